This design comes from an exercise in tuning for a short achievable clock period and few clock cycles on the open sky130 flow, not from production work. Where RTL was checked, it was by simulation tests only, not by an equivalence proof against the original. The runs stand in the order in which they began. Some may have run side by side, so a run need not build on the results above it, and the first need not be the original design. Not every run is shown, and edits may drop behaviour that the tests do not exercise. The RTL of run 10 was laid out without a check of its function. Power and IR drop assume default switching activity.

### design/flow/run.sh
#!/bin/bash
# synth_recipe.tcl (not shown) runs the flow's synth.tcl, then flattens the netlist and writes it again
# the make line also repeats each setting of config.mk as NAME=value (left out here)
make -C /OpenROAD-flow-scripts/flow DESIGN_CONFIG=/design/flow/config.mk WORK_HOME=/design/flow/orfs CLKGATE_MAP_FILE= SYNTH_SCRIPT=/design/flow/synth_recipe.tcl finish
### design/flow/config.mk
export PLATFORM = sky130hd
export DESIGN_NAME = core_top
export DESIGN_NICKNAME = core_top
export VERILOG_FILES = /design/flow/design.v
export SDC_FILE = /design/flow/constraint.sdc
export NUM_CORES = 4
export LEC_CHECK = 0
export ABC_CLOCK_PERIOD_IN_PS = 2500
export CAP_MARGIN = 20
export CELL_PAD_IN_SITES_DETAIL_PLACEMENT = 1
export CELL_PAD_IN_SITES_GLOBAL_PLACEMENT = 2
export CORE_MARGIN = 2
export CORE_UTILIZATION = 35
export SETUP_SLACK_MARGIN = 5
export SLEW_MARGIN = 20
### design/flow/constraint.sdc
create_clock -name core_clock -period 10.0 [get_ports {clk_i}]
set_input_delay 2.0000 -clock core_clock [delete_from_list [all_inputs] [get_ports {clk_i}]]
set_output_delay 2.0000 -clock core_clock [all_outputs]
set_load 0.01 [all_outputs]
### design/flow/design.v
`default_nettype none
package core_pkg;
	localparam int XLEN       = 32;
	localparam int REG_ADDR_W = 5;
	localparam logic [XLEN-1:0] RESET_PC = 32'h0000_0000;
	localparam logic [2:0] F3_ADD_SUB = 3'b000;
	localparam logic [2:0] F3_XOR     = 3'b100;
	localparam logic [2:0] F3_OR      = 3'b110;
	localparam logic [2:0] F3_AND     = 3'b111;
	localparam logic [2:0] F3_WORD    = 3'b010;
	localparam logic [2:0] F3_BEQ     = 3'b000;
	localparam logic [2:0] F3_BNE     = 3'b001;
	localparam logic [6:0] F7_BASE    = 7'b000_0000;
	localparam logic [6:0] F7_SUB     = 7'b010_0000;
	typedef enum logic [6:0] {
		OPC_LUI    = 7'b011_0111,
		OPC_OP_IMM = 7'b001_0011,
		OPC_OP     = 7'b011_0011,
		OPC_LOAD   = 7'b000_0011,
		OPC_STORE  = 7'b010_0011,
		OPC_BRANCH = 7'b110_0011,
		OPC_JAL    = 7'b110_1111
	} opcode_e;
	typedef enum logic [2:0] {
		ALU_ADD,
		ALU_SUB,
		ALU_AND,
		ALU_OR,
		ALU_XOR,
		ALU_PASS_B
	} alu_op_e;
	typedef enum logic [1:0] {
		WAIT_INSTR,
		EXECUTE,
		WAIT_DATA
	} ctrl_state_e;
	typedef struct packed {
		alu_op_e               alu_op;
		logic [REG_ADDR_W-1:0] rs1;
		logic [REG_ADDR_W-1:0] rs2;
		logic [REG_ADDR_W-1:0] rd;
		logic [XLEN-1:0]       imm;
		logic                  reg_write;
		logic                  use_imm;
		logic                  is_load;
		logic                  is_store;
		logic                  is_branch;
		logic                  branch_on_ne;
		logic                  is_jal;
		logic                  illegal;
	} decoded_instr_t;
	typedef struct packed {
		logic            we;
		logic [XLEN-1:0] addr;
		logic [XLEN-1:0] wdata;
	} lsu_req_t;
	typedef struct packed {
		logic            req;
		logic            we;
		logic [XLEN-1:0] addr;
		logic [XLEN-1:0] wdata;
	} data_bus_req_t;
endpackage
`default_nettype wire
`default_nettype none
module register_file (
	input  logic        clk_i,
	input  logic        rst_n_i,
	input  logic [4:0]  raddr_a_i,
	input  logic [4:0]  raddr_b_i,
	output logic [31:0] rdata_a_o,
	output logic [31:0] rdata_b_o,
	input  logic        we_i,
	input  logic [4:0]  waddr_i,
	input  logic [31:0] wdata_i
);
	logic [31:0] regs_q [1:31];
	always_ff @(posedge clk_i or negedge rst_n_i) begin
		if (!rst_n_i) begin
			for (int i = 1; i < 32; i++) begin
				regs_q[i] <= '0;
			end
		end else if (we_i && waddr_i != '0) begin
			regs_q[waddr_i] <= wdata_i;
		end
	end
	assign rdata_a_o = (raddr_a_i == '0) ? '0 : regs_q[raddr_a_i];
	assign rdata_b_o = (raddr_b_i == '0) ? '0 : regs_q[raddr_b_i];
endmodule
`default_nettype wire
`default_nettype none
module core_top (
	input  logic        clk_i,
	input  logic        rst_n_i,
	input  logic        fetch_enable_i,
	output logic        instr_req_o,
	output logic [31:0] instr_addr_o,
	input  logic        instr_gnt_i,
	input  logic        instr_rvalid_i,
	input  logic [31:0] instr_rdata_i,
	output logic        data_req_o,
	output logic        data_we_o,
	output logic [31:0] data_addr_o,
	output logic [31:0] data_wdata_o,
	input  logic        data_gnt_i,
	input  logic        data_rvalid_i,
	input  logic [31:0] data_rdata_i,
	output logic        core_busy_o
);
	logic        f_req_q;
	logic [31:0] f_pc_q;
	logic        f_out_q;
	logic        f_kill_q;
	logic [31:0] f_out_pc_q;
	logic        f_pend_q;
	logic [31:0] f_pend_pc_q;
	logic        d_valid_q;
	logic [31:0] d_instr_q;
	logic [31:0] d_pc_q;
	logic        d_pred_q;
	logic        e_valid_q;
	logic        e_regwrite_q;
	logic [4:0]  e_rd_q;
	logic        e_load_q;
	logic        e_mem_q;
	logic        e_store_q;
	logic        e_br_q;
	logic        e_bne_q;
	logic        e_jal_q;
	logic        e_pred_q;
	logic [31:0] e_alt_q;
	logic [31:0] e_a_q;
	logic [31:0] e_b_q;
	logic [31:0] e_s_q;
	logic [2:0]  e_fa_q;    
	logic [2:0]  e_fb_q;
	logic [2:0]  e_fs_q;
	logic        e_sub_q;
	logic        e_op_add_q;
	logic        e_op_xor_q;
	logic        e_op_or_q;
	logic        e_op_and_q;
	logic        e_op_b_q;
	logic        m_regwrite_q;
	logic [4:0]  m_rd_q;
	logic        m_load_q;
	logic        m_req_q;
	logic        m_we_q;
	logic [31:0] m_result_q;
	logic [31:0] m_wdata_q;
	logic        w_regwrite_q;
	logic [4:0]  w_rd_q;
	logic        w_load_q;
	logic [31:0] w_result_q;
	logic        dout_q;
	logic        busy_q;
	logic stall;        
	logic hazard;       
	logic d_adv;        
	logic e_redirect;
	logic [31:0] rf_wdata;
	logic        rf_we;
	assign stall = (w_load_q & ~data_rvalid_i) | (m_req_q & ~data_gnt_i);
	logic        arr;
	logic        accept;
	logic        replay;
	logic        p_jal;
	logic        p_bwd;
	logic        p_pred;
	logic        i_redir;
	logic [31:0] i_tgt;
	logic [31:0] rdi;
	assign rdi    = instr_rdata_i;
	assign arr    = f_out_q & instr_rvalid_i & ~f_kill_q;
	assign accept = arr & (~d_valid_q | d_adv) & ~e_redirect;
	assign replay = arr & d_valid_q & ~d_adv & ~e_redirect;
	assign p_jal  = (rdi[6:0] == 7'b1101111);
	assign p_bwd  = (rdi[6:0] == 7'b1100011) & (rdi[14:13] == 2'b00) & rdi[31];
	assign p_pred = p_jal | p_bwd;
	assign i_redir = accept & p_pred;
	logic [21:0] j_lo;
	logic [13:0] b_lo;
	logic [10:0] j_hi;
	logic [18:0] b_hi;
	logic [10:0] j_hi_p1;
	logic [10:0] j_hi_m1;
	logic [18:0] b_hi_m1;
	assign j_lo    = {1'b0, f_out_pc_q[20:0]} +
		{1'b0, rdi[31], rdi[19:12], rdi[20], rdi[30:21], 1'b0};
	assign b_lo    = {1'b0, f_out_pc_q[12:0]} +
		{1'b0, rdi[31], rdi[7], rdi[30:25], rdi[11:8], 1'b0};
	assign j_hi_p1 = f_out_pc_q[31:21] + 11'd1;
	assign j_hi_m1 = f_out_pc_q[31:21] - 11'd1;
	assign b_hi_m1 = f_out_pc_q[31:13] - 19'd1;
	assign j_hi = (rdi[31] == j_lo[21]) ? f_out_pc_q[31:21] :
		(j_lo[21] ? j_hi_p1 : j_hi_m1);
	assign b_hi = b_lo[13] ? f_out_pc_q[31:13] : b_hi_m1;
	assign i_tgt = rdi[3] ? {j_hi, j_lo[20:0]} : {b_hi, b_lo[12:0]};
	logic        f_gnt;
	logic        f_wait;
	logic        redirect_any;
	logic [31:0] early_tgt;
	logic [31:0] seq_pc;
	logic [31:0] redir_pc;
	assign f_gnt        = f_req_q & instr_gnt_i;
	assign f_wait       = f_req_q & ~instr_gnt_i;
	assign redirect_any = e_redirect | i_redir | replay;
	assign early_tgt    = e_redirect ? e_alt_q : f_out_pc_q;
	assign seq_pc       = f_pend_q ? f_pend_pc_q : (f_gnt ? f_pc_q + 32'd4 : f_pc_q);
	assign redir_pc     = i_redir ? i_tgt : early_tgt;
	always_ff @(posedge clk_i or negedge rst_n_i) begin
		if (!rst_n_i) begin
			f_req_q     <= 1'b0;
			f_pc_q      <= 32'd0;
			f_out_q     <= 1'b0;
			f_kill_q    <= 1'b0;
			f_out_pc_q  <= 32'd0;
			f_pend_q    <= 1'b0;
			f_pend_pc_q <= 32'd0;
		end else begin
			if (f_wait) begin
				if (redirect_any) begin
					f_pend_q    <= 1'b1;
					f_pend_pc_q <= redir_pc;
				end
			end else begin
				f_req_q  <= fetch_enable_i;
				f_pc_q   <= i_redir ? i_tgt : ((e_redirect | replay) ? early_tgt : seq_pc);
				f_pend_q <= 1'b0;
			end
			if (f_gnt) begin
				f_out_q    <= 1'b1;
				f_out_pc_q <= f_pc_q;
				f_kill_q   <= redirect_any | f_pend_q;
			end else begin
				if (instr_rvalid_i) begin
					f_out_q <= 1'b0;
				end
				if (redirect_any) begin
					f_kill_q <= 1'b1;
				end
			end
		end
	end
	assign instr_req_o  = f_req_q;
	assign instr_addr_o = f_pc_q;
	logic [6:0]  opc;
	logic [2:0]  f3;
	logic [6:0]  f7;
	logic [4:0]  rs1;
	logic [4:0]  rs2;
	logic [4:0]  rd;
	logic        alu_f3;
	logic        is_lui;
	logic        is_opimm;
	logic        is_op;
	logic        is_load;
	logic        is_store;
	logic        is_br;
	logic        is_jal;
	logic        writes;
	logic        regwrite;
	logic        use1;
	logic        use2;
	logic        b_imm;
	logic [31:0] imm;
	logic [31:0] pc4;
	logic [31:0] pc_br;
	logic [31:0] rf_a;
	logic [31:0] rf_b;
	logic [31:0] va;
	logic [31:0] vb;
	logic        a_m;
	logic        a_w;
	logic        b_m;
	logic        b_w;
	assign opc = d_instr_q[6:0];
	assign f3  = d_instr_q[14:12];
	assign f7  = d_instr_q[31:25];
	assign rs1 = d_instr_q[19:15];
	assign rs2 = d_instr_q[24:20];
	assign rd  = d_instr_q[11:7];
	assign alu_f3   = (f3 == 3'b000) | (f3 == 3'b100) | (f3 == 3'b110) | (f3 == 3'b111);
	assign is_lui   = (opc == 7'b0110111);
	assign is_opimm = (opc == 7'b0010011) & alu_f3;
	assign is_op    = (opc == 7'b0110011) & alu_f3 &
		((f7 == 7'b0000000) | ((f7 == 7'b0100000) & (f3 == 3'b000)));
	assign is_load  = (opc == 7'b0000011) & (f3 == 3'b010);
	assign is_store = (opc == 7'b0100011) & (f3 == 3'b010);
	assign is_br    = (opc == 7'b1100011) & (f3[2:1] == 2'b00);
	assign is_jal   = (opc == 7'b1101111);
	assign writes   = is_lui | is_opimm | is_op | is_load | is_jal;
	assign regwrite = writes & (rd != 5'd0);
	assign use1     = is_opimm | is_op | is_load | is_store | is_br;
	assign use2     = is_op | is_store | is_br;
	assign b_imm    = ~is_op;
	assign pc4   = d_pc_q + 32'd4;
	assign pc_br = d_pc_q + {{19{d_instr_q[31]}}, d_instr_q[31], d_instr_q[7],
		d_instr_q[30:25], d_instr_q[11:8], 1'b0};
	always_comb begin
		if (is_lui) begin
			imm = {d_instr_q[31:12], 12'd0};
		end else if (is_jal) begin
			imm = pc4;
		end else if (opc[5] & ~opc[4]) begin
			imm = {{20{d_instr_q[31]}}, d_instr_q[31:25], d_instr_q[11:7]};
		end else begin
			imm = {{20{d_instr_q[31]}}, d_instr_q[31:20]};
		end
	end
	register_file u_register_file (
		.clk_i     (clk_i),
		.rst_n_i   (rst_n_i),
		.raddr_a_i (rs1),
		.raddr_b_i (rs2),
		.rdata_a_o (rf_a),
		.rdata_b_o (rf_b),
		.we_i      (rf_we),
		.waddr_i   (w_rd_q),
		.wdata_i   (rf_wdata)
	);
	assign va = (rf_we & (w_rd_q == rs1) & (rs1 != 5'd0)) ? rf_wdata : rf_a;
	assign vb = (rf_we & (w_rd_q == rs2) & (rs2 != 5'd0)) ? rf_wdata : rf_b;
	assign a_m = e_regwrite_q & (e_rd_q == rs1);
	assign a_w = m_regwrite_q & (m_rd_q == rs1) & ~a_m;
	assign b_m = e_regwrite_q & (e_rd_q == rs2);
	assign b_w = m_regwrite_q & (m_rd_q == rs2) & ~b_m;
	assign hazard = d_valid_q & (
		(e_regwrite_q & e_load_q & ((use1 & (e_rd_q == rs1)) | (use2 & (e_rd_q == rs2)))) |
		(m_regwrite_q & m_load_q & ((use1 & (m_rd_q == rs1)) | (use2 & (m_rd_q == rs2)))));
	assign d_adv = ~stall & ~hazard;
	always_ff @(posedge clk_i or negedge rst_n_i) begin
		if (!rst_n_i) begin
			d_valid_q <= 1'b0;
		end else begin
			if (accept) begin
				d_valid_q <= 1'b1;
			end else if (d_adv | e_redirect) begin
				d_valid_q <= 1'b0;
			end
		end
	end
	always_ff @(posedge clk_i) begin
		if (~d_valid_q | d_adv) begin
			d_instr_q <= rdi;
			d_pc_q    <= f_out_pc_q;
			d_pred_q  <= p_pred;
		end
	end
	logic        e_go;
	assign e_go = d_valid_q & d_adv & ~e_redirect;
	always_ff @(posedge clk_i or negedge rst_n_i) begin
		if (!rst_n_i) begin
			e_valid_q    <= 1'b0;
			e_regwrite_q <= 1'b0;
			e_load_q     <= 1'b0;
			e_mem_q      <= 1'b0;
			e_br_q       <= 1'b0;
			e_jal_q      <= 1'b0;
			e_pred_q     <= 1'b0;
		end else if (!stall) begin
			e_valid_q    <= e_go;
			e_regwrite_q <= e_go & regwrite;
			e_load_q     <= e_go & is_load;
			e_mem_q      <= e_go & (is_load | is_store);
			e_br_q       <= e_go & is_br;
			e_jal_q      <= e_go & is_jal;
			e_pred_q     <= e_go & d_pred_q;
		end
	end
	always_ff @(posedge clk_i) begin
		if (!stall) begin
			e_rd_q     <= rd;
			e_store_q  <= is_store;
			e_bne_q    <= f3[0];
			e_alt_q    <= d_pred_q ? pc4 : pc_br;
			e_a_q      <= va;
			e_b_q      <= b_imm ? imm : vb;
			e_s_q      <= vb;
			e_fa_q     <= {a_m & use1, a_w & use1, ~((a_m | a_w) & use1)};
			e_fb_q     <= {b_m & ~b_imm, b_w & ~b_imm, ~((b_m | b_w) & ~b_imm)};
			e_fs_q     <= {b_m & use2, b_w & use2, ~((b_m | b_w) & use2)};
			e_sub_q    <= is_op & f7[5];
			e_op_add_q <= is_load | is_store | ((is_opimm | is_op) & (f3 == 3'b000));
			e_op_xor_q <= (is_opimm | is_op) & (f3 == 3'b100);
			e_op_or_q  <= (is_opimm | is_op) & (f3 == 3'b110);
			e_op_and_q <= (is_opimm | is_op) & (f3 == 3'b111);
			e_op_b_q   <= is_lui | is_jal;
		end
	end
	logic [31:0] ea;
	logic [31:0] eb;
	logic [31:0] es;
	logic [31:0] sum;
	logic [31:0] res;
	logic        taken;
	assign ea = ({32{e_fa_q[2]}} & m_result_q) | ({32{e_fa_q[1]}} & w_result_q) |
		({32{e_fa_q[0]}} & e_a_q);
	assign eb = ({32{e_fb_q[2]}} & m_result_q) | ({32{e_fb_q[1]}} & w_result_q) |
		({32{e_fb_q[0]}} & e_b_q);
	assign es = ({32{e_fs_q[2]}} & m_result_q) | ({32{e_fs_q[1]}} & w_result_q) |
		({32{e_fs_q[0]}} & e_s_q);
	assign sum = ea + (eb ^ {32{e_sub_q}}) + {31'd0, e_sub_q};
	assign res = ({32{e_op_add_q}} & sum) | ({32{e_op_xor_q}} & (ea ^ eb)) |
		({32{e_op_or_q}} & (ea | eb)) | ({32{e_op_and_q}} & (ea & eb)) |
		({32{e_op_b_q}} & eb);
	assign taken      = e_jal_q | (e_br_q & ((ea == es) ^ e_bne_q));
	assign e_redirect = e_valid_q & (taken ^ e_pred_q) & ~stall;
	always_ff @(posedge clk_i or negedge rst_n_i) begin
		if (!rst_n_i) begin
			m_regwrite_q <= 1'b0;
			m_load_q     <= 1'b0;
			m_req_q      <= 1'b0;
		end else if (!stall) begin
			m_regwrite_q <= e_regwrite_q;
			m_load_q     <= e_load_q;
			m_req_q      <= e_mem_q;
		end
	end
	always_ff @(posedge clk_i) begin
		if (!stall) begin
			m_rd_q     <= e_rd_q;
			m_we_q     <= e_store_q;
			m_result_q <= res;
			m_wdata_q  <= es;
		end
	end
	assign data_req_o   = m_req_q;
	assign data_we_o    = m_we_q;
	assign data_addr_o  = m_result_q;
	assign data_wdata_o = m_wdata_q;
	always_ff @(posedge clk_i or negedge rst_n_i) begin
		if (!rst_n_i) begin
			w_regwrite_q <= 1'b0;
			w_load_q     <= 1'b0;
		end else if (!stall) begin
			w_regwrite_q <= m_regwrite_q;
			w_load_q     <= m_load_q;
		end else if (data_rvalid_i) begin
			w_load_q     <= 1'b0;
		end
	end
	always_ff @(posedge clk_i) begin
		if (!stall) begin
			w_rd_q     <= m_rd_q;
			w_result_q <= m_result_q;
		end else if (w_load_q) begin
			w_result_q <= data_rdata_i;
		end
	end
	assign rf_we    = w_regwrite_q & (~w_load_q | data_rvalid_i);
	assign rf_wdata = w_load_q ? data_rdata_i : w_result_q;
	always_ff @(posedge clk_i or negedge rst_n_i) begin
		if (!rst_n_i) begin
			dout_q <= 1'b0;
			busy_q <= 1'b0;
		end else begin
			if (m_req_q & data_gnt_i) begin
				dout_q <= 1'b1;
			end else if (data_rvalid_i) begin
				dout_q <= 1'b0;
			end
			busy_q <= fetch_enable_i | f_req_q | f_out_q | d_valid_q | e_valid_q |
				m_req_q | w_load_q | dout_q;
		end
	end
	assign core_busy_o = busy_q;
endmodule
`default_nettype wire
==> results of run 1 <==
## through the flow
stage | util | power (uW) | hold WS [ns] | cell area (sq um) | setup WS, ns
CTS | 0.413 | 16100 | 0.433 | 86800 | 4.81
detailed placement | 0.382 | 9290 | 0.434 | 80300 | 2.43
floorplan | - | 8080 | 0.400 | 74500 | 2.74
finish | 0.415 | 16100 | 0.423 | 87200 | 4.82
global route | 0.415 | 16600 | 0.433 | 87200 | 4.73
global placement | 0.382 | 9300 | 0.407 | 80200 | 2.48
## final timing paths
path	slack (ns)	depth (start not counted)	to
max in group asynchronous	6.72	3	u_register_file.regs_q[13][27]
worst min register to register	0.42	0	m_we_q
min in group asynchronous	1.19	1	u_register_file.regs_q[11][3]
worst max register to register	4.93	10	e_b_q[19]
worst max-delay path	4.82	19	f_pc_q[30]
worst min-delay path	0.42	0	m_we_q
## kinds of logic (layout without fill, tap and decap cells)
family / count (synthesis) / after routing / share of synthesized area
compound gates: 2863 / 2864 / 0.253
simple gates: 2206 / 2210 / 0.132
flops: 1429 / 1429 / 0.500
buf+inv: 798 / 939 / 0.0411
xor+xnor: 232 / 232 / 0.0274
fa+ha+maj: 167 / 167 / 0.0287
mux: 124 / 124 / 0.0176
other cells: 0 / 12 / 0
## synthesized netlist by cell type, types with 9 or more instances
master and n:
a211oi_1 31, a21boi_0 9, a21o_1 68, a21oi_1 785, a221o_1 19, a221oi_1 207
a222oi_1 131, a22o_1 162, a22oi_1 573, a31oi_1 39, and2_1 18, and3_1 23
and4_1 11, buf_1 26, buf_2 27, clkbuf_1 604, dfrtp_1 1107, dfxtp_1 32
edfxtp_1 290, ha_1 162, inv_1 137, mux2_2 53, mux2i_1 71, nand2_1 765
nand2b_1 66, nand3_1 132, nand4_1 165, nand4b_1 12, nor2_1 795, nor2b_1 12
nor3_1 70, nor4_1 45, o211ai_1 13, o21a_1 14, o21ai_0 679, o221ai_1 9
o22ai_1 13, o31ai_1 50, or2_2 12, or3_1 24, or4_1 22, xnor2_1 107
xor2_1 125
## state kept, by name, indices dropped and copies added (netlist names), 3 cells and up
name,cells
f_pc_q,32
w_rd_q,5
e_alt_q,32
f_pend_pc_q,32
e_a_q,32
e_s_q,32
f_out_pc_q,32
d_instr_q,32
m_wdata_q,32
m_rd_q,5
w_result_q,32
e_rd_q,5
u_register_file.regs_q,992
m_result_q,32
e_fs_q,3
e_fb_q,3
e_fa_q,3
e_b_q,32
d_pc_q,32
## layout make-up
cell class	count	area, sq um
repair buffers	486	4270
diodes	12	30.0
well taps	2805	3510
multi-input cells	5597	36100
clock inverters	63	752
repair inverters	1	5.00
clock buffers	252	5010
fillers	23200	123000
flip-flops and latches	1429	37100
inverters	137	522
## timing repair
item,CTS,global route
cloned,3,3
setup buffers,42,26
setup endpoints to repair,219,149
resized for setup,126,31
hold buffers,0,0
pin swaps,42,27
## power breakdown
group	leakage [uW]	total (uW)	switching, uW	internal (uW)
Clock	0.00285	6580	2770	3810
Combinational	0.0147	2690	1610	1080
Sequential	0.0188	6810	544	6270
## per-layer routing
layer / vias up / part of all wire / GRT usage / wire [um]
met5: - / 0.00029 / 0 / 121
met4: 22 / 0.054 / 0.179 / 22600
met3: 918 / 0.086 / 0.0783 / 36100
met2: 3736 / 0.43 / 0.569 / 182000
met1: 36700 / 0.43 / 0.524 / 179000
li1: 29100 / - / - / -
==> results.json, run 1 <==
{
  "status": "no timing/DRC/antenna violations",
  "slowest_delay_ns": 0.49,
  "async_flop_share": 0.775,
  "finalSetupViolCount": 0,
  "final_nets": 8062,
  "final_cell_mix": "dfrtp_1 (1,106), a21oi_1 (772), nand2_1 (743), nor2_1 (719), o21ai_0 (659)",
  "gp_congestion": 0.874,
  "clock_tree.buffer_depth": 3,
  "synth_cell_types": 82,
  "die_area_sq_mm": 0.215,
  "cts-root-buf": "clkbuf_16",
  "route.antenna.remaining_nets": 0,
  "routed_wl_um": 420000,
  "fmax_mhz": 193,
  "fin_skew_ns": 0.0487,
  "h-tree-depth": 4,
  "worstPathArrival_ns": 5.88,
  "ys_ff_latch": 1429,
  "drc": 0,
  "max-cap-violations": 0,
  "p_leak_uw": 0.0364,
  "end_kind": "flip-flop",
  "vias_per_cell": 6.54,
  "grt_pass1_wl_um": 580000,
  "port_buffers": 170,
  "synth_flop_cell": "dfrtp_1",
  "synth_seq_area_share": 0.500,
  "layout.cells.non_filler": 10800,
  "die-width_um": 464,
  "avgSynthCellArea_sq_um": 9.47,
  "vdd_drop_max_uv": 176,
  "start_kind": "primary input",
  "synth.area.top_cells": "dfrtp_1 (37%), edfxtp_1 (12%), a22oi_1 (5.8%)",
  "layout-drive-gt1-share": 0.118,
  "clk_latency_ns": 0.85,
  "grt_overflow": 0,
  "syn_nets": 8057,
  "die_y_um": 464,
  "synth_area_leader_cell": "dfrtp_1",
  "rsz0062_at_grt": "yes",
  "worstSetupStartpoint": "instr_rdata_i[28]",
  "cts_tree": "built",
  "syn_inst": 7819,
  "setup.worst_path.class": "in -> reg",
  "critPathSlowestCell": "or4_4",
  "numCtsBuffers": 172,
  "track_usage": 0.380,
  "tns_ns": 0,
  "cts_sinks": 1429,
  "grt_pass1_vias": 69800,
  "yosysWarningCount": 3,
  "hold_start": "e_store_q",
  "crit_buf_inv": 2,
  "syn_to_final_growth_pct": 17.8,
  "cp_cell_sequence": "buf_4, ha_4, nand4_1, a211o_1, o2111a_2, a211oi_4, o31a_1, clkinvlp_4, ha_4, a21o_1, a21oi_2, o21ai_2, or4_4, a31o_4, a21oi_2, xor2_1, o22ai_1, o21ai_2, a31oi_1",
  "core_area_sq_mm": 0.210,
  "max_slew.worst_pin.slew_ns": 1.33,
  "slew_viol_final": 0,
  "row_count": 168,
  "hp-class": "reg -> reg",
  "crit_required_ns": 10.70,
  "synth_top_area_share": 0.374,
  "max-slew-margin-rel": 0.109,
  "antenna_found_initial": 28,
  "wl_per_cell_um": 39.0,
  "layout_commonest_cell": "dfrtp_1",
  "grt_max_degree": 151,
  "r2r_start": "d_instr_q[24]",
  "syn_area_sq_mm": 0.0741,
  "placedCellCount": 10400,
  "dr.pass1.iters": 9,
  "p_per_area_mw_per_mm2": 184,
  "synth_edf_count": 290,
  "finalHoldViolCount": 0,
  "critPathTopFamily": "compound AO/OA/AOI/OAI gates",
  "finalCriticalPeriod_ns": 5.18,
  "finalCritPeriodShare": 0.518,
  "design.portCount": 171,
  "vias": 70500,
  "drtIter0Drc": 9342,
  "start_util": 0.353,
  "dp_hpwl_um": 258000,
  "clk_pin_slew_ns": 0.06,
  "path_max_fanout": 4
}
Testbench counts, summed over its fixed seeds: cycles 12,285.
==> run 2, diff against run 1 <==
--- a/design/flow/design.v
+++ b/design/flow/design.v
@@ -64,9 +64,44 @@
 `default_nettype wire
 `default_nettype none
+module add_pp #(
+	parameter int W = 32
+) (
+	input  logic [W-1:0] a_i,
+	input  logic [W-1:0] b_i,
+	input  logic         cin_i,
+	output logic [W-1:0] sum_o,
+	output logic         cout_o
+);
+	localparam int L = (W > 16) ? 5 : (W > 8) ? 4 : (W > 4) ? 3 : (W > 2) ? 2 : 1;
+	logic [W-1:0] g [0:L];
+	logic [W-1:0] p [0:L];
+	logic [W-1:0] hp;
+	assign hp = a_i ^ b_i;
+	always_comb begin
+		g[0] = a_i & b_i;
+		p[0] = hp;
+		g[0][0] = (a_i[0] & b_i[0]) | (hp[0] & cin_i);
+		for (int l = 1; l <= L; l++) begin
+			for (int i = 0; i < W; i++) begin
+				if (i >= (1 << (l - 1))) begin
+					g[l][i] = g[l-1][i] | (p[l-1][i] & g[l-1][i - (1 << (l - 1))]);
+					p[l][i] = p[l-1][i] & p[l-1][i - (1 << (l - 1))];
+				end else begin
+					g[l][i] = g[l-1][i];
+					p[l][i] = p[l-1][i];
+				end
+			end
+		end
+	end
+	assign sum_o  = hp ^ {g[L][W-2:0], cin_i};
+	assign cout_o = g[L][W-1];
+endmodule
+`default_nettype wire
+`default_nettype none
 module register_file (
 	input  logic        clk_i,
 	input  logic        rst_n_i,
-	input  logic [4:0]  raddr_a_i,
-	input  logic [4:0]  raddr_b_i,
+	input  logic [31:1] sel_a_i,
+	input  logic [31:1] sel_b_i,
 	output logic [31:0] rdata_a_o,
 	output logic [31:0] rdata_b_o,
@@ -85,6 +120,12 @@
 		end
 	end
-	assign rdata_a_o = (raddr_a_i == '0) ? '0 : regs_q[raddr_a_i];
-	assign rdata_b_o = (raddr_b_i == '0) ? '0 : regs_q[raddr_b_i];
+	always_comb begin
+		rdata_a_o = '0;
+		rdata_b_o = '0;
+		for (int i = 1; i < 32; i++) begin
+			rdata_a_o = rdata_a_o | ({32{sel_a_i[i]}} & regs_q[i]);
+			rdata_b_o = rdata_b_o | ({32{sel_b_i[i]}} & regs_q[i]);
+		end
+	end
 endmodule
 `default_nettype wire
@@ -119,4 +160,6 @@
 	logic [31:0] d_pc_q;
 	logic        d_pred_q;
+	logic [31:1] d_s1_q;
+	logic [31:1] d_s2_q;
 	logic        e_valid_q;
 	logic        e_regwrite_q;
@@ -149,4 +192,5 @@
 	logic [31:0] m_result_q;
 	logic [31:0] m_wdata_q;
+	logic [31:0] m_addr_q;
 	logic        w_regwrite_q;
 	logic [4:0]  w_rd_q;
@@ -179,4 +223,12 @@
 	assign p_pred = p_jal | p_bwd;
 	assign i_redir = accept & p_pred;
+	logic [31:1] s1_dec;
+	logic [31:1] s2_dec;
+	always_comb begin
+		for (int i = 1; i < 32; i++) begin
+			s1_dec[i] = (rdi[19:15] == 5'(i));
+			s2_dec[i] = (rdi[24:20] == 5'(i));
+		end
+	end
 	logic [21:0] j_lo;
 	logic [13:0] b_lo;
@@ -186,8 +238,18 @@
 	logic [10:0] j_hi_m1;
 	logic [18:0] b_hi_m1;
-	assign j_lo    = {1'b0, f_out_pc_q[20:0]} +
-		{1'b0, rdi[31], rdi[19:12], rdi[20], rdi[30:21], 1'b0};
-	assign b_lo    = {1'b0, f_out_pc_q[12:0]} +
-		{1'b0, rdi[31], rdi[7], rdi[30:25], rdi[11:8], 1'b0};
+	add_pp #(.W(21)) u_add_j (
+		.a_i    (f_out_pc_q[20:0]),
+		.b_i    ({rdi[31], rdi[19:12], rdi[20], rdi[30:21], 1'b0}),
+		.cin_i  (1'b0),
+		.sum_o  (j_lo[20:0]),
+		.cout_o (j_lo[21])
+	);
+	add_pp #(.W(13)) u_add_b (
+		.a_i    (f_out_pc_q[12:0]),
+		.b_i    ({rdi[31], rdi[7], rdi[30:25], rdi[11:8], 1'b0}),
+		.cin_i  (1'b0),
+		.sum_o  (b_lo[12:0]),
+		.cout_o (b_lo[13])
+	);
 	assign j_hi_p1 = f_out_pc_q[31:21] + 11'd1;
 	assign j_hi_m1 = f_out_pc_q[31:21] - 11'd1;
@@ -312,6 +374,6 @@
 		.clk_i     (clk_i),
 		.rst_n_i   (rst_n_i),
-		.raddr_a_i (rs1),
-		.raddr_b_i (rs2),
+		.sel_a_i   (d_s1_q),
+		.sel_b_i   (d_s2_q),
 		.rdata_a_o (rf_a),
 		.rdata_b_o (rf_b),
@@ -346,4 +408,6 @@
 			d_pc_q    <= f_out_pc_q;
 			d_pred_q  <= p_pred;
+			d_s1_q    <= s1_dec;
+			d_s2_q    <= s2_dec;
 		end
 	end
@@ -401,5 +465,11 @@
 	assign es = ({32{e_fs_q[2]}} & m_result_q) | ({32{e_fs_q[1]}} & w_result_q) |
 		({32{e_fs_q[0]}} & e_s_q);
-	assign sum = ea + (eb ^ {32{e_sub_q}}) + {31'd0, e_sub_q};
+	add_pp #(.W(32)) u_add_e (
+		.a_i    (ea),
+		.b_i    (eb ^ {32{e_sub_q}}),
+		.cin_i  (e_sub_q),
+		.sum_o  (sum),
+		.cout_o ()
+	);
 	assign res = ({32{e_op_add_q}} & sum) | ({32{e_op_xor_q}} & (ea ^ eb)) |
 		({32{e_op_or_q}} & (ea | eb)) | ({32{e_op_and_q}} & (ea & eb)) |
@@ -426,7 +496,12 @@
 		end
 	end
+	always_ff @(posedge clk_i) begin
+		if (!stall && e_mem_q) begin
+			m_addr_q <= sum;
+		end
+	end
 	assign data_req_o   = m_req_q;
 	assign data_we_o    = m_we_q;
-	assign data_addr_o  = m_result_q;
+	assign data_addr_o  = m_addr_q;
 	assign data_wdata_o = m_wdata_q;
 	always_ff @(posedge clk_i or negedge rst_n_i) begin
==> run 2 against run 1 <==
Compared with the run above: synthesized cell count increased by 0.20%; design area increased by 2.8%; sequential share of layout area increased by 2.0 points; power increased by 1.2%.
==> results.json, run 2 <==
{
  "final_cell_mix": "dfrtp_1 (1,105), a21oi_1 (1,096), nor2_1 (1,068), nand2_1 (499), a22oi_1 (431)",
  "clk_pin_slew_ns": 0.06,
  "layout_commonest_cell": "dfrtp_1",
  "port_buffers": 170,
  "setup_ws_ns": 5.02,
  "dp_slack_ns": 2.47,
  "core_area_sq_mm": 0.217,
  "row_count": 171,
  "grt_max_degree": 156,
  "tns_ns": 0,
  "dr.pass1.iters": 10,
  "busiest_layer": "met2",
  "crit_cells": 8,
  "grt_overflow": 0,
  "top_register": "u_register_file.regs_q",
  "synth_cell_types": 83,
  "p_per_area_mw_per_mm2": 182,
  "vias_per_cell": 6.60,
  "cts_tree": "built",
  "design.portCount": 171,
  "max_slew.worst_pin.slew_ns": 1.25,
  "finalHoldViolCount": 0,
  "grtUsageMet1": 0.528,
  "h-tree-depth": 4,
  "p_int_uw": 11600,
  "fmax_mhz": 201,
  "fin_skew_ns": 0.0264,
  "largest_reg_flops": 992,
  "routed_wl_um": 435000,
  "p_seq_frac": 0.437,
  "start_util": 0.352,
  "slowest_delay_ns": 0.78,
  "critPathSlowestCell": "a21oi_1",
  "critPathTopFamily": "buffers and inverters",
  "yosys-top-cells-count": "dfrtp_1 (1,107), a21oi_1 (1,103), nor2_1 (1,099)",
  "max-slew-margin-rel": 0.165,
  "reg2reg_depth": 11,
  "status": "no timing/DRC/antenna violations",
  "track_usage": 0.381,
  "syn_area_sq_mm": 0.0765,
  "max-cap-violations": 0,
  "hp-class": "reg -> reg",
  "start_kind": "primary input",
  "cp_common_cell": "buf_4",
  "clk_latency_ns": 0.84,
  "slew_viol_final": 0,
  "vias": 72000,
  "min_delay_path_depth": 0,
  "die_area_sq_mm": 0.222,
  "syn_to_final_growth_pct": 17.3,
  "drtIter0Drc": 10400,
  "layout-drive-gt1-share": 0.109,
  "synth_seq_area_share": 0.521,
  "die_y_um": 471,
  "crit_buf_inv": 3,
  "synth.most_common_cell": "dfrtp_1",
  "clock_tree.buffer_depth": 3,
  "synth_flop_cell": "dfrtp_1",
  "syn_inst": 7835,
  "route.antenna.remaining_nets": 0,
  "p_comb_frac": 0.135,
  "dp_hpwl_um": 266000,
  "grt_pass1_wl_um": 593000,
  "placedCellCount": 10500,
  "finalCriticalPeriod_ns": 4.98,
  "rsz0062_at_grt": "yes",
  "end_kind": "flip-flop",
  "cts-root-buf": "clkbuf_16",
  "numCtsBuffers": 184,
  "p_leak_uw": 0.0382,
  "grt_util_met2": 0.560,
  "syn_nets": 8073,
  "yosysWarningCount": 12,
  "synth.area.top_cells": "dfrtp_1 (36%), edfxtp_1 (15%), a21oi_1 (7.2%)",
  "setup.worst_path.class": "in -> reg",
  "vdd_drop_max_uv": 140,
  "pwr-share-clk": 0.429,
  "synth_area_leader_cell": "dfrtp_1",
  "wl_per_cell_um": 39.8,
  "antenna_found_initial": 23,
  "final_nets": 8126,
  "die-width_um": 471,
  "synth_edf_count": 384,
  "cts_sinks": 1523,
  "grt_use_met3": 0.0872,
  "path_max_fanout": 17,
  "grt_pass1_vias": 70400,
  "synth_top_area_share": 0.362,
  "async_flop_share": 0.727,
  "nFillCells": 23900,
  "cp_cell_sequence": "clkdlybuf4s50_1, nand2b_4, nand2_1, nor4_2, buf_4, buf_4, nor4_1, a21oi_1",
  "layout.cells.non_filler": 10900,
  "hold_buffers": 0,
  "utilization": 0.413,
  "crit_required_ns": 10.49,
  "worstPathArrival_ns": 5.48,
  "ys_ff_latch": 1523,
  "finalCritPeriodShare": 0.498,
  "avgSynthCellArea_sq_um": 9.76,
  "gp_congestion": 0.902,
  "p_switching_uw": 4730,
  "drc": 0,
  "power.share.switching": 0.290,
  "finalSetupViolCount": 0
}
run 2: cell type report:
type	instances	area [sq um]	area share
Clock buffer	273	5510	0.0614
Sequential cell	1523	39900	0.445
Multi-Input combinational cell	5515	34900	0.390
Timing Repair Buffer	515	4550	0.0507
Timing Repair inverter	1	5.00	0.0000558
Clock inverter	68	649	0.00724
Antenna cell	11	27.5	0.000307
Tap cell	2854	3570	0.0398
Inverter	148	559	0.00624
run 2: logic make-up after synthesis:
kind of cell | synth area share
buffers and inverters | 0.0394
multiplexers | 0.0135
AO/OA/AOI/OAI | 0.246
adder cells (fa/ha/maj) | 0.0278
AND/OR/NAND/NOR | 0.125
XOR/XNOR | 0.0268
flip-flops | 0.521
run 2: timing repair:
| item | in CTS | in global routing |
|---|---|---|
| endpoints found under the setup margin | 80 | 66 |
| setup buffers | 52 | 18 |
| pin swaps | 43 | 22 |
| cloned | 1 | 1 |
| gates resized for setup | 140 | 35 |
run 2: metrics by stage:
stage	hold slack, ns	total power, uW	instance area [sq um]
after floorplan	0.400	8120	76600
after global placement	0.405	9200	82300
after detailed placement	0.409	9200	82400
after CTS	0.422	16300	89300
after global routing	0.425	16800	89700
final	0.427	16300	89700
run 2: power groups by stage:
stage / sequential [uW] / combinational, uW / clock, uW
after global routing: 7130 / 2360 / 7290
after detailed placement: 7200 / 2000 / 0
after floorplan: 6960 / 1160 / 0
after global placement: 7210 / 1990 / 0
final: 7110 / 2190 / 6980
after CTS: 7100 / 2120 / 7060
run 2: worst paths after layout:
kind	from	slack (ns)	endpoint
min	e_store_q	0.43	m_we_q
min reg2reg	e_store_q	0.43	m_we_q
max in group asynchronous	rst_n_i	6.81	f_pend_q
max	data_rvalid_i	5.02	e_a_q[9]
max reg2reg	e_fa_q[2]	5.30	f_pc_q[29]
min in group asynchronous	rst_n_i	1.14	u_register_file.regs_q[2][3]
run 2: per-layer routing:
metal,up-vias,part of all wire
met5,-,0.00037
met4,20,0.056
met3,1059,0.094
met2,4064,0.42
met1,37500,0.42
li1,29400,-
Testbench counts for the RTL of run 2, summed over its fixed seeds: cycles 12,285.
==> run 3, diff against run 2 <==
==> design/flow/flow/run.sh (new file) <==
#!/bin/bash
# Standard layout, with timing repair aiming well below the clock period.
set -euo pipefail
bash standard.sh finish SETUP_SLACK_MARGIN=6.5 > flow_make.log 2>&1
==> design/flow/standard.sh (new file) <==
#!/bin/bash
# synth_recipe.tcl (not shown) runs the flow's synth.tcl, then flattens the netlist and writes it again
# the make line also repeats each setting of config.mk as NAME=value (left out here)
make -C /OpenROAD-flow-scripts/flow DESIGN_CONFIG=/design/flow/config.mk WORK_HOME=/design/flow/orfs CLKGATE_MAP_FILE= SYNTH_SCRIPT=/design/flow/synth_recipe.tcl "${@:-finish}"
removed: design/flow/run.sh
==> run 3 against run 2 <==
Compared with the run above: sequential share of layout area shrank 4.0 points; clock power is essentially flat; cell count grew 4.1%; still clean; global-route usage grew 2.0 points; combinational power grew about 20%; power grew 2.9%.
==> results.json, run 3 <==
{
  "p_per_area_mw_per_mm2": 170,
  "row_count": 171,
  "drtIter0Drc": 11600,
  "slew_viol_final": 0,
  "h-tree-depth": 4,
  "yosysWarningCount": 12,
  "tns_ns": 0,
  "p_int_uw": 11800,
  "final_cell_mix": "dfrtp_1 (1,072), nor2_1 (1,057), a21oi_1 (1,029), buf_4 (494), nand2_1 (453)",
  "finalSetupViolCount": 0,
  "layout-drive-gt1-share": 0.212,
  "p_switching_uw": 4990,
  "syn_inst": 7835,
  "yosys-top-cells-count": "dfrtp_1 (1,107), a21oi_1 (1,103), nor2_1 (1,099)",
  "finalHoldViolCount": 0,
  "synth_flop_cell": "dfrtp_1",
  "synth.most_common_cell": "dfrtp_1",
  "clk_latency_ns": 0.84,
  "cts-root-buf": "clkbuf_16",
  "die_y_um": 471,
  "p_leak_uw": 0.0422,
  "core_area_sq_mm": 0.217,
  "power.share.switching": 0.298,
  "async_flop_share": 0.727,
  "end_kind": "flip-flop",
  "nFillCells": 23400,
  "final_area_sq_mm": 0.0987,
  "crit_required_ns": 10.70,
  "hold_buffers": 0,
  "avgSynthCellArea_sq_um": 9.76,
  "start_kind": "primary input",
  "synth.area.top_cells": "dfrtp_1 (36%), edfxtp_1 (15%), a21oi_1 (7.2%)",
  "path_max_fanout": 6,
  "ys_ff_latch": 1523,
  "grt_pass1_vias": 73200,
  "grt_pass1_wl_um": 622000,
  "p_comb_frac": 0.157,
  "synth_edf_count": 384,
  "hp-class": "reg -> reg",
  "finalCriticalPeriod_ns": 4.97,
  "antenna_found_initial": 35,
  "largest_reg_flops": 992,
  "syn_to_final_growth_pct": 29.1,
  "die-width_um": 471,
  "max-cap-violations": 0,
  "track_usage": 0.401,
  "dp_hpwl_um": 266000,
  "synth_area_leader_cell": "dfrtp_1",
  "syn_area_sq_mm": 0.0765,
  "vdd_drop_max_uv": 148,
  "vias_per_cell": 6.70,
  "routed_wl_um": 470000,
  "worst_hold_slack_ns": 0.413,
  "fmax_mhz": 201,
  "place_area_sq_mm": 0.0824,
  "rsz0062_at_grt": "yes",
  "layout_commonest_cell": "dfrtp_1",
  "route.antenna.remaining_nets": 0,
  "setup.worst_path.class": "in -> reg",
  "fin_skew_ns": 0.0318,
  "multi_input_area_sq_mm": 0.0383,
  "grt_overflow": 0,
  "cts_tree": "built",
  "final_nets": 8562,
  "wl_per_cell_um": 41.4,
  "vias": 76000,
  "clock_tree.buffer_depth": 3,
  "max-slew-margin-rel": 0.163,
  "design.portCount": 171,
  "top_register": "u_register_file.regs_q",
  "drc": 0,
  "gp_congestion": 0.902,
  "synth_top_area_share": 0.362,
  "port_buffers": 170,
  "p_seq_frac": 0.425,
  "status": "no timing/DRC/antenna violations",
  "worstPathArrival_ns": 5.68,
  "syn_nets": 8073,
  "clk_pin_slew_ns": 0.06,
  "pwr-share-clk": 0.419,
  "grt_max_degree": 156,
  "synth_cell_types": 83,
  "start_util": 0.352,
  "die_area_sq_mm": 0.222,
  "synth_seq_area_share": 0.521,
  "max_slew.worst_pin.slew_ns": 1.26,
  "finalCritPeriodShare": 0.497,
  "dr.pass1.iters": 9,
  "numCtsBuffers": 184,
  "cts_sinks": 1523,
  "ff_latch_area_sq_mm": 0.0399
}
## run 3: cell families (layout without fill, tap and decap cells)
logic type      count (synthesis)  in the layout  share of synthesized area
compound gates               2819           2820                      0.246
fa+ha+maj                     167            167                     0.0278
xor+xnor                      234            234                     0.0268
other cells                     0             18                          0
buf+inv                       798           1431                     0.0394
mux                            98             98                     0.0135
simple gates                 2196           2206                      0.125
flops                        1523           1523                      0.521
## run 3: layout make-up
type | instances | share of cell area
Antenna cell | 18 | 0.000456
Clock buffer | 273 | 0.0558
Clock inverter | 68 | 0.00658
Inverter | 148 | 0.00577
Multi-Input combinational cell | 5525 | 0.388
Sequential cell | 1523 | 0.404
Tap cell | 2854 | 0.0362
Timing Repair Buffer | 941 | 0.103
Timing Repair inverter | 1 | 0.0000507
## run 3: final timing paths
kind	from	end	slack (ns)	cells after the start
hold reg to reg	e_store_q	m_we_q	0.41	0
max in group asynchronous	rst_n_i	f_out_pc_q[28]	6.74	3
setup reg to reg	f_out_pc_q[2]	f_pc_q[30]	5.56	19
hold / removal	e_store_q	m_we_q	0.41	0
min in group asynchronous	rst_n_i	u_register_file.regs_q[2][3]	1.15	1
setup / recovery	instr_rdata_i[21]	f_pc_q[30]	5.03	21
## run 3: routing by layer
layer  part of all wire  wire length [um]  GRT usage
met5            0.00032               150          0
met4              0.063             29700      0.209
met3               0.11             49600     0.0983
met2               0.42            198000      0.585
met1               0.41            193000      0.549
## run 3: power by group through the flow
| stage | clock network, uW | registers [uW] | logic, uW |
|---|---|---|---|
| finish | 7010 | 7110 | 2620 |
| global route | 7290 | 7120 | 2780 |
| CTS | 7060 | 7070 | 2410 |
| detailed placement | 0 | 7200 | 2000 |
| global placement | 0 | 7210 | 1990 |
| floorplan | 0 | 6960 | 1160 |
## run 3: repair_timing
| item | in CTS | in global routing |
|---|---|---|
| resized for setup | 1095 | 399 |
| gates cloned | 42 | 25 |
| pin swaps | 209 | 179 |
| setup buffers | 316 | 126 |
| endpoints found under the setup margin | 1549 | 586 |
## run 3: per-stage QoR
step	power (uW)	setup slack (ns)	util	instances
floorplan	8120	2.73	-	7835
global placement	9200	2.48	0.379	10500
detailed placement	9200	2.47	0.379	10500
CTS	16500	5.04	0.438	11200
global route	17200	4.93	0.454	11300
finish	16700	5.03	0.455	11400
## run 3: worst max-delay path, stage by stage
cell	delay, ns
buf_12	0.08
ha_4	0.13
inv_2	0.04
fa_2	0.33
nand2b_4	0.16
a211oi_4	0.26
o211ai_1	0.19
a41oi_2	0.27
nor2_4	0.10
buf_6	0.13
buf_6	0.12
ha_4	0.23
or3_4	0.37
a41o_1	0.25
a21oi_2	0.19
xnor2_2	0.10
a211oi_2	0.21
buf_4	0.16
nor3_2	0.04
a221oi_2	0.19
o21ai_1	0.11
==> run 4, diff against run 3 <==
--- a/design/flow/design.v
+++ b/design/flow/design.v
@@ -156,4 +156,8 @@
 	logic        f_pend_q;
 	logic [31:0] f_pend_pc_q;
+	logic        f_out_btb_q;    
+	logic        btb_v_q;
+	logic [31:0] btb_pc_q;
+	logic [31:0] btb_tgt_q;
 	logic        d_valid_q;
 	logic [31:0] d_instr_q;
@@ -172,4 +176,5 @@
 	logic        e_jal_q;
 	logic        e_pred_q;
+	logic        e_done_q;    
 	logic [31:0] e_alt_q;
 	logic [31:0] e_a_q;
@@ -213,4 +218,5 @@
 	logic        p_pred;
 	logic        i_redir;
+	logic        i_back;
 	logic [31:0] i_tgt;
 	logic [31:0] rdi;
@@ -222,5 +228,6 @@
 	assign p_bwd  = (rdi[6:0] == 7'b1100011) & (rdi[14:13] == 2'b00) & rdi[31];
 	assign p_pred = p_jal | p_bwd;
-	assign i_redir = accept & p_pred;
+	assign i_redir = accept & p_pred & ~f_out_btb_q;
+	assign i_back  = accept & ~p_pred & f_out_btb_q;
 	logic [31:1] s1_dec;
 	logic [31:1] s2_dec;
@@ -267,7 +274,10 @@
 	assign f_gnt        = f_req_q & instr_gnt_i;
 	assign f_wait       = f_req_q & ~instr_gnt_i;
-	assign redirect_any = e_redirect | i_redir | replay;
-	assign early_tgt    = e_redirect ? e_alt_q : f_out_pc_q;
-	assign seq_pc       = f_pend_q ? f_pend_pc_q : (f_gnt ? f_pc_q + 32'd4 : f_pc_q);
+	logic        btb_hit;
+	assign btb_hit      = btb_v_q & (btb_pc_q == f_pc_q);
+	assign redirect_any = e_redirect | i_redir | replay | i_back;
+	assign early_tgt    = e_redirect ? e_alt_q : (i_back ? f_out_pc_q + 32'd4 : f_out_pc_q);
+	assign seq_pc       = f_pend_q ? f_pend_pc_q :
+		(f_gnt ? (btb_hit ? btb_tgt_q : f_pc_q + 32'd4) : f_pc_q);
 	assign redir_pc     = i_redir ? i_tgt : early_tgt;
 	always_ff @(posedge clk_i or negedge rst_n_i) begin
@@ -280,5 +290,14 @@
 			f_pend_q    <= 1'b0;
 			f_pend_pc_q <= 32'd0;
+			f_out_btb_q <= 1'b0;
+			btb_v_q     <= 1'b0;
+			btb_pc_q    <= 32'd0;
+			btb_tgt_q   <= 32'd0;
 		end else begin
+			if (i_redir) begin
+				btb_v_q   <= 1'b1;
+				btb_pc_q  <= f_out_pc_q;
+				btb_tgt_q <= i_tgt;
+			end
 			if (f_wait) begin
 				if (redirect_any) begin
@@ -288,10 +307,11 @@
 			end else begin
 				f_req_q  <= fetch_enable_i;
-				f_pc_q   <= i_redir ? i_tgt : ((e_redirect | replay) ? early_tgt : seq_pc);
+				f_pc_q   <= i_redir ? i_tgt : ((e_redirect | replay | i_back) ? early_tgt : seq_pc);
 				f_pend_q <= 1'b0;
 			end
 			if (f_gnt) begin
-				f_out_q    <= 1'b1;
-				f_out_pc_q <= f_pc_q;
+				f_out_q     <= 1'b1;
+				f_out_pc_q  <= f_pc_q;
+				f_out_btb_q <= btb_hit & ~f_pend_q;
 				f_kill_q   <= redirect_any | f_pend_q;
 			end else begin
@@ -476,5 +496,12 @@
 		({32{e_op_b_q}} & eb);
 	assign taken      = e_jal_q | (e_br_q & ((ea == es) ^ e_bne_q));
-	assign e_redirect = e_valid_q & (taken ^ e_pred_q) & ~stall;
+	assign e_redirect = e_valid_q & (taken ^ e_pred_q) & ~e_done_q;
+	always_ff @(posedge clk_i or negedge rst_n_i) begin
+		if (!rst_n_i) begin
+			e_done_q <= 1'b0;
+		end else begin
+			e_done_q <= stall & (e_done_q | e_redirect);
+		end
+	end
 	always_ff @(posedge clk_i or negedge rst_n_i) begin
 		if (!rst_n_i) begin
==> design/flow/run.sh (new file) <==
#!/bin/bash
# synth_recipe.tcl (not shown) runs the flow's synth.tcl, then flattens the netlist and writes it again
# the make line also repeats each setting of config.mk as NAME=value (left out here)
make -C /OpenROAD-flow-scripts/flow DESIGN_CONFIG=/design/flow/config.mk WORK_HOME=/design/flow/orfs CLKGATE_MAP_FILE= SYNTH_SCRIPT=/design/flow/synth_recipe.tcl finish
removed: design/flow/flow/run.sh
removed: design/flow/standard.sh
==> run 4 against run 3 <==
Compared with the run above: worst hold slack gained 0.029 ns; sequential cell count grew 66; first-iteration DRC count shrank 7.1%; sequential power grew 7.9%; synthesized area grew 4.7%; non-clock buffer count shrank 391; clock skew grew 0.00090 ns; cell count grew 1.0%; critical endpoint unchanged; combinational power grew 48%.
==> results.json, run 4 <==
{
  "status": "no timing/DRC/antenna violations",
  "grt_pass1_wl_um": 628000,
  "hp-class": "reg -> reg",
  "slew_viol_final": 0,
  "start_kind": "primary input",
  "clk_latency_ns": 0.86,
  "grt_max_degree": 164,
  "cts_tree": "built",
  "dp_hpwl_um": 284000,
  "syn_area_sq_mm": 0.0800,
  "antenna_found_initial": 40,
  "syn_inst": 8223,
  "h-tree-depth": 4,
  "grt_pass1_vias": 73700,
  "place_area_sq_mm": 0.0863,
  "setup.worst_path.class": "in -> reg",
  "fin_skew_ns": 0.0327,
  "final_cell_mix": "dfrtp_1 (1,171), a21oi_1 (1,098), nor2_1 (1,084), nand2_1 (620), a22oi_1 (419)",
  "cts-root-buf": "clkbuf_16",
  "synth_area_leader_cell": "dfrtp_1",
  "die_y_um": 482,
  "synth_edf_count": 384,
  "avgSynthCellArea_sq_um": 9.73,
  "vdd_drop_max_uv": 172,
  "drtIter0Drc": 10800,
  "tns_ns": 0,
  "design.portCount": 171,
  "top_register": "u_register_file.regs_q",
  "synth_flop_cell": "dfrtp_1",
  "layout-drive-gt1-share": 0.108,
  "p_leak_uw": 0.0399,
  "crit_required_ns": 10.77,
  "clock_tree.buffer_depth": 3,
  "vias_per_cell": 6.59,
  "start_util": 0.352,
  "cts_sinks": 1589,
  "final_area_sq_mm": 0.0937,
  "max_slew.worst_pin.slew_ns": 1.24,
  "vias": 75500,
  "routed_wl_um": 462000,
  "wl_per_cell_um": 40.3,
  "layout_commonest_cell": "dfrtp_1",
  "p_per_area_mw_per_mm2": 200,
  "async_flop_share": 0.738,
  "grt_overflow": 0,
  "rsz0062_at_grt": "yes",
  "fmax_mhz": 192,
  "yosysWarningCount": 12,
  "finalSetupViolCount": 0,
  "end_kind": "flip-flop",
  "max-slew-margin-rel": 0.173,
  "worstPathArrival_ns": 5.99,
  "gp_congestion": 0.887,
  "max-cap-violations": 0,
  "port_buffers": 170,
  "cp_cell_sequence": "buf_12, ha_4, inv_2, fa_2, nand2b_4, o2bb2ai_4, o221a_4, a21oi_4, o221ai_4, ha_4, a21o_1, a21oi_2, nor2b_1, o21a_1, or4_4, a31o_4, a21oi_4, xnor2_2, o2111ai_2, a31oi_1",
  "numCtsBuffers": 191,
  "path_max_fanout": 5,
  "final_nets": 8522,
  "track_usage": 0.388,
  "synth_cell_types": 91,
  "route.antenna.remaining_nets": 0,
  "synth.area.top_cells": "dfrtp_1 (37%), edfxtp_1 (14%), a21oi_1 (6.9%)",
  "core_area_sq_mm": 0.227,
  "dr.pass1.iters": 10,
  "finalHoldViolCount": 0,
  "critPathSlowestCell": "or4_4",
  "drc": 0,
  "finalCriticalPeriod_ns": 5.22,
  "yosys-top-cells-count": "dfrtp_1 (1,173), a21oi_1 (1,109), nor2_1 (1,107)",
  "row_count": 175,
  "hold_buffers": 0,
  "finalCritPeriodShare": 0.522,
  "die-width_um": 482,
  "syn_to_final_growth_pct": 17.1,
  "clk_pin_slew_ns": 0.06,
  "synth_top_area_share": 0.367,
  "syn_nets": 8463,
  "largest_reg_flops": 992,
  "synth.most_common_cell": "dfrtp_1",
  "die_area_sq_mm": 0.233,
  "synth_seq_area_share": 0.519,
  "slowest_delay_ns": 0.54,
  "ys_ff_latch": 1589
}
-- run 4: per-stage QoR --
step	total power (uW)	std cells	util	hold slack [ns]	worst slack, ns
6_report	18800	11500	0.412	0.442	4.78
3_5_place_dp	11300	11000	0.380	0.440	2.78
5_1_grt	19400	11500	0.412	0.451	4.65
3_3_place_gp	11200	11000	0.380	0.434	2.73
2_1_floorplan	9500	8223	-	0.400	3.41
4_1_cts	18600	11400	0.410	0.454	4.85
-- run 4: critical path, delay by kind of cell --
family | cells | cell delay (ns)
buf+inv | 2 | 0.12
compound gates | 11 | 2.20
fa+ha+maj | 3 | 0.76
xor+xnor | 1 | 0.13
simple gates | 3 | 0.77
-- run 4: logic make-up (layout without fill, tap and decap cells) --
family / after synthesis / in the layout / share of synthesized area
AND/OR/NAND/NOR: 2366 / 2366 / 0.129
AO/OA/AOI/OAI: 2867 / 2867 / 0.240
multiplexers: 100 / 100 / 0.0131
other: 0 / 14 / 0
flip-flops: 1589 / 1589 / 0.519
buffers and inverters: 841 / 1059 / 0.0404
adder cells (fa/ha/maj): 169 / 169 / 0.0269
XOR/XNOR: 291 / 291 / 0.0318
-- run 4: cell type report --
class / count / area (sq um)
timing repair buffer: 550 / 4800
antenna: 14 / 35.0
sequential: 1589 / 41500
clock inverter: 67 / 712
tap: 3009 / 3760
fill: 25200 / 134000
clock buffer: 285 / 5600
multi-input combinational: 5793 / 36700
inverter: 157 / 596
-- run 4: timing repair --
action | CTS | global route
cloned | 0 | 1
gates resized for setup | 93 | 38
setup endpoints to repair | 136 | 70
setup buffers | 43 | 35
pin swaps | 41 | 31
-- run 4: layer usage --
metal,vias to the layer above,wire length [um],track usage
met2,4410,198000,0.572
met4,24,23400,0.171
met1,39200,195000,0.535
met5,-,165,0
met3,1099,45600,0.102
li1,30700,-,-
-- run 4: final timing paths --
kind | from | endpoint | slack, ns | cells after the start
min in group asynchronous | rst_n_i | u_register_file.regs_q[7][5] | 0.99 | 1
worst max register to register | e_fa_q[2] | f_pc_q[30] | 5.00 | 12
worst max-delay path | instr_rdata_i[21] | f_pc_q[30] | 4.78 | 20
max in group asynchronous | rst_n_i | u_register_file.regs_q[8][24] | 6.34 | 4
worst min-delay path | e_store_q | m_we_q | 0.44 | 0
worst min register to register | e_store_q | m_we_q | 0.44 | 0
-- run 4: power by group --
part | total (uW) | leakage, uW | switching (uW) | internal (uW)
registers | 7670 | 0.0207 | 663 | 7010
clock network | 7210 | 0.00310 | 3060 | 4150
logic | 3880 | 0.0162 | 2370 | 1510
total | 18800 | 0.0399 | 6090 | 12700
Testbench counts for the RTL of run 4, summed over its fixed seeds: cycles 12,079.
==> run 5, diff against run 4 <==
==> design/flow/flow/run.sh (new file) <==
#!/bin/bash
# Standard layout with two changes: adders are left to ABC as plain logic
# (no full/half-adder cells), and timing repair aims well below the period.
set -euo pipefail
bash standard.sh finish ADDER_MAP_FILE= SETUP_SLACK_MARGIN=6.5 > flow_make.log 2>&1
==> design/flow/standard.sh (new file) <==
#!/bin/bash
# synth_recipe.tcl (not shown) runs the flow's synth.tcl, then flattens the netlist and writes it again
# the make line also repeats each setting of config.mk as NAME=value (left out here)
make -C /OpenROAD-flow-scripts/flow DESIGN_CONFIG=/design/flow/config.mk WORK_HOME=/design/flow/orfs CLKGATE_MAP_FILE= SYNTH_SCRIPT=/design/flow/synth_recipe.tcl "${@:-finish}"
removed: design/flow/run.sh
==> run 5 against run 4 <==
Compared with the run above: die area decreased by 1.4%; sequential share of layout area decreased by 3.8 points; utilization increased by 4.5 points; still clean; synthesized cell count decreased by 0.13%; maximum frequency increased by 12%; clock-buffer cell count decreased by 16; clock skew increased by 0.00093 ns; synthesized area decreased by 1.4%; design area increased by 9.5%; combinational power decreased by 45%; via count increased by 5.2%; highest routed layer unchanged; sequential cell count unchanged.
==> results.json, run 5 <==
{
  "critPathTopFamily": "compound AO/OA/AOI/OAI gates",
  "p_per_area_mw_per_mm2": 165,
  "port_buffers": 170,
  "die_area_sq_mm": 0.229,
  "worst_hold_slack_ns": 0.422,
  "hold_buffers": 0,
  "synth_flop_cell": "dfrtp_1",
  "path_max_fanout": 6,
  "synth.area.top_cells": "dfrtp_1 (37%), edfxtp_1 (15%), a21oi_1 (6.8%)",
  "synth_area_leader_cell": "dfrtp_1",
  "hold_start": "e_store_q",
  "whs_endpoint": "m_we_q",
  "synth_cell_types": 87,
  "wl_per_cell_um": 41.0,
  "finalCriticalPeriod_ns": 4.65,
  "cts-root-buf": "clkbuf_16",
  "syn_nets": 8283,
  "synth_compound_area_frac": 0.238,
  "max_slew.worst_pin.slew_ns": 1.12,
  "synth_comb_area_leader": "compound AO/OA/AOI/OAI gates",
  "grt_pass1_wl_um": 652000,
  "ys_ff_latch": 1589,
  "syn_to_final_growth_pct": 30.1,
  "routed_wl_um": 488000,
  "crit_required_ns": 10.75,
  "syn_inst": 8212,
  "start_kind": "primary input",
  "cts_tree": "built",
  "fin_skew_ns": 0.0337,
  "h-tree-depth": 4,
  "design.portCount": 171,
  "synth_xor_area_frac": 0.0400,
  "cp_cell_sequence": "buf_6, a31oi_4, o31ai_4, maj3_2, a2111oi_4, o211ai_1, or4_4, o22ai_4, nand2_4, buf_4, o21ai_0, xor2_1, a22oi_1, a31oi_1",
  "layout-drive-gt1-share": 0.228,
  "drtIter0Drc": 12500,
  "dp_hpwl_um": 276000,
  "final_cell_mix": "dfrtp_1 (1,140), nor2_1 (1,064), a21oi_1 (1,027), buf_4 (598), nand2_1 (514)",
  "r2r_end": "f_pend_pc_q[19]",
  "slew_viol_final": 0,
  "status": "no timing/DRC/antenna violations",
  "syn_area_sq_mm": 0.0789,
  "total_power_uw": 17000,
  "die_y_um": 479,
  "nFillCells": 24300,
  "synth_edf_count": 384,
  "critPathSlowestCell": "or4_4",
  "synth_seq_area_share": 0.526,
  "core_area_sq_mm": 0.224,
  "clock_tree.buffer_depth": 3,
  "synth_top_area_share": 0.372,
  "avgSynthCellArea_sq_um": 9.61,
  "yosysWarningCount": 12,
  "start_util": 0.352,
  "vias": 79400,
  "rsz0062_at_grt": "yes",
  "worstPathArrival_ns": 5.40,
  "slowest_delay_ns": 0.59,
  "max-cap-violations": 0,
  "finalSetupViolCount": 0,
  "crit_buf_inv": 2,
  "synth.most_common_cell": "dfrtp_1",
  "largest_reg_flops": 992,
  "end_kind": "flip-flop",
  "drc": 0,
  "vias_per_cell": 6.67,
  "finalHoldViolCount": 0,
  "muxShareOfSynthArea": 0.0143,
  "synthAdderAreaFrac": 0.00536,
  "setup.worst_path.class": "in -> reg",
  "min_delay_path_depth": 0,
  "clk_latency_ns": 0.86,
  "dr.pass1.iters": 13,
  "grt_max_degree": 161,
  "finalCritPeriodShare": 0.465,
  "layout_commonest_cell": "dfrtp_1",
  "hp-class": "reg -> reg",
  "track_usage": 0.406,
  "p_leak_uw": 0.0432,
  "synthSimpleGateAreaFrac": 0.135,
  "row_count": 174,
  "yosys-top-cells-count": "dfrtp_1 (1,173), nor2_1 (1,131), a21oi_1 (1,065)",
  "gp_congestion": 0.902,
  "r2r_start": "e_fa_q[1]",
  "tns_ns": 0,
  "vdd_drop_max_uv": 170,
  "antenna_found_initial": 41,
  "numCtsBuffers": 188,
  "async_flop_share": 0.738,
  "clk_pin_slew_ns": 0.06,
  "regToRegSetupSlack_ns": 5.36,
  "final_nets": 8803,
  "top_register": "u_register_file.regs_q",
  "fmax_mhz": 215,
  "cts_sinks": 1589,
  "reg2reg_depth": 24,
  "route.antenna.remaining_nets": 0,
  "die-width_um": 479,
  "max-slew-margin-rel": 0.249,
  "grt_overflow": 0,
  "grt_pass1_vias": 77100
}
[run 5: cell types whose count changed after synthesis, moves of 33 or more]
cell      delta
a21oi_1     -44
buf_2       -33
clkbuf_1   +104
ha_1       -164
inv_1       -69
maj3_1      +40
nor3_1      +48
nor4_1      -46
o21ai_0     +44
xnor2_1    +121
xor2_1      -52
[run 5: power by group]
part	switching [uW]	internal, uW	leakage, uW
clock	3050	4370	0.00322
sequential	520	6910	0.0208
combinational	1280	845	0.0192
[run 5: repair_timing]
item	in CTS	in global routing
setup endpoints to repair	1542	749
pin swaps	291	202
gates cloned	54	13
gates resized for setup	1247	385
hold endpoints to repair	0	0
setup buffers	441	79
[run 5: final cells by class]
type / instances / area (sq um) / share of cell area
clock inverter: 82 / 966 / 0.00941
multi-input combinational: 5781 / 38700 / 0.377
inverter: 88 / 338 / 0.00329
tap: 2992 / 3740 / 0.0365
antenna: 17 / 42.5 / 0.000414
sequential: 1589 / 41600 / 0.405
timing repair inverter: 2 / 12.5 / 0.000122
clock buffer: 269 / 5560 / 0.0542
timing repair buffer: 1082 / 11700 / 0.114
[run 5: per-stage QoR]
step                      area, sq um  instances  utilization  setup slack, ns
final                          103000      11900        0.457             5.35
after global routing           103000      11900        0.457             5.18
after CTS                      100000      11800        0.445             5.54
after detailed placement        85200      10900        0.379             3.19
after global placement          85100      10900        0.379             2.92
after floorplan                 79400       8212            -             2.40
[run 5: worst max path at each step]
stage                startpoint              end  cells past startpoint
6_report       instr_rdata_i[8]       f_pc_q[26]                     14
5_1_grt               e_fa_q[1]  f_pend_pc_q[19]                     24
3_5_place_dp   instr_rdata_i[8]       f_pc_q[31]                     14
4_1_cts               e_fa_q[1]       f_pc_q[29]                     21
2_1_floorplan     data_rvalid_i   f_pend_pc_q[7]                     10
3_3_place_gp   instr_rdata_i[8]       f_pc_q[28]                     14
[run 5: cell families (layout without fill, tap and decap cells)]
kind of cell / Yosys count / in the layout
XOR/XNOR: 360 / 360
flip-flops: 1589 / 1589
adder cells (fa/ha/maj): 42 / 42
multiplexers: 109 / 109
AO/OA/AOI/OAI: 2814 / 2814
AND/OR/NAND/NOR: 2447 / 2456
buffers and inverters: 851 / 1523
other: 0 / 17
[run 5: metal layers]
layer	up-vias	routed length [um]	track usage
met4	34	32200	0.219
met5	-	230	0
met3	1425	53600	0.107
met2	5423	204000	0.584
met1	41000	198000	0.556
li1	31500	-	-
==> run 6, diff against run 5 <==
--- a/design/flow/design.v
+++ b/design/flow/design.v
@@ -154,16 +154,10 @@
 	logic        f_kill_q;
 	logic [31:0] f_out_pc_q;
+	logic        f_out_btb_q;    
 	logic        f_pend_q;
 	logic [31:0] f_pend_pc_q;
-	logic        f_out_btb_q;    
 	logic        btb_v_q;
 	logic [31:0] btb_pc_q;
 	logic [31:0] btb_tgt_q;
-	logic        d_valid_q;
-	logic [31:0] d_instr_q;
-	logic [31:0] d_pc_q;
-	logic        d_pred_q;
-	logic [31:1] d_s1_q;
-	logic [31:1] d_s2_q;
 	logic        e_valid_q;
 	logic        e_regwrite_q;
@@ -179,8 +173,8 @@
 	logic [31:0] e_alt_q;
 	logic [31:0] e_a_q;
-	logic [31:0] e_b_q;
 	logic [31:0] e_s_q;
+	logic [31:0] e_imm_q;
 	logic [2:0]  e_fa_q;    
-	logic [2:0]  e_fb_q;
+	logic [3:0]  e_fb_q;    
 	logic [2:0]  e_fs_q;
 	logic        e_sub_q;
@@ -196,6 +190,6 @@
 	logic        m_we_q;
 	logic [31:0] m_result_q;
-	logic [31:0] m_wdata_q;
 	logic [31:0] m_addr_q;
+	logic [31:0] m_wdata_q;
 	logic        w_regwrite_q;
 	logic [4:0]  w_rd_q;
@@ -204,38 +198,66 @@
 	logic        dout_q;
 	logic        busy_q;
-	logic stall;        
-	logic hazard;       
-	logic d_adv;        
-	logic e_redirect;
+	logic        stall;        
+	logic        e_redirect;
 	logic [31:0] rf_wdata;
 	logic        rf_we;
 	assign stall = (w_load_q & ~data_rvalid_i) | (m_req_q & ~data_gnt_i);
+	logic [31:0] rdi;
 	logic        arr;
-	logic        accept;
+	logic        hazard;
+	logic        go_n;
+	logic        go;
 	logic        replay;
 	logic        p_jal;
-	logic        p_bwd;
+	logic        p_br;
 	logic        p_pred;
 	logic        i_redir;
 	logic        i_back;
-	logic [31:0] i_tgt;
-	logic [31:0] rdi;
-	assign rdi    = instr_rdata_i;
+	logic [6:0]  opc;
+	logic [2:0]  f3;
+	logic [6:0]  f7;
+	logic [4:0]  rs1;
+	logic [4:0]  rs2;
+	logic [4:0]  rd;
+	logic        alu_f3;
+	logic        is_lui;
+	logic        is_opimm;
+	logic        is_op;
+	logic        is_load;
+	logic        is_store;
+	logic        writes;
+	logic        regwrite;
+	logic        use1;
+	logic        use2;
+	assign rdi = instr_rdata_i;
+	assign opc = rdi[6:0];
+	assign f3  = rdi[14:12];
+	assign f7  = rdi[31:25];
+	assign rs1 = rdi[19:15];
+	assign rs2 = rdi[24:20];
+	assign rd  = rdi[11:7];
+	assign alu_f3   = (f3 == 3'b000) | (f3 == 3'b100) | (f3 == 3'b110) | (f3 == 3'b111);
+	assign is_lui   = (opc == 7'b0110111);
+	assign is_opimm = (opc == 7'b0010011) & alu_f3;
+	assign is_op    = (opc == 7'b0110011) & alu_f3 &
+		((f7 == 7'b0000000) | ((f7 == 7'b0100000) & (f3 == 3'b000)));
+	assign is_load  = (opc == 7'b0000011) & (f3 == 3'b010);
+	assign is_store = (opc == 7'b0100011) & (f3 == 3'b010);
+	assign p_br     = (opc == 7'b1100011) & (f3[2:1] == 2'b00);
+	assign p_jal    = (opc == 7'b1101111);
+	assign writes   = is_lui | is_opimm | is_op | is_load | p_jal;
+	assign regwrite = writes & (rd != 5'd0);
+	assign use1     = is_opimm | is_op | is_load | is_store | p_br;
+	assign use2     = is_op | is_store | p_br;
+	assign p_pred = p_jal | (p_br & (rdi[31] | (~f3[0] & (rs1 == rs2))));
+	assign hazard =
+		(e_regwrite_q & e_load_q & ((use1 & (e_rd_q == rs1)) | (use2 & (e_rd_q == rs2)))) |
+		(m_regwrite_q & m_load_q & ((use1 & (m_rd_q == rs1)) | (use2 & (m_rd_q == rs2))));
 	assign arr    = f_out_q & instr_rvalid_i & ~f_kill_q;
-	assign accept = arr & (~d_valid_q | d_adv) & ~e_redirect;
-	assign replay = arr & d_valid_q & ~d_adv & ~e_redirect;
-	assign p_jal  = (rdi[6:0] == 7'b1101111);
-	assign p_bwd  = (rdi[6:0] == 7'b1100011) & (rdi[14:13] == 2'b00) & rdi[31];
-	assign p_pred = p_jal | p_bwd;
-	assign i_redir = accept & p_pred & ~f_out_btb_q;
-	assign i_back  = accept & ~p_pred & f_out_btb_q;
-	logic [31:1] s1_dec;
-	logic [31:1] s2_dec;
-	always_comb begin
-		for (int i = 1; i < 32; i++) begin
-			s1_dec[i] = (rdi[19:15] == 5'(i));
-			s2_dec[i] = (rdi[24:20] == 5'(i));
-		end
-	end
+	assign go_n   = arr & ~stall & ~hazard;
+	assign go     = go_n & ~e_redirect;
+	assign replay = arr & (stall | hazard);
+	assign i_redir = go_n & p_pred & ~f_out_btb_q;
+	assign i_back  = go_n & ~p_pred & f_out_btb_q;
 	logic [21:0] j_lo;
 	logic [13:0] b_lo;
@@ -244,5 +266,10 @@
 	logic [10:0] j_hi_p1;
 	logic [10:0] j_hi_m1;
+	logic [18:0] b_hi_p1;
 	logic [18:0] b_hi_m1;
+	logic [31:0] j_tgt;
+	logic [31:0] b_tgt;
+	logic [31:0] i_tgt;
+	logic [31:0] pc4;
 	add_pp #(.W(21)) u_add_j (
 		.a_i    (f_out_pc_q[20:0]),
@@ -261,24 +288,31 @@
 	assign j_hi_p1 = f_out_pc_q[31:21] + 11'd1;
 	assign j_hi_m1 = f_out_pc_q[31:21] - 11'd1;
+	assign b_hi_p1 = f_out_pc_q[31:13] + 19'd1;
 	assign b_hi_m1 = f_out_pc_q[31:13] - 19'd1;
 	assign j_hi = (rdi[31] == j_lo[21]) ? f_out_pc_q[31:21] :
 		(j_lo[21] ? j_hi_p1 : j_hi_m1);
-	assign b_hi = b_lo[13] ? f_out_pc_q[31:13] : b_hi_m1;
-	assign i_tgt = rdi[3] ? {j_hi, j_lo[20:0]} : {b_hi, b_lo[12:0]};
+	assign b_hi = (rdi[31] == b_lo[13]) ? f_out_pc_q[31:13] :
+		(b_lo[13] ? b_hi_p1 : b_hi_m1);
+	assign j_tgt = {j_hi, j_lo[20:0]};
+	assign b_tgt = {b_hi, b_lo[12:0]};
+	assign i_tgt = rdi[3] ? j_tgt : b_tgt;
+	assign pc4   = f_out_pc_q + 32'd4;
 	logic        f_gnt;
 	logic        f_wait;
+	logic        btb_hit;
 	logic        redirect_any;
 	logic [31:0] early_tgt;
 	logic [31:0] seq_pc;
 	logic [31:0] redir_pc;
+	logic [31:0] other_pc;
 	assign f_gnt        = f_req_q & instr_gnt_i;
 	assign f_wait       = f_req_q & ~instr_gnt_i;
-	logic        btb_hit;
 	assign btb_hit      = btb_v_q & (btb_pc_q == f_pc_q);
 	assign redirect_any = e_redirect | i_redir | replay | i_back;
-	assign early_tgt    = e_redirect ? e_alt_q : (i_back ? f_out_pc_q + 32'd4 : f_out_pc_q);
+	assign early_tgt    = i_back ? pc4 : f_out_pc_q;
 	assign seq_pc       = f_pend_q ? f_pend_pc_q :
 		(f_gnt ? (btb_hit ? btb_tgt_q : f_pc_q + 32'd4) : f_pc_q);
-	assign redir_pc     = i_redir ? i_tgt : early_tgt;
+	assign redir_pc     = e_redirect ? e_alt_q : (i_redir ? i_tgt : early_tgt);
+	assign other_pc     = i_redir ? i_tgt : ((replay | i_back) ? early_tgt : seq_pc);
 	always_ff @(posedge clk_i or negedge rst_n_i) begin
 		if (!rst_n_i) begin
@@ -288,7 +322,7 @@
 			f_kill_q    <= 1'b0;
 			f_out_pc_q  <= 32'd0;
+			f_out_btb_q <= 1'b0;
 			f_pend_q    <= 1'b0;
 			f_pend_pc_q <= 32'd0;
-			f_out_btb_q <= 1'b0;
 			btb_v_q     <= 1'b0;
 			btb_pc_q    <= 32'd0;
@@ -307,5 +341,5 @@
 			end else begin
 				f_req_q  <= fetch_enable_i;
-				f_pc_q   <= i_redir ? i_tgt : ((e_redirect | replay | i_back) ? early_tgt : seq_pc);
+				f_pc_q   <= e_redirect ? e_alt_q : other_pc;
 				f_pend_q <= 1'b0;
 			end
@@ -314,5 +348,5 @@
 				f_out_pc_q  <= f_pc_q;
 				f_out_btb_q <= btb_hit & ~f_pend_q;
-				f_kill_q   <= redirect_any | f_pend_q;
+				f_kill_q    <= redirect_any | f_pend_q;
 			end else begin
 				if (instr_rvalid_i) begin
@@ -327,26 +361,6 @@
 	assign instr_req_o  = f_req_q;
 	assign instr_addr_o = f_pc_q;
-	logic [6:0]  opc;
-	logic [2:0]  f3;
-	logic [6:0]  f7;
-	logic [4:0]  rs1;
-	logic [4:0]  rs2;
-	logic [4:0]  rd;
-	logic        alu_f3;
-	logic        is_lui;
-	logic        is_opimm;
-	logic        is_op;
-	logic        is_load;
-	logic        is_store;
-	logic        is_br;
-	logic        is_jal;
-	logic        writes;
-	logic        regwrite;
-	logic        use1;
-	logic        use2;
-	logic        b_imm;
-	logic [31:0] imm;
-	logic [31:0] pc4;
-	logic [31:0] pc_br;
+	logic [31:1] s1_dec;
+	logic [31:1] s2_dec;
 	logic [31:0] rf_a;
 	logic [31:0] rf_b;
@@ -357,36 +371,9 @@
 	logic        b_m;
 	logic        b_w;
-	assign opc = d_instr_q[6:0];
-	assign f3  = d_instr_q[14:12];
-	assign f7  = d_instr_q[31:25];
-	assign rs1 = d_instr_q[19:15];
-	assign rs2 = d_instr_q[24:20];
-	assign rd  = d_instr_q[11:7];
-	assign alu_f3   = (f3 == 3'b000) | (f3 == 3'b100) | (f3 == 3'b110) | (f3 == 3'b111);
-	assign is_lui   = (opc == 7'b0110111);
-	assign is_opimm = (opc == 7'b0010011) & alu_f3;
-	assign is_op    = (opc == 7'b0110011) & alu_f3 &
-		((f7 == 7'b0000000) | ((f7 == 7'b0100000) & (f3 == 3'b000)));
-	assign is_load  = (opc == 7'b0000011) & (f3 == 3'b010);
-	assign is_store = (opc == 7'b0100011) & (f3 == 3'b010);
-	assign is_br    = (opc == 7'b1100011) & (f3[2:1] == 2'b00);
-	assign is_jal   = (opc == 7'b1101111);
-	assign writes   = is_lui | is_opimm | is_op | is_load | is_jal;
-	assign regwrite = writes & (rd != 5'd0);
-	assign use1     = is_opimm | is_op | is_load | is_store | is_br;
-	assign use2     = is_op | is_store | is_br;
-	assign b_imm    = ~is_op;
-	assign pc4   = d_pc_q + 32'd4;
-	assign pc_br = d_pc_q + {{19{d_instr_q[31]}}, d_instr_q[31], d_instr_q[7],
-		d_instr_q[30:25], d_instr_q[11:8], 1'b0};
+	logic [31:0] imm;
 	always_comb begin
-		if (is_lui) begin
-			imm = {d_instr_q[31:12], 12'd0};
-		end else if (is_jal) begin
-			imm = pc4;
-		end else if (opc[5] & ~opc[4]) begin
-			imm = {{20{d_instr_q[31]}}, d_instr_q[31:25], d_instr_q[11:7]};
-		end else begin
-			imm = {{20{d_instr_q[31]}}, d_instr_q[31:20]};
+		for (int i = 1; i < 32; i++) begin
+			s1_dec[i] = (rs1 == 5'(i));
+			s2_dec[i] = (rs2 == 5'(i));
 		end
 	end
@@ -394,6 +381,6 @@
 		.clk_i     (clk_i),
 		.rst_n_i   (rst_n_i),
-		.sel_a_i   (d_s1_q),
-		.sel_b_i   (d_s2_q),
+		.sel_a_i   (s1_dec),
+		.sel_b_i   (s2_dec),
 		.rdata_a_o (rf_a),
 		.rdata_b_o (rf_b),
@@ -408,30 +395,15 @@
 	assign b_m = e_regwrite_q & (e_rd_q == rs2);
 	assign b_w = m_regwrite_q & (m_rd_q == rs2) & ~b_m;
-	assign hazard = d_valid_q & (
-		(e_regwrite_q & e_load_q & ((use1 & (e_rd_q == rs1)) | (use2 & (e_rd_q == rs2)))) |
-		(m_regwrite_q & m_load_q & ((use1 & (m_rd_q == rs1)) | (use2 & (m_rd_q == rs2)))));
-	assign d_adv = ~stall & ~hazard;
-	always_ff @(posedge clk_i or negedge rst_n_i) begin
-		if (!rst_n_i) begin
-			d_valid_q <= 1'b0;
+	always_comb begin
+		if (is_lui) begin
+			imm = {rdi[31:12], 12'd0};
+		end else if (p_jal) begin
+			imm = pc4;
+		end else if (opc[5] & ~opc[4]) begin
+			imm = {{20{rdi[31]}}, rdi[31:25], rdi[11:7]};
 		end else begin
-			if (accept) begin
-				d_valid_q <= 1'b1;
-			end else if (d_adv | e_redirect) begin
-				d_valid_q <= 1'b0;
-			end
-		end
-	end
-	always_ff @(posedge clk_i) begin
-		if (~d_valid_q | d_adv) begin
-			d_instr_q <= rdi;
-			d_pc_q    <= f_out_pc_q;
-			d_pred_q  <= p_pred;
-			d_s1_q    <= s1_dec;
-			d_s2_q    <= s2_dec;
+			imm = {{20{rdi[31]}}, rdi[31:20]};
 		end
 	end
-	logic        e_go;
-	assign e_go = d_valid_q & d_adv & ~e_redirect;
 	always_ff @(posedge clk_i or negedge rst_n_i) begin
 		if (!rst_n_i) begin
@@ -444,11 +416,11 @@
 			e_pred_q     <= 1'b0;
 		end else if (!stall) begin
-			e_valid_q    <= e_go;
-			e_regwrite_q <= e_go & regwrite;
-			e_load_q     <= e_go & is_load;
-			e_mem_q      <= e_go & (is_load | is_store);
-			e_br_q       <= e_go & is_br;
-			e_jal_q      <= e_go & is_jal;
-			e_pred_q     <= e_go & d_pred_q;
+			e_valid_q    <= go;
+			e_regwrite_q <= go & regwrite;
+			e_load_q     <= go & is_load;
+			e_mem_q      <= go & (is_load | is_store);
+			e_br_q       <= go & p_br;
+			e_jal_q      <= go & p_jal;
+			e_pred_q     <= go & p_pred;
 		end
 	end
@@ -458,10 +430,10 @@
 			e_store_q  <= is_store;
 			e_bne_q    <= f3[0];
-			e_alt_q    <= d_pred_q ? pc4 : pc_br;
+			e_alt_q    <= p_pred ? pc4 : b_tgt;
 			e_a_q      <= va;
-			e_b_q      <= b_imm ? imm : vb;
 			e_s_q      <= vb;
+			e_imm_q    <= imm;
 			e_fa_q     <= {a_m & use1, a_w & use1, ~((a_m | a_w) & use1)};
-			e_fb_q     <= {b_m & ~b_imm, b_w & ~b_imm, ~((b_m | b_w) & ~b_imm)};
+			e_fb_q     <= {b_m & is_op, b_w & is_op, ~(b_m | b_w) & is_op, ~is_op};
 			e_fs_q     <= {b_m & use2, b_w & use2, ~((b_m | b_w) & use2)};
 			e_sub_q    <= is_op & f7[5];
@@ -470,5 +442,5 @@
 			e_op_or_q  <= (is_opimm | is_op) & (f3 == 3'b110);
 			e_op_and_q <= (is_opimm | is_op) & (f3 == 3'b111);
-			e_op_b_q   <= is_lui | is_jal;
+			e_op_b_q   <= is_lui | p_jal;
 		end
 	end
@@ -481,6 +453,6 @@
 	assign ea = ({32{e_fa_q[2]}} & m_result_q) | ({32{e_fa_q[1]}} & w_result_q) |
 		({32{e_fa_q[0]}} & e_a_q);
-	assign eb = ({32{e_fb_q[2]}} & m_result_q) | ({32{e_fb_q[1]}} & w_result_q) |
-		({32{e_fb_q[0]}} & e_b_q);
+	assign eb = ({32{e_fb_q[3]}} & m_result_q) | ({32{e_fb_q[2]}} & w_result_q) |
+		({32{e_fb_q[1]}} & e_s_q) | ({32{e_fb_q[0]}} & e_imm_q);
 	assign es = ({32{e_fs_q[2]}} & m_result_q) | ({32{e_fs_q[1]}} & w_result_q) |
 		({32{e_fs_q[0]}} & e_s_q);
@@ -563,5 +535,5 @@
 				dout_q <= 1'b0;
 			end
-			busy_q <= fetch_enable_i | f_req_q | f_out_q | d_valid_q | e_valid_q |
+			busy_q <= fetch_enable_i | f_req_q | f_out_q | e_valid_q |
 				m_req_q | w_load_q | dout_q;
 		end
==> run 6 against run 5 <==
Compared with the run above: still clean on timing, DRC and antenna; register-to-register slack improved by 0.45 ns; maximum frequency increased by 9.5%; die area decreased by 3.3%; synthesized area decreased by 3.4%; wire length increased by 11%; critical path type unchanged; largest cell class is now multi-input combinational cells; largest power group is now clock.
==> results.json, run 6 <==
{
  "status": "no timing/DRC/antenna violations",
  "dp_hpwl_um": 276000,
  "p_leak_uw": 0.0467,
  "top_register": "u_register_file.regs_q",
  "core_area_sq_mm": 0.217,
  "rsz0062_at_grt": "yes",
  "grtUsageMet1": 0.586,
  "cts_tree": "built",
  "p_per_area_mw_per_mm2": 153,
  "port_buffers": 170,
  "crit_required_ns": 10.78,
  "max-cap-violations": 0,
  "clock_tree.buffer_depth": 3,
  "final_cell_mix": "dfrtp_1 (1,137), nor2_1 (1,029), a21oi_1 (1,016), buf_4 (721), nand2_1 (533)",
  "dr.pass1.iters": 10,
  "dp_slack_ns": 2.37,
  "cts-root-buf": "clkbuf_16",
  "cts_sinks": 1462,
  "worst_hold_slack_ns": 0.439,
  "largest_reg_flops": 992,
  "final_nets": 9340,
  "routed_wl_um": 543000,
  "finalCriticalPeriod_ns": 4.25,
  "fin_skew_ns": 0.0507,
  "start_util": 0.352,
  "clk_latency_ns": 0.93,
  "nFillCells": 23100,
  "setup.worst_path.class": "in -> reg",
  "fmax_mhz": 235,
  "setup_ws_ns": 5.75,
  "hold_buffers": 0,
  "worstPathArrival_ns": 5.03,
  "synth_cell_types": 102,
  "layout.cells.non_filler": 12300,
  "row_count": 171,
  "end_kind": "flip-flop",
  "numCtsBuffers": 177,
  "finalHoldViolCount": 0,
  "route.antenna.remaining_nets": 0,
  "syn_inst": 8265,
  "slew_viol_final": 0,
  "die_y_um": 471,
  "synth_top_area_share": 0.385,
  "start_kind": "primary input",
  "finalCritPeriodShare": 0.425,
  "syn_to_final_growth_pct": 45.1,
  "placedCellCount": 10800,
  "clk_pin_slew_ns": 0.07,
  "synth_area_leader_cell": "dfrtp_1",
  "h-tree-depth": 4,
  "utilization": 0.510,
  "finalSetupViolCount": 0,
  "max_slew.worst_pin.slew_ns": 1.35,
  "vias": 85800,
  "gp_congestion": 0.902,
  "synth_flop_cell": "dfrtp_1",
  "drc": 0,
  "ys_ff_latch": 1462,
  "wl_per_cell_um": 44.1,
  "yosysWarningCount": 12,
  "die_area_sq_mm": 0.222,
  "synth_edf_count": 258,
  "track_usage": 0.465,
  "grt_pass1_vias": 81400,
  "vdd_drop_max_uv": 190,
  "syn_area_sq_mm": 0.0763,
  "grt_max_degree": 143,
  "design.portCount": 171,
  "antenna_found_initial": 47,
  "async_flop_share": 0.802,
  "grt_pass1_wl_um": 714000,
  "max-slew-margin-rel": 0.0995,
  "tns_ns": 0,
  "yosys-top-cells-count": "dfrtp_1 (1,172), nor2_1 (1,169), a21oi_1 (1,111)",
  "grt_overflow": 0,
  "busiest_layer": "met2",
  "grt_util_met2": 0.653,
  "path_max_fanout": 6,
  "hp-class": "reg -> reg",
  "regToRegSetupSlack_ns": 5.81,
  "vias_per_cell": 6.97,
  "syn_nets": 8336,
  "drtIter0Drc": 13600,
  "die-width_um": 471,
  "layout-drive-gt1-share": 0.321,
  "synth_seq_area_share": 0.495,
  "synth.most_common_cell": "dfrtp_1",
  "synth.area.top_cells": "dfrtp_1 (38%), edfxtp_1 (10%), a21oi_1 (7.3%)",
  "grt_use_met3": 0.181,
  "avgSynthCellArea_sq_um": 9.23,
  "layout_commonest_cell": "dfrtp_1"
}
-- run 6: changes by cell type in the layout (fill, tap and decap cells not counted), moves of 40 or more --
| cell | before | now |
|---|---|---|
| nor4_4 | 14 | 70 |
| a221oi_2 | 14 | 173 |
| buf_6 | 153 | 270 |
| buf_12 | 88 | 246 |
| nor2_4 | 57 | 128 |
| buf_8 | 23 | 63 |
| a22oi_1 | 386 | 456 |
| clkbuf_2 | 0 | 40 |
| buf_4 | 598 | 721 |
| a221oi_1 | 261 | 73 |
| edfxtp_1 | 384 | 258 |
-- run 6: final timing paths --
kind                                         from                             end  cells past startpoint
worst max-delay path            instr_rdata_i[29]                      f_pc_q[15]                     14
worst min-delay path                    e_store_q                          m_we_q                      0
worst max register to register      f_out_pc_q[3]                      f_pc_q[15]                     12
worst min register to register          e_store_q                          m_we_q                      0
max in group asynchronous                 rst_n_i                      f_pc_q[30]                      3
min in group asynchronous                 rst_n_i  u_register_file.regs_q[17][18]                      1
-- run 6: report_power, final --
group	switching (uW)	internal [uW]
clock	2940	4120
combinational	2010	1290
sequential	306	6290
-- run 6: worst max-delay path: stages --
cell and delay [ns]:
buf_12 0.13, nor4_4 0.25, o211ai_1 0.24, o32ai_4 0.46
a21boi_4 0.26, o21ai_4 0.13, nand4_1 0.20, buf_6 0.16
buf_12 0.13, nor3_2 0.04, xnor2_1 0.32, o21ai_0 0.15
a211oi_1 0.41, o31ai_2 0.13
-- run 6: layout make-up --
type	instances	area, sq um	area share
Timing Repair Buffer	1563	18700	0.169
Inverter	83	359	0.00325
Sequential cell	1462	37800	0.341
Timing Repair inverter	2	32.5	0.000294
Antenna cell	36	90.1	0.000814
Clock buffer	232	4930	0.0445
Clock inverter	89	1220	0.0110
Multi-Input combinational cell	5980	43900	0.397
Tap cell	2854	3570	0.0323
-- run 6: cells by family after synthesis --
| family | synth area share |
|---|---|
| AOI/OAI and AO/OA | 0.260 |
| and+or+nand+nor | 0.141 |
| DFF | 0.495 |
| buffers and inverters | 0.0431 |
| xor gates and xnor gates | 0.0408 |
| muxes | 0.0147 |
| adders and majority gates | 0.00579 |
-- run 6: timing repair --
item | 4_1_cts | 5_1_grt
gates cloned | 110 | 20
resized for setup | 2054 | 632
pin swaps | 485 | 386
setup endpoints to repair | 1651 | 1059
setup buffers | 749 | 248
-- run 6: layer usage --
layer  routed length (um)  part of all wire
met1               203000              0.37
met2               220000              0.41
met3                71900              0.13
met4                46800             0.086
met5                  846            0.0016
-- run 6: per-stage QoR --
| step | power [uW] | cell area, sq um |
|---|---|---|
| after CTS | 16500 | 106000 |
| final | 17000 | 111000 |
| after floorplan | 7720 | 77300 |
| after global routing | 17300 | 111000 |
| after global placement | 8730 | 82700 |
| after detailed placement | 8740 | 82800 |
Testbench counts for the RTL of run 6, summed over its fixed seeds: cycles 11,462.
==> run 7, diff against run 6 <==
==> design/flow/flow/run.sh (replaced) <==
#!/bin/bash
set -euo pipefail
bash standard.sh finish ADDER_MAP_FILE= SETUP_SLACK_MARGIN=6.5 > flow_make.log 2>&1
--- a/design/flow/config.mk
+++ b/design/flow/config.mk
@@ -11,5 +11,6 @@
 export CELL_PAD_IN_SITES_GLOBAL_PLACEMENT = 2
 export CORE_MARGIN = 2
-export CORE_UTILIZATION = 35
+export CORE_UTILIZATION = 55
+export PLACE_DENSITY = 0.7
 export SETUP_SLACK_MARGIN = 5
 export SLEW_MARGIN = 20
==> run 7 against run 6 <==
Compared with the run above: the run now fails in 3_1_place_gp_skip_io; synthesized area unchanged; synthesized cell count unchanged.
==> results.json, run 7 <==
{
  "synth.area.top_cells": "dfrtp_1 (38%), edfxtp_1 (10%), a21oi_1 (7.3%)",
  "die_y_um": 376,
  "row_count": 136,
  "synth_area_leader_cell": "dfrtp_1",
  "die-width_um": 376,
  "synth_edf_count": 258,
  "syn_nets": 8336,
  "synth_top_area_share": 0.385,
  "synth.most_common_cell": "dfrtp_1",
  "synth_seq_area_share": 0.495,
  "ys_ff_latch": 1462,
  "avgSynthCellArea_sq_um": 9.23,
  "start_util": 0.555,
  "haltStage": "3_1_place_gp_skip_io",
  "status": "did not finish",
  "syn_inst": 8265,
  "synth_flop_cell": "dfrtp_1",
  "syn_area_sq_mm": 0.0763,
  "async_flop_share": 0.802,
  "yosysWarningCount": 12,
  "yosys-top-cells-count": "dfrtp_1 (1,172), nor2_1 (1,169), a21oi_1 (1,111)",
  "firstError": "[ERROR GPL-0301] Utilization 100.123 % exceeds 100%.",
  "synth_cell_types": 102
}
==> run 7: cell counts after synthesis <==
No cell type changed its count.
==> run 7: cell families after synthesis <==
family          after synthesis  synth area share
compound gates             2983             0.260
simple gates               2456             0.141
flops                      1462             0.495
buf+inv                     857            0.0431
xor+xnor                    355            0.0408
mux                         108            0.0147
fa+ha+maj                    44           0.00579
==> run 8, diff against run 7 <==
--- a/design/flow/design.v
+++ b/design/flow/design.v
@@ -100,15 +100,16 @@
 `default_nettype none
 module register_file (
-	input  logic        clk_i,
-	input  logic        rst_n_i,
-	input  logic [31:1] sel_a_i,
-	input  logic [31:1] sel_b_i,
-	output logic [31:0] rdata_a_o,
-	output logic [31:0] rdata_b_o,
-	input  logic        we_i,
-	input  logic [4:0]  waddr_i,
-	input  logic [31:0] wdata_i
+	input  logic         clk_i,
+	input  logic         rst_n_i,
+	input  logic [7:0]   grp_a_i,
+	input  logic [7:0]   grp_b_i,
+	output logic [127:0] cand_a_o,
+	output logic [127:0] cand_b_o,
+	input  logic         we_i,
+	input  logic [4:0]   waddr_i,
+	input  logic [31:0]  wdata_i
 );
 	logic [31:0] regs_q [1:31];
+	logic [31:0] regs [0:31];
 	always_ff @(posedge clk_i or negedge rst_n_i) begin
 		if (!rst_n_i) begin
@@ -121,9 +122,15 @@
 	end
 	always_comb begin
-		rdata_a_o = '0;
-		rdata_b_o = '0;
+		regs[0] = '0;
 		for (int i = 1; i < 32; i++) begin
-			rdata_a_o = rdata_a_o | ({32{sel_a_i[i]}} & regs_q[i]);
-			rdata_b_o = rdata_b_o | ({32{sel_b_i[i]}} & regs_q[i]);
+			regs[i] = regs_q[i];
+		end
+		cand_a_o = '0;
+		cand_b_o = '0;
+		for (int g = 0; g < 8; g++) begin
+			for (int k = 0; k < 4; k++) begin
+				cand_a_o[32*k +: 32] = cand_a_o[32*k +: 32] | ({32{grp_a_i[g]}} & regs[4*g + k]);
+				cand_b_o[32*k +: 32] = cand_b_o[32*k +: 32] | ({32{grp_b_i[g]}} & regs[4*g + k]);
+			end
 		end
 	end
@@ -172,10 +179,10 @@
 	logic        e_done_q;    
 	logic [31:0] e_alt_q;
-	logic [31:0] e_a_q;
-	logic [31:0] e_s_q;
+	logic [127:0] e_ca_q;   
+	logic [127:0] e_cb_q;   
 	logic [31:0] e_imm_q;
-	logic [2:0]  e_fa_q;    
-	logic [3:0]  e_fb_q;    
-	logic [2:0]  e_fs_q;
+	logic [5:0]  e_fa_q;    
+	logic [6:0]  e_fb_q;    
+	logic [5:0]  e_fs_q;
 	logic        e_sub_q;
 	logic        e_op_add_q;
@@ -250,5 +257,5 @@
 	assign use1     = is_opimm | is_op | is_load | is_store | p_br;
 	assign use2     = is_op | is_store | p_br;
-	assign p_pred = p_jal | (p_br & (rdi[31] | (~f3[0] & (rs1 == rs2))));
+	assign p_pred = (p_jal & j_short) | (p_br & (rdi[31] | (~f3[0] & (rs1 == rs2))));
 	assign hazard =
 		(e_regwrite_q & e_load_q & ((use1 & (e_rd_q == rs1)) | (use2 & (e_rd_q == rs2)))) |
@@ -260,22 +267,22 @@
 	assign i_redir = go_n & p_pred & ~f_out_btb_q;
 	assign i_back  = go_n & ~p_pred & f_out_btb_q;
-	logic [21:0] j_lo;
+	logic [13:0] j_lo;
 	logic [13:0] b_lo;
-	logic [10:0] j_hi;
+	logic [18:0] j_hi;
 	logic [18:0] b_hi;
-	logic [10:0] j_hi_p1;
-	logic [10:0] j_hi_m1;
-	logic [18:0] b_hi_p1;
-	logic [18:0] b_hi_m1;
+	logic [18:0] pc_hi_p1;
+	logic [18:0] pc_hi_m1;
+	logic        j_short;
 	logic [31:0] j_tgt;
 	logic [31:0] b_tgt;
+	logic [31:0] j_full;
 	logic [31:0] i_tgt;
 	logic [31:0] pc4;
-	add_pp #(.W(21)) u_add_j (
-		.a_i    (f_out_pc_q[20:0]),
-		.b_i    ({rdi[31], rdi[19:12], rdi[20], rdi[30:21], 1'b0}),
+	add_pp #(.W(13)) u_add_j (
+		.a_i    (f_out_pc_q[12:0]),
+		.b_i    ({rdi[12], rdi[20], rdi[30:21], 1'b0}),
 		.cin_i  (1'b0),
-		.sum_o  (j_lo[20:0]),
-		.cout_o (j_lo[21])
+		.sum_o  (j_lo[12:0]),
+		.cout_o (j_lo[13])
 	);
 	add_pp #(.W(13)) u_add_b (
@@ -286,15 +293,15 @@
 		.cout_o (b_lo[13])
 	);
-	assign j_hi_p1 = f_out_pc_q[31:21] + 11'd1;
-	assign j_hi_m1 = f_out_pc_q[31:21] - 11'd1;
-	assign b_hi_p1 = f_out_pc_q[31:13] + 19'd1;
-	assign b_hi_m1 = f_out_pc_q[31:13] - 19'd1;
-	assign j_hi = (rdi[31] == j_lo[21]) ? f_out_pc_q[31:21] :
-		(j_lo[21] ? j_hi_p1 : j_hi_m1);
+	assign pc_hi_p1 = f_out_pc_q[31:13] + 19'd1;
+	assign pc_hi_m1 = f_out_pc_q[31:13] - 19'd1;
+	assign j_hi = (rdi[31] == j_lo[13]) ? f_out_pc_q[31:13] :
+		(j_lo[13] ? pc_hi_p1 : pc_hi_m1);
 	assign b_hi = (rdi[31] == b_lo[13]) ? f_out_pc_q[31:13] :
-		(b_lo[13] ? b_hi_p1 : b_hi_m1);
-	assign j_tgt = {j_hi, j_lo[20:0]};
+		(b_lo[13] ? pc_hi_p1 : pc_hi_m1);
+	assign j_short = (rdi[19:13] == {7{rdi[31]}});
+	assign j_tgt = {j_hi, j_lo[12:0]};
 	assign b_tgt = {b_hi, b_lo[12:0]};
 	assign i_tgt = rdi[3] ? j_tgt : b_tgt;
+	assign j_full = f_out_pc_q + {{11{rdi[31]}}, rdi[31], rdi[19:12], rdi[20], rdi[30:21], 1'b0};
 	assign pc4   = f_out_pc_q + 32'd4;
 	logic        f_gnt;
@@ -306,4 +313,5 @@
 	logic [31:0] redir_pc;
 	logic [31:0] other_pc;
+	logic [31:0] other_pc_n;
 	assign f_gnt        = f_req_q & instr_gnt_i;
 	assign f_wait       = f_req_q & ~instr_gnt_i;
@@ -314,5 +322,6 @@
 		(f_gnt ? (btb_hit ? btb_tgt_q : f_pc_q + 32'd4) : f_pc_q);
 	assign redir_pc     = e_redirect ? e_alt_q : (i_redir ? i_tgt : early_tgt);
-	assign other_pc     = i_redir ? i_tgt : ((replay | i_back) ? early_tgt : seq_pc);
+	assign other_pc     = i_redir ? i_tgt : other_pc_n;
+	assign other_pc_n   = (replay | i_back) ? early_tgt : seq_pc;
 	always_ff @(posedge clk_i or negedge rst_n_i) begin
 		if (!rst_n_i) begin
@@ -341,5 +350,7 @@
 			end else begin
 				f_req_q  <= fetch_enable_i;
-				f_pc_q   <= e_redirect ? e_alt_q : other_pc;
+				f_pc_q   <= ({32{e_redirect}} & e_alt_q) |
+					({32{i_redir & ~e_redirect}} & i_tgt) |
+					({32{~i_redir & ~e_redirect}} & other_pc_n);
 				f_pend_q <= 1'b0;
 			end
@@ -361,34 +372,44 @@
 	assign instr_req_o  = f_req_q;
 	assign instr_addr_o = f_pc_q;
-	logic [31:1] s1_dec;
-	logic [31:1] s2_dec;
-	logic [31:0] rf_a;
-	logic [31:0] rf_b;
-	logic [31:0] va;
-	logic [31:0] vb;
-	logic        a_m;
-	logic        a_w;
-	logic        b_m;
-	logic        b_w;
-	logic [31:0] imm;
+	logic [7:0]   g1_dec;
+	logic [7:0]   g2_dec;
+	logic [127:0] cand_a;
+	logic [127:0] cand_b;
+	logic [127:0] ca;
+	logic [127:0] cb;
+	logic [3:0]   k1_dec;
+	logic [3:0]   k2_dec;
+	logic         a_m;
+	logic         a_w;
+	logic         b_m;
+	logic         b_w;
+	logic [31:0]  imm;
 	always_comb begin
-		for (int i = 1; i < 32; i++) begin
-			s1_dec[i] = (rs1 == 5'(i));
-			s2_dec[i] = (rs2 == 5'(i));
+		for (int g = 0; g < 8; g++) begin
+			g1_dec[g] = (rs1[4:2] == 3'(g));
+			g2_dec[g] = (rs2[4:2] == 3'(g));
+		end
+		for (int k = 0; k < 4; k++) begin
+			k1_dec[k] = (rs1[1:0] == 2'(k));
+			k2_dec[k] = (rs2[1:0] == 2'(k));
 		end
 	end
 	register_file u_register_file (
-		.clk_i     (clk_i),
-		.rst_n_i   (rst_n_i),
-		.sel_a_i   (s1_dec),
-		.sel_b_i   (s2_dec),
-		.rdata_a_o (rf_a),
-		.rdata_b_o (rf_b),
-		.we_i      (rf_we),
-		.waddr_i   (w_rd_q),
-		.wdata_i   (rf_wdata)
+		.clk_i    (clk_i),
+		.rst_n_i  (rst_n_i),
+		.grp_a_i  (g1_dec),
+		.grp_b_i  (g2_dec),
+		.cand_a_o (cand_a),
+		.cand_b_o (cand_b),
+		.we_i     (rf_we),
+		.waddr_i  (w_rd_q),
+		.wdata_i  (rf_wdata)
 	);
-	assign va = (rf_we & (w_rd_q == rs1) & (rs1 != 5'd0)) ? rf_wdata : rf_a;
-	assign vb = (rf_we & (w_rd_q == rs2) & (rs2 != 5'd0)) ? rf_wdata : rf_b;
+	always_comb begin
+		for (int k = 0; k < 4; k++) begin
+			ca[32*k +: 32] = (rf_we & (w_rd_q == {rs1[4:2], 2'(k)})) ? rf_wdata : cand_a[32*k +: 32];
+			cb[32*k +: 32] = (rf_we & (w_rd_q == {rs2[4:2], 2'(k)})) ? rf_wdata : cand_b[32*k +: 32];
+		end
+	end
 	assign a_m = e_regwrite_q & (e_rd_q == rs1);
 	assign a_w = m_regwrite_q & (m_rd_q == rs1) & ~a_m;
@@ -430,11 +451,11 @@
 			e_store_q  <= is_store;
 			e_bne_q    <= f3[0];
-			e_alt_q    <= p_pred ? pc4 : b_tgt;
-			e_a_q      <= va;
-			e_s_q      <= vb;
+			e_alt_q    <= p_pred ? pc4 : (p_jal ? j_full : b_tgt);
+			e_ca_q     <= ca;
+			e_cb_q     <= cb;
 			e_imm_q    <= imm;
-			e_fa_q     <= {a_m & use1, a_w & use1, ~((a_m | a_w) & use1)};
-			e_fb_q     <= {b_m & is_op, b_w & is_op, ~(b_m | b_w) & is_op, ~is_op};
-			e_fs_q     <= {b_m & use2, b_w & use2, ~((b_m | b_w) & use2)};
+			e_fa_q     <= {a_m & use1, a_w & use1, {4{~(a_m | a_w) & use1}} & k1_dec};
+			e_fb_q     <= {b_m & is_op, b_w & is_op, {4{~(b_m | b_w) & is_op}} & k2_dec, ~is_op};
+			e_fs_q     <= {b_m & use2, b_w & use2, {4{~(b_m | b_w) & use2}} & k2_dec};
 			e_sub_q    <= is_op & f7[5];
 			e_op_add_q <= is_load | is_store | ((is_opimm | is_op) & (f3 == 3'b000));
@@ -451,10 +472,14 @@
 	logic [31:0] res;
 	logic        taken;
-	assign ea = ({32{e_fa_q[2]}} & m_result_q) | ({32{e_fa_q[1]}} & w_result_q) |
-		({32{e_fa_q[0]}} & e_a_q);
-	assign eb = ({32{e_fb_q[3]}} & m_result_q) | ({32{e_fb_q[2]}} & w_result_q) |
-		({32{e_fb_q[1]}} & e_s_q) | ({32{e_fb_q[0]}} & e_imm_q);
-	assign es = ({32{e_fs_q[2]}} & m_result_q) | ({32{e_fs_q[1]}} & w_result_q) |
-		({32{e_fs_q[0]}} & e_s_q);
+	assign ea = ({32{e_fa_q[5]}} & m_result_q) | ({32{e_fa_q[4]}} & w_result_q) |
+		({32{e_fa_q[3]}} & e_ca_q[96 +: 32]) | ({32{e_fa_q[2]}} & e_ca_q[64 +: 32]) |
+		({32{e_fa_q[1]}} & e_ca_q[32 +: 32]) | ({32{e_fa_q[0]}} & e_ca_q[0 +: 32]);
+	assign eb = ({32{e_fb_q[6]}} & m_result_q) | ({32{e_fb_q[5]}} & w_result_q) |
+		({32{e_fb_q[4]}} & e_cb_q[96 +: 32]) | ({32{e_fb_q[3]}} & e_cb_q[64 +: 32]) |
+		({32{e_fb_q[2]}} & e_cb_q[32 +: 32]) | ({32{e_fb_q[1]}} & e_cb_q[0 +: 32]) |
+		({32{e_fb_q[0]}} & e_imm_q);
+	assign es = ({32{e_fs_q[5]}} & m_result_q) | ({32{e_fs_q[4]}} & w_result_q) |
+		({32{e_fs_q[3]}} & e_cb_q[96 +: 32]) | ({32{e_fs_q[2]}} & e_cb_q[64 +: 32]) |
+		({32{e_fs_q[1]}} & e_cb_q[32 +: 32]) | ({32{e_fs_q[0]}} & e_cb_q[0 +: 32]);
 	add_pp #(.W(32)) u_add_e (
 		.a_i    (ea),
==> design/flow/flow/run.sh (replaced) <==
#!/bin/bash
# Standard layout with two changes: adders are left to ABC as plain logic
# (no full/half-adder cells), and timing repair aims well below the period.
set -euo pipefail
bash standard.sh finish ADDER_MAP_FILE= SETUP_SLACK_MARGIN=6.5 > flow_make.log 2>&1
--- a/design/flow/config.mk
+++ b/design/flow/config.mk
@@ -11,6 +11,5 @@
 export CELL_PAD_IN_SITES_GLOBAL_PLACEMENT = 2
 export CORE_MARGIN = 2
-export CORE_UTILIZATION = 55
-export PLACE_DENSITY = 0.7
+export CORE_UTILIZATION = 35
 export SETUP_SLACK_MARGIN = 5
 export SLEW_MARGIN = 20
==> run 8 against run 7 <==
Compared with the run above: the run now finishes clean; synthesized area up 13%; synthesized cell count up 12%.
==> results.json, run 8 <==
{
  "r2r_end": "m_result_q[27]",
  "layout-drive-gt1-share": 0.294,
  "clk_latency_ns": 0.92,
  "top_register": "u_register_file.regs_q",
  "syn_inst": 9246,
  "final_cell_mix": "nor2_1 (1,293), dfrtp_1 (1,135), a21oi_1 (1,056), nand2_1 (596), buf_4 (583)",
  "r2r_start": "e_fa_q[3]",
  "drc": 0,
  "finalSetupViolCount": 0,
  "grt_pass1_vias": 85200,
  "synthAdderAreaFrac": 0.00360,
  "end_kind": "flip-flop",
  "synth_edf_count": 459,
  "max-cap-violations": 0,
  "placedCellCount": 12000,
  "layout_commonest_cell": "nor2_1",
  "synth_seq_area_share": 0.506,
  "synth_flop_cell": "dfrtp_1",
  "syn_to_final_growth_pct": 38.7,
  "yosys-top-cells-count": "nor2_1 (1,424), dfrtp_1 (1,172), a21oi_1 (1,146)",
  "cts-root-buf": "clkbuf_16",
  "p_leak_uw": 0.0499,
  "p_per_area_mw_per_mm2": 154,
  "syn_nets": 9317,
  "clk_pin_slew_ns": 0.07,
  "rsz0062_at_grt": "yes",
  "fin_skew_ns": 0.0594,
  "synth_xor_area_frac": 0.0334,
  "fmax_mhz": 219,
  "wl_per_cell_um": 42.3,
  "die_y_um": 501,
  "avgSynthCellArea_sq_um": 9.35,
  "max_slew.worst_pin.slew_ns": 1.18,
  "antenna_found_initial": 48,
  "finalCriticalPeriod_ns": 4.57,
  "min_delay_path_depth": 0,
  "start_util": 0.352,
  "largest_reg_flops": 992,
  "synth.area.top_cells": "dfrtp_1 (34%), edfxtp_1 (16%), a21oi_1 (6.6%)",
  "design.portCount": 171,
  "hold_start": "e_store_q",
  "syn_area_sq_mm": 0.0865,
  "h-tree-depth": 4,
  "gp_congestion": 0.910,
  "clock_tree.buffer_depth": 3,
  "reg.largest.list": "u_register_file.regs_q x992, e_ca_q x128, e_cb_q x128",
  "worstPathArrival_ns": 5.18,
  "setup.worst_path.class": "reg -> reg",
  "numCtsBuffers": 201,
  "synth_compound_area_frac": 0.256,
  "ys_ff_latch": 1663,
  "grt_pass1_wl_um": 742000,
  "regToRegSetupSlack_ns": 5.43,
  "whs_endpoint": "m_we_q",
  "synthSimpleGateAreaFrac": 0.133,
  "synth_cell_types": 95,
  "synth_top_area_share": 0.339,
  "max-slew-margin-rel": 0.207,
  "drtIter0Drc": 12200,
  "synth_comb_area_leader": "compound AO/OA/AOI/OAI gates",
  "die_area_sq_mm": 0.251,
  "core_area_sq_mm": 0.246,
  "muxShareOfSynthArea": 0.0261,
  "layout.cells.non_filler": 13400,
  "port_buffers": 170,
  "status": "no timing/DRC/antenna violations",
  "die-width_um": 501,
  "path_max_fanout": 32,
  "route.antenna.remaining_nets": 0,
  "crit_required_ns": 10.60,
  "cts_tree": "built",
  "finalCritPeriodShare": 0.457,
  "hp-class": "reg -> reg",
  "vdd_drop_max_uv": 146,
  "synth_area_leader_cell": "dfrtp_1",
  "dp_hpwl_um": 305000,
  "tns_ns": 0,
  "cts_sinks": 1663,
  "vias": 89600,
  "async_flop_share": 0.705,
  "yosysWarningCount": 10,
  "track_usage": 0.426,
  "synth.most_common_cell": "nor2_1",
  "vias_per_cell": 6.70,
  "dr.pass1.iters": 9,
  "start_kind": "flip-flop",
  "finalHoldViolCount": 0,
  "final_nets": 10000,
  "slew_viol_final": 0,
  "routed_wl_um": 566000,
  "reg2reg_depth": 14,
  "grt_overflow": 0,
  "row_count": 182,
  "grt_max_degree": 139
}
==> run 8: cell count changes after synthesis, moves of 60 or more <==
cell / delta
nor2_1: +255
nand4_1: -105
nand2_1: +60
a31oi_1: +231
a221oi_1: +62
a222oi_1: -88
clkbuf_1: +95
nand3_1: +61
nor4_1: -67
edfxtp_1: +201
==> run 8: routing by layer <==
metal	part of all wire	GRT usage	wire length [um]	up-vias
met3	0.12	0.132	66700	1519
met4	0.069	0.229	39100	42
met2	0.42	0.620	237000	5674
met1	0.39	0.563	223000	46500
met5	0.00074	0	419	-
li1	-	-	-	35800
==> run 8: kinds of logic (layout without fill, tap and decap cells) <==
logic type | Yosys count | after routing
buffers and inverters | 952 | 1801
AOI/OAI and AO/OA | 3352 | 3354
adders and majority gates | 31 | 31
muxes | 207 | 207
and+or+nand+nor | 2716 | 2755
other | 0 | 18
xor gates and xnor gates | 325 | 325
DFF | 1663 | 1663
==> run 8: worst max-delay path: stages, from the launching register on <==
cell	delay (ns)
edfxtp_1	0.41
buf_12	0.18
a22oi_2	0.25
buf_4	0.19
nand3_2	0.22
a22o_4	0.32
a2111oi_4	0.36
nor3_2	0.06
a221o_1	0.32
a221o_2	0.45
a211o_4	0.42
nand3b_1	0.26
nand2_2	0.11
and4_1	0.21
or3_4	0.40
==> run 8: worst max path at each step <==
stage | start | slack [ns] | cells after the start | end
6_report | e_fa_q[3] | 5.43 | 14 | m_result_q[27]
5_1_grt | e_fa_q[3] | 5.36 | 14 | m_result_q[27]
4_1_cts | e_fb_q[3] | 5.54 | 13 | m_result_q[30]
3_5_place_dp | instr_rdata_i[5] | 2.86 | 14 | f_pend_pc_q[25]
3_3_place_gp | instr_rdata_i[5] | 2.87 | 14 | f_pend_pc_q[30]
2_1_floorplan | instr_rdata_i[21] | 4.64 | 14 | e_alt_q[21]
==> run 8: report_power, final <==
part           switching, uW  internal (uW)  total, uW
sequential               310           7210       7520
combinational           1980           1340       3310
clock                   3340           4300       7640
==> run 8: timing repair <==
action,in CTS,in global routing
hold buffers,0,0
pin swaps,548,355
gates resized for setup,2080,704
setup buffers,602,226
cloned,132,28
setup endpoints to repair,1978,1032
endpoints found under the hold margin,0,0
==> run 8: layout make-up <==
class	count	area (sq um)
inverter	49	220
tap	3220	4030
timing repair buffer	1373	17200
clock buffer	306	5880
fill	26100	126000
antenna	18	45.0
timing repair inverter	2	32.5
multi-input combinational	6672	47900
sequential	1663	43800
clock inverter	71	818
==> run 8: per-stage QoR <==
stage               setup slack (ns)  utilization  instance area [sq um]  hold WS, ns  power [uW]
CTS                             5.54        0.464                 114000        0.453       18200
global placement                2.87        0.375                  92200        0.412        9710
global route                    5.36        0.488                 120000        0.455       18900
floorplan                       4.64            -                  87200        0.400        8690
finish                          5.43        0.488                 120000        0.445       18500
detailed placement              2.86        0.375                  92200        0.447        9730
Testbench counts for the RTL of run 8, summed over its fixed seeds: cycles 11,462.
==> run 9, diff against run 8 <==
==> design/flow/design.v: back to that of run 6 <==
==> design/flow/flow/run.sh (replaced) <==
#!/bin/bash
# Standard layout with: adders left to ABC as plain logic, slow complex
# gates kept out of mapping and sizing, and timing repair aiming well below
# the period.
set -euo pipefail
bash standard.sh finish ADDER_MAP_FILE= SETUP_SLACK_MARGIN=6.5 "DONT_USE_CELLS=$(cat flow/dontuse.txt)" > flow_make.log 2>&1
==> design/flow/flow/dontuse.txt (new file) <==
sky130_fd_sc_hd__probe_p_8 sky130_fd_sc_hd__probec_p_8 sky130_fd_sc_hd__lpflow_bleeder_1 sky130_fd_sc_hd__lpflow_clkbufkapwr_1 sky130_fd_sc_hd__lpflow_clkbufkapwr_16 sky130_fd_sc_hd__lpflow_clkbufkapwr_2 sky130_fd_sc_hd__lpflow_clkbufkapwr_4 sky130_fd_sc_hd__lpflow_clkbufkapwr_8 sky130_fd_sc_hd__lpflow_clkinvkapwr_1 sky130_fd_sc_hd__lpflow_clkinvkapwr_16 sky130_fd_sc_hd__lpflow_clkinvkapwr_2 sky130_fd_sc_hd__lpflow_clkinvkapwr_4 sky130_fd_sc_hd__lpflow_clkinvkapwr_8 sky130_fd_sc_hd__lpflow_decapkapwr_12 sky130_fd_sc_hd__lpflow_decapkapwr_3 sky130_fd_sc_hd__lpflow_decapkapwr_4 sky130_fd_sc_hd__lpflow_decapkapwr_6 sky130_fd_sc_hd__lpflow_decapkapwr_8 sky130_fd_sc_hd__lpflow_inputiso0n_1 sky130_fd_sc_hd__lpflow_inputiso0p_1 sky130_fd_sc_hd__lpflow_inputiso1n_1 sky130_fd_sc_hd__lpflow_inputiso1p_1 sky130_fd_sc_hd__lpflow_inputisolatch_1 sky130_fd_sc_hd__lpflow_isobufsrc_1 sky130_fd_sc_hd__lpflow_isobufsrc_16 sky130_fd_sc_hd__lpflow_isobufsrc_2 sky130_fd_sc_hd__lpflow_isobufsrc_4 sky130_fd_sc_hd__lpflow_isobufsrc_8 sky130_fd_sc_hd__lpflow_isobufsrckapwr_16 sky130_fd_sc_hd__lpflow_lsbuf_lh_hl_isowell_tap_1 sky130_fd_sc_hd__lpflow_lsbuf_lh_hl_isowell_tap_2 sky130_fd_sc_hd__lpflow_lsbuf_lh_hl_isowell_tap_4 sky130_fd_sc_hd__lpflow_lsbuf_lh_isowell_4 sky130_fd_sc_hd__lpflow_lsbuf_lh_isowell_tap_1 sky130_fd_sc_hd__lpflow_lsbuf_lh_isowell_tap_2 sky130_fd_sc_hd__lpflow_lsbuf_lh_isowell_tap_4  sky130_fd_sc_hd__a2111o_1 sky130_fd_sc_hd__a2111o_2 sky130_fd_sc_hd__a2111o_4 sky130_fd_sc_hd__a2111oi_0 sky130_fd_sc_hd__a2111oi_1 sky130_fd_sc_hd__a2111oi_2 sky130_fd_sc_hd__a2111oi_4 sky130_fd_sc_hd__a211o_1 sky130_fd_sc_hd__a211o_2 sky130_fd_sc_hd__a211o_4 sky130_fd_sc_hd__a21bo_1 sky130_fd_sc_hd__a21bo_2 sky130_fd_sc_hd__a21bo_4 sky130_fd_sc_hd__a21o_1 sky130_fd_sc_hd__a21o_2 sky130_fd_sc_hd__a21o_4 sky130_fd_sc_hd__a221o_1 sky130_fd_sc_hd__a221o_2 sky130_fd_sc_hd__a221o_4 sky130_fd_sc_hd__a221oi_1 sky130_fd_sc_hd__a221oi_2 sky130_fd_sc_hd__a221oi_4 sky130_fd_sc_hd__a222oi_1 sky130_fd_sc_hd__a22o_1 sky130_fd_sc_hd__a22o_2 sky130_fd_sc_hd__a22o_4 sky130_fd_sc_hd__a2bb2o_1 sky130_fd_sc_hd__a2bb2o_2 sky130_fd_sc_hd__a2bb2o_4 sky130_fd_sc_hd__a2bb2oi_1 sky130_fd_sc_hd__a2bb2oi_2 sky130_fd_sc_hd__a2bb2oi_4 sky130_fd_sc_hd__a311o_1 sky130_fd_sc_hd__a311o_2 sky130_fd_sc_hd__a311o_4 sky130_fd_sc_hd__a311oi_1 sky130_fd_sc_hd__a311oi_2 sky130_fd_sc_hd__a311oi_4 sky130_fd_sc_hd__a31o_1 sky130_fd_sc_hd__a31o_2 sky130_fd_sc_hd__a31o_4 sky130_fd_sc_hd__a32o_1 sky130_fd_sc_hd__a32o_2 sky130_fd_sc_hd__a32o_4 sky130_fd_sc_hd__a32oi_1 sky130_fd_sc_hd__a32oi_2 sky130_fd_sc_hd__a32oi_4 sky130_fd_sc_hd__a41o_1 sky130_fd_sc_hd__a41o_2 sky130_fd_sc_hd__a41o_4 sky130_fd_sc_hd__a41oi_1 sky130_fd_sc_hd__a41oi_2 sky130_fd_sc_hd__a41oi_4 sky130_fd_sc_hd__and4_1 sky130_fd_sc_hd__and4_2 sky130_fd_sc_hd__and4_4 sky130_fd_sc_hd__and4b_1 sky130_fd_sc_hd__and4b_2 sky130_fd_sc_hd__and4b_4 sky130_fd_sc_hd__and4bb_1 sky130_fd_sc_hd__and4bb_2 sky130_fd_sc_hd__and4bb_4 sky130_fd_sc_hd__fa_1 sky130_fd_sc_hd__fa_2 sky130_fd_sc_hd__fa_4 sky130_fd_sc_hd__fah_1 sky130_fd_sc_hd__fahcin_1 sky130_fd_sc_hd__fahcon_1 sky130_fd_sc_hd__ha_1 sky130_fd_sc_hd__ha_2 sky130_fd_sc_hd__ha_4 sky130_fd_sc_hd__maj3_1 sky130_fd_sc_hd__maj3_2 sky130_fd_sc_hd__maj3_4 sky130_fd_sc_hd__mux2_1 sky130_fd_sc_hd__mux2_2 sky130_fd_sc_hd__mux2_4 sky130_fd_sc_hd__mux2_8 sky130_fd_sc_hd__mux4_1 sky130_fd_sc_hd__mux4_2 sky130_fd_sc_hd__mux4_4 sky130_fd_sc_hd__nand4_1 sky130_fd_sc_hd__nand4_2 sky130_fd_sc_hd__nand4_4 sky130_fd_sc_hd__nand4b_1 sky130_fd_sc_hd__nand4b_2 sky130_fd_sc_hd__nand4b_4 sky130_fd_sc_hd__nand4bb_1 sky130_fd_sc_hd__nand4bb_2 sky130_fd_sc_hd__nand4bb_4 sky130_fd_sc_hd__nor4_1 sky130_fd_sc_hd__nor4_2 sky130_fd_sc_hd__nor4_4 sky130_fd_sc_hd__nor4b_1 sky130_fd_sc_hd__nor4b_2 sky130_fd_sc_hd__nor4b_4 sky130_fd_sc_hd__nor4bb_1 sky130_fd_sc_hd__nor4bb_2 sky130_fd_sc_hd__nor4bb_4 sky130_fd_sc_hd__o2111a_1 sky130_fd_sc_hd__o2111a_2 sky130_fd_sc_hd__o2111a_4 sky130_fd_sc_hd__o2111ai_1 sky130_fd_sc_hd__o2111ai_2 sky130_fd_sc_hd__o2111ai_4 sky130_fd_sc_hd__o211a_1 sky130_fd_sc_hd__o211a_2 sky130_fd_sc_hd__o211a_4 sky130_fd_sc_hd__o21a_1 sky130_fd_sc_hd__o21a_2 sky130_fd_sc_hd__o21a_4 sky130_fd_sc_hd__o21ba_1 sky130_fd_sc_hd__o21ba_2 sky130_fd_sc_hd__o21ba_4 sky130_fd_sc_hd__o221a_1 sky130_fd_sc_hd__o221a_2 sky130_fd_sc_hd__o221a_4 sky130_fd_sc_hd__o221ai_1 sky130_fd_sc_hd__o221ai_2 sky130_fd_sc_hd__o221ai_4 sky130_fd_sc_hd__o22a_1 sky130_fd_sc_hd__o22a_2 sky130_fd_sc_hd__o22a_4 sky130_fd_sc_hd__o2bb2a_1 sky130_fd_sc_hd__o2bb2a_2 sky130_fd_sc_hd__o2bb2a_4 sky130_fd_sc_hd__o2bb2ai_1 sky130_fd_sc_hd__o2bb2ai_2 sky130_fd_sc_hd__o2bb2ai_4 sky130_fd_sc_hd__o311a_1 sky130_fd_sc_hd__o311a_2 sky130_fd_sc_hd__o311a_4 sky130_fd_sc_hd__o311ai_0 sky130_fd_sc_hd__o311ai_1 sky130_fd_sc_hd__o311ai_2 sky130_fd_sc_hd__o311ai_4 sky130_fd_sc_hd__o31a_1 sky130_fd_sc_hd__o31a_2 sky130_fd_sc_hd__o31a_4 sky130_fd_sc_hd__o32a_1 sky130_fd_sc_hd__o32a_2 sky130_fd_sc_hd__o32a_4 sky130_fd_sc_hd__o32ai_1 sky130_fd_sc_hd__o32ai_2 sky130_fd_sc_hd__o32ai_4 sky130_fd_sc_hd__o41a_1 sky130_fd_sc_hd__o41a_2 sky130_fd_sc_hd__o41a_4 sky130_fd_sc_hd__o41ai_1 sky130_fd_sc_hd__o41ai_2 sky130_fd_sc_hd__o41ai_4 sky130_fd_sc_hd__or4_1 sky130_fd_sc_hd__or4_2 sky130_fd_sc_hd__or4_4 sky130_fd_sc_hd__or4b_1 sky130_fd_sc_hd__or4b_2 sky130_fd_sc_hd__or4b_4 sky130_fd_sc_hd__or4bb_1 sky130_fd_sc_hd__or4bb_2 sky130_fd_sc_hd__or4bb_4 sky130_fd_sc_hd__xnor3_1 sky130_fd_sc_hd__xnor3_2 sky130_fd_sc_hd__xnor3_4 sky130_fd_sc_hd__xor3_1 sky130_fd_sc_hd__xor3_2 sky130_fd_sc_hd__xor3_4
==> run 9 against run 8 <==
Compared with the run above: sequential cell count is 201 lower; register-to-register slack better by 0.38 ns; synthesized cell count is 0.85% lower; non-clock buffer count is 79 lower; utilization is 0.42 points higher; global-route usage is 0.78 points higher; setup slack better by 0.26 ns; clock-buffer cell count is 46 lower.
==> results.json, run 9 <==
{
  "worstPathArrival_ns": 5.07,
  "finalSetupViolCount": 0,
  "crit_cells": 19,
  "synth_top_area_share": 0.378,
  "syn_nets": 9238,
  "status": "no timing/DRC/antenna violations",
  "r2r_start": "e_s_q[4]",
  "finalHoldViolCount": 0,
  "synth.area.top_cells": "dfrtp_1 (38%), a22oi_1 (10%), edfxtp_1 (10%)",
  "start_util": 0.353,
  "place_area_sq_mm": 0.0841,
  "finalCriticalPeriod_ns": 4.32,
  "layout_commonest_cell": "nor2_1",
  "clk_latency_ns": 0.88,
  "p_per_area_mw_per_mm2": 148,
  "syn_area_sq_mm": 0.0776,
  "final_area_sq_mm": 0.108,
  "critPathTopFamily": "buffers and inverters",
  "top_register": "u_register_file.regs_q",
  "track_usage": 0.434,
  "routed_wl_um": 514000,
  "row_count": 172,
  "synth_seq_area_share": 0.486,
  "placedCellCount": 11800,
  "p_seq_frac": 0.410,
  "p_int_uw": 11100,
  "max_slew.worst_pin.slew_ns": 1.06,
  "grt_overflow": 0,
  "grt_pass1_wl_um": 681000,
  "vias": 84700,
  "dp_hpwl_um": 279000,
  "drc": 0,
  "slew_viol_final": 0,
  "syn_inst": 9167,
  "largest_reg_flops": 992,
  "dr.pass1.iters": 8,
  "syn_to_final_growth_pct": 39.5,
  "final_nets": 9961,
  "max-cap-violations": 0,
  "cts_tree": "built",
  "critPathSlowestCell": "mux2i_1",
  "core_area_sq_mm": 0.220,
  "synth.most_common_cell": "nor2_1",
  "max-slew-margin-rel": 0.294,
  "yosys-top-cells-count": "nor2_1 (1,443), nand2_1 (1,270), a21oi_1 (1,255)",
  "p_switching_uw": 4890,
  "clk_pin_slew_ns": 0.07,
  "port_buffers": 170,
  "die_area_sq_mm": 0.225,
  "vdd_drop_max_uv": 161,
  "grt_max_degree": 160,
  "power.share.switching": 0.306,
  "final_cell_mix": "nor2_1 (1,228), a21oi_1 (1,165), dfrtp_1 (1,133), nand2_1 (1,047), a22oi_1 (864)",
  "layout-drive-gt1-share": 0.291,
  "ys_ff_latch": 1462,
  "rsz0062_at_grt": "yes",
  "wl_per_cell_um": 39.5,
  "start_kind": "primary input",
  "tns_ns": 0,
  "gp_congestion": 0.876,
  "synth_cell_types": 61,
  "cts_sinks": 1462,
  "fin_skew_ns": 0.0629,
  "p_leak_uw": 0.0471,
  "hp-class": "reg -> reg",
  "path_max_fanout": 8,
  "yosysWarningCount": 12,
  "h-tree-depth": 4,
  "drtIter0Drc": 11500,
  "cp_cell_sequence": "buf_6, buf_8, nand2_4, o21ai_4, and3b_2, a22oi_2, buf_4, o22ai_4, a211oi_4, buf_6, buf_6, and3_4, nor2_4, nand2_4, o21ai_4, buf_12, buf_12, a31oi_4, mux2i_1",
  "fmax_mhz": 232,
  "cts-root-buf": "clkbuf_16",
  "synth_flop_cell": "dfrtp_1",
  "r2r_end": "f_pc_q[0]",
  "pwr-share-clk": 0.419,
  "die_y_um": 475,
  "clock_tree.buffer_depth": 3,
  "crit_required_ns": 10.75,
  "vias_per_cell": 6.51,
  "route.antenna.remaining_nets": 0,
  "synth_area_leader_cell": "dfrtp_1",
  "die-width_um": 475,
  "slowest_delay_ns": 0.38,
  "antenna_found_initial": 34,
  "worstSetupStartpoint": "instr_rdata_i[13]",
  "setup.worst_path.class": "in -> reg",
  "synth_edf_count": 258,
  "reg2reg_depth": 18,
  "worst_hold_slack_ns": 0.421,
  "grt_pass1_vias": 81900,
  "layout.cells.non_filler": 13000,
  "design.portCount": 171,
  "numCtsBuffers": 176,
  "avgSynthCellArea_sq_um": 8.46,
  "regToRegSetupSlack_ns": 5.81,
  "crit_buf_inv": 7,
  "timing.critical_path.to": "f_pc_q[0]",
  "cp_common_cell": "buf_6",
  "finalCritPeriodShare": 0.432,
  "end_kind": "flip-flop",
  "p_comb_frac": 0.171,
  "async_flop_share": 0.802
}
[run 9: changes by cell type after synthesis, moves of 65 or more]
cell / delta
a21oi_1: +109
a221oi_1: -321
a22o_1: -316
a22oi_1: +521
a31oi_1: -206
clkbuf_1: -117
edfxtp_1: -201
mux2_2: -90
nand2_1: +589
nand3_1: +80
nand4_1: -65
nor3_1: +98
[run 9: power groups by stage]
stage | sequential [uW] | combinational [uW] | clock (uW)
detailed placement | 6680 | 1830 | 0
floorplan | 6520 | 1100 | 0
CTS | 6520 | 2420 | 6710
finish | 6550 | 2730 | 6690
global placement | 6680 | 1820 | 0
global route | 6560 | 2820 | 6950
[run 9: per-layer routing]
metal,vias to the layer above,track usage,part of all wire
met5,-,0,0.00022
met4,16,0.253,0.075
li1,33900,-,-
met1,43400,0.569,0.39
met2,5654,0.641,0.42
met3,1722,0.117,0.11
[run 9: cell type report]
type	count	area (sq um)
Clock inverter	61	686
Multi-Input combinational cell	6897	45000
Tap cell	2958	3700
Timing Repair Buffer	1294	15600
Antenna cell	23	57.6
Inverter	59	233
Clock buffer	260	5140
Sequential cell	1462	37800
Fill cell	24300	112000
[run 9: kinds of logic (layout without fill, tap and decap cells)]
group           Yosys count  after routing  share of synthesized area
simple gates           3452           3477                      0.184
compound gates         2995           2995                      0.238
flops                  1462           1462                      0.486
buf+inv                 833           1674                     0.0426
xor+xnor                359            359                     0.0407
mux                      66             66                    0.00868
other cells               0             23                          0
[run 9: how the worst min path moves through the flow]
stage                        startpoint         end  slack [ns]  depth (start not counted)
after floorplan               e_store_q      m_we_q        0.40                          0
after global placement    f_out_pc_q[0]  e_alt_q[0]        0.43                          0
after detailed placement      e_store_q      m_we_q        0.41                          0
after CTS                     e_store_q      m_we_q        0.43                          0
after global routing          e_store_q      m_we_q        0.44                          0
final                         e_store_q      m_we_q        0.42                          0
[run 9: repair_timing]
item / CTS / global route
pin swaps: 468 / 408
cloned: 71 / 21
setup buffers: 591 / 201
gates resized for setup: 2006 / 744
setup endpoints to repair: 1395 / 1121
hold buffers: 0 / 0
[run 9: per-stage QoR]
step / setup WS, ns / power [uW] / util
CTS: 5.80 / 15600 / 0.467
finish: 5.68 / 16000 / 0.492
global placement: 3.13 / 8500 / 0.382
floorplan: 3.81 / 7620 / -
detailed placement: 3.03 / 8510 / 0.382
global route: 5.72 / 16300 / 0.492
Testbench counts for the RTL of run 9, summed over its fixed seeds: cycles 11,462.
==> run 10, diff against run 9 <==
--- a/design/flow/design.v
+++ b/design/flow/design.v
@@ -100,15 +100,16 @@
 `default_nettype none
 module register_file (
-	input  logic        clk_i,
-	input  logic        rst_n_i,
-	input  logic [31:1] sel_a_i,
-	input  logic [31:1] sel_b_i,
-	output logic [31:0] rdata_a_o,
-	output logic [31:0] rdata_b_o,
-	input  logic        we_i,
-	input  logic [4:0]  waddr_i,
-	input  logic [31:0] wdata_i
+	input  logic         clk_i,
+	input  logic         rst_n_i,
+	input  logic [7:0]   grp_a_i,
+	input  logic [7:0]   grp_b_i,
+	output logic [127:0] cand_a_o,
+	output logic [127:0] cand_b_o,
+	input  logic         we_i,
+	input  logic [4:0]   waddr_i,
+	input  logic [31:0]  wdata_i
 );
 	logic [31:0] regs_q [1:31];
+	logic [31:0] regs [0:31];
 	always_ff @(posedge clk_i or negedge rst_n_i) begin
 		if (!rst_n_i) begin
@@ -121,9 +122,15 @@
 	end
 	always_comb begin
-		rdata_a_o = '0;
-		rdata_b_o = '0;
+		regs[0] = '0;
 		for (int i = 1; i < 32; i++) begin
-			rdata_a_o = rdata_a_o | ({32{sel_a_i[i]}} & regs_q[i]);
-			rdata_b_o = rdata_b_o | ({32{sel_b_i[i]}} & regs_q[i]);
+			regs[i] = regs_q[i];
+		end
+		cand_a_o = '0;
+		cand_b_o = '0;
+		for (int g = 0; g < 8; g++) begin
+			for (int k = 0; k < 4; k++) begin
+				cand_a_o[32*k +: 32] = cand_a_o[32*k +: 32] | ({32{grp_a_i[g]}} & regs[4*g + k]);
+				cand_b_o[32*k +: 32] = cand_b_o[32*k +: 32] | ({32{grp_b_i[g]}} & regs[4*g + k]);
+			end
 		end
 	end
@@ -172,10 +179,10 @@
 	logic        e_done_q;    
 	logic [31:0] e_alt_q;
-	logic [31:0] e_a_q;
-	logic [31:0] e_s_q;
+	logic [127:0] e_ca_q;   
+	logic [127:0] e_cb_q;   
 	logic [31:0] e_imm_q;
-	logic [2:0]  e_fa_q;    
-	logic [3:0]  e_fb_q;    
-	logic [2:0]  e_fs_q;
+	logic [5:0]  e_fa_q;    
+	logic [6:0]  e_fb_q;    
+	logic [5:0]  e_fs_q;
 	logic        e_sub_q;
 	logic        e_op_add_q;
@@ -250,5 +257,5 @@
 	assign use1     = is_opimm | is_op | is_load | is_store | p_br;
 	assign use2     = is_op | is_store | p_br;
-	assign p_pred = p_jal | (p_br & (rdi[31] | (~f3[0] & (rs1 == rs2))));
+	assign p_pred = (p_jal & j_short) | (p_br & (rdi[31] | (~f3[0] & (rs1 == rs2))));
 	assign hazard =
 		(e_regwrite_q & e_load_q & ((use1 & (e_rd_q == rs1)) | (use2 & (e_rd_q == rs2)))) |
@@ -260,22 +267,22 @@
 	assign i_redir = go_n & p_pred & ~f_out_btb_q;
 	assign i_back  = go_n & ~p_pred & f_out_btb_q;
-	logic [21:0] j_lo;
+	logic [13:0] j_lo;
 	logic [13:0] b_lo;
-	logic [10:0] j_hi;
+	logic [18:0] j_hi;
 	logic [18:0] b_hi;
-	logic [10:0] j_hi_p1;
-	logic [10:0] j_hi_m1;
-	logic [18:0] b_hi_p1;
-	logic [18:0] b_hi_m1;
+	logic [18:0] pc_hi_p1;
+	logic [18:0] pc_hi_m1;
+	logic        j_short;
 	logic [31:0] j_tgt;
 	logic [31:0] b_tgt;
+	logic [31:0] j_full;
 	logic [31:0] i_tgt;
 	logic [31:0] pc4;
-	add_pp #(.W(21)) u_add_j (
-		.a_i    (f_out_pc_q[20:0]),
-		.b_i    ({rdi[31], rdi[19:12], rdi[20], rdi[30:21], 1'b0}),
+	add_pp #(.W(13)) u_add_j (
+		.a_i    (f_out_pc_q[12:0]),
+		.b_i    ({rdi[12], rdi[20], rdi[30:21], 1'b0}),
 		.cin_i  (1'b0),
-		.sum_o  (j_lo[20:0]),
-		.cout_o (j_lo[21])
+		.sum_o  (j_lo[12:0]),
+		.cout_o (j_lo[13])
 	);
 	add_pp #(.W(13)) u_add_b (
@@ -286,15 +293,26 @@
 		.cout_o (b_lo[13])
 	);
-	assign j_hi_p1 = f_out_pc_q[31:21] + 11'd1;
-	assign j_hi_m1 = f_out_pc_q[31:21] - 11'd1;
-	assign b_hi_p1 = f_out_pc_q[31:13] + 19'd1;
-	assign b_hi_m1 = f_out_pc_q[31:13] - 19'd1;
-	assign j_hi = (rdi[31] == j_lo[21]) ? f_out_pc_q[31:21] :
-		(j_lo[21] ? j_hi_p1 : j_hi_m1);
+	assign pc_hi_p1 = f_out_pc_q[31:13] + 19'd1;
+	assign pc_hi_m1 = f_out_pc_q[31:13] - 19'd1;
+	assign j_hi = (rdi[31] == j_lo[13]) ? f_out_pc_q[31:13] :
+		(j_lo[13] ? pc_hi_p1 : pc_hi_m1);
 	assign b_hi = (rdi[31] == b_lo[13]) ? f_out_pc_q[31:13] :
-		(b_lo[13] ? b_hi_p1 : b_hi_m1);
-	assign j_tgt = {j_hi, j_lo[20:0]};
+		(b_lo[13] ? pc_hi_p1 : pc_hi_m1);
+	assign j_short = (rdi[19:13] == {7{rdi[31]}});
+	assign j_tgt = {j_hi, j_lo[12:0]};
 	assign b_tgt = {b_hi, b_lo[12:0]};
 	assign i_tgt = rdi[3] ? j_tgt : b_tgt;
+	logic [21:0] jf_lo;
+	logic [10:0] jf_hi;
+	add_pp #(.W(21)) u_add_jf (
+		.a_i    (f_out_pc_q[20:0]),
+		.b_i    ({rdi[31], rdi[19:12], rdi[20], rdi[30:21], 1'b0}),
+		.cin_i  (1'b0),
+		.sum_o  (jf_lo[20:0]),
+		.cout_o (jf_lo[21])
+	);
+	assign jf_hi  = (rdi[31] == jf_lo[21]) ? f_out_pc_q[31:21] :
+		(jf_lo[21] ? (f_out_pc_q[31:21] + 11'd1) : (f_out_pc_q[31:21] - 11'd1));
+	assign j_full = {jf_hi, jf_lo[20:0]};
 	assign pc4   = f_out_pc_q + 32'd4;
 	logic        f_gnt;
@@ -306,4 +324,5 @@
 	logic [31:0] redir_pc;
 	logic [31:0] other_pc;
+	logic [31:0] other_pc_n;
 	assign f_gnt        = f_req_q & instr_gnt_i;
 	assign f_wait       = f_req_q & ~instr_gnt_i;
@@ -314,5 +333,6 @@
 		(f_gnt ? (btb_hit ? btb_tgt_q : f_pc_q + 32'd4) : f_pc_q);
 	assign redir_pc     = e_redirect ? e_alt_q : (i_redir ? i_tgt : early_tgt);
-	assign other_pc     = i_redir ? i_tgt : ((replay | i_back) ? early_tgt : seq_pc);
+	assign other_pc     = i_redir ? i_tgt : other_pc_n;
+	assign other_pc_n   = (replay | i_back) ? early_tgt : seq_pc;
 	always_ff @(posedge clk_i or negedge rst_n_i) begin
 		if (!rst_n_i) begin
@@ -341,5 +361,7 @@
 			end else begin
 				f_req_q  <= fetch_enable_i;
-				f_pc_q   <= e_redirect ? e_alt_q : other_pc;
+				f_pc_q   <= ({32{e_redirect}} & e_alt_q) |
+					({32{i_redir & ~e_redirect}} & i_tgt) |
+					({32{~i_redir & ~e_redirect}} & other_pc_n);
 				f_pend_q <= 1'b0;
 			end
@@ -361,34 +383,44 @@
 	assign instr_req_o  = f_req_q;
 	assign instr_addr_o = f_pc_q;
-	logic [31:1] s1_dec;
-	logic [31:1] s2_dec;
-	logic [31:0] rf_a;
-	logic [31:0] rf_b;
-	logic [31:0] va;
-	logic [31:0] vb;
-	logic        a_m;
-	logic        a_w;
-	logic        b_m;
-	logic        b_w;
-	logic [31:0] imm;
+	logic [7:0]   g1_dec;
+	logic [7:0]   g2_dec;
+	logic [127:0] cand_a;
+	logic [127:0] cand_b;
+	logic [127:0] ca;
+	logic [127:0] cb;
+	logic [3:0]   k1_dec;
+	logic [3:0]   k2_dec;
+	logic         a_m;
+	logic         a_w;
+	logic         b_m;
+	logic         b_w;
+	logic [31:0]  imm;
 	always_comb begin
-		for (int i = 1; i < 32; i++) begin
-			s1_dec[i] = (rs1 == 5'(i));
-			s2_dec[i] = (rs2 == 5'(i));
+		for (int g = 0; g < 8; g++) begin
+			g1_dec[g] = (rs1[4:2] == 3'(g));
+			g2_dec[g] = (rs2[4:2] == 3'(g));
+		end
+		for (int k = 0; k < 4; k++) begin
+			k1_dec[k] = (rs1[1:0] == 2'(k));
+			k2_dec[k] = (rs2[1:0] == 2'(k));
 		end
 	end
 	register_file u_register_file (
-		.clk_i     (clk_i),
-		.rst_n_i   (rst_n_i),
-		.sel_a_i   (s1_dec),
-		.sel_b_i   (s2_dec),
-		.rdata_a_o (rf_a),
-		.rdata_b_o (rf_b),
-		.we_i      (rf_we),
-		.waddr_i   (w_rd_q),
-		.wdata_i   (rf_wdata)
+		.clk_i    (clk_i),
+		.rst_n_i  (rst_n_i),
+		.grp_a_i  (g1_dec),
+		.grp_b_i  (g2_dec),
+		.cand_a_o (cand_a),
+		.cand_b_o (cand_b),
+		.we_i     (rf_we),
+		.waddr_i  (w_rd_q),
+		.wdata_i  (rf_wdata)
 	);
-	assign va = (rf_we & (w_rd_q == rs1) & (rs1 != 5'd0)) ? rf_wdata : rf_a;
-	assign vb = (rf_we & (w_rd_q == rs2) & (rs2 != 5'd0)) ? rf_wdata : rf_b;
+	always_comb begin
+		for (int k = 0; k < 4; k++) begin
+			ca[32*k +: 32] = (rf_we & (w_rd_q == {rs1[4:2], 2'(k)})) ? rf_wdata : cand_a[32*k +: 32];
+			cb[32*k +: 32] = (rf_we & (w_rd_q == {rs2[4:2], 2'(k)})) ? rf_wdata : cand_b[32*k +: 32];
+		end
+	end
 	assign a_m = e_regwrite_q & (e_rd_q == rs1);
 	assign a_w = m_regwrite_q & (m_rd_q == rs1) & ~a_m;
@@ -430,11 +462,11 @@
 			e_store_q  <= is_store;
 			e_bne_q    <= f3[0];
-			e_alt_q    <= p_pred ? pc4 : b_tgt;
-			e_a_q      <= va;
-			e_s_q      <= vb;
+			e_alt_q    <= p_pred ? pc4 : (p_jal ? j_full : b_tgt);
+			e_ca_q     <= ca;
+			e_cb_q     <= cb;
 			e_imm_q    <= imm;
-			e_fa_q     <= {a_m & use1, a_w & use1, ~((a_m | a_w) & use1)};
-			e_fb_q     <= {b_m & is_op, b_w & is_op, ~(b_m | b_w) & is_op, ~is_op};
-			e_fs_q     <= {b_m & use2, b_w & use2, ~((b_m | b_w) & use2)};
+			e_fa_q     <= {a_m & use1, a_w & use1, {4{~(a_m | a_w) & use1}} & k1_dec};
+			e_fb_q     <= {b_m & is_op, b_w & is_op, {4{~(b_m | b_w) & is_op}} & k2_dec, ~is_op};
+			e_fs_q     <= {b_m & use2, b_w & use2, {4{~(b_m | b_w) & use2}} & k2_dec};
 			e_sub_q    <= is_op & f7[5];
 			e_op_add_q <= is_load | is_store | ((is_opimm | is_op) & (f3 == 3'b000));
@@ -451,10 +483,14 @@
 	logic [31:0] res;
 	logic        taken;
-	assign ea = ({32{e_fa_q[2]}} & m_result_q) | ({32{e_fa_q[1]}} & w_result_q) |
-		({32{e_fa_q[0]}} & e_a_q);
-	assign eb = ({32{e_fb_q[3]}} & m_result_q) | ({32{e_fb_q[2]}} & w_result_q) |
-		({32{e_fb_q[1]}} & e_s_q) | ({32{e_fb_q[0]}} & e_imm_q);
-	assign es = ({32{e_fs_q[2]}} & m_result_q) | ({32{e_fs_q[1]}} & w_result_q) |
-		({32{e_fs_q[0]}} & e_s_q);
+	assign ea = ({32{e_fa_q[5]}} & m_result_q) | ({32{e_fa_q[4]}} & w_result_q) |
+		({32{e_fa_q[3]}} & e_ca_q[96 +: 32]) | ({32{e_fa_q[2]}} & e_ca_q[64 +: 32]) |
+		({32{e_fa_q[1]}} & e_ca_q[32 +: 32]) | ({32{e_fa_q[0]}} & e_ca_q[0 +: 32]);
+	assign eb = ({32{e_fb_q[6]}} & m_result_q) | ({32{e_fb_q[5]}} & w_result_q) |
+		({32{e_fb_q[4]}} & e_cb_q[96 +: 32]) | ({32{e_fb_q[3]}} & e_cb_q[64 +: 32]) |
+		({32{e_fb_q[2]}} & e_cb_q[32 +: 32]) | ({32{e_fb_q[1]}} & e_cb_q[0 +: 32]) |
+		({32{e_fb_q[0]}} & e_imm_q);
+	assign es = ({32{e_fs_q[5]}} & m_result_q) | ({32{e_fs_q[4]}} & w_result_q) |
+		({32{e_fs_q[3]}} & e_cb_q[96 +: 32]) | ({32{e_fs_q[2]}} & e_cb_q[64 +: 32]) |
+		({32{e_fs_q[1]}} & e_cb_q[32 +: 32]) | ({32{e_fs_q[0]}} & e_cb_q[0 +: 32]);
 	add_pp #(.W(32)) u_add_e (
 		.a_i    (ea),
==> run 10 against run 9 <==
Compared with the run above: sequential cell count grew 201; critical endpoint is now f_pc_q[18]; clock skew decreased by 0.0083 ns; sequential share of layout area is 2.5 points higher; utilization decreased by 2.1 points; global-route usage shrank 3.0 points; setup slack got worse by 0.15 ns; critical path depth unchanged; combinational power hardly changed; via count grew 3.7%; first-iteration DRC count down 4.8%; highest routed layer unchanged; synthesized cell count increased by 8.1%; sequential power up 13%.
==> results.json, run 10 <==
{
  "worst_hold_slack_ns": 0.425,
  "vias": 87800,
  "cts-root-buf": "clkbuf_16",
  "row_count": 183,
  "vias_per_cell": 6.31,
  "reg.largest.list": "u_register_file.regs_q x992, e_ca_q x128, e_cb_q x128",
  "port_buffers": 170,
  "hp-class": "reg -> reg",
  "syn_area_sq_mm": 0.0873,
  "synth_flop_cell": "dfrtp_1",
  "dp_hpwl_um": 296000,
  "layout_commonest_cell": "nand2_1",
  "synth_area_leader_cell": "dfrtp_1",
  "grt_pass1_wl_um": 715000,
  "whs_endpoint": "m_we_q",
  "start_util": 0.352,
  "route.antenna.remaining_nets": 0,
  "clk_latency_ns": 0.90,
  "critPathSlowestCell": "a22oi_2",
  "r2r_end": "f_pc_q[18]",
  "cp_cell_sequence": "buf_12, buf_16, a22oi_2, nand3_4, xor2_1, nor2_1, nand3_1, nor3_4, buf_4, nand3_2, nor3b_4, xnor2_4, buf_6, buf_6, nand3_4, buf_12, mux2i_4, a211oi_2, a21oi_1",
  "synth_cell_types": 65,
  "die_area_sq_mm": 0.253,
  "finalCritPeriodShare": 0.446,
  "largest_reg_flops": 992,
  "grt_pass1_vias": 85200,
  "drtIter0Drc": 10900,
  "max_slew.worst_pin.slew_ns": 1.20,
  "die-width_um": 503,
  "synth_edf_count": 459,
  "regToRegSetupSlack_ns": 5.54,
  "crit_required_ns": 10.72,
  "cts_sinks": 1663,
  "gp_congestion": 0.901,
  "synth.area.top_cells": "dfrtp_1 (34%), edfxtp_1 (16%), a22oi_1 (9.9%)",
  "start_kind": "flip-flop",
  "path_max_fanout": 8,
  "top_register": "u_register_file.regs_q",
  "antenna_found_initial": 28,
  "rsz0062_at_grt": "yes",
  "finalHoldViolCount": 0,
  "routed_wl_um": 539000,
  "fin_skew_ns": 0.0546,
  "setup.worst_path.class": "reg -> reg",
  "total_power_uw": 17600,
  "async_flop_share": 0.705,
  "r2r_start": "e_fa_q[1]",
  "synth_top_area_share": 0.336,
  "status": "no timing/DRC/antenna violations",
  "final_cell_mix": "nand2_1 (1,558), dfrtp_1 (1,135), a22oi_1 (1,021), nor2_1 (822), a21oi_1 (819)",
  "vdd_drop_max_uv": 164,
  "final_nets": 10500,
  "syn_to_final_growth_pct": 34.0,
  "design.portCount": 171,
  "reg2reg_depth": 19,
  "hold_start": "e_store_q",
  "avgSynthCellArea_sq_um": 8.81,
  "dp_slack_ns": 2.66,
  "hold_buffers": 0,
  "drc": 0,
  "end_kind": "flip-flop",
  "p_per_area_mw_per_mm2": 151,
  "max-cap-violations": 0,
  "tns_ns": 0,
  "finalCriticalPeriod_ns": 4.46,
  "p_leak_uw": 0.0489,
  "yosys-top-cells-count": "nand2_1 (1,663), dfrtp_1 (1,172), a22oi_1 (1,146)",
  "dr.pass1.iters": 8,
  "synth.most_common_cell": "nand2_1",
  "syn_inst": 9910,
  "synth_seq_area_share": 0.501,
  "syn_nets": 9981,
  "h-tree-depth": 4,
  "track_usage": 0.404,
  "die_y_um": 503,
  "yosysWarningCount": 13,
  "setup_ws_ns": 5.54,
  "cts_tree": "built",
  "clock_tree.buffer_depth": 3,
  "ys_ff_latch": 1663,
  "grt_max_degree": 141,
  "grt_overflow": 0,
  "slew_viol_final": 0,
  "slowest_delay_ns": 0.58,
  "wl_per_cell_um": 38.7,
  "layout-drive-gt1-share": 0.250,
  "core_area_sq_mm": 0.248,
  "utilization": 0.471,
  "clk_pin_slew_ns": 0.06,
  "min_delay_path_depth": 0,
  "finalSetupViolCount": 0,
  "fmax_mhz": 224,
  "max-slew-margin-rel": 0.202,
  "numCtsBuffers": 202,
  "worstPathArrival_ns": 5.19
}
==> run 10: cell count changes in the layout (fill, tap and decap cells not counted), sizes merged, moves of 114 or more <==
cell    delta
o21ai    +505
nor2     -503
nand2    +388
a21oi    -256
edfxtp   +201
buf      -131
a22oi    +115
nor3     +114
==> run 10: cell type report <==
cell class                      instances  area (sq um)
Timing Repair Buffer                 1172         15400
Sequential cell                      1663         43800
Antenna cell                            9          22.5
Tap cell                             3330          4170
Fill cell                           27300        131000
Inverter                               83           337
Clock buffer                          308          5870
Multi-Input combinational cell       7277         46600
Clock inverter                         71           728
==> run 10: worst max-delay path, delay by kind of cell, from the launching register on <==
kind	cells	cell delay [ns]
flip-flops	1	0.42
AO/OA/AOI/OAI	3	0.87
multiplexers	1	0.20
XOR/XNOR	2	0.54
AND/OR/NAND/NOR	7	1.23
buffers and inverters	6	1.02
==> run 10: kinds of logic after synthesis <==
| family | share of synthesized area |
|---|---|
| xor+xnor | 0.0330 |
| flops | 0.501 |
| compound gates | 0.240 |
| simple gates | 0.164 |
| buf+inv | 0.0451 |
| mux | 0.0170 |
==> run 10: per-stage QoR <==
step / instances / instance area (sq um)
floorplan: 9910 / 87700
global placement: 12800 / 92700
detailed placement: 12800 / 92700
CTS: 13700 / 112000
global route: 13900 / 117000
finish: 13900 / 117000
==> run 10: power by group <==
| group | switching [uW] | internal, uW | leakage [uW] |
|---|---|---|---|
| combinational | 1700 | 1040 | 0.0239 |
| sequential | 251 | 7150 | 0.0218 |
| clock | 3290 | 4210 | 0.00322 |
==> run 10: how the worst max path moves through the flow <==
stage	start	to	slack [ns]	cells after the start
after floorplan	data_rvalid_i	e_alt_q[0]	0.77	4
after global placement	instr_rdata_i[21]	f_pend_pc_q[31]	2.67	16
after detailed placement	instr_rdata_i[21]	f_pend_pc_q[30]	2.66	16
after CTS	e_fa_q[1]	f_pend_pc_q[25]	5.71	21
after global routing	e_fa_q[1]	f_pend_pc_q[1]	5.55	21
final	e_fa_q[1]	f_pc_q[18]	5.54	19
==> run 10: what timing repair did <==
action,CTS,global route
pin swaps,283,273
gates cloned,107,40
setup endpoints to repair,2096,1328
gates resized for setup,1831,731
setup buffers,444,174
==> run 10: routing by layer <==
layer | track usage | wire (um) | up-vias | share of wire
li1 | - | - | 36400 | -
met1 | 0.543 | 219000 | 45200 | 0.41
met2 | 0.597 | 229000 | 4848 | 0.42
met3 | 0.103 | 55900 | 1280 | 0.10
met4 | 0.209 | 35600 | 22 | 0.066
met5 | 0 | 149 | - | 0.00028
==> run 11, diff against run 10 <==
--- a/design/flow/design.v
+++ b/design/flow/design.v
@@ -100,16 +100,15 @@
 `default_nettype none
 module register_file (
-	input  logic         clk_i,
-	input  logic         rst_n_i,
-	input  logic [7:0]   grp_a_i,
-	input  logic [7:0]   grp_b_i,
-	output logic [127:0] cand_a_o,
-	output logic [127:0] cand_b_o,
-	input  logic         we_i,
-	input  logic [4:0]   waddr_i,
-	input  logic [31:0]  wdata_i
+	input  logic        clk_i,
+	input  logic        rst_n_i,
+	input  logic [31:1] sel_a_i,
+	input  logic [31:1] sel_b_i,
+	output logic [31:0] rdata_a_o,
+	output logic [31:0] rdata_b_o,
+	input  logic        we_i,
+	input  logic [4:0]  waddr_i,
+	input  logic [31:0] wdata_i
 );
 	logic [31:0] regs_q [1:31];
-	logic [31:0] regs [0:31];
 	always_ff @(posedge clk_i or negedge rst_n_i) begin
 		if (!rst_n_i) begin
@@ -122,15 +121,9 @@
 	end
 	always_comb begin
-		regs[0] = '0;
+		rdata_a_o = '0;
+		rdata_b_o = '0;
 		for (int i = 1; i < 32; i++) begin
-			regs[i] = regs_q[i];
-		end
-		cand_a_o = '0;
-		cand_b_o = '0;
-		for (int g = 0; g < 8; g++) begin
-			for (int k = 0; k < 4; k++) begin
-				cand_a_o[32*k +: 32] = cand_a_o[32*k +: 32] | ({32{grp_a_i[g]}} & regs[4*g + k]);
-				cand_b_o[32*k +: 32] = cand_b_o[32*k +: 32] | ({32{grp_b_i[g]}} & regs[4*g + k]);
-			end
+			rdata_a_o = rdata_a_o | ({32{sel_a_i[i]}} & regs_q[i]);
+			rdata_b_o = rdata_b_o | ({32{sel_b_i[i]}} & regs_q[i]);
 		end
 	end
@@ -165,4 +158,7 @@
 	logic [31:0] f_pend_pc_q;
 	logic        btb_v_q;
+	logic        btb_wr_q;       
+	logic [31:0] btb_wpc_q;
+	logic [31:0] btb_wtgt_q;
 	logic [31:0] btb_pc_q;
 	logic [31:0] btb_tgt_q;
@@ -179,10 +175,10 @@
 	logic        e_done_q;    
 	logic [31:0] e_alt_q;
-	logic [127:0] e_ca_q;   
-	logic [127:0] e_cb_q;   
+	logic [31:0] e_a_q;
+	logic [31:0] e_s_q;
 	logic [31:0] e_imm_q;
-	logic [5:0]  e_fa_q;    
-	logic [6:0]  e_fb_q;    
-	logic [5:0]  e_fs_q;
+	logic [2:0]  e_fa_q;    
+	logic [3:0]  e_fb_q;    
+	logic [2:0]  e_fs_q;
 	logic        e_sub_q;
 	logic        e_op_add_q;
@@ -257,8 +253,12 @@
 	assign use1     = is_opimm | is_op | is_load | is_store | p_br;
 	assign use2     = is_op | is_store | p_br;
-	assign p_pred = (p_jal & j_short) | (p_br & (rdi[31] | (~f3[0] & (rs1 == rs2))));
+	assign p_pred = p_jal | (p_br & (rdi[31] | (~f3[0] & (rs1 == rs2))));
+	logic rd1;
+	logic rd2;
+	assign rd1 = ~opc[2];
+	assign rd2 = opc[5] & ~opc[2];
 	assign hazard =
-		(e_regwrite_q & e_load_q & ((use1 & (e_rd_q == rs1)) | (use2 & (e_rd_q == rs2)))) |
-		(m_regwrite_q & m_load_q & ((use1 & (m_rd_q == rs1)) | (use2 & (m_rd_q == rs2))));
+		(e_regwrite_q & e_load_q & ((rd1 & (e_rd_q == rs1)) | (rd2 & (e_rd_q == rs2)))) |
+		(m_regwrite_q & m_load_q & ((rd1 & (m_rd_q == rs1)) | (rd2 & (m_rd_q == rs2))));
 	assign arr    = f_out_q & instr_rvalid_i & ~f_kill_q;
 	assign go_n   = arr & ~stall & ~hazard;
@@ -267,22 +267,22 @@
 	assign i_redir = go_n & p_pred & ~f_out_btb_q;
 	assign i_back  = go_n & ~p_pred & f_out_btb_q;
-	logic [13:0] j_lo;
+	logic [21:0] j_lo;
 	logic [13:0] b_lo;
-	logic [18:0] j_hi;
+	logic [10:0] j_hi;
 	logic [18:0] b_hi;
-	logic [18:0] pc_hi_p1;
-	logic [18:0] pc_hi_m1;
-	logic        j_short;
+	logic [10:0] j_hi_p1;
+	logic [10:0] j_hi_m1;
+	logic [18:0] b_hi_p1;
+	logic [18:0] b_hi_m1;
 	logic [31:0] j_tgt;
 	logic [31:0] b_tgt;
-	logic [31:0] j_full;
 	logic [31:0] i_tgt;
 	logic [31:0] pc4;
-	add_pp #(.W(13)) u_add_j (
-		.a_i    (f_out_pc_q[12:0]),
-		.b_i    ({rdi[12], rdi[20], rdi[30:21], 1'b0}),
+	add_pp #(.W(21)) u_add_j (
+		.a_i    (f_out_pc_q[20:0]),
+		.b_i    ({rdi[31], rdi[19:12], rdi[20], rdi[30:21], 1'b0}),
 		.cin_i  (1'b0),
-		.sum_o  (j_lo[12:0]),
-		.cout_o (j_lo[13])
+		.sum_o  (j_lo[20:0]),
+		.cout_o (j_lo[21])
 	);
 	add_pp #(.W(13)) u_add_b (
@@ -293,26 +293,15 @@
 		.cout_o (b_lo[13])
 	);
-	assign pc_hi_p1 = f_out_pc_q[31:13] + 19'd1;
-	assign pc_hi_m1 = f_out_pc_q[31:13] - 19'd1;
-	assign j_hi = (rdi[31] == j_lo[13]) ? f_out_pc_q[31:13] :
-		(j_lo[13] ? pc_hi_p1 : pc_hi_m1);
+	assign j_hi_p1 = f_out_pc_q[31:21] + 11'd1;
+	assign j_hi_m1 = f_out_pc_q[31:21] - 11'd1;
+	assign b_hi_p1 = f_out_pc_q[31:13] + 19'd1;
+	assign b_hi_m1 = f_out_pc_q[31:13] - 19'd1;
+	assign j_hi = (rdi[31] == j_lo[21]) ? f_out_pc_q[31:21] :
+		(j_lo[21] ? j_hi_p1 : j_hi_m1);
 	assign b_hi = (rdi[31] == b_lo[13]) ? f_out_pc_q[31:13] :
-		(b_lo[13] ? pc_hi_p1 : pc_hi_m1);
-	assign j_short = (rdi[19:13] == {7{rdi[31]}});
-	assign j_tgt = {j_hi, j_lo[12:0]};
+		(b_lo[13] ? b_hi_p1 : b_hi_m1);
+	assign j_tgt = {j_hi, j_lo[20:0]};
 	assign b_tgt = {b_hi, b_lo[12:0]};
 	assign i_tgt = rdi[3] ? j_tgt : b_tgt;
-	logic [21:0] jf_lo;
-	logic [10:0] jf_hi;
-	add_pp #(.W(21)) u_add_jf (
-		.a_i    (f_out_pc_q[20:0]),
-		.b_i    ({rdi[31], rdi[19:12], rdi[20], rdi[30:21], 1'b0}),
-		.cin_i  (1'b0),
-		.sum_o  (jf_lo[20:0]),
-		.cout_o (jf_lo[21])
-	);
-	assign jf_hi  = (rdi[31] == jf_lo[21]) ? f_out_pc_q[31:21] :
-		(jf_lo[21] ? (f_out_pc_q[31:21] + 11'd1) : (f_out_pc_q[31:21] - 11'd1));
-	assign j_full = {jf_hi, jf_lo[20:0]};
 	assign pc4   = f_out_pc_q + 32'd4;
 	logic        f_gnt;
@@ -324,5 +313,4 @@
 	logic [31:0] redir_pc;
 	logic [31:0] other_pc;
-	logic [31:0] other_pc_n;
 	assign f_gnt        = f_req_q & instr_gnt_i;
 	assign f_wait       = f_req_q & ~instr_gnt_i;
@@ -333,6 +321,5 @@
 		(f_gnt ? (btb_hit ? btb_tgt_q : f_pc_q + 32'd4) : f_pc_q);
 	assign redir_pc     = e_redirect ? e_alt_q : (i_redir ? i_tgt : early_tgt);
-	assign other_pc     = i_redir ? i_tgt : other_pc_n;
-	assign other_pc_n   = (replay | i_back) ? early_tgt : seq_pc;
+	assign other_pc     = i_redir ? i_tgt : ((replay | i_back) ? early_tgt : seq_pc);
 	always_ff @(posedge clk_i or negedge rst_n_i) begin
 		if (!rst_n_i) begin
@@ -346,11 +333,13 @@
 			f_pend_pc_q <= 32'd0;
 			btb_v_q     <= 1'b0;
+			btb_wr_q    <= 1'b0;
 			btb_pc_q    <= 32'd0;
 			btb_tgt_q   <= 32'd0;
 		end else begin
-			if (i_redir) begin
+			btb_wr_q <= i_redir & ~e_redirect;
+			if (btb_wr_q) begin
 				btb_v_q   <= 1'b1;
-				btb_pc_q  <= f_out_pc_q;
-				btb_tgt_q <= i_tgt;
+				btb_pc_q  <= btb_wpc_q;
+				btb_tgt_q <= btb_wtgt_q;
 			end
 			if (f_wait) begin
@@ -361,7 +350,5 @@
 			end else begin
 				f_req_q  <= fetch_enable_i;
-				f_pc_q   <= ({32{e_redirect}} & e_alt_q) |
-					({32{i_redir & ~e_redirect}} & i_tgt) |
-					({32{~i_redir & ~e_redirect}} & other_pc_n);
+				f_pc_q   <= e_redirect ? e_alt_q : other_pc;
 				f_pend_q <= 1'b0;
 			end
@@ -381,46 +368,40 @@
 		end
 	end
+	always_ff @(posedge clk_i) begin
+		btb_wpc_q  <= f_out_pc_q;
+		btb_wtgt_q <= i_tgt;
+	end
 	assign instr_req_o  = f_req_q;
 	assign instr_addr_o = f_pc_q;
-	logic [7:0]   g1_dec;
-	logic [7:0]   g2_dec;
-	logic [127:0] cand_a;
-	logic [127:0] cand_b;
-	logic [127:0] ca;
-	logic [127:0] cb;
-	logic [3:0]   k1_dec;
-	logic [3:0]   k2_dec;
-	logic         a_m;
-	logic         a_w;
-	logic         b_m;
-	logic         b_w;
-	logic [31:0]  imm;
+	logic [31:1] s1_dec;
+	logic [31:1] s2_dec;
+	logic [31:0] rf_a;
+	logic [31:0] rf_b;
+	logic [31:0] va;
+	logic [31:0] vb;
+	logic        a_m;
+	logic        a_w;
+	logic        b_m;
+	logic        b_w;
+	logic [31:0] imm;
 	always_comb begin
-		for (int g = 0; g < 8; g++) begin
-			g1_dec[g] = (rs1[4:2] == 3'(g));
-			g2_dec[g] = (rs2[4:2] == 3'(g));
-		end
-		for (int k = 0; k < 4; k++) begin
-			k1_dec[k] = (rs1[1:0] == 2'(k));
-			k2_dec[k] = (rs2[1:0] == 2'(k));
+		for (int i = 1; i < 32; i++) begin
+			s1_dec[i] = (rs1 == 5'(i));
+			s2_dec[i] = (rs2 == 5'(i));
 		end
 	end
 	register_file u_register_file (
-		.clk_i    (clk_i),
-		.rst_n_i  (rst_n_i),
-		.grp_a_i  (g1_dec),
-		.grp_b_i  (g2_dec),
-		.cand_a_o (cand_a),
-		.cand_b_o (cand_b),
-		.we_i     (rf_we),
-		.waddr_i  (w_rd_q),
-		.wdata_i  (rf_wdata)
+		.clk_i     (clk_i),
+		.rst_n_i   (rst_n_i),
+		.sel_a_i   (s1_dec),
+		.sel_b_i   (s2_dec),
+		.rdata_a_o (rf_a),
+		.rdata_b_o (rf_b),
+		.we_i      (rf_we),
+		.waddr_i   (w_rd_q),
+		.wdata_i   (rf_wdata)
 	);
-	always_comb begin
-		for (int k = 0; k < 4; k++) begin
-			ca[32*k +: 32] = (rf_we & (w_rd_q == {rs1[4:2], 2'(k)})) ? rf_wdata : cand_a[32*k +: 32];
-			cb[32*k +: 32] = (rf_we & (w_rd_q == {rs2[4:2], 2'(k)})) ? rf_wdata : cand_b[32*k +: 32];
-		end
-	end
+	assign va = (rf_we & (w_rd_q == rs1) & (rs1 != 5'd0)) ? rf_wdata : rf_a;
+	assign vb = (rf_we & (w_rd_q == rs2) & (rs2 != 5'd0)) ? rf_wdata : rf_b;
 	assign a_m = e_regwrite_q & (e_rd_q == rs1);
 	assign a_w = m_regwrite_q & (m_rd_q == rs1) & ~a_m;
@@ -462,11 +443,11 @@
 			e_store_q  <= is_store;
 			e_bne_q    <= f3[0];
-			e_alt_q    <= p_pred ? pc4 : (p_jal ? j_full : b_tgt);
-			e_ca_q     <= ca;
-			e_cb_q     <= cb;
+			e_alt_q    <= p_pred ? pc4 : b_tgt;
+			e_a_q      <= va;
+			e_s_q      <= vb;
 			e_imm_q    <= imm;
-			e_fa_q     <= {a_m & use1, a_w & use1, {4{~(a_m | a_w) & use1}} & k1_dec};
-			e_fb_q     <= {b_m & is_op, b_w & is_op, {4{~(b_m | b_w) & is_op}} & k2_dec, ~is_op};
-			e_fs_q     <= {b_m & use2, b_w & use2, {4{~(b_m | b_w) & use2}} & k2_dec};
+			e_fa_q     <= {a_m & use1, a_w & use1, ~((a_m | a_w) & use1)};
+			e_fb_q     <= {b_m & is_op, b_w & is_op, ~(b_m | b_w) & is_op, ~is_op};
+			e_fs_q     <= {b_m & use2, b_w & use2, ~((b_m | b_w) & use2)};
 			e_sub_q    <= is_op & f7[5];
 			e_op_add_q <= is_load | is_store | ((is_opimm | is_op) & (f3 == 3'b000));
@@ -483,14 +464,10 @@
 	logic [31:0] res;
 	logic        taken;
-	assign ea = ({32{e_fa_q[5]}} & m_result_q) | ({32{e_fa_q[4]}} & w_result_q) |
-		({32{e_fa_q[3]}} & e_ca_q[96 +: 32]) | ({32{e_fa_q[2]}} & e_ca_q[64 +: 32]) |
-		({32{e_fa_q[1]}} & e_ca_q[32 +: 32]) | ({32{e_fa_q[0]}} & e_ca_q[0 +: 32]);
-	assign eb = ({32{e_fb_q[6]}} & m_result_q) | ({32{e_fb_q[5]}} & w_result_q) |
-		({32{e_fb_q[4]}} & e_cb_q[96 +: 32]) | ({32{e_fb_q[3]}} & e_cb_q[64 +: 32]) |
-		({32{e_fb_q[2]}} & e_cb_q[32 +: 32]) | ({32{e_fb_q[1]}} & e_cb_q[0 +: 32]) |
-		({32{e_fb_q[0]}} & e_imm_q);
-	assign es = ({32{e_fs_q[5]}} & m_result_q) | ({32{e_fs_q[4]}} & w_result_q) |
-		({32{e_fs_q[3]}} & e_cb_q[96 +: 32]) | ({32{e_fs_q[2]}} & e_cb_q[64 +: 32]) |
-		({32{e_fs_q[1]}} & e_cb_q[32 +: 32]) | ({32{e_fs_q[0]}} & e_cb_q[0 +: 32]);
+	assign ea = ({32{e_fa_q[2]}} & m_result_q) | ({32{e_fa_q[1]}} & w_result_q) |
+		({32{e_fa_q[0]}} & e_a_q);
+	assign eb = ({32{e_fb_q[3]}} & m_result_q) | ({32{e_fb_q[2]}} & w_result_q) |
+		({32{e_fb_q[1]}} & e_s_q) | ({32{e_fb_q[0]}} & e_imm_q);
+	assign es = ({32{e_fs_q[2]}} & m_result_q) | ({32{e_fs_q[1]}} & w_result_q) |
+		({32{e_fs_q[0]}} & e_s_q);
 	add_pp #(.W(32)) u_add_e (
 		.a_i    (ea),
==> design/flow/flow/run.sh (replaced) <==
#!/bin/bash
# Standard layout with two changes: adders are left to ABC as plain logic
# (no full/half-adder cells), and timing repair aims well below the period.
set -euo pipefail
bash standard.sh finish ADDER_MAP_FILE= SETUP_SLACK_MARGIN=6.5 > flow_make.log 2>&1
removed: design/flow/flow/dontuse.txt
==> run 11 against run 10 <==
Compared with the run above: clock-buffer cell count fell by 52; die area fell by 11%; wire length down 2.3%; design area decreased by 5.2%; maximum frequency up 2.5%; non-clock buffer count is 332 higher; sequential share of layout area shrank 2.2 points; setup slack improved by 0.11 ns; first-iteration DRC count is 18% higher.
==> results.json, run 11 <==
{
  "routed_wl_um": 527000,
  "h-tree-depth": 4,
  "grt_pass1_wl_um": 699000,
  "critPathTopFamily": "simple AND/OR/NAND/NOR gates",
  "final_nets": 9316,
  "numCtsBuffers": 179,
  "synth.area.top_cells": "dfrtp_1 (38%), edfxtp_1 (9.9%), a21oi_1 (5.0%)",
  "cts_sinks": 1526,
  "start_kind": "primary input",
  "regToRegSetupSlack_ns": 5.79,
  "drc": 0,
  "hp-class": "reg -> reg",
  "crit_cells": 13,
  "synth_top_area_share": 0.376,
  "clk_latency_ns": 0.88,
  "grt_max_degree": 142,
  "setup.worst_path.class": "in -> reg",
  "async_flop_share": 0.769,
  "power.share.switching": 0.305,
  "layout-drive-gt1-share": 0.311,
  "syn_area_sq_mm": 0.0780,
  "route.antenna.remaining_nets": 0,
  "layout_commonest_cell": "dfrtp_1",
  "finalSetupViolCount": 0,
  "port_buffers": 170,
  "grt_pass1_vias": 81200,
  "synth_seq_area_share": 0.500,
  "drtIter0Drc": 13000,
  "critPathSlowestCell": "nor4_4",
  "p_seq_frac": 0.404,
  "row_count": 173,
  "max_slew.worst_pin.slew_ns": 1.18,
  "synth_cell_types": 90,
  "slew_viol_final": 0,
  "crit_required_ns": 10.56,
  "pwr-share-clk": 0.413,
  "hold_buffers": 0,
  "dr.pass1.iters": 11,
  "yosysWarningCount": 12,
  "largest_reg_flops": 992,
  "slowest_delay_ns": 1.03,
  "finalCriticalPeriod_ns": 4.36,
  "core_area_sq_mm": 0.222,
  "die-width_um": 476,
  "timing.critical_path.to": "e_s_q[16]",
  "avgSynthCellArea_sq_um": 9.38,
  "status": "no timing/DRC/antenna violations",
  "syn_nets": 8388,
  "fmax_mhz": 230,
  "start_util": 0.352,
  "final_cell_mix": "dfrtp_1 (1,134), nand2_1 (806), nor2_1 (714), buf_4 (707), a21oi_1 (689)",
  "p_comb_frac": 0.183,
  "cts_tree": "built",
  "vias": 84400,
  "worstSetupStartpoint": "instr_rdata_i[21]",
  "antenna_found_initial": 42,
  "cts-root-buf": "clkbuf_16",
  "reg2reg_depth": 14,
  "rsz0062_at_grt": "yes",
  "vdd_drop_max_uv": 155,
  "hold_start": "f_out_pc_q[1]",
  "top_register": "u_register_file.regs_q",
  "max-slew-margin-rel": 0.209,
  "grt_overflow": 0,
  "cp_cell_sequence": "buf_6, buf_12, buf_12, buf_6, or3_4, nor2_1, nor3_1, a21oi_2, nor3_4, buf_4, buf_16, nor4_4, a21oi_2",
  "yosys-top-cells-count": "dfrtp_1 (1,173), nand2_1 (858), nor2_1 (843)",
  "finalCritPeriodShare": 0.436,
  "r2r_start": "e_a_q[8]",
  "wl_per_cell_um": 42.5,
  "place_area_sq_mm": 0.0849,
  "die_area_sq_mm": 0.227,
  "clk_pin_slew_ns": 0.06,
  "path_max_fanout": 6,
  "p_leak_uw": 0.0462,
  "final_area_sq_mm": 0.111,
  "clock_tree.buffer_depth": 3,
  "p_int_uw": 11900,
  "worstPathArrival_ns": 4.92,
  "end_kind": "flip-flop",
  "die_y_um": 476,
  "finalHoldViolCount": 0,
  "p_per_area_mw_per_mm2": 155,
  "synth_area_leader_cell": "dfrtp_1",
  "p_switching_uw": 5240,
  "design.portCount": 171,
  "tns_ns": 0,
  "ys_ff_latch": 1526,
  "synth_flop_cell": "dfrtp_1",
  "vias_per_cell": 6.81,
  "track_usage": 0.447,
  "syn_inst": 8317,
  "syn_to_final_growth_pct": 42.2,
  "r2r_end": "m_result_q[30]",
  "synth.most_common_cell": "dfrtp_1",
  "max-cap-violations": 0,
  "dp_hpwl_um": 278000,
  "fin_skew_ns": 0.0410,
  "crit_buf_inv": 6,
  "gp_congestion": 0.888,
  "nFillCells": 23500,
  "synth_edf_count": 258
}
-- run 11: changes by cell type in the layout (fill, tap and decap cells not counted), moves of 111 or more --
| cell | previous run | this run |
|---|---|---|
| nor3_1 | 161 | 50 |
| nand4_1 | 0 | 187 |
| a22o_1 | 0 | 286 |
| buf_4 | 463 | 707 |
| a22oi_1 | 1021 | 422 |
| a21oi_1 | 819 | 689 |
| o21ai_0 | 760 | 615 |
| edfxtp_1 | 459 | 258 |
| a221oi_2 | 0 | 174 |
| nand2_1 | 1558 | 806 |
| a22oi_2 | 154 | 36 |
| a222oi_1 | 0 | 130 |
-- run 11: kinds of logic (layout without fill, tap and decap cells) --
| logic type | after synthesis | in the layout | synth area share |
|---|---|---|---|
| compound gates | 2973 | 2977 | 0.254 |
| xor+xnor | 365 | 365 | 0.0410 |
| fa+ha+maj | 36 | 36 | 0.00462 |
| buf+inv | 852 | 1917 | 0.0416 |
| flops | 1526 | 1526 | 0.500 |
| mux | 167 | 167 | 0.0232 |
| other cells | 0 | 32 | 0 |
| simple gates | 2398 | 2409 | 0.136 |
-- run 11: power by group through the flow --
| stage | Clock, uW | Sequential (uW) | Combinational [uW] |
|---|---|---|---|
| final | 7090 | 6940 | 3140 |
| after global routing | 7340 | 6950 | 3230 |
| after CTS | 7110 | 6930 | 2760 |
| after detailed placement | 0 | 7080 | 2070 |
| after global placement | 0 | 7080 | 2060 |
| after floorplan | 0 | 6880 | 1210 |
-- run 11: per-layer routing --
metal  GRT usage  share of wire  vias up
met5     0.00789         0.0014        -
met4       0.274          0.079       36
met3       0.161           0.12     1996
met2       0.637           0.41     6360
met1       0.575           0.38    43100
li1            -              -    32900
-- run 11: per-stage QoR --
step	total power, uW	setup WS [ns]	hold slack [ns]	instances	utilization
6_report	17200	5.64	0.397	12400	0.500
5_1_grt	17500	5.68	0.424	12400	0.499
3_5_place_dp	9150	2.90	0.385	11000	0.383
2_1_floorplan	8090	5.33	0.345	8317	-
4_1_cts	16800	5.83	0.398	12100	0.480
3_3_place_gp	9140	2.95	0.378	11000	0.382
-- run 11: repair_timing --
item                        CTS  global route
setup endpoints to repair  1545           943
pin swaps                   501           340
gates resized for setup    2000           509
setup buffers               703           228
gates cloned                 93            10
-- run 11: final cells by class --
class                   count  area (sq um)  share of cell area
repair buffers           1504         18000               0.162
clock buffers             256          5160              0.0466
repair inverters            1          8.76           0.0000790
multi-input cells        5954         43600               0.393
flip-flops and latches   1526         39100               0.352
well taps                2975          3720              0.0336
diodes                     32          80.1            0.000722
inverters                  79           317             0.00286
clock inverters            77           972             0.00877
-- run 11: worst min path at each step --
stage,end,cells after the start
floorplan,btb_wpc_q[11],0
finish,btb_wpc_q[1],0
global route,btb_wpc_q[1],0
global placement,btb_wpc_q[1],0
detailed placement,btb_wpc_q[1],0
CTS,btb_wpc_q[1],0
-- run 11: worst register-to-register path, stage by stage, from the launching register on --
cell and delay (ns):
edfxtp_1 0.84, a222oi_1 0.16, buf_4 0.19, buf_6 0.11
or3_4 0.38, a211o_1 0.31, a22oi_2 0.26, nand2_2 0.12
a211oi_4 0.28, o21ai_2 0.10, buf_4 0.15, o211ai_4 0.27
a21oi_4 0.13, or3_1 0.32, a211o_1 0.36
Testbench counts for the RTL of run 11, summed over its fixed seeds: cycles 11,470.
==> run 12, diff against run 11 <==
--- a/design/flow/design.v
+++ b/design/flow/design.v
@@ -480,5 +480,23 @@
 		({32{e_op_or_q}} & (ea | eb)) | ({32{e_op_and_q}} & (ea & eb)) |
 		({32{e_op_b_q}} & eb);
-	assign taken      = e_jal_q | (e_br_q & ((ea == es) ^ e_bne_q));
+	logic eq;
+	logic eq_mw;
+	logic eq_ms;
+	logic eq_ws;
+	logic eq_am;
+	logic eq_aw;
+	logic eq_as;
+	assign eq_mw = (m_result_q == w_result_q);
+	assign eq_ms = (m_result_q == e_s_q);
+	assign eq_ws = (w_result_q == e_s_q);
+	assign eq_am = (e_a_q == m_result_q);
+	assign eq_aw = (e_a_q == w_result_q);
+	assign eq_as = (e_a_q == e_s_q);
+	assign eq = (e_fa_q[2] & e_fs_q[2]) | (e_fa_q[1] & e_fs_q[1]) |
+		(e_fa_q[2] & e_fs_q[1] & eq_mw) | (e_fa_q[1] & e_fs_q[2] & eq_mw) |
+		(e_fa_q[2] & e_fs_q[0] & eq_ms) | (e_fa_q[1] & e_fs_q[0] & eq_ws) |
+		(e_fa_q[0] & e_fs_q[2] & eq_am) | (e_fa_q[0] & e_fs_q[1] & eq_aw) |
+		(e_fa_q[0] & e_fs_q[0] & eq_as);
+	assign taken      = e_jal_q | (e_br_q & (eq ^ e_bne_q));
 	assign e_redirect = e_valid_q & (taken ^ e_pred_q) & ~e_done_q;
 	always_ff @(posedge clk_i or negedge rst_n_i) begin
==> run 12 against run 11 <==
Compared with the run above: still clean on timing, DRC and antenna; utilization shrank 0.088 points; sequential power decreased by 2%; wire length increased by 1.1%; global-route usage down 0.76 points; via count rose by 0.79%; maximum frequency up 0.12%; die area increased by 2.3%; synthesized cell count rose by 3.0%; worst hold slack better by 0.039 ns; largest power group unchanged; highest routed layer unchanged.
==> results.json, run 12 <==
{
  "layout-drive-gt1-share": 0.303,
  "hold_buffers": 0,
  "max-cap-violations": 0,
  "clock_tree.buffer_depth": 3,
  "start_kind": "primary input",
  "wl_per_cell_um": 42.0,
  "finalSetupViolCount": 0,
  "regToRegSetupSlack_ns": 5.68,
  "p_switching_uw": 5060,
  "slowest_delay_ns": 0.50,
  "async_flop_share": 0.769,
  "top_register": "u_register_file.regs_q",
  "yosysWarningCount": 12,
  "start_util": 0.351,
  "power.share.switching": 0.300,
  "syn_to_final_growth_pct": 42.0,
  "cp_common_cell": "buf_12",
  "total_power_uw": 16900,
  "numCtsBuffers": 181,
  "track_usage": 0.439,
  "synth_seq_area_share": 0.489,
  "dp_slack_ns": 2.78,
  "synthSimpleGateAreaFrac": 0.137,
  "finalCriticalPeriod_ns": 4.35,
  "setup.worst_path.class": "in -> reg",
  "row_count": 175,
  "setup_ws_ns": 5.65,
  "gp_congestion": 0.911,
  "port_buffers": 170,
  "muxShareOfSynthArea": 0.0243,
  "crit_required_ns": 10.74,
  "die_y_um": 481,
  "layout_commonest_cell": "dfrtp_1",
  "cts-root-buf": "clkbuf_16",
  "finalHoldViolCount": 0,
  "max_slew.worst_pin.slew_ns": 1.13,
  "max-slew-margin-rel": 0.246,
  "synth.area.top_cells": "dfrtp_1 (37%), edfxtp_1 (9.7%), a21oi_1 (5.0%)",
  "hp-class": "reg -> reg",
  "syn_area_sq_mm": 0.0798,
  "synth_comb_area_leader": "compound AO/OA/AOI/OAI gates",
  "syn_nets": 8636,
  "cts_tree": "built",
  "grt_pass1_vias": 82000,
  "p_comb_frac": 0.171,
  "cp_cell_sequence": "buf_12, buf_12, a21oi_4, o221ai_2, o211ai_1, a2111o_1, nor2_4, a2111oi_4, buf_4, buf_6, or4_1, o311a_1, a21o_1, o21ai_2, mux2i_1, nand2_1",
  "avgSynthCellArea_sq_um": 9.32,
  "largest_reg_flops": 992,
  "clk_pin_slew_ns": 0.06,
  "critPathTopFamily": "compound AO/OA/AOI/OAI gates",
  "synth_compound_area_frac": 0.243,
  "antenna_found_initial": 38,
  "tns_ns": 0,
  "final_nets": 9563,
  "vias": 85100,
  "drtIter0Drc": 12400,
  "yosys-top-cells-count": "dfrtp_1 (1,173), nand2_1 (880), nor2_1 (862)",
  "h-tree-depth": 4,
  "crit_buf_inv": 4,
  "synth_xor_area_frac": 0.0569,
  "vias_per_cell": 6.71,
  "die-width_um": 481,
  "core_area_sq_mm": 0.227,
  "pwr-share-clk": 0.426,
  "final_cell_mix": "dfrtp_1 (1,136), nand2_1 (817), nor2_1 (742), a21oi_1 (720), buf_4 (699)",
  "p_per_area_mw_per_mm2": 149,
  "slew_viol_final": 0,
  "rsz0062_at_grt": "yes",
  "worstPathArrival_ns": 5.10,
  "p_int_uw": 11800,
  "dr.pass1.iters": 10,
  "status": "no timing/DRC/antenna violations",
  "fin_skew_ns": 0.0787,
  "synth_edf_count": 258,
  "p_seq_frac": 0.403,
  "vdd_drop_max_uv": 167,
  "clk_latency_ns": 0.90,
  "ff_latch_area_sq_mm": 0.0391,
  "syn_inst": 8565,
  "dp_hpwl_um": 284000,
  "synth_flop_cell": "dfrtp_1",
  "fmax_mhz": 230,
  "finalCritPeriodShare": 0.435,
  "drc": 0,
  "design.portCount": 171,
  "die_area_sq_mm": 0.232,
  "synth_area_leader_cell": "dfrtp_1",
  "routed_wl_um": 532000,
  "nFillCells": 24100,
  "worst_hold_slack_ns": 0.435,
  "utilization": 0.499,
  "critPathSlowestCell": "or4_1",
  "cts_sinks": 1526,
  "grt_overflow": 0,
  "grt_pass1_wl_um": 706000,
  "multi_input_area_sq_mm": 0.0446,
  "synth_cell_types": 106,
  "synth_top_area_share": 0.368,
  "synth.most_common_cell": "dfrtp_1",
  "end_kind": "flip-flop",
  "synthAdderAreaFrac": 0.00516,
  "route.antenna.remaining_nets": 0,
  "ys_ff_latch": 1526,
  "grt_max_degree": 141,
  "path_max_fanout": 5,
  "p_leak_uw": 0.0485
}
==> run 12: routing by layer <==
| layer | wire, um | track usage |
|---|---|---|
| met4 | 42600 | 0.279 |
| met2 | 218000 | 0.626 |
| met1 | 207000 | 0.574 |
| met3 | 65000 | 0.138 |
| met5 | 222 | 0 |
==> run 12: path summary, 6_finish.rpt <==
path | depth (start not counted) | to | startpoint
worst min-delay path | 0 | m_we_q | e_store_q
worst max register to register | 13 | m_result_q[28] | e_fb_q[1]
worst min register to register | 0 | m_we_q | e_store_q
min in group asynchronous | 1 | u_register_file.regs_q[24][20] | rst_n_i
worst max-delay path | 16 | f_pend_pc_q[23] | instr_rdata_i[20]
max in group asynchronous | 3 | f_out_pc_q[5] | rst_n_i
==> run 12: timing repair <==
action	CTS	global route
cloned	81	14
resized for setup	1948	610
pin swaps	410	357
setup buffers	758	250
setup endpoints to repair	1529	569
==> run 12: power by group through the flow <==
stage          registers, uW  clock network, uW  logic [uW]
3_5_place_dp            6960                  0        1870
2_1_floorplan           6810                  0        1080
6_report                6810               7190        2890
5_1_grt                 6820               7470        2990
3_3_place_gp            6960                  0        1870
4_1_cts                 6790               7230        2570
==> run 12: cell families after synthesis <==
family / Yosys count
AOI/OAI and AO/OA: 2919
xor gates and xnor gates: 515
adders and majority gates: 41
buffers and inverters: 910
DFF: 1526
muxes: 181
and+or+nand+nor: 2473
==> run 12: layout make-up <==
class | count | share of cell area
clock inverters | 75 | 0.00917
well taps | 3009 | 0.0332
clock buffers | 263 | 0.0468
repair buffers | 1569 | 0.169
diodes | 18 | 0.000398
flip-flops and latches | 1526 | 0.345
inverters | 75 | 0.00277
multi-input cells | 6139 | 0.393
==> run 12: worst reg2reg max path: stages, from the launching register on <==
cell and delay (ns):
edfxtp_1 0.46, buf_12 0.20, a22oi_1 0.76, nand2_1 0.38
maj3_1 0.49, mux2i_1 0.35, o22ai_1 0.16, a21oi_1 0.17
o32ai_1 0.15, a21o_1 0.22, a31oi_4 0.25, o31a_2 0.24
xor2_4 0.10, o2bb2ai_2 0.16
==> run 12: per-stage QoR <==
| step | cell area, sq um | instances |
|---|---|---|
| 6_report | 113000 | 12700 |
| 5_1_grt | 113000 | 12700 |
| 4_1_cts | 108000 | 12400 |
| 3_5_place_dp | 86100 | 11200 |
| 3_3_place_gp | 86000 | 11200 |
| 2_1_floorplan | 81000 | 8565 |
Testbench counts for the RTL of run 12, summed over its fixed seeds: cycles 11,470.
==> run 13, diff against run 12 <==
==> design/flow/design.v: back to that of run 6 <==
--- a/design/flow/config.mk
+++ b/design/flow/config.mk
@@ -12,4 +12,5 @@
 export CORE_MARGIN = 2
 export CORE_UTILIZATION = 35
+export PLACE_DENSITY = 0.7
 export SETUP_SLACK_MARGIN = 5
 export SLEW_MARGIN = 20
==> run 13 against run 12 <==
Compared with the run above: utilization grew 0.44 points; synthesized area decreased by 4.4%; die area is 4.4% lower; critical path depth unchanged; clock skew is 0.033 ns higher; worst hold slack worse by 0.0076 ns; clock power shrank 2%; setup slack worse by 0.15 ns; critical path type unchanged; critical endpoint is now e_a_q[9]; largest cell class unchanged; largest power group unchanged.
==> results.json, run 13 <==
{
  "largest_reg_flops": 992,
  "dp_hpwl_um": 257000,
  "syn_nets": 8336,
  "gp_congestion": 0.902,
  "routed_wl_um": 524000,
  "drc": 0,
  "layout-drive-gt1-share": 0.308,
  "vdd_drop_max_uv": 154,
  "final_cell_mix": "dfrtp_1 (1,133), nor2_1 (1,034), a21oi_1 (1,024), buf_4 (678), nand2_1 (497)",
  "layout_commonest_cell": "dfrtp_1",
  "synth_flop_cell": "dfrtp_1",
  "avgSynthCellArea_sq_um": 9.23,
  "worstSetupStartpoint": "instr_rdata_i[16]",
  "r2r_start": "e_fa_q[2]",
  "top_register": "u_register_file.regs_q",
  "worstPathArrival_ns": 5.09,
  "dr.pass1.iters": 15,
  "grt_pass1_wl_um": 681000,
  "hold_buffers": 0,
  "drtIter0Drc": 15200,
  "syn_area_sq_mm": 0.0763,
  "max-slew-margin-rel": 0.219,
  "hp-class": "reg -> reg",
  "ff_latch_area_sq_mm": 0.0378,
  "row_count": 171,
  "synth.area.top_cells": "dfrtp_1 (38%), edfxtp_1 (10%), a21oi_1 (7.3%)",
  "path_max_fanout": 6,
  "grt_pass1_vias": 82900,
  "max-cap-violations": 0,
  "synth_top_area_share": 0.385,
  "max_slew.worst_pin.slew_ns": 1.15,
  "setup.worst_path.class": "in -> reg",
  "cts-root-buf": "clkbuf_16",
  "die_area_sq_mm": 0.222,
  "p_leak_uw": 0.0460,
  "synth_seq_area_share": 0.495,
  "finalCriticalPeriod_ns": 4.50,
  "design.portCount": 171,
  "wl_per_cell_um": 43.0,
  "start_util": 0.352,
  "rsz0062_at_grt": "yes",
  "core_area_sq_mm": 0.217,
  "route.antenna.remaining_nets": 0,
  "total_power_uw": 16700,
  "synth.most_common_cell": "dfrtp_1",
  "fin_skew_ns": 0.112,
  "clock_tree.buffer_depth": 3,
  "yosysWarningCount": 12,
  "cts_tree": "built",
  "grt_max_degree": 170,
  "yosys-top-cells-count": "dfrtp_1 (1,172), nor2_1 (1,169), a21oi_1 (1,111)",
  "status": "no timing/DRC/antenna violations",
  "tns_ns": 0,
  "p_per_area_mw_per_mm2": 153,
  "start_kind": "primary input",
  "slew_viol_final": 0,
  "track_usage": 0.437,
  "hold_start": "e_store_q",
  "crit_required_ns": 10.59,
  "synth_cell_types": 102,
  "syn_to_final_growth_pct": 43.2,
  "fmax_mhz": 222,
  "h-tree-depth": 4,
  "vias_per_cell": 7.14,
  "die_y_um": 471,
  "final_nets": 9238,
  "numCtsBuffers": 174,
  "antenna_found_initial": 51,
  "grt_overflow": 0,
  "vias": 87100,
  "cts_sinks": 1462,
  "end_kind": "flip-flop",
  "nFillCells": 23100,
  "clk_latency_ns": 0.90,
  "syn_inst": 8265,
  "finalHoldViolCount": 0,
  "async_flop_share": 0.802,
  "ys_ff_latch": 1462,
  "synth_edf_count": 258,
  "finalCritPeriodShare": 0.450,
  "die-width_um": 471,
  "clk_pin_slew_ns": 0.06,
  "finalSetupViolCount": 0,
  "synth_area_leader_cell": "dfrtp_1",
  "placedCellCount": 10800,
  "multi_input_area_sq_mm": 0.0433,
  "layout.cells.non_filler": 12200,
  "port_buffers": 170
}
[run 13: layout make-up]
type	instances	share of cell area
multi-input combinational	5973	0.396
timing repair buffer	1471	0.165
clock inverter	70	0.00934
tap	2854	0.0327
inverter	83	0.00314
clock buffer	250	0.0469
timing repair inverter	2	0.000298
antenna	39	0.000894
sequential	1462	0.346
[run 13: per-layer routing]
| layer | vias up | routed length, um | track usage |
|---|---|---|---|
| li1 | 32600 | - | - |
| met5 | - | 714 | 0.00476 |
| met4 | 62 | 52800 | 0.321 |
| met2 | 7742 | 209000 | 0.617 |
| met3 | 2865 | 77400 | 0.185 |
| met1 | 43800 | 184000 | 0.528 |
[run 13: critical path, cell delays in order]
cell and delay, ns:
buf_12 0.08, buf_6 0.08, buf_6 0.08, buf_8 0.13, buf_16 0.12, nand3b_1 0.23
buf_12 0.16, nor2_4 0.05, buf_12 0.15, buf_12 0.15, buf_12 0.16, buf_8 0.14
a222oi_1 0.35, nand3_1 0.20, nor4_4 0.89, a21oi_2 0.06
[run 13: through the flow]
stage	worst slack, ns	hold WS [ns]	utilization	area (sq um)
after global placement	2.45	0.407	0.381	82600
after CTS	5.92	0.425	0.480	104000
after global routing	5.45	0.449	0.503	109000
after floorplan	5.46	0.400	-	77300
final	5.50	0.428	0.503	109000
after detailed placement	2.52	0.407	0.381	82600
[run 13: timing repair]
action,in CTS,in global routing
setup buffers,721,201
cloned,103,20
endpoints found under the hold margin,0,0
setup endpoints to repair,1630,564
resized for setup,2025,631
pin swaps,519,347
[run 13: power by group]
group	leakage [uW]	switching (uW)	internal [uW]
Combinational	0.0237	1880	1200
Sequential	0.0193	329	6290
Clock	0.00299	2990	4050
Total	0.0460	5190	11500
[run 13: cell families after synthesis]
kind of cell / share of synthesized area
DFF: 0.495
and+or+nand+nor: 0.141
muxes: 0.0147
buffers and inverters: 0.0431
xor gates and xnor gates: 0.0408
AOI/OAI and AO/OA: 0.260
adders and majority gates: 0.00579
[run 13: path summary, 6_finish.rpt]
kind	depth (start not counted)	to	slack (ns)
setup / recovery	16	e_a_q[9]	5.50
hold / removal	0	m_we_q	0.43
setup reg to reg	19	f_pc_q[20]	5.58
hold reg to reg	0	m_we_q	0.43
max in group asynchronous	3	f_pc_q[10]	6.65
min in group asynchronous	1	u_register_file.regs_q[5][22]	1.20
Testbench counts for the RTL of run 13, summed over its fixed seeds: cycles 11,462.
==> run 14, diff against run 13 <==
--- a/design/flow/design.v
+++ b/design/flow/design.v
@@ -158,4 +158,7 @@
 	logic [31:0] f_pend_pc_q;
 	logic        btb_v_q;
+	logic        btb_wr_q;       
+	logic [31:0] btb_wpc_q;
+	logic [31:0] btb_wtgt_q;
 	logic [31:0] btb_pc_q;
 	logic [31:0] btb_tgt_q;
@@ -184,4 +187,17 @@
 	logic        e_op_and_q;
 	logic        e_op_b_q;
+	logic [31:0] e_a_h;
+	logic [31:0] e_s_h;
+	logic [31:0] e_imm_h;
+	logic [2:0] e_fa_h;
+	logic [3:0] e_fb_h;
+	logic [2:0] e_fs_h;
+	logic        e_sub_h;
+	logic        e_op_add_h;
+	logic        e_op_xor_h;
+	logic        e_op_or_h;
+	logic        e_op_and_h;
+	logic        e_op_b_h;
+	logic [31:0] m_result_h;
 	logic        m_regwrite_q;
 	logic [4:0]  m_rd_q;
@@ -251,7 +267,11 @@
 	assign use2     = is_op | is_store | p_br;
 	assign p_pred = p_jal | (p_br & (rdi[31] | (~f3[0] & (rs1 == rs2))));
+	logic rd1;
+	logic rd2;
+	assign rd1 = ~opc[2];
+	assign rd2 = opc[5] & ~opc[2];
 	assign hazard =
-		(e_regwrite_q & e_load_q & ((use1 & (e_rd_q == rs1)) | (use2 & (e_rd_q == rs2)))) |
-		(m_regwrite_q & m_load_q & ((use1 & (m_rd_q == rs1)) | (use2 & (m_rd_q == rs2))));
+		(e_regwrite_q & e_load_q & ((rd1 & (e_rd_q == rs1)) | (rd2 & (e_rd_q == rs2)))) |
+		(m_regwrite_q & m_load_q & ((rd1 & (m_rd_q == rs1)) | (rd2 & (m_rd_q == rs2))));
 	assign arr    = f_out_q & instr_rvalid_i & ~f_kill_q;
 	assign go_n   = arr & ~stall & ~hazard;
@@ -326,11 +346,13 @@
 			f_pend_pc_q <= 32'd0;
 			btb_v_q     <= 1'b0;
+			btb_wr_q    <= 1'b0;
 			btb_pc_q    <= 32'd0;
 			btb_tgt_q   <= 32'd0;
 		end else begin
-			if (i_redir) begin
+			btb_wr_q <= i_redir & ~e_redirect;
+			if (btb_wr_q) begin
 				btb_v_q   <= 1'b1;
-				btb_pc_q  <= f_out_pc_q;
-				btb_tgt_q <= i_tgt;
+				btb_pc_q  <= btb_wpc_q;
+				btb_tgt_q <= btb_wtgt_q;
 			end
 			if (f_wait) begin
@@ -359,4 +381,8 @@
 		end
 	end
+	always_ff @(posedge clk_i) begin
+		btb_wpc_q  <= f_out_pc_q;
+		btb_wtgt_q <= i_tgt;
+	end
 	assign instr_req_o  = f_req_q;
 	assign instr_addr_o = f_pc_q;
@@ -431,18 +457,32 @@
 			e_bne_q    <= f3[0];
 			e_alt_q    <= p_pred ? pc4 : b_tgt;
-			e_a_q      <= va;
-			e_s_q      <= vb;
-			e_imm_q    <= imm;
-			e_fa_q     <= {a_m & use1, a_w & use1, ~((a_m | a_w) & use1)};
-			e_fb_q     <= {b_m & is_op, b_w & is_op, ~(b_m | b_w) & is_op, ~is_op};
-			e_fs_q     <= {b_m & use2, b_w & use2, ~((b_m | b_w) & use2)};
-			e_sub_q    <= is_op & f7[5];
-			e_op_add_q <= is_load | is_store | ((is_opimm | is_op) & (f3 == 3'b000));
-			e_op_xor_q <= (is_opimm | is_op) & (f3 == 3'b100);
-			e_op_or_q  <= (is_opimm | is_op) & (f3 == 3'b110);
-			e_op_and_q <= (is_opimm | is_op) & (f3 == 3'b111);
-			e_op_b_q   <= is_lui | p_jal;
+			e_a_h      <= va;
+			e_s_h      <= vb;
+			e_imm_h    <= imm;
+			e_fa_h     <= {a_m & use1, a_w & use1, ~((a_m | a_w) & use1)};
+			e_fb_h     <= {b_m & is_op, b_w & is_op, ~(b_m | b_w) & is_op, ~is_op};
+			e_fs_h     <= {b_m & use2, b_w & use2, ~((b_m | b_w) & use2)};
+			e_sub_h    <= is_op & f7[5];
+			e_op_add_h <= is_load | is_store | ((is_opimm | is_op) & (f3 == 3'b000));
+			e_op_xor_h <= (is_opimm | is_op) & (f3 == 3'b100);
+			e_op_or_h  <= (is_opimm | is_op) & (f3 == 3'b110);
+			e_op_and_h <= (is_opimm | is_op) & (f3 == 3'b111);
+			e_op_b_h   <= is_lui | p_jal;
 		end
 	end
+	always_ff @(posedge clk_i) begin
+		e_a_q <= stall ? e_a_h : (va);
+		e_s_q <= stall ? e_s_h : (vb);
+		e_imm_q <= stall ? e_imm_h : (imm);
+		e_fa_q <= stall ? e_fa_h : ({a_m & use1, a_w & use1, ~((a_m | a_w) & use1)});
+		e_fb_q <= stall ? e_fb_h : ({b_m & is_op, b_w & is_op, ~(b_m | b_w) & is_op, ~is_op});
+		e_fs_q <= stall ? e_fs_h : ({b_m & use2, b_w & use2, ~((b_m | b_w) & use2)});
+		e_sub_q <= stall ? e_sub_h : (is_op & f7[5]);
+		e_op_add_q <= stall ? e_op_add_h : (is_load | is_store | ((is_opimm | is_op) & (f3 == 3'b000)));
+		e_op_xor_q <= stall ? e_op_xor_h : ((is_opimm | is_op) & (f3 == 3'b100));
+		e_op_or_q <= stall ? e_op_or_h : ((is_opimm | is_op) & (f3 == 3'b110));
+		e_op_and_q <= stall ? e_op_and_h : ((is_opimm | is_op) & (f3 == 3'b111));
+		e_op_b_q <= stall ? e_op_b_h : (is_lui | p_jal);
+	end
 	logic [31:0] ea;
 	logic [31:0] eb;
@@ -491,9 +531,12 @@
 			m_rd_q     <= e_rd_q;
 			m_we_q     <= e_store_q;
-			m_result_q <= res;
+			m_result_h <= res;
 			m_wdata_q  <= es;
 		end
 	end
 	always_ff @(posedge clk_i) begin
+		m_result_q <= stall ? m_result_h : res;
+	end
+	always_ff @(posedge clk_i) begin
 		if (!stall && e_mem_q) begin
 			m_addr_q <= sum;
--- a/design/flow/config.mk
+++ b/design/flow/config.mk
@@ -12,5 +12,4 @@
 export CORE_MARGIN = 2
 export CORE_UTILIZATION = 35
-export PLACE_DENSITY = 0.7
 export SETUP_SLACK_MARGIN = 5
 export SLEW_MARGIN = 20
==> run 14 against run 13 <==
Compared with the run above: first-iteration DRC count is 15% lower; critical path depth is 3 lower; worst hold slack worse by 0.0033 ns; sequential share of layout area is 1.2 points higher; critical path type unchanged; critical endpoint is now f_pend_pc_q[20].
==> results.json, run 14 <==
{
  "synthAdderAreaFrac": 0.00409,
  "tns_ns": 0,
  "grt_pass1_wl_um": 688000,
  "slew_viol_final": 0,
  "grt_max_degree": 158,
  "hold_start": "e_store_q",
  "numCtsBuffers": 181,
  "clock_tree.buffer_depth": 3,
  "syn_nets": 8410,
  "yosys-top-cells-count": "dfrtp_1 (1,173), nand2_1 (860), nor2_1 (830)",
  "synth_compound_area_frac": 0.253,
  "syn_inst": 8339,
  "synth_xor_area_frac": 0.0409,
  "start_util": 0.352,
  "route.antenna.remaining_nets": 0,
  "cts_tree": "built",
  "track_usage": 0.434,
  "antenna_found_initial": 40,
  "synth_area_leader_cell": "dfrtp_1",
  "synth_comb_area_leader": "compound AO/OA/AOI/OAI gates",
  "finalCriticalPeriod_ns": 4.36,
  "clk_latency_ns": 0.89,
  "worstPathArrival_ns": 5.12,
  "wl_per_cell_um": 43.3,
  "synth.area.top_cells": "dfrtp_1 (38%), edfxtp_1 (9.9%), a21oi_1 (4.9%)",
  "r2r_end": "f_pc_q[31]",
  "vdd_drop_max_uv": 195,
  "hp-class": "reg -> reg",
  "die_y_um": 477,
  "max-cap-violations": 0,
  "finalSetupViolCount": 0,
  "grt_overflow": 0,
  "p_per_area_mw_per_mm2": 157,
  "final_cell_mix": "dfrtp_1 (1,132), nand2_1 (793), nor2_1 (721), a21oi_1 (687), o21ai_0 (615)",
  "h-tree-depth": 4,
  "port_buffers": 170,
  "r2r_start": "e_fa_h[2]",
  "max-slew-margin-rel": 0.231,
  "total_power_uw": 17200,
  "utilization": 0.490,
  "dp_hpwl_um": 279000,
  "yosysWarningCount": 12,
  "p_seq_frac": 0.407,
  "die_area_sq_mm": 0.227,
  "nFillCells": 23800,
  "syn_area_sq_mm": 0.0782,
  "synth_cell_types": 96,
  "layout-drive-gt1-share": 0.282,
  "p_int_uw": 11800,
  "design.portCount": 171,
  "reg2reg_depth": 17,
  "path_max_fanout": 3,
  "fin_skew_ns": 0.0689,
  "whs_endpoint": "m_we_q",
  "core_area_sq_mm": 0.222,
  "dr.pass1.iters": 10,
  "rsz0062_at_grt": "yes",
  "power.share.switching": 0.310,
  "async_flop_share": 0.769,
  "synthSimpleGateAreaFrac": 0.135,
  "row_count": 173,
  "p_comb_frac": 0.182,
  "final_nets": 9138,
  "start_kind": "primary input",
  "max_slew.worst_pin.slew_ns": 1.13,
  "pwr-share-clk": 0.411,
  "muxShareOfSynthArea": 0.0247,
  "vias_per_cell": 6.86,
  "synth_flop_cell": "dfrtp_1",
  "synth_edf_count": 258,
  "end_kind": "flip-flop",
  "p_switching_uw": 5320,
  "syn_to_final_growth_pct": 39.3,
  "vias": 83800,
  "grt_pass1_vias": 79500,
  "drtIter0Drc": 13000,
  "crit_required_ns": 10.76,
  "largest_reg_flops": 992,
  "status": "no timing/DRC/antenna violations",
  "die-width_um": 477,
  "synth_top_area_share": 0.375,
  "cts-root-buf": "clkbuf_16",
  "regToRegSetupSlack_ns": 5.76,
  "p_leak_uw": 0.0454,
  "setup.worst_path.class": "in -> reg",
  "synth_seq_area_share": 0.499,
  "synth.most_common_cell": "dfrtp_1",
  "top_register": "u_register_file.regs_q",
  "cts_sinks": 1526,
  "hold_buffers": 0,
  "min_delay_path_depth": 0,
  "finalHoldViolCount": 0,
  "ys_ff_latch": 1526,
  "drc": 0,
  "clk_pin_slew_ns": 0.06,
  "gp_congestion": 0.913,
  "avgSynthCellArea_sq_um": 9.38,
  "fmax_mhz": 229,
  "routed_wl_um": 529000,
  "finalCritPeriodShare": 0.436,
  "layout_commonest_cell": "dfrtp_1"
}
run 14: how the worst max path moves through the flow:
stage | startpoint | to | slack, ns | depth (start not counted)
global placement | instr_rdata_i[16] | f_pc_q[27] | 2.78 | 14
floorplan | instr_rdata_i[20] | f_pc_q[26] | 5.26 | 13
global route | instr_rdata_i[20] | f_pc_q[26] | 5.59 | 15
detailed placement | instr_rdata_i[16] | f_pc_q[23] | 2.80 | 12
finish | instr_rdata_i[20] | f_pend_pc_q[20] | 5.64 | 13
CTS | instr_rdata_i[12] | f_pc_q[26] | 5.76 | 15
run 14: layout make-up:
class,instances,area (sq um),area share
clock inverters,75,1020,0.00939
repair inverters,2,32.5,0.000298
flip-flops and latches,1526,39100,0.358
inverters,96,403,0.00370
well taps,2975,3720,0.0342
clock buffers,258,5120,0.0470
diodes,26,65.1,0.000597
multi-input cells,5957,43400,0.398
repair buffers,1303,16200,0.148
run 14: power groups by stage:
stage / sequential (uW) / clock, uW / combinational [uW]
after floorplan: 6900 / 0 / 1310
after global placement: 7110 / 0 / 2170
after detailed placement: 7110 / 0 / 2170
after CTS: 6950 / 7080 / 2820
after global routing: 7000 / 7300 / 3230
final: 6990 / 7050 / 3130
run 14: worst max-delay path, stage by stage:
cell,delay [ns]
buf_12,0.10
buf_12,0.13
xnor2_2,0.13
or4_4,0.58
nor4b_4,0.36
a211o_1,0.31
a21oi_2,0.14
a221o_1,0.37
a31oi_4,0.22
xor2_2,0.12
mux2i_4,0.28
nor2_1,0.11
o31ai_2,0.25
run 14: timing repair:
| item | CTS | global route |
|---|---|---|
| pin swaps | 374 | 333 |
| gates resized for setup | 1601 | 489 |
| setup endpoints to repair | 1495 | 641 |
| cloned | 83 | 37 |
| setup buffers | 531 | 205 |
run 14: metrics by stage:
stage               instances  instance area (sq um)  hold WS, ns  setup slack (ns)
finish                  12200                 109000        0.424              5.64
detailed placement      11000                  85400        0.417              2.80
CTS                     11900                 104000        0.430              5.76
floorplan                8339                  80800        0.345              5.26
global route            12200                 109000        0.450              5.59
global placement        11000                  85300        0.408              2.78
run 14: cells by family (layout without fill, tap and decap cells):
group           count (synthesis)  after routing
compound gates               2970           2978
simple gates                 2390           2403
flops                        1526           1526
buf+inv                       877           1734
xor+xnor                      365            365
mux                           179            179
fa+ha+maj                      32             32
other cells                     0             26
run 14: per-layer routing:
metal / wire [um] / vias to the layer above / GRT usage
met3: 64800 / 1920 / 0.128
met2: 218000 / 6344 / 0.631
met1: 205000 / 42900 / 0.566
met4: 42100 / 24 / 0.269
li1: - / 32600 / -
met5: 218 / - / 0.000840
Testbench counts for the RTL of run 14, summed over its fixed seeds: cycles 11,470.
==> run 15, diff against run 14 <==
--- a/design/flow/design.v
+++ b/design/flow/design.v
@@ -187,17 +187,10 @@
 	logic        e_op_and_q;
 	logic        e_op_b_q;
-	logic [31:0] e_a_h;
-	logic [31:0] e_s_h;
-	logic [31:0] e_imm_h;
-	logic [2:0] e_fa_h;
-	logic [3:0] e_fb_h;
-	logic [2:0] e_fs_h;
-	logic        e_sub_h;
-	logic        e_op_add_h;
-	logic        e_op_xor_h;
-	logic        e_op_or_h;
-	logic        e_op_and_h;
-	logic        e_op_b_h;
-	logic [31:0] m_result_h;
+	logic        e_addi_q;    
+	logic [31:0] e_nimm_q;    
+	logic        m_addi_q;    
+	logic        m_zero_q;
+	logic        w_addi_q;
+	logic        w_zero_q;
 	logic        m_regwrite_q;
 	logic [4:0]  m_rd_q;
@@ -266,5 +259,19 @@
 	assign use1     = is_opimm | is_op | is_load | is_store | p_br;
 	assign use2     = is_op | is_store | p_br;
-	assign p_pred = p_jal | (p_br & (rdi[31] | (~f3[0] & (rs1 == rs2))));
+	logic e_match;
+	logic m_match;
+	logic w_match;
+	logic early;
+	logic zero_val;
+	logic e_zero;
+	assign e_match = e_regwrite_q & (e_rd_q == rs1);
+	assign m_match = m_regwrite_q & (m_rd_q == rs1);
+	assign w_match = w_regwrite_q & (w_rd_q == rs1);
+	assign early = (rs2 == 5'd0) & ((rs1 == 5'd0) | (e_match & e_addi_q) |
+		(~e_match & m_match & m_addi_q) | (~e_match & ~m_match & w_match & w_addi_q));
+	assign zero_val = (rs1 == 5'd0) | (e_match ? e_zero :
+		(m_match ? m_zero_q : w_zero_q));
+	assign p_pred = p_jal | (p_br & (early ? (zero_val ^ f3[0]) :
+		(rdi[31] | (~f3[0] & (rs1 == rs2)))));
 	logic rd1;
 	logic rd2;
@@ -457,32 +464,20 @@
 			e_bne_q    <= f3[0];
 			e_alt_q    <= p_pred ? pc4 : b_tgt;
-			e_a_h      <= va;
-			e_s_h      <= vb;
-			e_imm_h    <= imm;
-			e_fa_h     <= {a_m & use1, a_w & use1, ~((a_m | a_w) & use1)};
-			e_fb_h     <= {b_m & is_op, b_w & is_op, ~(b_m | b_w) & is_op, ~is_op};
-			e_fs_h     <= {b_m & use2, b_w & use2, ~((b_m | b_w) & use2)};
-			e_sub_h    <= is_op & f7[5];
-			e_op_add_h <= is_load | is_store | ((is_opimm | is_op) & (f3 == 3'b000));
-			e_op_xor_h <= (is_opimm | is_op) & (f3 == 3'b100);
-			e_op_or_h  <= (is_opimm | is_op) & (f3 == 3'b110);
-			e_op_and_h <= (is_opimm | is_op) & (f3 == 3'b111);
-			e_op_b_h   <= is_lui | p_jal;
+			e_a_q      <= va;
+			e_s_q      <= vb;
+			e_imm_q    <= imm;
+			e_fa_q     <= {a_m & use1, a_w & use1, ~((a_m | a_w) & use1)};
+			e_fb_q     <= {b_m & is_op, b_w & is_op, ~(b_m | b_w) & is_op, ~is_op};
+			e_fs_q     <= {b_m & use2, b_w & use2, ~((b_m | b_w) & use2)};
+			e_sub_q    <= is_op & f7[5];
+			e_op_add_q <= is_load | is_store | ((is_opimm | is_op) & (f3 == 3'b000));
+			e_op_xor_q <= (is_opimm | is_op) & (f3 == 3'b100);
+			e_op_or_q  <= (is_opimm | is_op) & (f3 == 3'b110);
+			e_op_and_q <= (is_opimm | is_op) & (f3 == 3'b111);
+			e_op_b_q   <= is_lui | p_jal;
+			e_addi_q   <= is_opimm & (f3 == 3'b000);
+			e_nimm_q   <= 32'd0 - {{20{rdi[31]}}, rdi[31:20]};
 		end
 	end
-	always_ff @(posedge clk_i) begin
-		e_a_q <= stall ? e_a_h : (va);
-		e_s_q <= stall ? e_s_h : (vb);
-		e_imm_q <= stall ? e_imm_h : (imm);
-		e_fa_q <= stall ? e_fa_h : ({a_m & use1, a_w & use1, ~((a_m | a_w) & use1)});
-		e_fb_q <= stall ? e_fb_h : ({b_m & is_op, b_w & is_op, ~(b_m | b_w) & is_op, ~is_op});
-		e_fs_q <= stall ? e_fs_h : ({b_m & use2, b_w & use2, ~((b_m | b_w) & use2)});
-		e_sub_q <= stall ? e_sub_h : (is_op & f7[5]);
-		e_op_add_q <= stall ? e_op_add_h : (is_load | is_store | ((is_opimm | is_op) & (f3 == 3'b000)));
-		e_op_xor_q <= stall ? e_op_xor_h : ((is_opimm | is_op) & (f3 == 3'b100));
-		e_op_or_q <= stall ? e_op_or_h : ((is_opimm | is_op) & (f3 == 3'b110));
-		e_op_and_q <= stall ? e_op_and_h : ((is_opimm | is_op) & (f3 == 3'b111));
-		e_op_b_q <= stall ? e_op_b_h : (is_lui | p_jal);
-	end
 	logic [31:0] ea;
 	logic [31:0] eb;
@@ -504,4 +499,6 @@
 		.cout_o ()
 	);
+	assign e_zero = (e_fa_q[2] & (m_result_q == e_nimm_q)) |
+		(e_fa_q[1] & (w_result_q == e_nimm_q)) | (e_fa_q[0] & (e_a_q == e_nimm_q));
 	assign res = ({32{e_op_add_q}} & sum) | ({32{e_op_xor_q}} & (ea ^ eb)) |
 		({32{e_op_or_q}} & (ea | eb)) | ({32{e_op_and_q}} & (ea & eb)) |
@@ -531,10 +528,22 @@
 			m_rd_q     <= e_rd_q;
 			m_we_q     <= e_store_q;
-			m_result_h <= res;
+			m_result_q <= res;
 			m_wdata_q  <= es;
 		end
 	end
+	always_ff @(posedge clk_i or negedge rst_n_i) begin
+		if (!rst_n_i) begin
+			m_addi_q <= 1'b0;
+			w_addi_q <= 1'b0;
+		end else if (!stall) begin
+			m_addi_q <= e_valid_q & e_addi_q;
+			w_addi_q <= m_addi_q;
+		end
+	end
 	always_ff @(posedge clk_i) begin
-		m_result_q <= stall ? m_result_h : res;
+		if (!stall) begin
+			m_zero_q <= e_zero;
+			w_zero_q <= m_zero_q;
+		end
 	end
 	always_ff @(posedge clk_i) begin
==> run 15 against run 14 <==
Compared with the run above: setup slack got worse by 0.11 ns; cell count increased by 3.3%; maximum frequency is 2.5% lower; highest routed layer unchanged.
==> results.json, run 15 <==
{
  "synth_cell_types": 99,
  "start_util": 0.353,
  "syn_to_final_growth_pct": 39.7,
  "yosysWarningCount": 12,
  "crit_required_ns": 10.75,
  "p_leak_uw": 0.0474,
  "muxShareOfSynthArea": 0.0331,
  "slew_viol_final": 0,
  "synthSimpleGateAreaFrac": 0.139,
  "finalSetupViolCount": 0,
  "async_flop_share": 0.761,
  "h-tree-depth": 4,
  "syn_inst": 8538,
  "cts_sinks": 1544,
  "critPathTopFamily": "compound AO/OA/AOI/OAI gates",
  "min_delay_path_depth": 0,
  "avgSynthCellArea_sq_um": 9.41,
  "hold_start": "f_out_pc_q[1]",
  "worstPathArrival_ns": 5.22,
  "antenna_found_initial": 65,
  "nFillCells": 24200,
  "rsz0062_at_grt": "yes",
  "die_area_sq_mm": 0.233,
  "critPathSlowestCell": "a2111oi_4",
  "wl_per_cell_um": 43.7,
  "max-slew-margin-rel": 0.181,
  "gp_congestion": 0.901,
  "drtIter0Drc": 14400,
  "cp_cell_sequence": "buf_8, xor2_2, nor4_4, buf_4, a2111oi_4, a2111oi_4, buf_4, or2_4, a31o_4, a211oi_4, buf_12, a21oi_4, buf_12, a21o_4, a31oi_4, mux2_4",
  "layout-drive-gt1-share": 0.294,
  "tns_ns": 0,
  "place_area_sq_mm": 0.0869,
  "grt_overflow": 0,
  "synth.area.top_cells": "dfrtp_1 (37%), edfxtp_1 (10%), a21oi_1 (4.5%)",
  "route.antenna.remaining_nets": 0,
  "syn_nets": 8609,
  "vdd_drop_max_uv": 205,
  "die_y_um": 483,
  "grt_max_degree": 171,
  "max_slew.worst_pin.slew_ns": 1.20,
  "synth_seq_area_share": 0.492,
  "multi_input_area_sq_mm": 0.0447,
  "synth_area_leader_cell": "dfrtp_1",
  "layout_commonest_cell": "dfrtp_1",
  "cts-root-buf": "clkbuf_16",
  "finalHoldViolCount": 0,
  "design.portCount": 171,
  "syn_area_sq_mm": 0.0803,
  "hold_buffers": 0,
  "status": "no timing/DRC/antenna violations",
  "top_register": "u_register_file.regs_q",
  "drc": 0,
  "reg2reg_depth": 17,
  "final_cell_mix": "dfrtp_1 (1,134), nand2_1 (794), nor2_1 (736), buf_4 (697), a21oi_1 (675)",
  "clock_tree.buffer_depth": 3,
  "numCtsBuffers": 184,
  "routed_wl_um": 552000,
  "finalCriticalPeriod_ns": 4.47,
  "ys_ff_latch": 1544,
  "setup.worst_path.class": "in -> reg",
  "track_usage": 0.438,
  "synth.most_common_cell": "dfrtp_1",
  "crit_buf_inv": 5,
  "fin_skew_ns": 0.0527,
  "ff_latch_area_sq_mm": 0.0396,
  "synth_flop_cell": "dfrtp_1",
  "final_nets": 9497,
  "vias_per_cell": 6.91,
  "port_buffers": 170,
  "grt_pass1_wl_um": 714000,
  "finalCritPeriodShare": 0.447,
  "start_kind": "primary input",
  "largest_reg_flops": 992,
  "hp-class": "reg -> reg",
  "core_area_sq_mm": 0.228,
  "grt_pass1_vias": 81900,
  "cts_tree": "built",
  "r2r_start": "e_fa_q[2]",
  "dp_hpwl_um": 292000,
  "synth_compound_area_frac": 0.247,
  "clk_latency_ns": 0.89,
  "p_per_area_mw_per_mm2": 155,
  "yosys-top-cells-count": "dfrtp_1 (1,175), nor2_1 (858), nand2_1 (857)",
  "slowest_delay_ns": 0.42,
  "fmax_mhz": 224,
  "synth_edf_count": 274,
  "dr.pass1.iters": 10,
  "worstSetupStartpoint": "instr_rdata_i[16]",
  "max-cap-violations": 0,
  "vias": 87200,
  "final_area_sq_mm": 0.112,
  "synth_comb_area_leader": "compound AO/OA/AOI/OAI gates",
  "path_max_fanout": 24,
  "die-width_um": 483,
  "clk_pin_slew_ns": 0.06,
  "row_count": 175,
  "end_kind": "flip-flop",
  "synth_xor_area_frac": 0.0418,
  "synth_top_area_share": 0.366,
  "synthAdderAreaFrac": 0.00486,
  "crit_cells": 16
}
## run 15: layout make-up
cell class	instances	area share
Antenna cell	27	0.000602
Clock buffer	276	0.0487
Clock inverter	65	0.00614
Inverter	89	0.00330
Multi-Input combinational cell	6139	0.398
Sequential cell	1544	0.353
Tap cell	3009	0.0336
Timing Repair Buffer	1465	0.156
Timing Repair inverter	3	0.000435
## run 15: path summary, 6_finish.rpt
| kind | to | slack [ns] |
|---|---|---|
| max in group asynchronous | u_register_file.regs_q[8][21] | 6.79 |
| max | f_pc_q[0] | 5.53 |
| min reg2reg | btb_wpc_q[1] | 0.42 |
| max reg2reg | f_pc_q[0] | 5.71 |
| min in group asynchronous | u_register_file.regs_q[26][14] | 1.11 |
| min | btb_wpc_q[1] | 0.42 |
## run 15: per-stage QoR
step                utilization  hold slack [ns]  instances  worst slack, ns  power (uW)
floorplan                     -            0.342       8538             5.06        8220
global placement          0.382            0.388      11200             2.51        9340
detailed placement        0.382            0.411      11200             2.31        9360
CTS                       0.470            0.425      12300             5.67       17000
global route              0.492            0.443      12600             5.50       17700
finish                    0.493            0.421      12600             5.53       17300
## run 15: what timing repair did
action / in CTS / in global routing
gates cloned: 86 / 32
pin swaps: 435 / 339
resized for setup: 1806 / 551
endpoints found under the setup margin: 1484 / 876
setup buffers: 653 / 234
## run 15: power by group
part	switching, uW	internal [uW]
combinational	1980	1260
clock	3080	3990
sequential	315	6710
## run 15: metal layers
layer,track usage,vias up,part of all wire
met1,0.588,44700,0.39
met4,0.245,58,0.073
met5,0.00245,-,0.0012
met2,0.623,6831,0.40
met3,0.138,1958,0.13
li1,-,33700,-
## run 15: cell families (layout without fill, tap and decap cells)
family	Yosys count	count (layout)
AOI/OAI and AO/OA	2947	2953
and+or+nand+nor	2502	2512
DFF	1544	1544
buffers and inverters	871	1898
xor gates and xnor gates	383	383
muxes	252	252
adders and majority gates	39	39
other	0	27
Testbench counts for the RTL of run 15, summed over its fixed seeds: cycles 11,108.

==> what the ideal ports hide <==
In the flow no input, the clock included, has a driving cell. The finished layouts below were timed again as built, in two steps.
Step 1 assumes that a clkbuf_16 drives the clock port and a buf_2 every other input.
Step 2 moves the port delays by t, midway between the first and last clock arrival at a register: inputs arrive t later, outputs are due t later. That takes back most of the time a late clock gives input paths.
Slacks: ideal / step 1 / step 2; pairs: ideal / step 1.
run	t, ns	setup WS [ns]	hold WS [ns]	worst register clock-pin slew, ns	cell pins on the clock port's net
run 1	0.918	4.822 / 4.862 / 3.944	0.423 / 0.423 / 0.423	0.08 / 0.08	1
run 2	0.920	5.017 / 5.047 / 4.127	0.427 / 0.427 / 0.427	0.07 / 0.07	1
run 3	0.927	5.027 / 5.026 / 4.099	0.413 / 0.413 / 0.413	0.07 / 0.07	1
run 4	0.961	4.778 / 4.829 / 3.868	0.442 / 0.442 / 0.442	0.07 / 0.07	1
run 5	0.932	5.350 / 5.364 / 4.478	0.422 / 0.422 / 0.422	0.07 / 0.07	1
run 6	0.997	5.753 / 5.712 / 4.715	0.439 / 0.439 / 0.439	0.08 / 0.08	1
run 8	0.976	5.426 / 5.426 / 4.521	0.445 / 0.445 / 0.445	0.07 / 0.07	1
run 9	0.963	5.682 / 5.756 / 4.793	0.421 / 0.421 / 0.421	0.07 / 0.07	1
run 10	0.972	5.535 / 5.535 / 4.672	0.425 / 0.425 / 0.425	0.07 / 0.07	1
run 11	0.962	5.644 / 5.702 / 4.740	0.397 / 0.397 / 0.397	0.08 / 0.08	1
run 12	0.946	5.650 / 5.666 / 4.721	0.435 / 0.435 / 0.435	0.07 / 0.07	1
run 13	0.943	5.503 / 5.537 / 4.594	0.428 / 0.428 / 0.428	0.09 / 0.09	1
run 14	0.965	5.640 / 5.698 / 4.733	0.424 / 0.424 / 0.424	0.07 / 0.07	1
run 15	0.965	5.530 / 5.500 / 4.535	0.421 / 0.421 / 0.421	0.07 / 0.07	1
After both steps setup and hold are still met in every run listed. The setup slack of run 6, which loses most, moves by -0.041 ns with the drivers and by -1.038 ns with both steps.
